What follows belongs to an exercise in optimizing a design on an open flow for a short achievable clock period and few clock cycles per item; a production flow would make more cautious choices. Where RTL was checked, it was by simulation tests only, not by an equivalence proof against the original. Order is by start time. A run may have started before the one above it ended, and the first run may already hold edits. Some runs may be left out. An edit can pass the tests and still lose a function that they never use. Only the layout flow was run in runs 1 to 4; the RTL was not checked for function there. No activity file was given, so power comes from the tool's default toggle rates.

**design/flow/config.mk**
```make
export PLATFORM = sky130hd
export DESIGN_NAME = rvfe_top
export DESIGN_NICKNAME = rvfe_top
export VERILOG_FILES = /design/flow/design.v
export SDC_FILE = /design/flow/constraint.sdc
export NUM_CORES = 4
export LEC_CHECK = 0
export CAP_MARGIN = 20
export CORE_MARGIN = 2
export CORE_UTILIZATION = 40
export PLACE_DENSITY = 0.6
export SLEW_MARGIN = 20
```
**design/flow/constraint.sdc**
```tcl
create_clock -name core_clock -period 7.5 [get_ports {clk}]
set_input_delay 1.5000 -clock core_clock [delete_from_list [all_inputs] [get_ports {clk}]]
set_output_delay 1.5000 -clock core_clock [all_outputs]
set_load 0.01 [all_outputs]
```
**design/flow/design.v**
```verilog
`default_nettype none
package rv_isa_pkg;
    typedef enum logic [4:0] {
        LOAD      = 5'b00000,
        LOAD_FP   = 5'b00001,
        MISC_MEM  = 5'b00011,
        OP_IMM    = 5'b00100,
        AUIPC     = 5'b00101,
        OP_IMM_32 = 5'b00110,
        STORE     = 5'b01000,
        STORE_FP  = 5'b01001,
        AMO       = 5'b01011,
        OP        = 5'b01100,
        LUI       = 5'b01101,
        OP_32     = 5'b01110,
        MADD      = 5'b10000,
        MSUB      = 5'b10001,
        NMSUB     = 5'b10010,
        NMADD     = 5'b10011,
        OP_FP     = 5'b10100,
        BRANCH    = 5'b11000,
        JALR      = 5'b11001,
        JAL       = 5'b11011,
        SYSTEM    = 5'b11100
    } opcode_e;
    typedef logic [31:0] instr_t;
    typedef logic [15:0] half_t;     
    typedef logic [4:0]  reg_addr_t;
    typedef logic [2:0]  funct3_t;
    typedef logic [6:0]  funct7_t;
    typedef struct packed {
        logic i;
        logic u;
        logic s;
        logic r;
        logic r4;
        logic b;
        logic j;
    } instr_format_t;
endpackage
`default_nettype wire
`default_nettype none
package fe_pkg;
    typedef logic [63:0] addr_t;
    typedef logic [63:0] xword_t;
    typedef logic [4:0]  delta_t;     
    typedef logic [7:0]  bit_off_t;   
    localparam int SLOTS = 4;
    typedef struct packed {
        logic  valid;
        addr_t pc;
    } pc_req_t;
    typedef struct packed {
        logic   valid;
        delta_t delta;
    } pc_adv_t;
    typedef struct packed {
        logic                 valid;
        addr_t                pc;
        xword_t               data;
        bit_off_t [SLOTS:0]   offset;   
    } fetch_blk_t;
    typedef struct packed {
        logic   valid;
        addr_t  pc;
        logic [31:0] instr;
        logic   compressed;
    } slot_t;
    typedef struct packed {
        logic      valid;
        addr_t     pc;
        logic [4:0]  opcode;
        logic [2:0]  funct3;
        logic [6:0]  funct7;
        xword_t    imm;
        logic [4:0]  rs1;
        logic [4:0]  rs2;
        logic [4:0]  rd;
        logic      compressed;
        logic      illegal;
    } decoded_t;
endpackage
`default_nettype wire
`default_nettype none
module rvc_expand (
    input  rv_isa_pkg::instr_t parcel,
    output rv_isa_pkg::instr_t instr
);
    rv_isa_pkg::half_t     c;
    rv_isa_pkg::reg_addr_t r_hi;   
    rv_isa_pkg::reg_addr_t r_lo;   
    assign c    = parcel[15:0];
    assign r_hi = {2'b01, c[9:7]};
    assign r_lo = {2'b01, c[4:2]};
    always_comb begin
        if (parcel[1:0] == 2'b11) begin
            instr = parcel;
        end else begin
            case ({c[15:13], c[1:0]})
                5'b00000:   
                    if (c[12:5] == 8'd0)
                        instr = '0;
                    else
                        instr = {2'd0, c[10:7], c[12:11], c[5], c[6], 2'd0,
                                 5'd2, 3'b000, r_lo, rv_isa_pkg::OP_IMM, 2'b11};
                5'b01000:   
                    instr = {5'd0, c[5], c[12:10], c[6], 2'd0,
                             r_hi, 3'b010, r_lo, rv_isa_pkg::LOAD, 2'b11};
                5'b01100:   
                    instr = {4'd0, c[6:5], c[12:10], 3'd0,
                             r_hi, 3'b011, r_lo, rv_isa_pkg::LOAD, 2'b11};
                5'b11000:   
                    instr = {5'd0, c[5], c[12], r_lo, r_hi, 3'b010,
                             c[11:10], c[6], 2'd0, rv_isa_pkg::STORE, 2'b11};
                5'b11100:   
                    instr = {4'd0, c[6:5], c[12], r_lo, r_hi, 3'b011,
                             c[11:10], 3'd0, rv_isa_pkg::STORE, 2'b11};
                5'b00001:   
                    instr = {{7{c[12]}}, c[6:2], c[11:7], 3'b000, c[11:7], rv_isa_pkg::OP_IMM, 2'b11};
                5'b00101:   
                    instr = {{7{c[12]}}, c[6:2], c[11:7], 3'b000, c[11:7], rv_isa_pkg::OP_IMM_32, 2'b11};
                5'b01001:   
                    instr = {{7{c[12]}}, c[6:2], 5'd0, 3'b000, c[11:7], rv_isa_pkg::OP_IMM, 2'b11};
                5'b01101:
                    if ({c[12], c[6:2]} == 6'd0)
                        instr = '0;
                    else if (c[11:7] == 5'd2)   
                        instr = {{3{c[12]}}, c[4:3], c[5], c[2], c[6], 4'd0,
                                 5'd2, 3'b000, 5'd2, rv_isa_pkg::OP_IMM, 2'b11};
                    else   
                        instr = {{15{c[12]}}, c[6:2], c[11:7], rv_isa_pkg::LUI, 2'b11};
                5'b10001:
                    case (c[11:10])
                        2'b00, 2'b01:   
                            instr = {1'b0, c[10], 4'd0, c[12], c[6:2],
                                     r_hi, 3'b101, r_hi, rv_isa_pkg::OP_IMM, 2'b11};
                        2'b10:   
                            instr = {{7{c[12]}}, c[6:2], r_hi, 3'b111, r_hi, rv_isa_pkg::OP_IMM, 2'b11};
                        default:
                            case ({c[12], c[6:5]})
                                3'b000:  instr = {7'h20, r_lo, r_hi, 3'b000, r_hi, rv_isa_pkg::OP, 2'b11};
                                3'b001:  instr = {7'h00, r_lo, r_hi, 3'b100, r_hi, rv_isa_pkg::OP, 2'b11};
                                3'b010:  instr = {7'h00, r_lo, r_hi, 3'b110, r_hi, rv_isa_pkg::OP, 2'b11};
                                3'b011:  instr = {7'h00, r_lo, r_hi, 3'b111, r_hi, rv_isa_pkg::OP, 2'b11};
                                3'b100:  instr = {7'h20, r_lo, r_hi, 3'b000, r_hi, rv_isa_pkg::OP_32, 2'b11};
                                3'b101:  instr = {7'h00, r_lo, r_hi, 3'b000, r_hi, rv_isa_pkg::OP_32, 2'b11};
                                default: instr = '0;
                            endcase
                    endcase
                5'b10101:   
                    instr = {c[12], c[8], c[10:9], c[6], c[7], c[2], c[11], c[5:3],
                             c[12], {8{c[12]}}, 5'd0, rv_isa_pkg::JAL, 2'b11};
                5'b11001, 5'b11101:   
                    instr = {{4{c[12]}}, c[6:5], c[2], 5'd0, r_hi, 2'b00, c[13],
                             c[11:10], c[4:3], c[12], rv_isa_pkg::BRANCH, 2'b11};
                5'b00010:   
                    if ({c[12], c[6:2]} == 6'd0)
                        instr = '0;
                    else
                        instr = {6'd0, c[12], c[6:2], c[11:7], 3'b001, c[11:7], rv_isa_pkg::OP_IMM, 2'b11};
                5'b01010:   
                    instr = {4'd0, c[3:2], c[12], c[6:4], 2'd0, 5'd2, 3'b010, c[11:7], rv_isa_pkg::LOAD, 2'b11};
                5'b01110:   
                    instr = {3'd0, c[4:2], c[12], c[6:5], 3'd0, 5'd2, 3'b011, c[11:7], rv_isa_pkg::LOAD, 2'b11};
                5'b10010:
                    if (c[6:2] != 5'd0)   
                        instr = {7'd0, c[6:2], c[12] ? c[11:7] : 5'd0, 3'b000, c[11:7], rv_isa_pkg::OP, 2'b11};
                    else if (c[11:7] != 5'd0)   
                        instr = {12'd0, c[11:7], 3'b000, 4'd0, c[12], rv_isa_pkg::JALR, 2'b11};
                    else if (c[12])   
                        instr = {12'd1, 5'd0, 3'b000, 5'd0, rv_isa_pkg::SYSTEM, 2'b11};
                    else
                        instr = '0;
                5'b11010:   
                    instr = {4'd0, c[8:7], c[12], c[6:2], 5'd2, 3'b010, c[11:9], 2'd0, rv_isa_pkg::STORE, 2'b11};
                5'b11110:   
                    instr = {3'd0, c[9:7], c[12], c[6:2], 5'd2, 3'b011, c[11:10], 3'd0, rv_isa_pkg::STORE, 2'b11};
                default:
                    instr = '0;   
            endcase
        end
    end
endmodule
`default_nettype wire
`default_nettype none
module fe_pc #(
    parameter fe_pkg::addr_t RST_PC = 64'h400000
) (
    input  logic    clk,
    input  logic    rst,
    output fe_pkg::pc_req_t pc_req,
    input  logic    pc_take,
    input  fe_pkg::pc_adv_t pc_adv
);
    fe_pkg::addr_t pc;
    logic  valid;
    assign pc_req.valid = valid;
    assign pc_req.pc = pc;
    always_ff @(posedge clk) begin
        if (rst) begin
            pc    <= RST_PC;
            valid <= 1'b1;
        end else if (pc_take) begin
            if (pc_adv.valid) begin
                pc    <= pc + fe_pkg::addr_t'(pc_adv.delta);
                valid <= 1'b1;
            end else begin
                valid <= 1'b0;   
            end
        end
    end
endmodule
`default_nettype wire
`default_nettype none
module fe_fetch (
    input  logic       clk,
    input  logic       rst,
    input  fe_pkg::pc_req_t    pc_req,
    output logic       pc_take,
    output fe_pkg::pc_adv_t    pc_adv,
    output fe_pkg::fetch_blk_t blk,
    input  logic       blk_take,
    output logic       icache_req,
    output fe_pkg::addr_t      icache_addr,
    input  logic       icache_done,
    input  fe_pkg::xword_t     icache_data
);
    localparam int SLOTS = fe_pkg::SLOTS;
    logic                sent;
    logic                hold_blk;
    logic                hold_adv;
    fe_pkg::addr_t               req_pc;
    fe_pkg::xword_t              data_q;
    fe_pkg::xword_t              data;
    fe_pkg::bit_off_t [SLOTS:0]  off;
    fe_pkg::delta_t              delta;
    assign pc_take     = blk_take & ~(sent & ~icache_done) | ~pc_req.valid;
    assign icache_req  = pc_take & pc_req.valid;
    assign icache_addr = pc_req.pc;
    assign data        = icache_done ? icache_data : data_q;
    always_comb begin
        off[0] = '0;
        for (int k = 0; k < SLOTS; k++) begin
            off[k+1] = off[k] + ((data[off[k][5:0] +: 2] == 2'b11) ? 8'd32 : 8'd16);
        end
    end
    always_comb begin
        delta = '0;
        for (int k = 1; k <= SLOTS; k++) begin
            if (off[k] <= 8'd64)
                delta = off[k][7:3];
        end
    end
    assign blk.valid = icache_done | hold_blk;
    assign blk.pc = req_pc;
    assign blk.data = data;
    assign blk.offset = off;
    assign pc_adv.valid = icache_done | hold_adv;
    assign pc_adv.delta = delta;
    always_ff @(posedge clk) begin
        if (rst) begin
            sent     <= 1'b0;
            hold_blk <= 1'b0;
            hold_adv <= 1'b0;
        end else begin
            sent     <= icache_req | (sent & ~icache_done);
            hold_blk <= blk.valid & ~blk_take;
            hold_adv <= pc_adv.valid & ~pc_take;
        end
    end
    always_ff @(posedge clk) begin
        if (icache_req)
            req_pc <= pc_req.pc;
        if (icache_done)
            data_q <= icache_data;
    end
endmodule
`default_nettype wire
`default_nettype none
module fe_align (
    input  logic       clk,
    input  logic       rst,
    input  fe_pkg::fetch_blk_t blk,
    output logic       blk_take,
    output fe_pkg::slot_t      slot,
    input  logic       slot_take
);
    localparam int SLOTS = fe_pkg::SLOTS;
    fe_pkg::addr_t                   base;
    fe_pkg::bit_off_t [SLOTS-1:0]    off_q;
    rv_isa_pkg::instr_t   [SLOTS-1:0]    win;
    rv_isa_pkg::instr_t   [SLOTS-1:0]    exp_w;
    rv_isa_pkg::instr_t   [SLOTS-1:0]    instr_q;
    logic     [SLOTS-1:0]    cmp;
    logic     [SLOTS-1:0]    cmp_q;
    logic     [SLOTS-1:0]    mask_n;
    logic     [SLOTS-1:0]    mask_q;
    logic                    load;
    assign blk_take = slot_take & ~mask_q[1] | ~blk.valid;
    assign load     = blk_take & blk.valid;
    always_comb begin
        for (int k = 0; k < SLOTS; k++) begin
            win[k]    = rv_isa_pkg::instr_t'({32'd0, blk.data} >> blk.offset[k][5:0]);   
            cmp[k]    = win[k][1:0] != 2'b11;
            mask_n[k] = blk.offset[k+1] <= 8'd64;   
        end
    end
    for (genvar k = 0; k < SLOTS; k++) begin : g_exp
        rvc_expand u_exp (
            .parcel (win[k]),
            .instr  (exp_w[k])
        );
    end
    assign slot.valid = mask_q[0];
    assign slot.pc = base + fe_pkg::addr_t'(off_q[0][7:3]);
    assign slot.instr = instr_q[0];
    assign slot.compressed = cmp_q[0];
    always_ff @(posedge clk) begin
        if (rst)
            mask_q <= '0;
        else if (load)
            mask_q <= mask_n;
        else if (slot_take)
            mask_q <= mask_q >> 1;
    end
    always_ff @(posedge clk) begin
        if (load) begin
            base    <= blk.pc;
            off_q   <= blk.offset[SLOTS-1:0];
            instr_q <= exp_w;
            cmp_q   <= cmp;
        end else if (slot_take) begin
            off_q   <= {fe_pkg::bit_off_t'(0), off_q[SLOTS-1:1]};
            instr_q <= {rv_isa_pkg::instr_t'(0), instr_q[SLOTS-1:1]};
            cmp_q   <= cmp_q >> 1;
        end
    end
endmodule
`default_nettype wire
`default_nettype none
module fe_decode (
    input  logic     clk,
    input  logic     rst,
    input  fe_pkg::slot_t    slot,
    output logic     slot_take,
    output fe_pkg::decoded_t dec,
    input  logic     dec_ready
);
    rv_isa_pkg::instr_t        ir;
    rv_isa_pkg::opcode_e       opc;
    rv_isa_pkg::instr_format_t fmt;
    fe_pkg::xword_t        imm;
    rv_isa_pkg::reg_addr_t     rs1;
    rv_isa_pkg::reg_addr_t     rs2;
    rv_isa_pkg::reg_addr_t     rd;
    logic          ena;
    assign ir        = slot.instr;
    assign opc       = rv_isa_pkg::opcode_e'(ir[6:2]);
    assign ena       = dec_ready | ~dec.valid;
    assign slot_take = ena | ~slot.valid;
    always_comb begin
        fmt.i  = (opc == rv_isa_pkg::LOAD | opc == rv_isa_pkg::LOAD_FP | opc == rv_isa_pkg::MISC_MEM | opc == rv_isa_pkg::OP_IMM | opc == rv_isa_pkg::OP_IMM_32 | opc == rv_isa_pkg::JALR | opc == rv_isa_pkg::SYSTEM);
        fmt.u  = (opc == rv_isa_pkg::AUIPC | opc == rv_isa_pkg::LUI);
        fmt.s  = (opc == rv_isa_pkg::STORE | opc == rv_isa_pkg::STORE_FP);
        fmt.r  = (opc == rv_isa_pkg::AMO | opc == rv_isa_pkg::OP | opc == rv_isa_pkg::OP_32 | opc == rv_isa_pkg::OP_FP);
        fmt.r4 = (opc == rv_isa_pkg::MADD | opc == rv_isa_pkg::MSUB | opc == rv_isa_pkg::NMSUB | opc == rv_isa_pkg::NMADD);
        fmt.b  = opc == rv_isa_pkg::BRANCH;
        fmt.j  = opc == rv_isa_pkg::JAL;
    end
    always_comb begin
        imm = '0;
        if (fmt.i)
            imm = {{53{ir[31]}}, ir[30:20]};
        else if (fmt.u)
            imm = {{32{ir[31]}}, ir[31:12], 12'd0};
        else if (fmt.s)
            imm = {{53{ir[31]}}, ir[30:25], ir[11:7]};
        else if (fmt.b)
            imm = {{52{ir[31]}}, ir[7], ir[30:25], ir[11:8], 1'b0};
        else if (fmt.j)
            imm = {{44{ir[31]}}, ir[19:12], ir[20], ir[30:21], 1'b0};
    end
    assign rs1 = (opc == rv_isa_pkg::SYSTEM && ir[14]) ? '0 :
                 (fmt.i | fmt.s | fmt.r | fmt.r4 | fmt.b) ? ir[19:15] : '0;
    assign rs2 = (fmt.r | fmt.s | fmt.b) ? ir[24:20] : '0;
    assign rd  = (fmt.i | fmt.u | fmt.r | fmt.r4 | fmt.j) ? ir[11:7] : '0;
    always_ff @(posedge clk) begin
        if (rst)
            dec.valid <= 1'b0;
        else if (ena)
            dec.valid <= slot.valid;
        if (ena) begin
            dec.pc         <= slot.pc;
            dec.opcode     <= opc;
            dec.funct3     <= ir[14:12];
            dec.funct7     <= ir[31:25];
            dec.imm        <= imm;
            dec.rs1        <= rs1;
            dec.rs2        <= rs2;
            dec.rd         <= rd;
            dec.compressed <= slot.compressed;
            dec.illegal    <= ir[1:0] != 2'b11;
        end
    end
endmodule
`default_nettype wire
`default_nettype none
module rvfe_top #(
    parameter fe_pkg::addr_t RST_PC = 64'h400000
) (
    input  logic        clk,
    input  logic        rst,
    output logic        icache_req,
    output logic [63:0] icache_addr,
    input  logic        icache_done,
    input  logic [63:0] icache_data,
    output logic        dec_valid,
    output logic [63:0] dec_pc,
    output logic [4:0]  dec_opcode,
    output logic [2:0]  dec_funct3,
    output logic [6:0]  dec_funct7,
    output logic [63:0] dec_imm,
    output logic [4:0]  dec_rs1,
    output logic [4:0]  dec_rs2,
    output logic [4:0]  dec_rd,
    output logic        dec_compressed,
    output logic        dec_illegal,
    input  logic        dec_ready
);
    fe_pkg::pc_req_t    pc_req;
    logic       pc_take;
    fe_pkg::pc_adv_t    pc_adv;
    fe_pkg::fetch_blk_t blk;
    logic       blk_take;
    fe_pkg::slot_t      slot;
    logic       slot_take;
    fe_pkg::decoded_t   dec;
    assign dec_valid      = dec.valid;
    assign dec_pc         = dec.pc;
    assign dec_opcode     = dec.opcode;
    assign dec_funct3     = dec.funct3;
    assign dec_funct7     = dec.funct7;
    assign dec_imm        = dec.imm;
    assign dec_rs1        = dec.rs1;
    assign dec_rs2        = dec.rs2;
    assign dec_rd         = dec.rd;
    assign dec_compressed = dec.compressed;
    assign dec_illegal    = dec.illegal;
    fe_pc #(
        .RST_PC (RST_PC)
    ) u_pc (
        .clk     (clk),
        .rst     (rst),
        .pc_req  (pc_req),
        .pc_take (pc_take),
        .pc_adv  (pc_adv)
    );
    fe_fetch u_fetch (
        .clk         (clk),
        .rst         (rst),
        .pc_req      (pc_req),
        .pc_take     (pc_take),
        .pc_adv      (pc_adv),
        .blk         (blk),
        .blk_take    (blk_take),
        .icache_req  (icache_req),
        .icache_addr (icache_addr),
        .icache_done (icache_done),
        .icache_data (icache_data)
    );
    fe_align u_align (
        .clk       (clk),
        .rst       (rst),
        .blk       (blk),
        .blk_take  (blk_take),
        .slot      (slot),
        .slot_take (slot_take)
    );
    fe_decode u_decode (
        .clk       (clk),
        .rst       (rst),
        .slot      (slot),
        .slot_take (slot_take),
        .dec       (dec),
        .dec_ready (dec_ready)
    );
endmodule
`default_nettype wire
```
**design/flow/run.sh**
```bash
#!/bin/bash
# synth_recipe.tcl (not shown) runs the flow's synth.tcl, then flattens the netlist and writes it again
# the make line also repeats each setting of config.mk as NAME=value (left out here)
make -C /OpenROAD-flow-scripts/flow DESIGN_CONFIG=/design/flow/config.mk WORK_HOME=/design/flow/orfs CLKGATE_MAP_FILE= SYNTH_SCRIPT=/design/flow/synth_recipe.tcl finish
```
==> results.rst, run 1 <==
.. list-table::
   :header-rows: 1

   * - Metric
     - Value
   * - Slew HR
     - ~28%
   * - Top cell type by total area after synthesis
     - sky130_fd_sc_hd__edfxtp_1
   * - Number of DRC markers after the initial detailed-route iteration
     - around 3300
   * - DR WL/cell
     - 30.19 um
   * - CTS clk-pin slew, worst paths
     - 60 ps
   * - Post-synthesis sequential area ratio
     - 50.31%
   * - Total track usage
     - ~33%
   * - Routed via count divided by cell count
     - 6.308
   * - Count of buffers inserted at the top-level ports
     - just under 300
   * - Final Cycle Share
     - 93.69%
   * - Number of routed nets with antenna violations
     - 0
   * - Post-place instance area
     - 33800 um^2
   * - CP Class
     - primary input to register
   * - Commonest non-fill, non-tap cell in the layout
     - sky130_fd_sc_hd__edfxtp_1
   * - Count of distinct cell types in the synthesized netlist
     - 119
   * - Crit path required time
     - 8070 ps
   * - Max cap viols
     - 0
   * - Run status
     - no timing/DRC/antenna violations
   * - Detailed-routing iteration count for the pre-antenna-repair pass
     - 7
   * - Global-route wire length before repair
     - 180.6 mm
   * - Simple-gate area share of the yosys netlist
     - 16.65%
   * - Resized cells post-CTS
     - 0
   * - Kind of start point of the critical path
     - primary input
   * - Die Footprint
     - 75910 um^2
   * - Effective utilization at floorplan
     - between 40 and 50%
   * - Fmax
     - roughly 0.14 GHz
   * - Data arrival time of the critical path
     - 7600 ps
   * - Final slew viol count
     - 0
   * - Root buf cell
     - sky130_fd_sc_hd__clkbuf_16
   * - Number of enable-type register cells in the synthesized netlist
     - 400
   * - Worst-case clock buffer depth
     - 3
   * - Final design area excluding fillers
     - approximately 36000 um^2
   * - Synthesized-area fraction occupied by ao, oa, aoi and oai cells
     - 19.37%
   * - CTS tree
     - built
   * - Syn Inst Count
     - 2876
   * - Post-placement setup slack
     - -124.1 ps
   * - Ranking of synthesized cells by area
     - sky130_fd_sc_hd__edfxtp_1, sky130_fd_sc_hd__dfxtp_1, sky130_fd_sc_hd__nor2_1, sky130_fd_sc_hd__nand2_1, sky130_fd_sc_hd__a21oi_1
   * - Post-Synthesis Cell Area
     - 29490 um^2
   * - Period minus WS final
     - about 7000 ps
   * - Number of setup buffers added after CTS
     - 0
   * - Final Wtd Congestion
     - 1.012
   * - Post-route clock skew
     - 49.35 ps
   * - Adder-cell share of the synthesized area
     - 0.7892%
   * - Final-report setup violation count
     - 0
   * - Measured slew at the worst slew-check pin
     - 1082 ps
   * - Filler-free cell count of the finished design
     - 4190
   * - Insertion delay to the later sink of the worst-skew pair
     - 660 ps
   * - Count of clock tree sinks
     - 541
   * - Largest fanout on the critical path
     - 6
   * - Dominant synthesized flop cell
     - sky130_fd_sc_hd__edfxtp_1
   * - Core area
     - 72960 um^2
   * - Kind of capture point of the worst setup path
     - register
   * - Via count of the routed design
     - between 20000 and 30000
   * - Final WS setup
     - between 400 and 500 ps
   * - Placed Cells incl. Taps
     - 4078
   * - Yosys warnings
     - 5
   * - Avg Synthesized Cell Area
     - 10.25 um^2
   * - Remaining global-route overflow
     - 0
   * - Area Growth Syn to Fin
     - 21.45%
   * - Post-synthesis share of cell area spent on xor and xnor gates
     - 3.267%
   * - Antenna violations before repair
     - 4
   * - Fraction of synthesized area in multiplexers
     - 4.706%
   * - CTS H-tree lvls
     - 2
   * - Number of storage elements in the synthesis netlist
     - 541
   * - Number of rows in the core area
     - 99
   * - Combinational family with the most area after synthesis
     - compound AO/OA/AOI/OAI gates
   * - Area share of the largest cell type after synthesis
     - 40.73%
   * - Maximum vdd ir drop
     - 0.2946 mV
   * - Share of synthesized flip-flops with an asynchronous set or reset
     - 0%
   * - Core Util, Final
     - 49.09%
   * - Multi-input logic area
     - 13390 um^2
   * - Post-layout net count
     - 3264
   * - Horizontal die dimension
     - 275.5 um
   * - Hold violation count in the final report
     - 0
   * - Number of filler instances in the final layout
     - 6621
   * - Remaining DRCs
     - 0
   * - Unrepaired setup endpoints after global routing
     - false
   * - Fraction of final layout cells with drive strength greater than 1
     - 12.32%
   * - Pin count of the biggest net entering global routing
     - 95
   * - Leak Pwr
     - between 10 and 15 nW
   * - DP HPWL
     - between 90 and 100 mm
   * - Height of the die
     - 275.5 um
   * - Worst min path class
     - register to register
   * - Most frequent cells in the layout
     - sky130_fd_sc_hd__edfxtp_1, sky130_fd_sc_hd__clkdlybuf4s50_1, sky130_fd_sc_hd__nor2_1
   * - Number of buffers created by CTS
     - 59
   * - Register Area
     - 14830 um^2
   * - Number of global-route vias before repair
     - approximately 25000
   * - Pwr per Cell Area
     - 326.0 nW/um^2
   * - Total wire length
     - 126.5 mm
   * - Top Ports
     - 294
   * - Number of hold buffers added after CTS
     - 0
[power breakdown]
part	switching, mW	internal, mW
Clock	1.24	1.73
Combinational	2.61	1.63
Sequential	0.404	4.06
Total	4.26	7.42
[final cells by class]
class | instances | share of cell area [%]
inverter | 102 | 1.104
clock inverter | 28 | 0.8629
antenna | 1 | 0.006987
multi-input combinational | 2042 | 37.39
sequential | 541 | 41.42
clock buffer | 83 | 4.741
tap | 959 | 3.350
timing repair buffer | 434 | 11.13
[synthesized netlist by cell type, drive strengths merged, types with 17 or more instances]
master and count:
a211oi 28, a21o 34, a21oi 161, a31oi 58
and2 36, and3 35, and4 21, buf 103
clkbuf 90, dfxtp 141, edfxtp 400, inv 101
mux2 17, mux2i 62, mux4 24, nand2 238
nand2b 17, nand3 103, nand4 43, nor2 287
nor2b 21, nor3 82, o211ai 31, o21a 20
o21ai 180, o22ai 47, o31ai 21, o32a 34
o32ai 23, or2 18, or3 27, xnor2 64
xor2 46
[critical path, cell delays in order]
cell and delay [ps]:
sky130_fd_sc_hd__clkdlybuf4s50_1 410, sky130_fd_sc_hd__and3_1 260, sky130_fd_sc_hd__or3_4 420, sky130_fd_sc_hd__o21a_4 240, sky130_fd_sc_hd__nand3_4 90, sky130_fd_sc_hd__ha_4 130, sky130_fd_sc_hd__inv_2 30, sky130_fd_sc_hd__fa_1 570
sky130_fd_sc_hd__inv_4 70, sky130_fd_sc_hd__mux2i_4 180, sky130_fd_sc_hd__nor2_2 290, sky130_fd_sc_hd__buf_4 240, sky130_fd_sc_hd__xnor2_4 130, sky130_fd_sc_hd__ha_4 230, sky130_fd_sc_hd__nor2_2 120, sky130_fd_sc_hd__o22ai_1 80
sky130_fd_sc_hd__a221o_1 360, sky130_fd_sc_hd__buf_4 160, sky130_fd_sc_hd__mux2i_1 130, sky130_fd_sc_hd__fa_2 350, sky130_fd_sc_hd__nor2b_1 160, sky130_fd_sc_hd__o21ai_1 110, sky130_fd_sc_hd__a21oi_1 180, sky130_fd_sc_hd__and3_1 210
sky130_fd_sc_hd__nand4_1 310, sky130_fd_sc_hd__or3_1 490, sky130_fd_sc_hd__a21oi_1 130
[logic make-up after synthesis]
kind of cell               Yosys count
adders and majority gates           17
AOI/OAI and AO/OA                  825
other                                1
and+or+nand+nor                    984
xor gates and xnor gates           110
DFF                                541
buffers and inverters              295
muxes                              103
[registers in the layout (all words and copies together), names as in the netlist]
name,flops
u_decode.dec,129
u_pc.valid,1
u_fetch.sent,1
u_fetch.data_q,64
u_fetch.hold_adv,1
u_pc.pc,63
u_fetch.req_pc,63
u_align.off_q,19
u_align.mask_q,4
u_fetch.hold_blk,1
u_align.base,63
u_align.cmp_q,4
u_align.instr_q,128
[metal layers]
layer | track usage [%] | up-vias | routed length (um)
met1 | 44.16 | 13030 | 52470
met5 | 0 | - | 8
met3 | 6.055 | 322 | 10710
met4 | 14.77 | 2 | 6475
met2 | 51.23 | 1531 | 56840
li1 | - | 11540 | -
[final timing paths]
path | slack, ps | start | depth (start not counted) | end
max reg2reg | 1060 | u_fetch.data_q[17]$_DFF_P_ | 27 | u_pc.pc[61]$_SDFFE_PP0P_
min | 420 | u_fetch.req_pc[24]$_DFFE_PP_ | 0 | u_align.base[24]$_DFFE_PP_
min reg2reg | 420 | u_fetch.req_pc[24]$_DFFE_PP_ | 0 | u_align.base[24]$_DFFE_PP_
max | 470 | icache_data[32] | 27 | u_pc.pc[61]$_SDFFE_PP0P_
[stage by stage]
stage | total power [mW] | setup TNS, ps | hold WS (ps)
final | 11.68 | 0 | 415.1
after global routing | 12.13 | 0 | 424.0
after CTS | 11.63 | 0 | 415.8
after detailed placement | 8.644 | -814.4 | 404.5
after global placement | 8.646 | 0 | 400.4
after floorplan | 6.734 | 0 | 400.3
==> inputs of run 2 (changes only) <==
--- a/design/flow/design.v
+++ b/design/flow/design.v
@@ -184,180 +184,194 @@
 `default_nettype wire
 `default_nettype none
 module fe_pc #(
-    parameter fe_pkg::addr_t RST_PC = 64'h400000
+    parameter fe_pkg::addr_t RST_PC = 64'h400000,
+    parameter int            LO     = 8
 ) (
-    input  logic    clk,
-    input  logic    rst,
-    output fe_pkg::pc_req_t pc_req,
-    input  logic    pc_take,
-    input  fe_pkg::pc_adv_t pc_adv
+    input  logic          clk,
+    input  logic          rst,
+    input  logic [3:0]    step,
+    output fe_pkg::addr_t q
 );
-    fe_pkg::addr_t pc;
-    logic  valid;
-    assign pc_req.valid = valid;
-    assign pc_req.pc = pc;
+    logic [LO-1:0] lo_q;
+    logic [63-LO:0] hi_q;
+    logic [LO:0]   lo_sum;
+    assign lo_sum = {1'b0, lo_q} + {{(LO-3){1'b0}}, step};
+    assign q      = {hi_q, lo_q};
     always_ff @(posedge clk) begin
         if (rst) begin
-            pc    <= RST_PC;
-            valid <= 1'b1;
-        end else if (pc_take) begin
-            if (pc_adv.valid) begin
-                pc    <= pc + fe_pkg::addr_t'(pc_adv.delta);
-                valid <= 1'b1;
-            end else begin
-                valid <= 1'b0;   
-            end
+            {hi_q, lo_q} <= RST_PC;
+        end else begin
+            lo_q <= lo_sum[LO-1:0];
+            if (lo_sum[LO])
+                hi_q <= hi_q + 1'b1;
         end
     end
 endmodule
 `default_nettype wire
 `default_nettype none
-module fe_fetch (
-    input  logic       clk,
-    input  logic       rst,
-    input  fe_pkg::pc_req_t    pc_req,
-    output logic       pc_take,
-    output fe_pkg::pc_adv_t    pc_adv,
-    output fe_pkg::fetch_blk_t blk,
-    input  logic       blk_take,
-    output logic       icache_req,
-    output fe_pkg::addr_t      icache_addr,
-    input  logic       icache_done,
-    input  fe_pkg::xword_t     icache_data
+module fe_fetch #(
+    parameter fe_pkg::addr_t RST_PC = 64'h400000
+) (
+    input  logic           clk,
+    input  logic           rst,
+    input  logic           space4,       
+    input  logic           space8,       
+    output logic           blk_valid,
+    output fe_pkg::xword_t blk_data,
+    output logic           icache_req,
+    output fe_pkg::addr_t  icache_addr,
+    input  logic           icache_done,
+    input  fe_pkg::xword_t icache_data
 );
-    localparam int SLOTS = fe_pkg::SLOTS;
-    logic                sent;
-    logic                hold_blk;
-    logic                hold_adv;
-    fe_pkg::addr_t               req_pc;
-    fe_pkg::xword_t              data_q;
-    fe_pkg::xword_t              data;
-    fe_pkg::bit_off_t [SLOTS:0]  off;
-    fe_pkg::delta_t              delta;
-    assign pc_take     = blk_take & ~(sent & ~icache_done) | ~pc_req.valid;
-    assign icache_req  = pc_take & pc_req.valid;
-    assign icache_addr = pc_req.pc;
-    assign data        = icache_done ? icache_data : data_q;
-    always_comb begin
-        off[0] = '0;
-        for (int k = 0; k < SLOTS; k++) begin
-            off[k+1] = off[k] + ((data[off[k][5:0] +: 2] == 2'b11) ? 8'd32 : 8'd16);
-        end
-    end
-    always_comb begin
-        delta = '0;
-        for (int k = 1; k <= SLOTS; k++) begin
-            if (off[k] <= 8'd64)
-                delta = off[k][7:3];
-        end
-    end
-    assign blk.valid = icache_done | hold_blk;
-    assign blk.pc = req_pc;
-    assign blk.data = data;
-    assign blk.offset = off;
-    assign pc_adv.valid = icache_done | hold_adv;
-    assign pc_adv.delta = delta;
+    logic req_q;
+    logic busy_q;
+    logic done_q;
+    fe_pkg::xword_t data_q;
+    assign icache_req = req_q;
+    assign blk_valid  = done_q;
+    assign blk_data   = data_q;
+    fe_pc #(
+        .RST_PC (RST_PC),
+        .LO     (8)
+    ) u_addr (
+        .clk  (clk),
+        .rst  (rst),
+        .step ({req_q, 3'd0}),
+        .q    (icache_addr)
+    );
     always_ff @(posedge clk) begin
         if (rst) begin
-            sent     <= 1'b0;
-            hold_blk <= 1'b0;
-            hold_adv <= 1'b0;
+            req_q  <= 1'b1;
+            busy_q <= 1'b0;
+            done_q <= 1'b0;
         end else begin
-            sent     <= icache_req | (sent & ~icache_done);
-            hold_blk <= blk.valid & ~blk_take;
-            hold_adv <= pc_adv.valid & ~pc_take;
+            req_q  <= (busy_q & icache_done & space8) | (~busy_q & ~req_q & space4);
+            busy_q <= req_q | (busy_q & ~icache_done);
+            done_q <= busy_q & icache_done;
         end
     end
-    always_ff @(posedge clk) begin
-        if (icache_req)
-            req_pc <= pc_req.pc;
-        if (icache_done)
-            data_q <= icache_data;
-    end
+    always_ff @(posedge clk)
+        data_q <= icache_data;
 endmodule
 `default_nettype wire
 `default_nettype none
-module fe_align (
-    input  logic       clk,
-    input  logic       rst,
-    input  fe_pkg::fetch_blk_t blk,
-    output logic       blk_take,
-    output fe_pkg::slot_t      slot,
-    input  logic       slot_take
+module fe_align #(
+    parameter fe_pkg::addr_t RST_PC = 64'h400000,
+    parameter int            C      = 16
+) (
+    input  logic               clk,
+    input  logic               rst,
+    input  logic               blk_valid,
+    input  fe_pkg::xword_t     blk_data,
+    input  logic               room,        
+    output logic               space4,      
+    output logic               space8,      
+    output logic               x_valid,
+    output rv_isa_pkg::instr_t x_ir,
+    output fe_pkg::addr_t      x_pc,
+    output logic               x_cmp
 );
-    localparam int SLOTS = fe_pkg::SLOTS;
-    fe_pkg::addr_t                   base;
-    fe_pkg::bit_off_t [SLOTS-1:0]    off_q;
-    rv_isa_pkg::instr_t   [SLOTS-1:0]    win;
-    rv_isa_pkg::instr_t   [SLOTS-1:0]    exp_w;
-    rv_isa_pkg::instr_t   [SLOTS-1:0]    instr_q;
-    logic     [SLOTS-1:0]    cmp;
-    logic     [SLOTS-1:0]    cmp_q;
-    logic     [SLOTS-1:0]    mask_n;
-    logic     [SLOTS-1:0]    mask_q;
-    logic                    load;
-    assign blk_take = slot_take & ~mask_q[1] | ~blk.valid;
-    assign load     = blk_take & blk.valid;
+    logic [C-1:0][15:0] w_q;
+    logic [C-1:0][15:0] w_sh;
+    logic [C-1:0][15:0] w_n;
+    logic [C:0]         cnt_q;     
+    logic [C:0]         base;
+    logic [C:0]         cnt_n;
+    logic               len2;
+    logic               avail;
+    logic               emit;
+    logic               sh1;
+    logic               sh2;
+    fe_pkg::addr_t      pc;
+    rv_isa_pkg::instr_t exp_w;
+    assign len2  = w_q[0][1:0] == 2'b11;
+    assign avail = len2 ? ~(cnt_q[0] | cnt_q[1]) : ~cnt_q[0];
+    assign emit  = room & avail;
+    assign sh1   = emit & ~len2;
+    assign sh2   = emit & len2;
+    assign base  = sh2 ? (cnt_q >> 2) : sh1 ? (cnt_q >> 1) : cnt_q;
+    assign cnt_n = blk_valid ? (base << 4) : base;
+    assign space4 = |cnt_n[C-4:0];
+    assign space8 = |cnt_n[C-8:0];
     always_comb begin
-        for (int k = 0; k < SLOTS; k++) begin
-            win[k]    = rv_isa_pkg::instr_t'({32'd0, blk.data} >> blk.offset[k][5:0]);   
-            cmp[k]    = win[k][1:0] != 2'b11;
-            mask_n[k] = blk.offset[k+1] <= 8'd64;   
+        for (int i = 0; i < C; i++) begin
+            if (sh2)
+                w_sh[i] = (i + 2 < C) ? w_q[(i+2)%C] : 16'd0;
+            else if (sh1)
+                w_sh[i] = (i + 1 < C) ? w_q[(i+1)%C] : 16'd0;
+            else
+                w_sh[i] = w_q[i];
+        end
+        for (int i = 0; i < C; i++) begin
+            w_n[i] = w_sh[i];
+            for (int j = 0; j < 4; j++)
+                if (i >= j && blk_valid && base[(i-j+C)%C])
+                    w_n[i] = blk_data[16*j +: 16];
         end
     end
-    for (genvar k = 0; k < SLOTS; k++) begin : g_exp
-        rvc_expand u_exp (
-            .parcel (win[k]),
-            .instr  (exp_w[k])
-        );
-    end
-    assign slot.valid = mask_q[0];
-    assign slot.pc = base + fe_pkg::addr_t'(off_q[0][7:3]);
-    assign slot.instr = instr_q[0];
-    assign slot.compressed = cmp_q[0];
+    fe_pc #(
+        .RST_PC (RST_PC),
+        .LO     (8)
+    ) u_pc (
+        .clk  (clk),
+        .rst  (rst),
+        .step ({1'b0, sh2, sh1, 1'b0}),
+        .q    (pc)
+    );
+    rvc_expand u_exp (
+        .parcel ({w_q[1], w_q[0]}),
+        .instr  (exp_w)
+    );
     always_ff @(posedge clk) begin
-        if (rst)
-            mask_q <= '0;
-        else if (load)
-            mask_q <= mask_n;
-        else if (slot_take)
-            mask_q <= mask_q >> 1;
+        if (rst) begin
+            cnt_q   <= {{C{1'b0}}, 1'b1};
+            x_valid <= 1'b0;
+        end else begin
+            cnt_q   <= cnt_n;
+            x_valid <= emit;
+        end
     end
     always_ff @(posedge clk) begin
-        if (load) begin
-            base    <= blk.pc;
-            off_q   <= blk.offset[SLOTS-1:0];
-            instr_q <= exp_w;
-            cmp_q   <= cmp;
-        end else if (slot_take) begin
-            off_q   <= {fe_pkg::bit_off_t'(0), off_q[SLOTS-1:1]};
-            instr_q <= {rv_isa_pkg::instr_t'(0), instr_q[SLOTS-1:1]};
-            cmp_q   <= cmp_q >> 1;
-        end
+        w_q   <= w_n;
+        x_ir  <= exp_w;
+        x_pc  <= pc;
+        x_cmp <= ~len2;
     end
 endmodule
 `default_nettype wire
 `default_nettype none
-module fe_decode (
-    input  logic     clk,
-    input  logic     rst,
-    input  fe_pkg::slot_t    slot,
-    output logic     slot_take,
-    output fe_pkg::decoded_t dec,
-    input  logic     dec_ready
+module fe_decode #(
+    parameter int N = 4
+) (
+    input  logic               clk,
+    input  logic               rst,
+    input  logic               x_valid,
+    input  rv_isa_pkg::instr_t x_ir,
+    input  fe_pkg::addr_t      x_pc,
+    input  logic               x_cmp,
+    output logic               room,        
+    output fe_pkg::decoded_t   dec,
+    input  logic               dec_ready
 );
+    localparam int PW = $clog2(N);
     rv_isa_pkg::instr_t        ir;
     rv_isa_pkg::opcode_e       opc;
     rv_isa_pkg::instr_format_t fmt;
-    fe_pkg::xword_t        imm;
+    fe_pkg::xword_t            imm;
     rv_isa_pkg::reg_addr_t     rs1;
     rv_isa_pkg::reg_addr_t     rs2;
     rv_isa_pkg::reg_addr_t     rd;
-    logic          ena;
-    assign ir        = slot.instr;
-    assign opc       = rv_isa_pkg::opcode_e'(ir[6:2]);
-    assign ena       = dec_ready | ~dec.valid;
-    assign slot_take = ena | ~slot.valid;
+    fe_pkg::decoded_t          rec;
+    logic [N-1:0][160:0]       fifo;        
+    fe_pkg::decoded_t          head;
+    logic [PW-1:0]             wr_q;
+    logic [PW-1:0]             rd_q;
+    logic [PW:0]               cnt_q;
+    logic                      nonempty;
+    logic                      ld;
+    logic                      pop;
+    assign ir  = x_ir;
+    assign opc = rv_isa_pkg::opcode_e'(ir[6:2]);
     always_comb begin
         fmt.i  = (opc == rv_isa_pkg::LOAD | opc == rv_isa_pkg::LOAD_FP | opc == rv_isa_pkg::MISC_MEM | opc == rv_isa_pkg::OP_IMM | opc == rv_isa_pkg::OP_IMM_32 | opc == rv_isa_pkg::JALR | opc == rv_isa_pkg::SYSTEM);
         fmt.u  = (opc == rv_isa_pkg::AUIPC | opc == rv_isa_pkg::LUI);
@@ -384,22 +398,58 @@
                  (fmt.i | fmt.s | fmt.r | fmt.r4 | fmt.b) ? ir[19:15] : '0;
     assign rs2 = (fmt.r | fmt.s | fmt.b) ? ir[24:20] : '0;
     assign rd  = (fmt.i | fmt.u | fmt.r | fmt.r4 | fmt.j) ? ir[11:7] : '0;
+    assign rec.valid      = 1'b1;
+    assign rec.pc         = x_pc;
+    assign rec.opcode     = opc;
+    assign rec.funct3     = ir[14:12];
+    assign rec.funct7     = ir[31:25];
+    assign rec.imm        = imm;
+    assign rec.rs1        = rs1;
+    assign rec.rs2        = rs2;
+    assign rec.rd         = rd;
+    assign rec.compressed = x_cmp;
+    assign rec.illegal    = ir[1:0] != 2'b11;
+    assign room     = (cnt_q + {{PW{1'b0}}, x_valid}) < (PW+1)'(N);
+    assign nonempty = cnt_q != '0;
+    assign head     = fifo[rd_q];
+    assign ld       = nonempty & (dec_ready | ~dec.valid);
+    assign pop      = ld;
+    always_ff @(posedge clk) begin
+        if (rst) begin
+            wr_q  <= '0;
+            rd_q  <= '0;
+            cnt_q <= '0;
+        end else begin
+            if (x_valid)
+                wr_q <= (wr_q == PW'(N-1)) ? '0 : wr_q + 1'b1;
+            if (pop)
+                rd_q <= (rd_q == PW'(N-1)) ? '0 : rd_q + 1'b1;
+            cnt_q <= cnt_q + {{PW{1'b0}}, x_valid} - {{PW{1'b0}}, pop};
+        end
+    end
+    for (genvar k = 0; k < N; k++) begin : g_fifo
+        always_ff @(posedge clk)
+            if (x_valid && wr_q == PW'(k))
+                fifo[k] <= rec;
+    end
     always_ff @(posedge clk) begin
         if (rst)
             dec.valid <= 1'b0;
-        else if (ena)
-            dec.valid <= slot.valid;
-        if (ena) begin
-            dec.pc         <= slot.pc;
-            dec.opcode     <= opc;
-            dec.funct3     <= ir[14:12];
-            dec.funct7     <= ir[31:25];
-            dec.imm        <= imm;
-            dec.rs1        <= rs1;
-            dec.rs2        <= rs2;
-            dec.rd         <= rd;
-            dec.compressed <= slot.compressed;
-            dec.illegal    <= ir[1:0] != 2'b11;
+        else if (dec_ready | ~dec.valid)
+            dec.valid <= nonempty;
+    end
+    always_ff @(posedge clk) begin
+        if (ld) begin
+            dec.pc         <= head.pc;
+            dec.opcode     <= head.opcode;
+            dec.funct3     <= head.funct3;
+            dec.funct7     <= head.funct7;
+            dec.imm        <= head.imm;
+            dec.rs1        <= head.rs1;
+            dec.rs2        <= head.rs2;
+            dec.rd         <= head.rd;
+            dec.compressed <= head.compressed;
+            dec.illegal    <= head.illegal;
         end
     end
 endmodule
@@ -427,13 +477,15 @@
     output logic        dec_illegal,
     input  logic        dec_ready
 );
-    fe_pkg::pc_req_t    pc_req;
-    logic       pc_take;
-    fe_pkg::pc_adv_t    pc_adv;
-    fe_pkg::fetch_blk_t blk;
-    logic       blk_take;
-    fe_pkg::slot_t      slot;
-    logic       slot_take;
+    logic               space4;
+    logic               space8;
+    logic               blk_valid;
+    fe_pkg::xword_t     blk_data;
+    logic               room;
+    logic               x_valid;
+    rv_isa_pkg::instr_t x_ir;
+    fe_pkg::addr_t      x_pc;
+    logic               x_cmp;
     fe_pkg::decoded_t   dec;
     assign dec_valid      = dec.valid;
     assign dec_pc         = dec.pc;
@@ -446,41 +498,43 @@
     assign dec_rd         = dec.rd;
     assign dec_compressed = dec.compressed;
     assign dec_illegal    = dec.illegal;
-    fe_pc #(
+    fe_fetch #(
         .RST_PC (RST_PC)
-    ) u_pc (
-        .clk     (clk),
-        .rst     (rst),
-        .pc_req  (pc_req),
-        .pc_take (pc_take),
-        .pc_adv  (pc_adv)
-    );
-    fe_fetch u_fetch (
+    ) u_fetch (
         .clk         (clk),
         .rst         (rst),
-        .pc_req      (pc_req),
-        .pc_take     (pc_take),
-        .pc_adv      (pc_adv),
-        .blk         (blk),
-        .blk_take    (blk_take),
+        .space4      (space4),
+        .space8      (space8),
+        .blk_valid   (blk_valid),
+        .blk_data    (blk_data),
         .icache_req  (icache_req),
         .icache_addr (icache_addr),
         .icache_done (icache_done),
         .icache_data (icache_data)
     );
-    fe_align u_align (
+    fe_align #(
+        .RST_PC (RST_PC)
+    ) u_align (
         .clk       (clk),
         .rst       (rst),
-        .blk       (blk),
-        .blk_take  (blk_take),
-        .slot      (slot),
-        .slot_take (slot_take)
+        .blk_valid (blk_valid),
+        .blk_data  (blk_data),
+        .room      (room),
+        .space4    (space4),
+        .space8    (space8),
+        .x_valid   (x_valid),
+        .x_ir      (x_ir),
+        .x_pc      (x_pc),
+        .x_cmp     (x_cmp)
     );
     fe_decode u_decode (
         .clk       (clk),
         .rst       (rst),
-        .slot      (slot),
-        .slot_take (slot_take),
+        .x_valid   (x_valid),
+        .x_ir      (x_ir),
+        .x_pc      (x_pc),
+        .x_cmp     (x_cmp),
+        .room      (room),
         .dec       (dec),
         .dec_ready (dec_ready)
     );
==> results.rst, run 2 <==
.. list-table::
   :header-rows: 1

   * - Metric
     - Value
   * - Insertion delay to the later sink of the worst-skew pair
     - 780 ps
   * - Total wire length
     - around 150 mm
   * - Area Growth Syn to Fin
     - 15.28%
   * - Pwr per Cell Area
     - 298.6 nW/um^2
   * - Number of buffers created by CTS
     - 134
   * - Total track usage
     - 20.79%
   * - Detailed-routing iteration count for the pre-antenna-repair pass
     - 6
   * - Number of setup buffers added after CTS
     - 0
   * - R2R cell count
     - 12
   * - Number of routed nets with antenna violations
     - 0
   * - Max FFs per register
     - ~510
   * - Register containing the most flip-flops in the final layout
     - u_decode.fifo
   * - Remaining DRCs
     - 0
   * - Leak Pwr
     - 21.31 nW
   * - Worst-case clock buffer depth
     - 3
   * - CP Class
     - register to register
   * - HP Start
     - u_align.u_pc.lo_q[1]$_SDFF_PP0_
   * - Syn Inst Count
     - 4690
   * - Share of synthesized flip-flops with an asynchronous set or reset
     - 0%
   * - Filler-free cell count of the finished design
     - between 6000 and 7000
   * - Count of distinct cell types in the synthesized netlist
     - 104
   * - Remaining global-route overflow
     - 0
   * - DR WL/cell
     - approximately 22 um
   * - Count of clock tree sinks
     - between 1000 and 1500
   * - Top Ports
     - approximately 300
   * - Top Registers
     - u_decode.fifo: 508 flops, u_align.w_q: 256 flops, u_decode.dec: 128 flops
   * - Ranking of synthesized cells by area
     - sky130_fd_sc_hd__edfxtp_1, sky130_fd_sc_hd__dfxtp_1, sky130_fd_sc_hd__mux4_2, sky130_fd_sc_hd__nand2_1, sky130_fd_sc_hd__nor2_1
   * - Kind of capture point of the worst setup path
     - register
   * - Antenna diode count
     - 0
   * - Count of buffers inserted at the top-level ports
     - 289
   * - Die Footprint
     - around 140000 um^2
   * - Post-layout net count
     - 4828
   * - Number of enable-type register cells in the synthesized netlist
     - 891
   * - Final-report setup violation count
     - 0
   * - CTS tree
     - built
   * - Data arrival time of the critical path
     - 5960 ps
   * - Dominant synthesized flop cell
     - sky130_fd_sc_hd__edfxtp_1
   * - Number of DRC markers after the initial detailed-route iteration
     - 3960
   * - List of most frequent post-synthesis cells
     - sky130_fd_sc_hd__edfxtp_1, sky130_fd_sc_hd__nand2_1, sky130_fd_sc_hd__nor2_1
   * - Global-route wire length before repair
     - 224.8 mm
   * - DP HPWL
     - 96.25 mm
   * - Fraction of final layout cells with drive strength greater than 1
     - 10.38%
   * - Kind of start point of the critical path
     - register
   * - Setup crit start
     - u_align.x_valid$_SDFF_PP0_
   * - Unrepaired setup endpoints after global routing
     - false
   * - Max cap viols
     - 0
   * - Routed via count divided by cell count
     - 5.791
   * - Crit path required time
     - approximately 8000 ps
   * - Number of hold buffers added after CTS
     - 0
   * - Slew HR
     - 24.21%
   * - Final Wtd Congestion
     - just under 0.9
   * - Final Cycle Share
     - 72.15%
   * - Fmax
     - roughly 0.18 GHz
   * - Antenna violations before repair
     - 4
   * - Commonest non-fill, non-tap cell in the layout
     - sky130_fd_sc_hd__edfxtp_1
   * - Period minus WS final
     - 5411 ps
   * - Core area
     - 135100 um^2
   * - Pin count of the biggest net entering global routing
     - 195
   * - Area share of the largest cell type after synthesis
     - 49.27%
   * - Number of storage elements in the synthesis netlist
     - between 1000 and 1500
   * - Root buf cell
     - sky130_fd_sc_hd__clkbuf_16
   * - Number of rows in the core area
     - 135
   * - Most frequent cells in the layout
     - sky130_fd_sc_hd__edfxtp_1, sky130_fd_sc_hd__nand2_1, sky130_fd_sc_hd__nor2_1
   * - Total negative slack
     - 0 ps
   * - Most instantiated library cell after synthesis
     - sky130_fd_sc_hd__edfxtp_1
   * - Number of global-route vias before repair
     - 36830
   * - Hold Path Cell Cnt
     - 0
   * - Top cell type by total area after synthesis
     - sky130_fd_sc_hd__edfxtp_1
   * - CTS clk-pin slew, worst paths
     - roughly 60 ps
   * - Power consumption
     - 18.70 mW
   * - Largest fanout on the critical path
     - 90
   * - Startpoint of the worst-slack reg-to-reg timing path
     - u_align.x_valid$_SDFF_PP0_
   * - Final slew viol count
     - 0
   * - Horizontal die dimension
     - about 370 um
   * - Effective utilization at floorplan
     - 40.19%
   * - Worst min path class
     - register to register
   * - Hold violation count in the final report
     - 0
   * - Resized cells post-CTS
     - 0
   * - Core Util, Final
     - 46.33%
   * - Measured slew at the worst slew-check pin
     - roughly 1100 ps
   * - Height of the die
     - 372.5 um
   * - Post-synthesis sequential area ratio
     - 60.80%
   * - Post-Synthesis Cell Area
     - 54310 um^2
   * - Placed Cells incl. Taps
     - 6389
   * - Yosys warnings
     - 5
   * - Avg Synthesized Cell Area
     - 11.58 um^2
   * - Run status
     - no timing/DRC/antenna violations
   * - Maximum vdd ir drop
     - 0.3059 mV
   * - Via count of the routed design
     - approximately 38000
   * - Post-route clock skew
     - 50.65 ps
   * - CTS H-tree lvls
     - 4
## run 2: changes by cell type in the layout (fill, tap and decap cells not counted), moves of 80 or more
cell	change
sky130_fd_sc_hd__dfxtp_1	+169
sky130_fd_sc_hd__nor2_1	+181
sky130_fd_sc_hd__nand3_1	+101
sky130_fd_sc_hd__mux4_2	+103
sky130_fd_sc_hd__clkbuf_16	+80
sky130_fd_sc_hd__nand2_1	+418
sky130_fd_sc_hd__a21oi_1	+151
sky130_fd_sc_hd__edfxtp_1	+491
## run 2: critical path: stages (launching register included)
cell,delay (ps)
sky130_fd_sc_hd__dfxtp_1,380
sky130_fd_sc_hd__ha_1,230
sky130_fd_sc_hd__ha_1,280
sky130_fd_sc_hd__xor2_4,210
sky130_fd_sc_hd__buf_4,230
sky130_fd_sc_hd__or3_4,660
sky130_fd_sc_hd__inv_6,480
sky130_fd_sc_hd__buf_4,790
sky130_fd_sc_hd__buf_4,890
sky130_fd_sc_hd__nand2_1,140
sky130_fd_sc_hd__nand3_1,120
sky130_fd_sc_hd__a21oi_1,80
sky130_fd_sc_hd__o41ai_1,470
## run 2: kinds of logic after synthesis
family	Yosys count	synth area share, %
AOI/OAI and AO/OA	1074	13.44
xor gates and xnor gates	106	1.744
adders and majority gates	16	0.3824
buffers and inverters	474	4.096
DFF	1204	60.80
muxes	150	5.711
other	1	0.006905
and+or+nand+nor	1665	13.82
## run 2: power by group
part / total [mW] / switching [mW] / internal, mW
clock: 6.73 / 2.81 / 3.93
sequential: 8.56 / 0.520 / 8.04
combinational: 3.40 / 1.75 / 1.66
## run 2: layout make-up
| type | instances | area, um^2 |
|---|---|---|
| tap | 1781 | 2228 |
| inverter | 35 | 138.9 |
| clock buffer | 181 | 3827 |
| clock inverter | 66 | 783.3 |
| fill | 12140 | 72520 |
| sequential | 1204 | 33030 |
| multi-input combinational | 3015 | 19190 |
| timing repair buffer | 354 | 3403 |
## run 2: worst paths after layout
check                                                 end  slack, ps
worst max-delay path            u_align.w_q[79]$_DFFE_PP_       2090
worst min register to register    u_align.x_pc[1]$_DFF_P_        360
worst min-delay path              u_align.x_pc[1]$_DFF_P_        360
worst max register to register  u_align.w_q[79]$_DFFE_PP_       2090
## run 2: per-layer routing
metal  part of all wire [%]  routed length [um]  track usage (%)
met5                  0.014                  21                0
met4                    3.3                4814            7.700
met3                    7.3               10700            3.860
met2                     47               69600            33.18
met1                     42               61710            28.24
## run 2: stage by stage
stage                     area [um^2]  hold slack (ps)  worst slack (ps)
after global routing            62610            371.0              1966
final                           62610            359.4              2089
after detailed placement        57970            351.4              2255
after global placement          57970            345.5              2340
after floorplan                 54320            336.8              1464
after CTS                       62580            359.9              2241
==> inputs of run 3 (changes only) <==
--- a/design/flow/design.v
+++ b/design/flow/design.v
@@ -185,25 +185,29 @@
 `default_nettype none
 module fe_pc #(
     parameter fe_pkg::addr_t RST_PC = 64'h400000,
-    parameter int            LO     = 8
+    parameter int            SH     = 1,
+    parameter int            LO     = 7
 ) (
     input  logic          clk,
     input  logic          rst,
-    input  logic [3:0]    step,
+    input  logic          en,
+    input  logic [1:0]    step,
     output fe_pkg::addr_t q
 );
-    logic [LO-1:0] lo_q;
-    logic [63-LO:0] hi_q;
-    logic [LO:0]   lo_sum;
-    assign lo_sum = {1'b0, lo_q} + {{(LO-3){1'b0}}, step};
-    assign q      = {hi_q, lo_q};
+    logic [LO-1:0]      lo_q;
+    logic [63-SH-LO:0]  hi_q;
+    logic [LO:0]        lo_sum;
+    logic [63-SH-LO:0]  hi_inc;
+    assign lo_sum = {1'b0, lo_q} + {{(LO-1){1'b0}}, step};
+    assign hi_inc = hi_q + 1'b1;
+    assign q      = {hi_q, lo_q, RST_PC[SH-1:0]};
     always_ff @(posedge clk) begin
         if (rst) begin
-            {hi_q, lo_q} <= RST_PC;
-        end else begin
+            {hi_q, lo_q} <= RST_PC[63:SH];
+        end else if (en) begin
             lo_q <= lo_sum[LO-1:0];
             if (lo_sum[LO])
-                hi_q <= hi_q + 1'b1;
+                hi_q <= hi_inc;
         end
     end
 endmodule
@@ -225,39 +229,34 @@
 );
     logic req_q;
     logic busy_q;
-    logic done_q;
-    fe_pkg::xword_t data_q;
     assign icache_req = req_q;
-    assign blk_valid  = done_q;
-    assign blk_data   = data_q;
+    assign blk_valid  = busy_q & icache_done;
+    assign blk_data   = icache_data;
     fe_pc #(
         .RST_PC (RST_PC),
-        .LO     (8)
+        .SH     (3),
+        .LO     (6)
     ) u_addr (
         .clk  (clk),
         .rst  (rst),
-        .step ({req_q, 3'd0}),
+        .en   (req_q),
+        .step (2'd1),
         .q    (icache_addr)
     );
     always_ff @(posedge clk) begin
         if (rst) begin
             req_q  <= 1'b1;
             busy_q <= 1'b0;
-            done_q <= 1'b0;
         end else begin
-            req_q  <= (busy_q & icache_done & space8) | (~busy_q & ~req_q & space4);
+            req_q  <= (blk_valid & space8) | (~busy_q & ~req_q & space4);
             busy_q <= req_q | (busy_q & ~icache_done);
-            done_q <= busy_q & icache_done;
         end
     end
-    always_ff @(posedge clk)
-        data_q <= icache_data;
 endmodule
 `default_nettype wire
 `default_nettype none
 module fe_align #(
-    parameter fe_pkg::addr_t RST_PC = 64'h400000,
-    parameter int            C      = 16
+    parameter int C = 16
 ) (
     input  logic               clk,
     input  logic               rst,
@@ -266,10 +265,9 @@
     input  logic               room,        
     output logic               space4,      
     output logic               space8,      
-    output logic               x_valid,
-    output rv_isa_pkg::instr_t x_ir,
-    output fe_pkg::addr_t      x_pc,
-    output logic               x_cmp
+    output logic               emit,
+    output rv_isa_pkg::instr_t e_ir,
+    output logic               e_cmp
 );
     logic [C-1:0][15:0] w_q;
     logic [C-1:0][15:0] w_sh;
@@ -279,11 +277,8 @@
     logic [C:0]         cnt_n;
     logic               len2;
     logic               avail;
-    logic               emit;
     logic               sh1;
     logic               sh2;
-    fe_pkg::addr_t      pc;
-    rv_isa_pkg::instr_t exp_w;
     assign len2  = w_q[0][1:0] == 2'b11;
     assign avail = len2 ? ~(cnt_q[0] | cnt_q[1]) : ~cnt_q[0];
     assign emit  = room & avail;
@@ -291,8 +286,9 @@
     assign sh2   = emit & len2;
     assign base  = sh2 ? (cnt_q >> 2) : sh1 ? (cnt_q >> 1) : cnt_q;
     assign cnt_n = blk_valid ? (base << 4) : base;
-    assign space4 = |cnt_n[C-4:0];
-    assign space8 = |cnt_n[C-8:0];
+    assign space4 = |base[C-4:0];
+    assign space8 = |base[C-8:0];
+    assign e_cmp  = ~len2;
     always_comb begin
         for (int i = 0; i < C; i++) begin
             if (sh2)
@@ -309,51 +305,44 @@
                     w_n[i] = blk_data[16*j +: 16];
         end
     end
-    fe_pc #(
-        .RST_PC (RST_PC),
-        .LO     (8)
-    ) u_pc (
-        .clk  (clk),
-        .rst  (rst),
-        .step ({1'b0, sh2, sh1, 1'b0}),
-        .q    (pc)
-    );
     rvc_expand u_exp (
         .parcel ({w_q[1], w_q[0]}),
-        .instr  (exp_w)
+        .instr  (e_ir)
     );
     always_ff @(posedge clk) begin
-        if (rst) begin
-            cnt_q   <= {{C{1'b0}}, 1'b1};
-            x_valid <= 1'b0;
-        end else begin
-            cnt_q   <= cnt_n;
-            x_valid <= emit;
-        end
-    end
-    always_ff @(posedge clk) begin
-        w_q   <= w_n;
-        x_ir  <= exp_w;
-        x_pc  <= pc;
-        x_cmp <= ~len2;
+        if (rst)
+            cnt_q <= {{C{1'b0}}, 1'b1};
+        else
+            cnt_q <= cnt_n;
     end
+    always_ff @(posedge clk)
+        w_q <= w_n;
 endmodule
 `default_nettype wire
 `default_nettype none
 module fe_decode #(
-    parameter int N = 4
+    parameter fe_pkg::addr_t RST_PC = 64'h400000,
+    parameter int            N      = 2
 ) (
     input  logic               clk,
     input  logic               rst,
-    input  logic               x_valid,
-    input  rv_isa_pkg::instr_t x_ir,
-    input  fe_pkg::addr_t      x_pc,
-    input  logic               x_cmp,
+    input  logic               emit,
+    input  rv_isa_pkg::instr_t e_ir,
+    input  logic               e_cmp,
     output logic               room,        
     output fe_pkg::decoded_t   dec,
     input  logic               dec_ready
 );
-    localparam int PW = $clog2(N);
+    localparam int PW = (N > 1) ? $clog2(N) : 1;
+    logic [N-1:0][32:0]        fq;          
+    logic [PW-1:0]             wr_q;
+    logic [PW-1:0]             rd_q;
+    logic [PW:0]               cnt_q;
+    logic [PW:0]               cnt_n;
+    logic                      room_q;
+    logic                      nonempty;
+    logic                      ld;
+    logic [32:0]               head;
     rv_isa_pkg::instr_t        ir;
     rv_isa_pkg::opcode_e       opc;
     rv_isa_pkg::instr_format_t fmt;
@@ -361,17 +350,13 @@
     rv_isa_pkg::reg_addr_t     rs1;
     rv_isa_pkg::reg_addr_t     rs2;
     rv_isa_pkg::reg_addr_t     rd;
-    fe_pkg::decoded_t          rec;
-    logic [N-1:0][160:0]       fifo;        
-    fe_pkg::decoded_t          head;
-    logic [PW-1:0]             wr_q;
-    logic [PW-1:0]             rd_q;
-    logic [PW:0]               cnt_q;
-    logic                      nonempty;
-    logic                      ld;
-    logic                      pop;
-    assign ir  = x_ir;
-    assign opc = rv_isa_pkg::opcode_e'(ir[6:2]);
+    assign room     = room_q;
+    assign nonempty = cnt_q != '0;
+    assign ld       = nonempty & (dec_ready | ~dec.valid);
+    assign cnt_n    = cnt_q + {{PW{1'b0}}, emit} - {{PW{1'b0}}, ld};
+    assign head     = fq[rd_q];
+    assign ir       = head[31:0];
+    assign opc      = rv_isa_pkg::opcode_e'(ir[6:2]);
     always_comb begin
         fmt.i  = (opc == rv_isa_pkg::LOAD | opc == rv_isa_pkg::LOAD_FP | opc == rv_isa_pkg::MISC_MEM | opc == rv_isa_pkg::OP_IMM | opc == rv_isa_pkg::OP_IMM_32 | opc == rv_isa_pkg::JALR | opc == rv_isa_pkg::SYSTEM);
         fmt.u  = (opc == rv_isa_pkg::AUIPC | opc == rv_isa_pkg::LUI);
@@ -398,40 +383,37 @@
                  (fmt.i | fmt.s | fmt.r | fmt.r4 | fmt.b) ? ir[19:15] : '0;
     assign rs2 = (fmt.r | fmt.s | fmt.b) ? ir[24:20] : '0;
     assign rd  = (fmt.i | fmt.u | fmt.r | fmt.r4 | fmt.j) ? ir[11:7] : '0;
-    assign rec.valid      = 1'b1;
-    assign rec.pc         = x_pc;
-    assign rec.opcode     = opc;
-    assign rec.funct3     = ir[14:12];
-    assign rec.funct7     = ir[31:25];
-    assign rec.imm        = imm;
-    assign rec.rs1        = rs1;
-    assign rec.rs2        = rs2;
-    assign rec.rd         = rd;
-    assign rec.compressed = x_cmp;
-    assign rec.illegal    = ir[1:0] != 2'b11;
-    assign room     = (cnt_q + {{PW{1'b0}}, x_valid}) < (PW+1)'(N);
-    assign nonempty = cnt_q != '0;
-    assign head     = fifo[rd_q];
-    assign ld       = nonempty & (dec_ready | ~dec.valid);
-    assign pop      = ld;
     always_ff @(posedge clk) begin
         if (rst) begin
-            wr_q  <= '0;
-            rd_q  <= '0;
-            cnt_q <= '0;
+            wr_q   <= '0;
+            rd_q   <= '0;
+            cnt_q  <= '0;
+            room_q <= 1'b1;
         end else begin
-            if (x_valid)
+            if (emit)
                 wr_q <= (wr_q == PW'(N-1)) ? '0 : wr_q + 1'b1;
-            if (pop)
+            if (ld)
                 rd_q <= (rd_q == PW'(N-1)) ? '0 : rd_q + 1'b1;
-            cnt_q <= cnt_q + {{PW{1'b0}}, x_valid} - {{PW{1'b0}}, pop};
+            cnt_q  <= cnt_n;
+            room_q <= cnt_n < (PW+1)'(N);
         end
     end
     for (genvar k = 0; k < N; k++) begin : g_fifo
         always_ff @(posedge clk)
-            if (x_valid && wr_q == PW'(k))
-                fifo[k] <= rec;
+            if (emit && wr_q == PW'(k))
+                fq[k] <= {e_cmp, e_ir};
     end
+    fe_pc #(
+        .RST_PC (RST_PC),
+        .SH     (1),
+        .LO     (7)
+    ) u_pc (
+        .clk  (clk),
+        .rst  (rst),
+        .en   (dec.valid & dec_ready),
+        .step (dec.compressed ? 2'd1 : 2'd2),
+        .q    (dec.pc)
+    );
     always_ff @(posedge clk) begin
         if (rst)
             dec.valid <= 1'b0;
@@ -440,16 +422,15 @@
     end
     always_ff @(posedge clk) begin
         if (ld) begin
-            dec.pc         <= head.pc;
-            dec.opcode     <= head.opcode;
-            dec.funct3     <= head.funct3;
-            dec.funct7     <= head.funct7;
-            dec.imm        <= head.imm;
-            dec.rs1        <= head.rs1;
-            dec.rs2        <= head.rs2;
-            dec.rd         <= head.rd;
-            dec.compressed <= head.compressed;
-            dec.illegal    <= head.illegal;
+            dec.opcode     <= opc;
+            dec.funct3     <= ir[14:12];
+            dec.funct7     <= ir[31:25];
+            dec.imm        <= imm;
+            dec.rs1        <= rs1;
+            dec.rs2        <= rs2;
+            dec.rd         <= rd;
+            dec.compressed <= head[32];
+            dec.illegal    <= ir[1:0] != 2'b11;
         end
     end
 endmodule
@@ -482,10 +463,9 @@
     logic               blk_valid;
     fe_pkg::xword_t     blk_data;
     logic               room;
-    logic               x_valid;
-    rv_isa_pkg::instr_t x_ir;
-    fe_pkg::addr_t      x_pc;
-    logic               x_cmp;
+    logic               emit;
+    rv_isa_pkg::instr_t e_ir;
+    logic               e_cmp;
     fe_pkg::decoded_t   dec;
     assign dec_valid      = dec.valid;
     assign dec_pc         = dec.pc;
@@ -512,9 +492,7 @@
         .icache_done (icache_done),
         .icache_data (icache_data)
     );
-    fe_align #(
-        .RST_PC (RST_PC)
-    ) u_align (
+    fe_align u_align (
         .clk       (clk),
         .rst       (rst),
         .blk_valid (blk_valid),
@@ -522,18 +500,18 @@
         .room      (room),
         .space4    (space4),
         .space8    (space8),
-        .x_valid   (x_valid),
-        .x_ir      (x_ir),
-        .x_pc      (x_pc),
-        .x_cmp     (x_cmp)
+        .emit      (emit),
+        .e_ir      (e_ir),
+        .e_cmp     (e_cmp)
     );
-    fe_decode u_decode (
+    fe_decode #(
+        .RST_PC (RST_PC)
+    ) u_decode (
         .clk       (clk),
         .rst       (rst),
-        .x_valid   (x_valid),
-        .x_ir      (x_ir),
-        .x_pc      (x_pc),
-        .x_cmp     (x_cmp),
+        .emit      (emit),
+        .e_ir      (e_ir),
+        .e_cmp     (e_cmp),
         .room      (room),
         .dec       (dec),
         .dec_ready (dec_ready)
--- a/design/flow/config.mk
+++ b/design/flow/config.mk
@@ -9,4 +9,5 @@
 export CORE_MARGIN = 2
 export CORE_UTILIZATION = 40
 export PLACE_DENSITY = 0.6
+export SETUP_SLACK_MARGIN = 4.8
 export SLEW_MARGIN = 20
==> results.rst, run 3 <==
.. list-table::
   :header-rows: 1

   * - Metric
     - Value
   * - Number of global-route vias before repair
     - 31320
   * - Post-layout net count
     - approximately 4200
   * - Crit path required time
     - approximately 6000 ps
   * - List of most frequent post-synthesis cells
     - sky130_fd_sc_hd__nand2_1, sky130_fd_sc_hd__edfxtp_1, sky130_fd_sc_hd__nor2_1
   * - Number of hold buffers added after CTS
     - 0
   * - Total wire length
     - 135.2 mm
   * - Antenna violations before repair
     - 0
   * - Height of the die
     - 290.9 um
   * - Antenna diode count
     - 0
   * - Avg Synthesized Cell Area
     - between 8 and 9 um^2
   * - Multi-input logic area
     - 17970 um^2
   * - Number of filler instances in the final layout
     - 7625
   * - Flop pwr share
     - 35.1%
   * - Area share of the largest cell type after synthesis
     - 35.20%
   * - Detailed-routing iteration count for the pre-antenna-repair pass
     - 7
   * - Hold WS
     - 481.3 ps
   * - Commonest non-fill, non-tap cell in the layout
     - sky130_fd_sc_hd__nand2_1
   * - CTS H-tree lvls
     - 3
   * - Top Ports
     - just under 300
   * - Count of clock tree sinks
     - roughly 540
   * - Most frequent cells in the layout
     - sky130_fd_sc_hd__nand2_1, sky130_fd_sc_hd__edfxtp_1, sky130_fd_sc_hd__nor2_1
   * - Measured slew at the worst slew-check pin
     - 1206 ps
   * - Run status
     - no timing/DRC/antenna violations
   * - Maximum vdd ir drop
     - 0.1517 mV
   * - Total track usage
     - 29.90%
   * - Number of rows in the core area
     - 105
   * - Effective utilization at floorplan
     - 40.23%
   * - DP HPWL
     - approximately 80 mm
   * - Register containing the most flip-flops in the final layout
     - u_align.w_q
   * - Via count of the routed design
     - roughly 34000
   * - Post-synthesis sequential area ratio
     - around 44%
   * - Top cell type by total area after synthesis
     - sky130_fd_sc_hd__edfxtp_1
   * - Syn Inst Count
     - approximately 3900
   * - Max cap viols
     - 0
   * - CP Class
     - register to primary output
   * - Pin count of the biggest net entering global routing
     - 83
   * - Clock power share
     - 27.3%
   * - Leak Pwr
     - 15.42 nW
   * - Ranking of synthesized cells by area
     - sky130_fd_sc_hd__edfxtp_1, sky130_fd_sc_hd__dfxtp_1, sky130_fd_sc_hd__nand2_1, sky130_fd_sc_hd__a21oi_1, sky130_fd_sc_hd__nor2_1
   * - Routed via count divided by cell count
     - about 6.5
   * - Fmax
     - 0.3321 GHz
   * - Final slew viol count
     - 0
   * - Count of buffers inserted at the top-level ports
     - 289
   * - Die Footprint
     - 84630 um^2
   * - Yosys warnings
     - 6
   * - Number of routed nets with antenna violations
     - 0
   * - Post-route clock skew
     - 30.84 ps
   * - Fraction of final layout cells with drive strength greater than 1
     - 22.45%
   * - Dominant synthesized flop cell
     - sky130_fd_sc_hd__edfxtp_1
   * - Horizontal die dimension
     - 290.9 um
   * - Worst min path class
     - register to register
   * - Remaining DRCs
     - 0
   * - Number of DRC markers after the initial detailed-route iteration
     - 4363
   * - Setup slack on the worst flop-to-flop path
     - approximately 4800 ps
   * - Register Area
     - about 15000 um^2
   * - Number of enable-type register cells in the synthesized netlist
     - approximately 390
   * - Core area
     - 81850 um^2
   * - Pwr per Cell Area
     - 301.4 nW/um^2
   * - Data arrival time of the critical path
     - 1510 ps
   * - Count of distinct cell types in the synthesized netlist
     - 77
   * - Cell-internal power
     - around 7.9 mW
   * - Number of storage elements in the synthesis netlist
     - 535
   * - Hold violation count in the final report
     - 0
   * - Unrepaired setup endpoints after global routing
     - true
   * - Remaining global-route overflow
     - 0
   * - Root buf cell
     - sky130_fd_sc_hd__clkbuf_16
   * - Core Util, Final
     - around half
   * - Largest fanout on the critical path
     - 17
   * - CTS tree
     - built
   * - CTS clk-pin slew, worst paths
     - approximately 60 ps
   * - Sw Pwr
     - between 4 and 5 mW
   * - Share of synthesized flip-flops with an asynchronous set or reset
     - 0%
   * - Global-route wire length before repair
     - 198.6 mm
   * - Post-Synthesis Cell Area
     - 32930 um^2
   * - Combinational fraction of design power
     - 37.6%
   * - Final-report setup violation count
     - 0
   * - Insertion delay to the later sink of the worst-skew pair
     - 640 ps
   * - Switching part of the total power
     - 36.97%
   * - Period minus WS final
     - 3011 ps
   * - Most instantiated library cell after synthesis
     - sky130_fd_sc_hd__nand2_1
   * - Area Growth Syn to Fin
     - 26.60%
   * - Kind of capture point of the worst setup path
     - primary output
   * - Max FFs per register
     - 256
   * - Number of buffers created by CTS
     - 68
   * - Setup crit start
     - u_decode.dec[80]$_DFFE_PP_
   * - Worst-case clock buffer depth
     - 3
   * - Final Cycle Share
     - between 40% and 50%
   * - Slew HR
     - 19.60%
   * - Kind of start point of the critical path
     - register
   * - HP Start
     - u_decode.u_pc.hi_q[55]$_SDFFE_PP0P_
   * - Total negative slack
     - 0 ps
   * - Startpoint of the worst-slack reg-to-reg timing path
     - u_align.w_q[1]$_DFFE_PP_
   * - Final Wtd Congestion
     - roughly 0.94
   * - Top Registers
     - u_align.w_q: 256 flops, u_decode.fq: 66 flops, u_decode.dec: 65 flops
   * - DR WL/cell
     - 25.99 um
run 3: cell types whose count changed after synthesis, sizes merged, moves of 33 or more:
| cell | delta |
|---|---|
| a21oi | +33 |
| a221oi | -69 |
| buf | -97 |
| clkbuf | +91 |
| dfxtp | -164 |
| edfxtp | -505 |
| mux2i | +42 |
| mux4 | -123 |
| nand2 | -79 |
| nor2 | -93 |
run 3: power by group through the flow:
stage               combinational, mW  sequential, mW  clock (mW)
global route                     5.04            4.45        3.60
finish                           4.73            4.41        3.43
CTS                              4.36            4.39        3.47
floorplan                        2.73            4.40           0
detailed placement               4.06            4.48           0
global placement                 4.03            4.48           0
run 3: final cells by class:
class                   count  share of cell area, %
clock buffers              96                  4.754
clock inverters            27                 0.8584
inverters                  61                 0.5853
multi-input cells        2863                  43.11
flip-flops and latches    535                  35.58
well taps                1070                  3.212
repair buffers            548                  11.90
run 3: timing repair:
action,in CTS,in global routing
setup buffers,111,57
resized for setup,1167,182
pin swaps,21,36
cloned,23,14
setup endpoints to repair,984,668
run 3: cell families (layout without fill, tap and decap cells):
kind of cell	after synthesis	after routing	share of synthesized area (%)
other	1	4	0.01139
AND/OR/NAND/NOR	1488	1502	20.41
multiplexers	81	81	2.683
AO/OA/AOI/OAI	1173	1175	23.67
adder cells (fa/ha/maj)	8	8	0.3268
buffers and inverters	494	732	6.171
XOR/XNOR	93	93	2.474
flip-flops	535	535	44.26
run 3: layer usage:
layer,vias up,part of all wire (%),track usage [%]
met5,-,0,0
met4,0,4.8,13.05
met3,501,12,6.398
met2,2309,44,46.34
met1,16350,40,40.27
li1,14780,-,-
run 3: worst max-delay path: stages, from the launching register on:
cell and delay (ps):
sky130_fd_sc_hd__edfxtp_1 420, sky130_fd_sc_hd__buf_6 170, sky130_fd_sc_hd__dlygate4sd2_1 290
run 3: worst paths after layout:
kind / depth (start not counted) / endpoint
setup / recovery: 2 / dec_imm[35]
hold / removal: 2 / u_decode.u_pc.hi_q[55]$_SDFFE_PP0P_
setup reg to reg: 11 / u_align.w_q[90]$_DFFE_PP_
hold reg to reg: 2 / u_decode.u_pc.hi_q[55]$_SDFFE_PP0P_
run 3: per-stage QoR:
step | cell area, um^2 | cells | worst slack, ps | power, mW
detailed placement | 36460 | 4872 | 2552 | 8.541
global route | 41690 | 5200 | 4433 | 13.09
CTS | 40410 | 5129 | 4468 | 12.22
finish | 41690 | 5200 | 4489 | 12.57
global placement | 36460 | 4872 | 2620 | 8.508
floorplan | 33730 | 3876 | 4301 | 7.135
==> inputs of run 4 (changes only) <==
==> design/flow/flow/run.sh (new file) <==
#!/bin/bash
# Standard ORFS layout, with two sizing choices changed: port buffers are
# sky130_fd_sc_hd__buf_4 (not the default delay-cell buffer) and the resizer
# may change a cell's footprint when it sizes it.
set -euo pipefail
bash standard.sh MATCH_CELL_FOOTPRINT=0 \
    "BUFFER_PORTS_ARGS=-buffer_cell sky130_fd_sc_hd__buf_4" \
    finish > standard_make.log 2>&1
==> design/flow/standard.sh (new file) <==
#!/bin/bash
# synth_recipe.tcl (not shown) runs the flow's synth.tcl, then flattens the netlist and writes it again
# the make line also repeats each setting of config.mk as NAME=value (left out here)
make -C /OpenROAD-flow-scripts/flow DESIGN_CONFIG=/design/flow/config.mk WORK_HOME=/design/flow/orfs CLKGATE_MAP_FILE= SYNTH_SCRIPT=/design/flow/synth_recipe.tcl "${@:-finish}"
removed: design/flow/run.sh
==> results.rst, run 4 <==
.. list-table::
   :header-rows: 1

   * - Metric
     - Value
   * - Final-report setup violation count
     - 0
   * - CTS tree
     - built
   * - CTS H-tree lvls
     - 3
   * - Post-layout net count
     - 4090
   * - Setup crit start
     - u_decode.dec[80]$_DFFE_PP_
   * - Detailed-routing iteration count for the pre-antenna-repair pass
     - 7
   * - Post-Synthesis Cell Area
     - approximately 33000 um^2
   * - Number of rows in the core area
     - between 100 and 150
   * - Insertion delay to the later sink of the worst-skew pair
     - 640 ps
   * - Number of buffers created by CTS
     - 67
   * - Share of synthesized flip-flops with an asynchronous set or reset
     - 0%
   * - Largest fanout on the critical path
     - 17
   * - Ranking of synthesized cells by area
     - sky130_fd_sc_hd__edfxtp_1, sky130_fd_sc_hd__dfxtp_1, sky130_fd_sc_hd__nand2_1, sky130_fd_sc_hd__a21oi_1, sky130_fd_sc_hd__nor2_1
   * - Max cap viols
     - 0
   * - Count of buffer and inverter cells on the critical path
     - 2
   * - Kind of capture point of the worst setup path
     - primary output
   * - Pin count of the biggest net entering global routing
     - 96
   * - Maximum vdd ir drop
     - 0.1846 mV
   * - Cell breakdown of the critical path
     - buf_6 > buf_4
   * - Top cell type by total area after synthesis
     - sky130_fd_sc_hd__edfxtp_1
   * - Routed via count divided by cell count
     - 6.640
   * - Via count of the routed design
     - 34120
   * - Unrepaired setup endpoints after global routing
     - true
   * - Count of buffers inserted at the top-level ports
     - just under 300
   * - Number of filler instances in the final layout
     - 7625
   * - Run status
     - no timing/DRC/antenna violations
   * - Worst-case clock buffer depth
     - 3
   * - Avg Synthesized Cell Area
     - 8.502 um^2
   * - Fraction of final layout cells with drive strength greater than 1
     - 23.03%
   * - Placed Cells incl. Taps
     - approximately 4900
   * - Hold violation count in the final report
     - 0
   * - Global-route wire length before repair
     - 202.1 mm
   * - Post-placement setup slack
     - 3137 ps
   * - Slew HR
     - 33.73%
   * - HP Start
     - u_decode.u_pc.lo_q[0]$_SDFFE_PP0P_
   * - Max FFs per register
     - about 260
   * - Hold WS
     - 485.6 ps
   * - Post-route clock skew
     - 21.58 ps
   * - Effective utilization at floorplan
     - approximately 40%
   * - Top delay family on crit path
     - flip-flops
   * - Final slew viol count
     - 0
   * - Number of storage elements in the synthesis netlist
     - 535
   * - Worst min path class
     - register to register
   * - CTS clk-pin slew, worst paths
     - 60 ps
   * - Final Cycle Share
     - 38.18%
   * - Total track usage
     - 30.67%
   * - Number of routed nets with antenna violations
     - 0
   * - Total wire length
     - 140.2 mm
   * - Data arrival time of the critical path
     - 1360 ps
   * - Peak per-stage delay on the critical path
     - 410 ps
   * - Count of clock tree sinks
     - 535
   * - Height of the die
     - around 290 um
   * - Top Registers
     - u_align.w_q: 256 flops, u_decode.fq: 66 flops, u_decode.dec: 65 flops
   * - List of most frequent post-synthesis cells
     - sky130_fd_sc_hd__nand2_1, sky130_fd_sc_hd__edfxtp_1, sky130_fd_sc_hd__nor2_1
   * - CP Class
     - register to primary output
   * - Total negative slack
     - 0 ps
   * - Top Ports
     - ~290
   * - Dominant synthesized flop cell
     - sky130_fd_sc_hd__edfxtp_1
   * - Remaining DRCs
     - 0
   * - DR WL/cell
     - approximately 27 um
   * - Most instantiated library cell after synthesis
     - sky130_fd_sc_hd__nand2_1
   * - Remaining global-route overflow
     - 0
   * - Register containing the most flip-flops in the final layout
     - u_align.w_q
   * - Kind of start point of the critical path
     - register
   * - DP HPWL
     - 81.38 mm
   * - Fmax
     - 0.3493 GHz
   * - Antenna violations before repair
     - 3
   * - Post-synthesis sequential area ratio
     - 44.26%
   * - Area share of the largest cell type after synthesis
     - 35.20%
   * - Final Wtd Congestion
     - 0.9107
   * - Startpoint of the worst-slack reg-to-reg timing path
     - u_align.w_q[0]$_DFFE_PP_
   * - Period minus WS final
     - 2863 ps
   * - Commonest non-fill, non-tap cell in the layout
     - sky130_fd_sc_hd__nand2_1
   * - Number of global-route vias before repair
     - 31460
   * - Register Area
     - 14750 um^2
   * - Yosys warnings
     - 6
   * - Number of DRC markers after the initial detailed-route iteration
     - 5078
   * - Die Footprint
     - 84630 um^2
   * - Pwr per Cell Area
     - 301.4 nW/um^2
   * - Syn Inst Count
     - 3873
   * - Root buf cell
     - sky130_fd_sc_hd__clkbuf_16
   * - Crit path required time
     - 6000 ps
   * - Most frequent cells in the layout
     - sky130_fd_sc_hd__nand2_1, sky130_fd_sc_hd__buf_4, sky130_fd_sc_hd__edfxtp_1
   * - Area Growth Syn to Fin
     - 24.39%
   * - Count of distinct cell types in the synthesized netlist
     - 77
   * - Number of enable-type register cells in the synthesized netlist
     - ~390
   * - Multi-input logic area
     - 18020 um^2
   * - Core area
     - between 80000 and 90000 um^2
   * - Final WS setup
     - 4637 ps
   * - Leak Pwr
     - 14.79 nW
   * - Filler-free cell count of the finished design
     - 5138
   * - Measured slew at the worst slew-check pin
     - 986.4 ps
   * - Horizontal die dimension
     - 290.9 um
   * - Slowest cell on the critical path
     - sky130_fd_sc_hd__edfxtp_1
run 4: changes by cell type in the layout (fill, tap and decap cells not counted), moves of 15 or more:
cell                              previous run  this run
sky130_fd_sc_hd__buf_2                     178         1
sky130_fd_sc_hd__dlymetal6s2s_1             15         0
sky130_fd_sc_hd__dfxtp_4                    41        16
sky130_fd_sc_hd__buf_4                     170       396
sky130_fd_sc_hd__dlygate4sd2_1              65         0
sky130_fd_sc_hd__clkdlybuf4s50_1            15         0
sky130_fd_sc_hd__dfxtp_1                    26        43
run 4: metal layers:
layer	vias to the layer above	share of wire, %	GRT usage, %
li1	14660	-	-
met1	16190	39	41.22
met2	2656	43	46.62
met3	607	13	6.895
met4	0	6.0	15.03
met5	-	0	0
run 4: repair_timing:
action                                  CTS  global route
gates cloned                             13            20
gates resized for setup                 257           165
pin swaps                                21            33
hold buffers                              0             0
endpoints found under the setup margin  804           567
setup buffers                            62            55
run 4: through the flow:
step	instance area [um^2]	power, mW	utilization (%)
3_5_place_dp	35880	8.499	43.84
3_3_place_gp	35880	8.469	43.84
2_1_floorplan	34000	7.169	-
6_report	40960	12.34	50.05
5_1_grt	40950	12.82	50.04
4_1_cts	39530	11.96	48.29
run 4: power breakdown:
group          internal (mW)  switching [mW]
clock network           1.73            1.38
registers               4.07           0.376
logic                   1.86            2.93
run 4: kinds of logic (layout without fill, tap and decap cells):
family / count (synthesis) / count (layout) / share of synthesized area, %
buffers and inverters: 494 / 667 / 6.171
AO/OA/AOI/OAI: 1173 / 1175 / 23.67
AND/OR/NAND/NOR: 1488 / 1502 / 20.41
other: 1 / 7 / 0.01139
XOR/XNOR: 93 / 93 / 2.474
flip-flops: 535 / 535 / 44.26
adder cells (fa/ha/maj): 8 / 8 / 0.3268
multiplexers: 81 / 81 / 2.683
run 4: area by class of cell:
type                            count  share of cell area (%)
Sequential cell                   535                   36.00
Clock inverter                     29                  0.5743
Timing Repair Buffer              486                   11.16
Tap cell                         1070                   3.268
Clock buffer                       91                   4.386
Inverter                           61                  0.5957
Antenna cell                        3                 0.01833
Multi-Input combinational cell   2863                   43.99
run 4: path summary, 6_finish.rpt:
check | depth (start not counted) | end | slack [ps]
setup / recovery | 2 | dec_imm[44] | 4640
hold / removal | 2 | u_decode.u_pc.lo_q[0]$_SDFFE_PP0P_ | 490
setup reg to reg | 9 | u_align.w_q[175]$_DFFE_PP_ | 4770
hold reg to reg | 2 | u_decode.u_pc.lo_q[0]$_SDFFE_PP0P_ | 490
run 4: worst reg2reg max path, stage by stage (launching register included):
cell and delay, ps:
sky130_fd_sc_hd__edfxtp_1 480, sky130_fd_sc_hd__buf_4 200, sky130_fd_sc_hd__buf_4 130, sky130_fd_sc_hd__nor4bb_1 150
sky130_fd_sc_hd__or2_2 320, sky130_fd_sc_hd__a21oi_2 160, sky130_fd_sc_hd__clkbuf_8 340, sky130_fd_sc_hd__and4_4 480
sky130_fd_sc_hd__o2bb2ai_1 160, sky130_fd_sc_hd__a21oi_1 70
==> inputs of run 5 (changes only) <==
--- a/design/flow/design.v
+++ b/design/flow/design.v
@@ -333,7 +333,7 @@
     output fe_pkg::decoded_t   dec,
     input  logic               dec_ready
 );
-    localparam int PW = (N > 1) ? $clog2(N) : 1;
+    localparam int PW = (N > 2) ? 2 : 1;   
     logic [N-1:0][32:0]        fq;          
     logic [PW-1:0]             wr_q;
     logic [PW-1:0]             rd_q;
==> design/flow/run.sh (new file) <==
#!/bin/bash
# synth_recipe.tcl (not shown) runs the flow's synth.tcl, then flattens the netlist and writes it again
# the make line also repeats each setting of config.mk as NAME=value (left out here)
make -C /OpenROAD-flow-scripts/flow DESIGN_CONFIG=/design/flow/config.mk WORK_HOME=/design/flow/orfs CLKGATE_MAP_FILE= SYNTH_SCRIPT=/design/flow/synth_recipe.tcl finish
removed: design/flow/flow/run.sh
removed: design/flow/standard.sh
==> results.rst, run 5 <==
.. list-table::
   :header-rows: 1

   * - Metric
     - Value
   * - CTS H-tree lvls
     - 3
   * - R2R cell count
     - 11
   * - Crit path required time
     - 6000 ps
   * - Die Footprint
     - ~85000 um^2
   * - Final Cycle Share
     - 40.15%
   * - CTS tree
     - built
   * - Dominant synthesized flop cell
     - sky130_fd_sc_hd__edfxtp_1
   * - Core area
     - 81850 um^2
   * - Pin count of the biggest net entering global routing
     - 83
   * - Number of DRC markers after the initial detailed-route iteration
     - roughly 4400
   * - Number of storage elements in the synthesis netlist
     - between 500 and 600
   * - Register containing the most flip-flops in the final layout
     - u_align.w_q
   * - Run status
     - no timing/DRC/antenna violations
   * - Total track usage
     - ~30%
   * - Fraction of final layout cells with drive strength greater than 1
     - 22.45%
   * - List of most frequent post-synthesis cells
     - sky130_fd_sc_hd__nand2_1, sky130_fd_sc_hd__edfxtp_1, sky130_fd_sc_hd__nor2_1
   * - Number of buffers created by CTS
     - 68
   * - Area Growth Syn to Fin
     - 26.60%
   * - Height of the die
     - between 200 and 300 um
   * - Antenna diode count
     - 0
   * - Insertion delay to the later sink of the worst-skew pair
     - 640 ps
   * - Final Wtd Congestion
     - 0.9420
   * - Yosys warnings
     - 6
   * - Global-route wire length before repair
     - 198.6 mm
   * - Count of clock tree sinks
     - 535
   * - Worst min path class
     - register to register
   * - Detailed-routing iteration count for the pre-antenna-repair pass
     - 7
   * - Kind of start point of the critical path
     - register
   * - Post-route clock skew
     - around 31 ps
   * - Cell breakdown of the critical path
     - buf_6 > dlygate4sd2_1
   * - Hold Path Cell Cnt
     - 2
   * - Max cap viols
     - 0
   * - DP HPWL
     - 79.84 mm
   * - DR WL/cell
     - 25.99 um
   * - Leak Pwr
     - 15.42 nW
   * - Area share of the largest cell type after synthesis
     - about a third
   * - Count of buffer and inverter cells on the critical path
     - 2
   * - Worst-case clock buffer depth
     - 3
   * - Most frequent cells in the layout
     - sky130_fd_sc_hd__nand2_1, sky130_fd_sc_hd__edfxtp_1, sky130_fd_sc_hd__nor2_1
   * - Slowest cell on the critical path
     - sky130_fd_sc_hd__edfxtp_1
   * - Effective utilization at floorplan
     - approximately 40%
   * - Unrepaired setup endpoints after global routing
     - true
   * - Top cell type by total area after synthesis
     - sky130_fd_sc_hd__edfxtp_1
   * - Peak per-stage delay on the critical path
     - 420 ps
   * - Pwr per Cell Area
     - around 300 nW/um^2
   * - Worst R2R End
     - u_align.w_q[90]$_DFFE_PP_
   * - Via count of the routed design
     - 33930
   * - Hold violation count in the final report
     - 0
   * - Root buf cell
     - sky130_fd_sc_hd__clkbuf_16
   * - CP Class
     - register to primary output
   * - Fmax
     - 0.3321 GHz
   * - Data arrival time of the critical path
     - 1510 ps
   * - Maximum vdd ir drop
     - 0.1517 mV
   * - Syn Inst Count
     - 3873
   * - Startpoint of the worst-slack reg-to-reg timing path
     - u_align.w_q[1]$_DFFE_PP_
   * - Number of global-route vias before repair
     - 31320
   * - CTS clk-pin slew, worst paths
     - 60 ps
   * - Count of buffers inserted at the top-level ports
     - 289
   * - Period minus WS final
     - 3011 ps
   * - Post-layout net count
     - 4153
   * - Commonest non-fill, non-tap cell in the layout
     - sky130_fd_sc_hd__nand2_1
   * - Max FFs per register
     - between 200 and 300
   * - Horizontal die dimension
     - between 200 and 300 um
   * - Ranking of synthesized cells by area
     - sky130_fd_sc_hd__edfxtp_1, sky130_fd_sc_hd__dfxtp_1, sky130_fd_sc_hd__nand2_1, sky130_fd_sc_hd__a21oi_1, sky130_fd_sc_hd__nor2_1
   * - Total wire length
     - ~140 mm
   * - Number of routed nets with antenna violations
     - 0
   * - Top delay family on crit path
     - buffers and inverters
   * - HP Start
     - u_decode.u_pc.hi_q[55]$_SDFFE_PP0P_
   * - Antenna violations before repair
     - 0
   * - Routed via count divided by cell count
     - 6.526
   * - Total negative slack
     - 0 ps
   * - Number of enable-type register cells in the synthesized netlist
     - 386
   * - Number of rows in the core area
     - 105
   * - Avg Synthesized Cell Area
     - 8.502 um^2
   * - Final WS setup
     - 4489 ps
   * - Kind of capture point of the worst setup path
     - primary output
   * - Final-report setup violation count
     - 0
   * - Largest fanout on the critical path
     - 17
   * - Post-synthesis sequential area ratio
     - 44.26%
   * - Share of synthesized flip-flops with an asynchronous set or reset
     - 0%
   * - Count of distinct cell types in the synthesized netlist
     - 77
   * - Endpoint of the worst hold-timing path
     - u_decode.u_pc.hi_q[55]$_SDFFE_PP0P_
   * - Final slew viol count
     - 0
   * - Top Registers
     - u_align.w_q: 256 flops, u_decode.fq: 66 flops, u_decode.dec: 65 flops
   * - Measured slew at the worst slew-check pin
     - between 1000 and 1500 ps
   * - Post-placement setup slack
     - 2552 ps
   * - Number of filler instances in the final layout
     - 7625
   * - Remaining global-route overflow
     - 0
   * - Top Ports
     - 294
   * - Slew HR
     - 19.60%
   * - Post-Synthesis Cell Area
     - 32930 um^2
   * - Setup slack on the worst flop-to-flop path
     - 4780 ps
   * - Most instantiated library cell after synthesis
     - sky130_fd_sc_hd__nand2_1
   * - Remaining DRCs
     - 0
==> run 5: cell count changes in the layout (fill, tap and decap cells not counted), sizes merged, moves of 3 or more <==
cell | before | now
clkbuf | 109 | 105
clkdlybuf4s15 | 0 | 5
dlygate4sd2 | 0 | 65
bufinv | 1 | 4
nor2 | 369 | 372
clkdlybuf4s50 | 0 | 15
dlymetal6s2s | 0 | 15
buf | 468 | 428
bufbuf | 0 | 11
inv | 62 | 59
diode | 3 | 0
nand3 | 238 | 233
==> run 5: worst max path at each step <==
| stage | start | end | slack, ps | cells after the start |
|---|---|---|---|---|
| finish | u_decode.dec[80]$_DFFE_PP_ | dec_imm[35] | 4490 | 2 |
| global route | u_decode.dec[80]$_DFFE_PP_ | dec_imm[56] | 4430 | 2 |
| CTS | u_decode.dec[80]$_DFFE_PP_ | dec_imm[35] | 4470 | 2 |
| detailed placement | icache_done | u_align.w_q[250]$_DFFE_PP_ | 2550 | 7 |
| global placement | icache_done | u_align.w_q[246]$_DFFE_PP_ | 2620 | 7 |
| floorplan | icache_done | u_align.w_q[48]$_DFFE_PP_ | 4300 | 7 |
==> run 5: cells by family after synthesis <==
group,after synthesis,share of synthesized area [%]
compound gates,1173,23.67
other cells,1,0.01139
xor+xnor,93,2.474
buf+inv,494,6.171
fa+ha+maj,8,0.3268
mux,81,2.683
simple gates,1488,20.41
flops,535,44.26
==> run 5: stage by stage <==
step | hold WS (ps) | cells | total power [mW] | utilization [%] | area [um^2]
floorplan | 461.2 | 3876 | 7.135 | - | 33730
global placement | 462.6 | 4872 | 8.508 | 44.55 | 36460
detailed placement | 482.7 | 4872 | 8.541 | 44.55 | 36460
CTS | 479.0 | 5129 | 12.22 | 49.37 | 40410
global route | 501.2 | 5200 | 13.09 | 50.93 | 41690
finish | 481.3 | 5200 | 12.57 | 50.93 | 41690
==> run 5: final cells by class <==
cell class / count / area (um^2) / area share, %
inverter: 61 / 244.0 / 0.5853
multi-input combinational: 2863 / 17970 / 43.11
clock buffer: 96 / 1982 / 4.754
clock inverter: 27 / 357.8 / 0.8584
sequential: 535 / 14830 / 35.58
tap: 1070 / 1339 / 3.212
timing repair buffer: 548 / 4962 / 11.90
==> run 5: what timing repair did <==
action / 4_1_cts / 5_1_grt
setup endpoints to repair: 984 / 668
setup buffers: 111 / 57
hold buffers: 0 / 0
cloned: 23 / 14
endpoints found under the hold margin: 0 / 0
pin swaps: 21 / 36
gates resized for setup: 1167 / 182
==> run 5: power by group <==
part	internal (mW)	switching (mW)
Combinational	1.86	2.87
Sequential	4.05	0.359
Clock	2.01	1.42
==> run 5: worst min-delay path, cell delays in order (launching register included) <==
cell	delay, ps
sky130_fd_sc_hd__dfxtp_2	320
sky130_fd_sc_hd__o31ai_1	60
sky130_fd_sc_hd__a21oi_1	60
==> run 5: routing by layer <==
metal / wire length (um) / vias to the layer above / GRT usage, %
li1: - / 14780 / -
met3: 15630 / 501 / 6.398
met5: 0 / - / 0
met1: 53540 / 16350 / 40.27
met4: 6476 / 0 / 13.05
met2: 59510 / 2309 / 46.34
Testbench counts for the RTL of run 5, summed over its fixed seeds: cycles 20,296, instrs 16,000.
==> inputs of run 6 (changes only) <==
--- a/design/flow/design.v
+++ b/design/flow/design.v
@@ -202,13 +202,10 @@
     assign hi_inc = hi_q + 1'b1;
     assign q      = {hi_q, lo_q, RST_PC[SH-1:0]};
     always_ff @(posedge clk) begin
-        if (rst) begin
+        if (rst)
             {hi_q, lo_q} <= RST_PC[63:SH];
-        end else if (en) begin
-            lo_q <= lo_sum[LO-1:0];
-            if (lo_sum[LO])
-                hi_q <= hi_inc;
-        end
+        else if (en)
+            {hi_q, lo_q} <= {lo_sum[LO] ? hi_inc : hi_q, lo_sum[LO-1:0]};
     end
 endmodule
 `default_nettype wire
@@ -239,7 +236,7 @@
     ) u_addr (
         .clk  (clk),
         .rst  (rst),
-        .en   (req_q),
+        .en   (blk_valid),   
         .step (2'd1),
         .q    (icache_addr)
     );
@@ -266,11 +263,14 @@
     output logic               space4,      
     output logic               space8,      
     output logic               emit,
-    output rv_isa_pkg::instr_t e_ir,
-    output logic               e_cmp
+    output logic               x_valid,     
+    output rv_isa_pkg::instr_t x_ir,
+    output logic               x_cmp
 );
     logic [C-1:0][15:0] w_q;
     logic [C-1:0][15:0] w_sh;
+    logic [C-1:0][15:0] c1;
+    logic [C-1:0][15:0] c2;
     logic [C-1:0][15:0] w_n;
     logic [C:0]         cnt_q;     
     logic [C:0]         base;
@@ -279,6 +279,7 @@
     logic               avail;
     logic               sh1;
     logic               sh2;
+    rv_isa_pkg::instr_t x_raw;
     assign len2  = w_q[0][1:0] == 2'b11;
     assign avail = len2 ? ~(cnt_q[0] | cnt_q[1]) : ~cnt_q[0];
     assign emit  = room & avail;
@@ -288,75 +289,60 @@
     assign cnt_n = blk_valid ? (base << 4) : base;
     assign space4 = |base[C-4:0];
     assign space8 = |base[C-8:0];
-    assign e_cmp  = ~len2;
+    assign x_cmp  = x_raw[1:0] != 2'b11;
     always_comb begin
         for (int i = 0; i < C; i++) begin
-            if (sh2)
-                w_sh[i] = (i + 2 < C) ? w_q[(i+2)%C] : 16'd0;
-            else if (sh1)
-                w_sh[i] = (i + 1 < C) ? w_q[(i+1)%C] : 16'd0;
-            else
-                w_sh[i] = w_q[i];
-        end
-        for (int i = 0; i < C; i++) begin
-            w_n[i] = w_sh[i];
+            w_sh[i] = w_q[i];
+            for (int j = 0; j < 4; j++)
+                if (i >= j && cnt_q[(i-j+C+1)%(C+1)])
+                    w_sh[i] = blk_data[16*j +: 16];
+            c1[i] = (i + 1 < C) ? w_q[(i+1)%C] : 16'd0;
             for (int j = 0; j < 4; j++)
-                if (i >= j && blk_valid && base[(i-j+C)%C])
-                    w_n[i] = blk_data[16*j +: 16];
+                if (i >= j && cnt_q[(i-j+C+2)%(C+1)])
+                    c1[i] = blk_data[16*j +: 16];
+            c2[i] = (i + 2 < C) ? w_q[(i+2)%C] : 16'd0;
+            for (int j = 0; j < 4; j++)
+                if (i >= j && cnt_q[(i-j+C+3)%(C+1)])
+                    c2[i] = blk_data[16*j +: 16];
+            if (!blk_valid) begin
+                w_sh[i] = w_q[i];
+                c1[i]   = (i + 1 < C) ? w_q[(i+1)%C] : 16'd0;
+                c2[i]   = (i + 2 < C) ? w_q[(i+2)%C] : 16'd0;
+            end
+            w_n[i] = sh2 ? c2[i] : sh1 ? c1[i] : w_sh[i];
         end
     end
     rvc_expand u_exp (
-        .parcel ({w_q[1], w_q[0]}),
-        .instr  (e_ir)
+        .parcel (x_raw),
+        .instr  (x_ir)
     );
     always_ff @(posedge clk) begin
         if (rst)
             cnt_q <= {{C{1'b0}}, 1'b1};
         else
             cnt_q <= cnt_n;
+        if (rst)
+            x_valid <= 1'b0;
+        else
+            x_valid <= emit;
+    end
+    always_ff @(posedge clk) begin
+        w_q   <= w_n;
+        x_raw <= {w_q[1], w_q[0]};
     end
-    always_ff @(posedge clk)
-        w_q <= w_n;
 endmodule
 `default_nettype wire
 `default_nettype none
-module fe_decode #(
-    parameter fe_pkg::addr_t RST_PC = 64'h400000,
-    parameter int            N      = 2
-) (
-    input  logic               clk,
-    input  logic               rst,
-    input  logic               emit,
-    input  rv_isa_pkg::instr_t e_ir,
-    input  logic               e_cmp,
-    output logic               room,        
-    output fe_pkg::decoded_t   dec,
-    input  logic               dec_ready
+module fe_rec (
+    input  logic [32:0]      ent,
+    output fe_pkg::decoded_t rec
 );
-    localparam int PW = (N > 2) ? 2 : 1;   
-    logic [N-1:0][32:0]        fq;          
-    logic [PW-1:0]             wr_q;
-    logic [PW-1:0]             rd_q;
-    logic [PW:0]               cnt_q;
-    logic [PW:0]               cnt_n;
-    logic                      room_q;
-    logic                      nonempty;
-    logic                      ld;
-    logic [32:0]               head;
     rv_isa_pkg::instr_t        ir;
     rv_isa_pkg::opcode_e       opc;
     rv_isa_pkg::instr_format_t fmt;
     fe_pkg::xword_t            imm;
-    rv_isa_pkg::reg_addr_t     rs1;
-    rv_isa_pkg::reg_addr_t     rs2;
-    rv_isa_pkg::reg_addr_t     rd;
-    assign room     = room_q;
-    assign nonempty = cnt_q != '0;
-    assign ld       = nonempty & (dec_ready | ~dec.valid);
-    assign cnt_n    = cnt_q + {{PW{1'b0}}, emit} - {{PW{1'b0}}, ld};
-    assign head     = fq[rd_q];
-    assign ir       = head[31:0];
-    assign opc      = rv_isa_pkg::opcode_e'(ir[6:2]);
+    assign ir  = ent[31:0];
+    assign opc = rv_isa_pkg::opcode_e'(ir[6:2]);
     always_comb begin
         fmt.i  = (opc == rv_isa_pkg::LOAD | opc == rv_isa_pkg::LOAD_FP | opc == rv_isa_pkg::MISC_MEM | opc == rv_isa_pkg::OP_IMM | opc == rv_isa_pkg::OP_IMM_32 | opc == rv_isa_pkg::JALR | opc == rv_isa_pkg::SYSTEM);
         fmt.u  = (opc == rv_isa_pkg::AUIPC | opc == rv_isa_pkg::LUI);
@@ -379,29 +365,87 @@
         else if (fmt.j)
             imm = {{44{ir[31]}}, ir[19:12], ir[20], ir[30:21], 1'b0};
     end
-    assign rs1 = (opc == rv_isa_pkg::SYSTEM && ir[14]) ? '0 :
-                 (fmt.i | fmt.s | fmt.r | fmt.r4 | fmt.b) ? ir[19:15] : '0;
-    assign rs2 = (fmt.r | fmt.s | fmt.b) ? ir[24:20] : '0;
-    assign rd  = (fmt.i | fmt.u | fmt.r | fmt.r4 | fmt.j) ? ir[11:7] : '0;
+    assign rec.valid      = 1'b1;
+    assign rec.pc         = '0;   
+    assign rec.opcode     = opc;
+    assign rec.funct3     = ir[14:12];
+    assign rec.funct7     = ir[31:25];
+    assign rec.imm        = imm;
+    assign rec.rs1        = (opc == rv_isa_pkg::SYSTEM && ir[14]) ? '0 :
+                            (fmt.i | fmt.s | fmt.r | fmt.r4 | fmt.b) ? ir[19:15] : '0;
+    assign rec.rs2        = (fmt.r | fmt.s | fmt.b) ? ir[24:20] : '0;
+    assign rec.rd         = (fmt.i | fmt.u | fmt.r | fmt.r4 | fmt.j) ? ir[11:7] : '0;
+    assign rec.compressed = ent[32];
+    assign rec.illegal    = ir[1:0] != 2'b11;
+endmodule
+module fe_decode #(
+    parameter fe_pkg::addr_t RST_PC = 64'h400000,
+    parameter int            N      = 4
+) (
+    input  logic               clk,
+    input  logic               rst,
+    input  logic               emit,
+    input  logic               x_valid,
+    input  rv_isa_pkg::instr_t x_ir,
+    input  logic               x_cmp,
+    output logic               room,        
+    output fe_pkg::decoded_t   dec,
+    input  logic               dec_ready
+);
+    localparam int PW = (N > 2) ? 2 : 1;   
+    logic [N-1:0][32:0]        fq;
+    logic [PW-1:0]             wr_q;
+    logic [N-1:0]              rd_oh;       
+    logic [N-1:0]              rd1_oh;      
+    logic [32:0]               ent0;
+    logic [32:0]               ent1;
+    logic [PW:0]               cnt_q;
+    logic [PW:0]               cnt_n;
+    logic                      room_q;
+    logic                      xfer;
+    fe_pkg::decoded_t          rec0;        
+    fe_pkg::decoded_t          rec1;        
+    assign room  = room_q;
+    assign xfer  = dec.valid & dec_ready;
+    assign cnt_n = cnt_q + {{PW{1'b0}}, x_valid} - {{PW{1'b0}}, xfer};
+    always_comb begin
+        ent0 = '0;
+        ent1 = '0;
+        for (int k = 0; k < N; k++) begin
+            ent0 = ent0 | (fq[k] & {33{rd_oh[k]}});
+            ent1 = ent1 | (fq[k] & {33{rd1_oh[k]}});
+        end
+    end
+    fe_rec u_rec0 (
+        .ent (ent0),
+        .rec (rec0)
+    );
+    fe_rec u_rec1 (
+        .ent (ent1),
+        .rec (rec1)
+    );
     always_ff @(posedge clk) begin
         if (rst) begin
             wr_q   <= '0;
-            rd_q   <= '0;
+            rd_oh  <= N'(1);
+            rd1_oh <= N'(2);
             cnt_q  <= '0;
             room_q <= 1'b1;
         end else begin
-            if (emit)
+            if (x_valid)
                 wr_q <= (wr_q == PW'(N-1)) ? '0 : wr_q + 1'b1;
-            if (ld)
-                rd_q <= (rd_q == PW'(N-1)) ? '0 : rd_q + 1'b1;
+            if (xfer) begin
+                rd_oh  <= rd1_oh;
+                rd1_oh <= {rd1_oh[N-2:0], rd1_oh[N-1]};
+            end
             cnt_q  <= cnt_n;
-            room_q <= cnt_n < (PW+1)'(N);
+            room_q <= (cnt_n + {{PW{1'b0}}, emit}) < (PW+1)'(N);
         end
     end
     for (genvar k = 0; k < N; k++) begin : g_fifo
         always_ff @(posedge clk)
-            if (emit && wr_q == PW'(k))
-                fq[k] <= {e_cmp, e_ir};
+            if (x_valid && wr_q == PW'(k))
+                fq[k] <= {x_cmp, x_ir};
     end
     fe_pc #(
         .RST_PC (RST_PC),
@@ -410,28 +454,26 @@
     ) u_pc (
         .clk  (clk),
         .rst  (rst),
-        .en   (dec.valid & dec_ready),
+        .en   (xfer),
         .step (dec.compressed ? 2'd1 : 2'd2),
         .q    (dec.pc)
     );
     always_ff @(posedge clk) begin
         if (rst)
             dec.valid <= 1'b0;
-        else if (dec_ready | ~dec.valid)
-            dec.valid <= nonempty;
+        else
+            dec.valid <= xfer ? (cnt_q > (PW+1)'(1)) : (cnt_q != '0);
     end
     always_ff @(posedge clk) begin
-        if (ld) begin
-            dec.opcode     <= opc;
-            dec.funct3     <= ir[14:12];
-            dec.funct7     <= ir[31:25];
-            dec.imm        <= imm;
-            dec.rs1        <= rs1;
-            dec.rs2        <= rs2;
-            dec.rd         <= rd;
-            dec.compressed <= head[32];
-            dec.illegal    <= ir[1:0] != 2'b11;
-        end
+        dec.opcode     <= xfer ? rec1.opcode     : rec0.opcode;
+        dec.funct3     <= xfer ? rec1.funct3     : rec0.funct3;
+        dec.funct7     <= xfer ? rec1.funct7     : rec0.funct7;
+        dec.imm        <= xfer ? rec1.imm        : rec0.imm;
+        dec.rs1        <= xfer ? rec1.rs1        : rec0.rs1;
+        dec.rs2        <= xfer ? rec1.rs2        : rec0.rs2;
+        dec.rd         <= xfer ? rec1.rd         : rec0.rd;
+        dec.compressed <= xfer ? rec1.compressed : rec0.compressed;
+        dec.illegal    <= xfer ? rec1.illegal    : rec0.illegal;
     end
 endmodule
 `default_nettype wire
@@ -464,8 +506,9 @@
     fe_pkg::xword_t     blk_data;
     logic               room;
     logic               emit;
-    rv_isa_pkg::instr_t e_ir;
-    logic               e_cmp;
+    logic               x_valid;
+    rv_isa_pkg::instr_t x_ir;
+    logic               x_cmp;
     fe_pkg::decoded_t   dec;
     assign dec_valid      = dec.valid;
     assign dec_pc         = dec.pc;
@@ -501,8 +544,9 @@
         .space4    (space4),
         .space8    (space8),
         .emit      (emit),
-        .e_ir      (e_ir),
-        .e_cmp     (e_cmp)
+        .x_valid   (x_valid),
+        .x_ir      (x_ir),
+        .x_cmp     (x_cmp)
     );
     fe_decode #(
         .RST_PC (RST_PC)
@@ -510,8 +554,9 @@
         .clk       (clk),
         .rst       (rst),
         .emit      (emit),
-        .e_ir      (e_ir),
-        .e_cmp     (e_cmp),
+        .x_valid   (x_valid),
+        .x_ir      (x_ir),
+        .x_cmp     (x_cmp),
         .room      (room),
         .dec       (dec),
         .dec_ready (dec_ready)
==> design/flow/flow/run.sh (new file) <==
#!/bin/bash
# Standard ORFS layout, with two sizing choices changed: port buffers are
# sky130_fd_sc_hd__buf_4 (not the default delay-cell buffer) and the resizer
# may change a cell's footprint when it sizes it.
set -euo pipefail
bash standard.sh MATCH_CELL_FOOTPRINT=0 \
    "BUFFER_PORTS_ARGS=-buffer_cell sky130_fd_sc_hd__buf_4" \
    finish > standard_make.log 2>&1
==> design/flow/standard.sh (new file) <==
#!/bin/bash
# synth_recipe.tcl (not shown) runs the flow's synth.tcl, then flattens the netlist and writes it again
# the make line also repeats each setting of config.mk as NAME=value (left out here)
make -C /OpenROAD-flow-scripts/flow DESIGN_CONFIG=/design/flow/config.mk WORK_HOME=/design/flow/orfs CLKGATE_MAP_FILE= SYNTH_SCRIPT=/design/flow/synth_recipe.tcl "${@:-finish}"
--- a/design/flow/config.mk
+++ b/design/flow/config.mk
@@ -7,7 +7,7 @@
 export LEC_CHECK = 0
 export CAP_MARGIN = 20
 export CORE_MARGIN = 2
-export CORE_UTILIZATION = 40
-export PLACE_DENSITY = 0.6
+export CORE_UTILIZATION = 60
+export PLACE_DENSITY = 0.75
 export SETUP_SLACK_MARGIN = 4.8
 export SLEW_MARGIN = 20
removed: design/flow/run.sh
==> results.rst, run 6 <==
.. list-table::
   :header-rows: 1

   * - Metric
     - Value
   * - Hold WS
     - about 340 ps
   * - Kind of start point of the critical path
     - register
   * - Syn Inst Count
     - 4918
   * - Global-route wire length before repair
     - 209.9 mm
   * - Max FFs per register
     - 256
   * - Top Ports
     - 294
   * - Commonest non-fill, non-tap cell in the layout
     - sky130_fd_sc_hd__a21oi_1
   * - Fmax
     - 0.3539 GHz
   * - Most instantiated library cell after synthesis
     - sky130_fd_sc_hd__a21oi_1
   * - Cell breakdown of the critical path
     - buf_12 > buf_4
   * - Final slew viol count
     - 0
   * - Final Wtd Congestion
     - 1.024
   * - Effective utilization at floorplan
     - roughly three fifths
   * - Number of rows in the core area
     - 95
   * - Register containing the most flip-flops in the final layout
     - u_align.w_q
   * - Power consumption
     - 14.26 mW
   * - Slew HR
     - 27.38%
   * - Data arrival time of the critical path
     - 1330 ps
   * - Number of routed nets with antenna violations
     - 0
   * - Largest fanout on the critical path
     - 17
   * - Ranking of synthesized cells by area
     - sky130_fd_sc_hd__dfxtp_1, sky130_fd_sc_hd__edfxtp_1, sky130_fd_sc_hd__a21oi_1, sky130_fd_sc_hd__mux2i_1, sky130_fd_sc_hd__o21ai_0
   * - Post-route clock skew
     - 22.33 ps
   * - Number of DRC markers after the initial detailed-route iteration
     - 5400
   * - List of most frequent post-synthesis cells
     - sky130_fd_sc_hd__a21oi_1, sky130_fd_sc_hd__dfxtp_1, sky130_fd_sc_hd__nand2_1
   * - Detailed-routing iteration count for the pre-antenna-repair pass
     - 11
   * - Number of global-route vias before repair
     - 36300
   * - Area Growth Syn to Fin
     - 13.38%
   * - Die Footprint
     - roughly 71000 um^2
   * - Number of buffers created by CTS
     - 72
   * - Yosys warnings
     - 7
   * - Worst min path class
     - register to register
   * - Post-layout net count
     - 4873
   * - Pin count of the biggest net entering global routing
     - 104
   * - Remaining DRCs
     - 0
   * - Antenna violations before repair
     - 17
   * - Via count of the routed design
     - 40570
   * - DP HPWL
     - 78.78 mm
   * - Core Util, Final
     - 69.06%
   * - Dominant synthesized flop cell
     - sky130_fd_sc_hd__dfxtp_1
   * - Number of filler instances in the final layout
     - roughly 5500
   * - Remaining global-route overflow
     - 0
   * - Root buf cell
     - sky130_fd_sc_hd__clkbuf_16
   * - CTS tree
     - built
   * - Peak per-stage delay on the critical path
     - 400 ps
   * - Maximum vdd ir drop
     - approximately 0.23 mV
   * - Final Cycle Share
     - 37.67%
   * - Total wire length
     - 139.6 mm
   * - Pwr per Cell Area
     - 305.8 nW/um^2
   * - Total track usage
     - a little under two fifths
   * - Slowest cell on the critical path
     - sky130_fd_sc_hd__dfxtp_4
   * - Post-Synthesis Cell Area
     - 41130 um^2
   * - Top delay family on crit path
     - flip-flops
   * - Count of distinct cell types in the synthesized netlist
     - 75
   * - Post-synthesis sequential area ratio
     - between 30% and 40%
   * - CTS H-tree lvls
     - 3
   * - Top Registers
     - u_align.w_q: 256 flops, u_decode.fq: 132 flops, u_decode.dec: 65 flops
   * - Total negative slack
     - 0 ps
   * - Avg Synthesized Cell Area
     - 8.363 um^2
   * - Count of buffers inserted at the top-level ports
     - 289
   * - Number of storage elements in the synthesis netlist
     - 639
   * - Number of hold buffers added after CTS
     - 0
   * - Number of enable-type register cells in the synthesized netlist
     - 196
   * - CP Class
     - register to primary output
   * - Area share of the largest cell type after synthesis
     - a little over a fifth
   * - Insertion delay to the later sink of the worst-skew pair
     - 640 ps
   * - Horizontal die dimension
     - about 270 um
   * - Share of synthesized flip-flops with an asynchronous set or reset
     - 0%
   * - Crit path required time
     - 6000 ps
   * - Fraction of final layout cells with drive strength greater than 1
     - ~16%
   * - Unrepaired setup endpoints after global routing
     - true
   * - Kind of capture point of the worst setup path
     - primary output
   * - Top cell type by total area after synthesis
     - sky130_fd_sc_hd__dfxtp_1
   * - Most frequent cells in the layout
     - sky130_fd_sc_hd__a21oi_1, sky130_fd_sc_hd__nand2_1, sky130_fd_sc_hd__dfxtp_1
   * - Worst-case clock buffer depth
     - 3
   * - Height of the die
     - 265.8 um
   * - Routed via count divided by cell count
     - just over 7
   * - Count of buffer and inverter cells on the critical path
     - 2
   * - CTS clk-pin slew, worst paths
     - 60 ps
   * - Count of clock tree sinks
     - roughly 640
   * - Period minus WS final
     - between 2000 and 3000 ps
   * - Core area
     - 67510 um^2
   * - Final-report setup violation count
     - 0
   * - Measured slew at the worst slew-check pin
     - 1089 ps
   * - DR WL/cell
     - 24.32 um
   * - Max cap viols
     - 0
   * - Leak Pwr
     - 18.31 nW
   * - Run status
     - no timing/DRC/antenna violations
   * - Hold violation count in the final report
     - 0
[run 6: cell count changes in the layout (fill, tap and decap cells not counted), sizes merged, moves of 144 or more]
cell    delta
dfxtp    +294
edfxtp   -190
nor2b    +203
mux2i    +220
o21ai    +209
nand3    -164
a22o     +158
a211o    +144
a21oi    +213
[run 6: worst register-to-register path, delay by kind of cell, from the launching register on]
family           cells  cell delay, ps
AO/OA/AOI/OAI        2             720
flip-flops           1             440
AND/OR/NAND/NOR      3            1180
[run 6: layout make-up]
cell class                 count  area (um^2)  area share, %
clock inverter                21        192.7         0.4132
multi-input combinational   3605        24340          52.20
clock buffer                 113         2192          4.701
tap                          873         1092          2.343
timing repair buffer         387         3458          7.417
timing repair inverter         2        22.52        0.04830
inverter                      84        341.6         0.7326
sequential                   639        14950          32.06
antenna                       15        37.54        0.08050
[run 6: stage by stage]
step                cell area (um^2)  instances  worst slack, ps
floorplan                      42150       4921             4296
global placement               42830       5529             3171
detailed placement             42870       5531             3163
CTS                            46170       5708             4677
global route                   46630       5738             4643
finish                         46630       5739             4675
[run 6: cells by family after synthesis]
logic type / count (synthesis) / synth area share (%)
buf+inv: 688 / 6.888
mux: 315 / 8.214
other cells: 1 / 0.009118
fa+ha+maj: 14 / 0.4624
xor+xnor: 113 / 2.406
compound gates: 1925 / 31.75
flops: 639 / 35.87
simple gates: 1223 / 14.40
[run 6: path summary, 6_finish.rpt]
path | start | cells after the start | endpoint | slack [ps]
setup / recovery | u_decode.dec[80]$_DFF_P_ | 2 | dec_imm[56] | 4670
hold / removal | u_align.w_q[3]$_DFFE_PP_ | 0 | u_align.x_raw[3]$_DFF_P_ | 340
setup reg to reg | u_align.x_raw[11]$_DFF_P_ | 5 | u_decode.fq[59]$_DFFE_PP_ | 4810
hold reg to reg | u_align.w_q[3]$_DFFE_PP_ | 0 | u_align.x_raw[3]$_DFF_P_ | 340
[run 6: per-layer routing]
layer	wire, um	global-route usage, %	share of wire [%]
met5	33	0	0.024
met4	6677	18.02	4.8
met1	54980	49.45	39
met3	14920	6.765	11
met2	62990	57.45	45
[run 6: report_power, final]
group          switching (mW)  total, mW  internal, mW
combinational            3.05       5.72          2.67
sequential              0.549       4.95          4.40
clock                    1.53       3.60          2.07
total                    5.13       14.3          9.13
[run 6: repair_timing]
action / in CTS / in global routing
gates resized for setup: 161 / 77
pin swaps: 10 / 9
setup buffers: 26 / 12
cloned: 17 / 4
setup endpoints to repair: 585 / 383
Testbench counts for the RTL of run 6, summed over its fixed seeds: cycles 20,306, instrs 16,000.
==> inputs of run 7 (changes only) <==
--- a/design/flow/design.v
+++ b/design/flow/design.v
@@ -335,7 +335,8 @@
 `default_nettype none
 module fe_rec (
     input  logic [32:0]      ent,
-    output fe_pkg::decoded_t rec
+    output fe_pkg::decoded_t rec,
+    output logic             sign       
 );
     rv_isa_pkg::instr_t        ir;
     rv_isa_pkg::opcode_e       opc;
@@ -365,6 +366,7 @@
         else if (fmt.j)
             imm = {{44{ir[31]}}, ir[19:12], ir[20], ir[30:21], 1'b0};
     end
+    assign sign           = ir[31] & (fmt.i | fmt.u | fmt.s | fmt.b | fmt.j);
     assign rec.valid      = 1'b1;
     assign rec.pc         = '0;   
     assign rec.opcode     = opc;
@@ -401,13 +403,17 @@
     logic [32:0]               ent1;
     logic [PW:0]               cnt_q;
     logic [PW:0]               cnt_n;
+    logic [PW:0]               cnt_kx;      
     logic                      room_q;
     logic                      xfer;
     fe_pkg::decoded_t          rec0;        
     fe_pkg::decoded_t          rec1;        
+    logic                      sign0;
+    logic                      sign1;
     assign room  = room_q;
     assign xfer  = dec.valid & dec_ready;
-    assign cnt_n = cnt_q + {{PW{1'b0}}, x_valid} - {{PW{1'b0}}, xfer};
+    assign cnt_kx = cnt_q + {{PW{1'b0}}, x_valid};
+    assign cnt_n  = xfer ? cnt_kx - 1'b1 : cnt_kx;
     always_comb begin
         ent0 = '0;
         ent1 = '0;
@@ -417,12 +423,14 @@
         end
     end
     fe_rec u_rec0 (
-        .ent (ent0),
-        .rec (rec0)
+        .ent  (ent0),
+        .rec  (rec0),
+        .sign (sign0)
     );
     fe_rec u_rec1 (
-        .ent (ent1),
-        .rec (rec1)
+        .ent  (ent1),
+        .rec  (rec1),
+        .sign (sign1)
     );
     always_ff @(posedge clk) begin
         if (rst) begin
@@ -468,7 +476,8 @@
         dec.opcode     <= xfer ? rec1.opcode     : rec0.opcode;
         dec.funct3     <= xfer ? rec1.funct3     : rec0.funct3;
         dec.funct7     <= xfer ? rec1.funct7     : rec0.funct7;
-        dec.imm        <= xfer ? rec1.imm        : rec0.imm;
+        dec.imm[47:0]  <= xfer ? rec1.imm[47:0]  : rec0.imm[47:0];
+        dec.imm[63:48] <= {16{xfer ? sign1 : sign0}};
         dec.rs1        <= xfer ? rec1.rs1        : rec0.rs1;
         dec.rs2        <= xfer ? rec1.rs2        : rec0.rs2;
         dec.rd         <= xfer ? rec1.rd         : rec0.rd;
==> results.rst, run 7 <==
.. list-table::
   :header-rows: 1

   * - Metric
     - Value
   * - Unrepaired setup endpoints after global routing
     - true
   * - Area Growth Syn to Fin
     - 13.17%
   * - Combinational family with the most area after synthesis
     - compound AO/OA/AOI/OAI gates
   * - Total negative slack
     - 0 ps
   * - Top cell type by total area after synthesis
     - sky130_fd_sc_hd__dfxtp_1
   * - Count of distinct cell types in the synthesized netlist
     - 70
   * - Number of enable-type register cells in the synthesized netlist
     - 196
   * - Hold violation count in the final report
     - 0
   * - Number of filler instances in the final layout
     - 5521
   * - Pwr per Cell Area
     - 273.8 nW/um^2
   * - Share of synthesized flip-flops with an asynchronous set or reset
     - 0%
   * - Post-synthesis sequential area ratio
     - 35.89%
   * - Synthesized-area fraction occupied by ao, oa, aoi and oai cells
     - a little under a third
   * - Post-route clock skew
     - approximately 21 ps
   * - Power consumption
     - 12.76 mW
   * - CTS tree
     - built
   * - Antenna violations before repair
     - 13
   * - Die Footprint
     - 70730 um^2
   * - Uppermost metal layer occupied by signal nets
     - met4
   * - Insertion delay to the later sink of the worst-skew pair
     - 630 ps
   * - Effective utilization at floorplan
     - 60.34%
   * - Register Area
     - 14960 um^2
   * - Top Registers
     - u_align.w_q: 256 flops, u_decode.fq: 132 flops, u_decode.dec: 66 flops
   * - Count of clock tree sinks
     - 640
   * - Dominant synthesized flop cell
     - sky130_fd_sc_hd__dfxtp_1
   * - Multi-input logic area
     - 24390 um^2
   * - Remaining global-route overflow
     - 0
   * - Most instantiated library cell after synthesis
     - sky130_fd_sc_hd__a21oi_1
   * - Final Wtd Congestion
     - 1.005
   * - Slowest cell on the critical path
     - sky130_fd_sc_hd__dfxtp_4
   * - Crit path required time
     - 6000 ps
   * - Number of global-route vias before repair
     - approximately 36000
   * - Avg Synthesized Cell Area
     - 8.312 um^2
   * - Flop pwr share
     - 37.2%
   * - Peak per-stage delay on the critical path
     - ~360 ps
   * - Routed met2 length
     - around 63 mm
   * - CTS clk-pin slew, worst paths
     - around 70 ps
   * - Met3 Wirelength
     - 14.23 mm
   * - Period minus WS final
     - roughly 2700 ps
   * - Total wire length
     - about 140 mm
   * - Clock power share
     - 27.8%
   * - Pin count of the biggest net entering global routing
     - ~110
   * - Post-synthesis share of cell area spent on xor and xnor gates
     - about 2.3%
   * - Sw Pwr
     - 4.334 mW
   * - Cell-internal power
     - 8.424 mW
   * - Cell breakdown of the critical path
     - buf_12 > buf_4
   * - Register containing the most flip-flops in the final layout
     - u_align.w_q
   * - Number of rows in the core area
     - between 90 and 100
   * - Worst min path class
     - register to register
   * - Global-route wire length before repair
     - approximately 210 mm
   * - Top Ports
     - 294
   * - Height of the die
     - 265.9 um
   * - List of most frequent post-synthesis cells
     - sky130_fd_sc_hd__a21oi_1, sky130_fd_sc_hd__nand2_1, sky130_fd_sc_hd__clkbuf_1
   * - Post-Synthesis Cell Area
     - 41170 um^2
   * - Combinational fraction of design power
     - 35.0%
   * - Post-layout net count
     - 4893
   * - Final-report setup violation count
     - 0
   * - CP Class
     - register to primary output
   * - Fraction of synthesized area in multiplexers
     - under 10%
   * - Filler-free cell count of the finished design
     - 5768
   * - Via count of the routed design
     - 40440
   * - Switching part of the total power
     - 33.97%
   * - DP HPWL
     - 79.04 mm
   * - Commonest non-fill, non-tap cell in the layout
     - sky130_fd_sc_hd__a21oi_1
   * - Number of storage elements in the synthesis netlist
     - 640
   * - Kind of start point of the critical path
     - register
   * - Fraction of final layout cells with drive strength greater than 1
     - between 10% and 20%
   * - Ranking of synthesized cells by area
     - sky130_fd_sc_hd__dfxtp_1, sky130_fd_sc_hd__edfxtp_1, sky130_fd_sc_hd__mux2i_1, sky130_fd_sc_hd__a21oi_1, sky130_fd_sc_hd__o21ai_0
   * - Number of DRC markers after the initial detailed-route iteration
     - around 5800
   * - Routed via count divided by cell count
     - 7.011
   * - Data arrival time of the critical path
     - between 1000 and 1500 ps
   * - DR WL/cell
     - 24.02 um
   * - Kind of capture point of the worst setup path
     - primary output
   * - Number of buffers created by CTS
     - 73
   * - Max cap viols
     - 0
   * - Simple-gate area share of the yosys netlist
     - 14.42%
   * - Final design area excluding fillers
     - ~47000 um^2
   * - Max FFs per register
     - about 260
   * - Total track usage
     - a little over a third
   * - Measured slew at the worst slew-check pin
     - 982.3 ps
   * - Count of buffer and inverter cells on the critical path
     - 2
   * - Met1 wire length
     - 55.33 mm
   * - Horizontal die dimension
     - between 200 and 300 um
   * - Yosys warnings
     - 7
   * - Post-place instance area
     - 42860 um^2
   * - CTS H-tree lvls
     - 3
   * - Largest fanout on the critical path
     - 8
   * - Syn Inst Count
     - between 4000 and 5000
   * - Core Util, Final
     - just under 70%
   * - Maximum vdd ir drop
     - just over 0.2 mV
   * - Core area
     - a little under 70000 um^2
   * - Area share of the largest cell type after synthesis
     - 21.59%
   * - Final slew viol count
     - 0
   * - Fmax
     - 0.3645 GHz
   * - Detailed-routing iteration count for the pre-antenna-repair pass
     - 10
   * - Count of buffers inserted at the top-level ports
     - 289
   * - Root buf cell
     - sky130_fd_sc_hd__clkbuf_16
   * - Placed Cells incl. Taps
     - 5576
   * - Number of routed nets with antenna violations
     - 0
   * - Top delay family on crit path
     - flip-flops
   * - Final Cycle Share
     - 36.58%
   * - Remaining DRCs
     - 0
   * - Slew HR
     - around 35%
   * - Run status
     - no timing/DRC/antenna violations
   * - Leak Pwr
     - 18.08 nW
   * - Worst-case clock buffer depth
     - 3
   * - Adder-cell share of the synthesized area
     - 0.4133%
   * - Most frequent cells in the layout
     - sky130_fd_sc_hd__a21oi_1, sky130_fd_sc_hd__nand2_1, sky130_fd_sc_hd__dfxtp_1
## run 7: cell count changes in the layout (fill, tap and decap cells not counted), moves of 10 or more
cell / change
sky130_fd_sc_hd__buf_6: -11
sky130_fd_sc_hd__o21ai_1: -11
sky130_fd_sc_hd__a221oi_2: -11
sky130_fd_sc_hd__o211ai_1: +13
sky130_fd_sc_hd__a22oi_1: +25
sky130_fd_sc_hd__nor2b_1: -15
sky130_fd_sc_hd__a211o_1: -11
sky130_fd_sc_hd__xnor2_1: +15
sky130_fd_sc_hd__xor2_1: -16
sky130_fd_sc_hd__nand2_1: +10
## run 7: power groups by stage
stage	sequential [mW]	clock (mW)	combinational, mW
after floorplan	4.59	0	3.51
after global placement	4.79	0	4.11
after detailed placement	4.80	0	4.21
after CTS	4.73	3.58	4.30
after global routing	4.81	3.71	4.86
final	4.75	3.55	4.46
## run 7: metal layers
metal / vias to the layer above / GRT usage, %
li1: 18250 / -
met1: 19300 / 48.68
met2: 2478 / 56.24
met3: 413 / 6.035
met4: 0 / 16.93
met5: - / 0
## run 7: layout make-up
type | count | share of cell area (%)
repair buffers | 384 | 7.366
clock buffers | 122 | 4.799
flip-flops and latches | 640 | 32.12
multi-input cells | 3633 | 52.35
inverters | 80 | 0.6526
diodes | 13 | 0.06982
well taps | 882 | 2.369
clock inverters | 14 | 0.2712
## run 7: through the flow
step | hold WS [ps] | setup slack [ps]
4_1_cts | 326.2 | 4602
3_5_place_dp | 326.9 | 3297
3_3_place_gp | 324.7 | 3350
6_report | 327.9 | 4757
5_1_grt | 328.9 | 4711
2_1_floorplan | 323.3 | 4416
## run 7: final timing paths
path | end | cells after the start | slack [ps] | start
setup / recovery | dec_imm[51] | 2 | 4760 | u_decode.dec[80]$_DFF_P_
hold / removal | u_align.x_raw[5]$_DFF_P_ | 0 | 330 | u_align.w_q[5]$_DFFE_PP_
setup reg to reg | u_decode.fq[106]$_DFFE_PP_ | 6 | 4780 | u_align.x_raw[6]$_DFF_P_
hold reg to reg | u_align.x_raw[5]$_DFF_P_ | 0 | 330 | u_align.w_q[5]$_DFFE_PP_
## run 7: repair_timing
item | 4_1_cts | 5_1_grt
pin swaps | 9 | 9
cloned | 8 | 9
setup buffers | 17 | 9
endpoints found under the setup margin | 591 | 358
hold buffers | 0 | 0
gates resized for setup | 160 | 104
## run 7: kinds of logic (layout without fill, tap and decap cells)
kind of cell               after synthesis  count (layout)
xor gates and xnor gates               109             109
buffers and inverters                  694             600
DFF                                    640             640
adders and majority gates               13              13
and+or+nand+nor                       1241            1252
other                                    1              17
muxes                                  329             329
AOI/OAI and AO/OA                     1926            1926
Testbench counts for the RTL of run 7, summed over its fixed seeds: cycles 20,306, instrs 16,000.
==> inputs of run 8 (changes only) <==
--- a/design/flow/design.v
+++ b/design/flow/design.v
@@ -183,6 +183,127 @@
 endmodule
 `default_nettype wire
 `default_nettype none
+module rvc_class (
+    input  rv_isa_pkg::instr_t parcel,
+    output logic [28:0]        cls
+);
+    rv_isa_pkg::half_t c;
+    logic [4:0]        op;
+    assign c  = parcel[15:0];
+    assign op = {c[15:13], c[1:0]};
+    always_comb begin
+        cls = '0;
+        if (parcel[1:0] == 2'b11)
+            cls[0] = 1'b1;                                    
+        else begin
+            case (op)
+                5'b00000: cls[1]  = c[12:5] != 8'd0;            
+                5'b01000: cls[2]  = 1'b1;                       
+                5'b01100: cls[3]  = 1'b1;                       
+                5'b11000: cls[4]  = 1'b1;                       
+                5'b11100: cls[5]  = 1'b1;                       
+                5'b00001: cls[6]  = 1'b1;                       
+                5'b00101: cls[7]  = 1'b1;                       
+                5'b01001: cls[8]  = 1'b1;                       
+                5'b01101:
+                    if ({c[12], c[6:2]} != 6'd0) begin
+                        if (c[11:7] == 5'd2)
+                            cls[9]  = 1'b1;                     
+                        else
+                            cls[10] = 1'b1;                     
+                    end
+                5'b10001:
+                    case (c[11:10])
+                        2'b00, 2'b01: cls[11] = 1'b1;           
+                        2'b10:        cls[12] = 1'b1;           
+                        default:
+                            case ({c[12], c[6:5]})
+                                3'b000:  cls[13] = 1'b1;        
+                                3'b001:  cls[14] = 1'b1;        
+                                3'b010:  cls[15] = 1'b1;        
+                                3'b011:  cls[16] = 1'b1;        
+                                3'b100:  cls[17] = 1'b1;        
+                                3'b101:  cls[18] = 1'b1;        
+                                default: ;
+                            endcase
+                    endcase
+                5'b10101: cls[19] = 1'b1;                       
+                5'b11001, 5'b11101: cls[20] = 1'b1;             
+                5'b00010: cls[21] = {c[12], c[6:2]} != 6'd0;    
+                5'b01010: cls[22] = 1'b1;                       
+                5'b01110: cls[23] = 1'b1;                       
+                5'b10010:
+                    if (c[6:2] != 5'd0)
+                        cls[24] = 1'b1;                         
+                    else if (c[11:7] != 5'd0)
+                        cls[25] = 1'b1;                         
+                    else if (c[12])
+                        cls[26] = 1'b1;                         
+                5'b11010: cls[27] = 1'b1;                       
+                5'b11110: cls[28] = 1'b1;                       
+                default: ;
+            endcase
+        end
+    end
+endmodule
+module rvc_build (
+    input  rv_isa_pkg::instr_t parcel,
+    input  logic [28:0]        cls,
+    output rv_isa_pkg::instr_t instr
+);
+    rv_isa_pkg::half_t     c;
+    rv_isa_pkg::reg_addr_t r_hi;
+    rv_isa_pkg::reg_addr_t r_lo;
+    logic [28:0][31:0]     t;           
+    assign c    = parcel[15:0];
+    assign r_hi = {2'b01, c[9:7]};
+    assign r_lo = {2'b01, c[4:2]};
+    assign t[0]  = parcel;
+    assign t[1]  = {2'd0, c[10:7], c[12:11], c[5], c[6], 2'd0,
+                    5'd2, 3'b000, r_lo, rv_isa_pkg::OP_IMM, 2'b11};
+    assign t[2]  = {5'd0, c[5], c[12:10], c[6], 2'd0,
+                    r_hi, 3'b010, r_lo, rv_isa_pkg::LOAD, 2'b11};
+    assign t[3]  = {4'd0, c[6:5], c[12:10], 3'd0,
+                    r_hi, 3'b011, r_lo, rv_isa_pkg::LOAD, 2'b11};
+    assign t[4]  = {5'd0, c[5], c[12], r_lo, r_hi, 3'b010,
+                    c[11:10], c[6], 2'd0, rv_isa_pkg::STORE, 2'b11};
+    assign t[5]  = {4'd0, c[6:5], c[12], r_lo, r_hi, 3'b011,
+                    c[11:10], 3'd0, rv_isa_pkg::STORE, 2'b11};
+    assign t[6]  = {{7{c[12]}}, c[6:2], c[11:7], 3'b000, c[11:7], rv_isa_pkg::OP_IMM, 2'b11};
+    assign t[7]  = {{7{c[12]}}, c[6:2], c[11:7], 3'b000, c[11:7], rv_isa_pkg::OP_IMM_32, 2'b11};
+    assign t[8]  = {{7{c[12]}}, c[6:2], 5'd0, 3'b000, c[11:7], rv_isa_pkg::OP_IMM, 2'b11};
+    assign t[9]  = {{3{c[12]}}, c[4:3], c[5], c[2], c[6], 4'd0,
+                    5'd2, 3'b000, 5'd2, rv_isa_pkg::OP_IMM, 2'b11};
+    assign t[10] = {{15{c[12]}}, c[6:2], c[11:7], rv_isa_pkg::LUI, 2'b11};
+    assign t[11] = {1'b0, c[10], 4'd0, c[12], c[6:2],
+                    r_hi, 3'b101, r_hi, rv_isa_pkg::OP_IMM, 2'b11};
+    assign t[12] = {{7{c[12]}}, c[6:2], r_hi, 3'b111, r_hi, rv_isa_pkg::OP_IMM, 2'b11};
+    assign t[13] = {7'h20, r_lo, r_hi, 3'b000, r_hi, rv_isa_pkg::OP, 2'b11};
+    assign t[14] = {7'h00, r_lo, r_hi, 3'b100, r_hi, rv_isa_pkg::OP, 2'b11};
+    assign t[15] = {7'h00, r_lo, r_hi, 3'b110, r_hi, rv_isa_pkg::OP, 2'b11};
+    assign t[16] = {7'h00, r_lo, r_hi, 3'b111, r_hi, rv_isa_pkg::OP, 2'b11};
+    assign t[17] = {7'h20, r_lo, r_hi, 3'b000, r_hi, rv_isa_pkg::OP_32, 2'b11};
+    assign t[18] = {7'h00, r_lo, r_hi, 3'b000, r_hi, rv_isa_pkg::OP_32, 2'b11};
+    assign t[19] = {c[12], c[8], c[10:9], c[6], c[7], c[2], c[11], c[5:3],
+                    c[12], {8{c[12]}}, 5'd0, rv_isa_pkg::JAL, 2'b11};
+    assign t[20] = {{4{c[12]}}, c[6:5], c[2], 5'd0, r_hi, 2'b00, c[13],
+                    c[11:10], c[4:3], c[12], rv_isa_pkg::BRANCH, 2'b11};
+    assign t[21] = {6'd0, c[12], c[6:2], c[11:7], 3'b001, c[11:7], rv_isa_pkg::OP_IMM, 2'b11};
+    assign t[22] = {4'd0, c[3:2], c[12], c[6:4], 2'd0, 5'd2, 3'b010, c[11:7], rv_isa_pkg::LOAD, 2'b11};
+    assign t[23] = {3'd0, c[4:2], c[12], c[6:5], 3'd0, 5'd2, 3'b011, c[11:7], rv_isa_pkg::LOAD, 2'b11};
+    assign t[24] = {7'd0, c[6:2], c[12] ? c[11:7] : 5'd0, 3'b000, c[11:7], rv_isa_pkg::OP, 2'b11};
+    assign t[25] = {12'd0, c[11:7], 3'b000, 4'd0, c[12], rv_isa_pkg::JALR, 2'b11};
+    assign t[26] = {12'd1, 5'd0, 3'b000, 5'd0, rv_isa_pkg::SYSTEM, 2'b11};
+    assign t[27] = {4'd0, c[8:7], c[12], c[6:2], 5'd2, 3'b010, c[11:9], 2'd0, rv_isa_pkg::STORE, 2'b11};
+    assign t[28] = {3'd0, c[9:7], c[12], c[6:2], 5'd2, 3'b011, c[11:10], 3'd0, rv_isa_pkg::STORE, 2'b11};
+    always_comb begin
+        instr = '0;
+        for (int k = 0; k < 29; k++)
+            instr = instr | (t[k] & {32{cls[k]}});
+    end
+endmodule
+`default_nettype wire
+`default_nettype none
 module fe_pc #(
     parameter fe_pkg::addr_t RST_PC = 64'h400000,
     parameter int            SH     = 1,
@@ -280,6 +401,8 @@
     logic               sh1;
     logic               sh2;
     rv_isa_pkg::instr_t x_raw;
+    logic [28:0]        cls;
+    logic [28:0]        x_cls;
     assign len2  = w_q[0][1:0] == 2'b11;
     assign avail = len2 ? ~(cnt_q[0] | cnt_q[1]) : ~cnt_q[0];
     assign emit  = room & avail;
@@ -312,8 +435,13 @@
             w_n[i] = sh2 ? c2[i] : sh1 ? c1[i] : w_sh[i];
         end
     end
-    rvc_expand u_exp (
+    rvc_class u_cls (
+        .parcel ({w_q[1], w_q[0]}),
+        .cls    (cls)
+    );
+    rvc_build u_exp (
         .parcel (x_raw),
+        .cls    (x_cls),
         .instr  (x_ir)
     );
     always_ff @(posedge clk) begin
@@ -329,6 +457,7 @@
     always_ff @(posedge clk) begin
         w_q   <= w_n;
         x_raw <= {w_q[1], w_q[0]};
+        x_cls <= cls;
     end
 endmodule
 `default_nettype wire
@@ -395,12 +524,14 @@
     input  logic               dec_ready
 );
     localparam int PW = (N > 2) ? 2 : 1;   
-    logic [N-1:0][32:0]        fq;
+    logic [N-1:0][33:0]        fq;
     logic [PW-1:0]             wr_q;
     logic [N-1:0]              rd_oh;       
     logic [N-1:0]              rd1_oh;      
-    logic [32:0]               ent0;
-    logic [32:0]               ent1;
+    logic [33:0]               ent0;
+    logic [33:0]               ent1;
+    rv_isa_pkg::opcode_e       x_opc;
+    logic                      x_sign;      
     logic [PW:0]               cnt_q;
     logic [PW:0]               cnt_n;
     logic [PW:0]               cnt_kx;      
@@ -414,21 +545,27 @@
     assign xfer  = dec.valid & dec_ready;
     assign cnt_kx = cnt_q + {{PW{1'b0}}, x_valid};
     assign cnt_n  = xfer ? cnt_kx - 1'b1 : cnt_kx;
+    assign x_opc  = rv_isa_pkg::opcode_e'(x_ir[6:2]);
+    assign x_sign = x_ir[31] & (x_opc == rv_isa_pkg::LOAD | x_opc == rv_isa_pkg::LOAD_FP | x_opc == rv_isa_pkg::MISC_MEM |
+                                x_opc == rv_isa_pkg::OP_IMM | x_opc == rv_isa_pkg::OP_IMM_32 | x_opc == rv_isa_pkg::JALR |
+                                x_opc == rv_isa_pkg::SYSTEM | x_opc == rv_isa_pkg::AUIPC | x_opc == rv_isa_pkg::LUI |
+                                x_opc == rv_isa_pkg::STORE | x_opc == rv_isa_pkg::STORE_FP | x_opc == rv_isa_pkg::BRANCH |
+                                x_opc == rv_isa_pkg::JAL);
     always_comb begin
         ent0 = '0;
         ent1 = '0;
         for (int k = 0; k < N; k++) begin
-            ent0 = ent0 | (fq[k] & {33{rd_oh[k]}});
-            ent1 = ent1 | (fq[k] & {33{rd1_oh[k]}});
+            ent0 = ent0 | (fq[k] & {34{rd_oh[k]}});
+            ent1 = ent1 | (fq[k] & {34{rd1_oh[k]}});
         end
     end
     fe_rec u_rec0 (
-        .ent  (ent0),
+        .ent  (ent0[32:0]),
         .rec  (rec0),
         .sign (sign0)
     );
     fe_rec u_rec1 (
-        .ent  (ent1),
+        .ent  (ent1[32:0]),
         .rec  (rec1),
         .sign (sign1)
     );
@@ -453,7 +590,7 @@
     for (genvar k = 0; k < N; k++) begin : g_fifo
         always_ff @(posedge clk)
             if (x_valid && wr_q == PW'(k))
-                fq[k] <= {x_cmp, x_ir};
+                fq[k] <= {x_sign, x_cmp, x_ir};
     end
     fe_pc #(
         .RST_PC (RST_PC),
@@ -476,8 +613,9 @@
         dec.opcode     <= xfer ? rec1.opcode     : rec0.opcode;
         dec.funct3     <= xfer ? rec1.funct3     : rec0.funct3;
         dec.funct7     <= xfer ? rec1.funct7     : rec0.funct7;
-        dec.imm[47:0]  <= xfer ? rec1.imm[47:0]  : rec0.imm[47:0];
-        dec.imm[63:48] <= {16{xfer ? sign1 : sign0}};
+        dec.imm[42:0]  <= xfer ? rec1.imm[42:0]  : rec0.imm[42:0];
+        dec.imm[53:43] <= {11{xfer ? sign1 : sign0}};
+        dec.imm[63:54] <= {10{xfer ? ent1[33] : ent0[33]}};
         dec.rs1        <= xfer ? rec1.rs1        : rec0.rs1;
         dec.rs2        <= xfer ? rec1.rs2        : rec0.rs2;
         dec.rd         <= xfer ? rec1.rd         : rec0.rd;
==> results.rst, run 8 <==
.. list-table::
   :header-rows: 1

   * - Metric
     - Value
   * - Pin count of the biggest net entering global routing
     - 182
   * - Syn Inst Count
     - a little under 5000
   * - Worst min path class
     - register to register
   * - Top cell type by total area after synthesis
     - sky130_fd_sc_hd__dfxtp_1
   * - Top Ports
     - 294
   * - Die Footprint
     - between 60000 and 70000 um^2
   * - Commonest non-fill, non-tap cell in the layout
     - sky130_fd_sc_hd__a21oi_1
   * - Depth of the critical timing path with buffers and inverters included
     - 7
   * - Area Growth Syn to Fin
     - 14.06%
   * - Top Registers
     - u_align.w_q: 256 flops, u_decode.fq: 136 flops, u_decode.dec: 67 flops
   * - Number of routed nets with antenna violations
     - 0
   * - Final design area excluding fillers
     - 45930 um^2
   * - Slew HR
     - 19.18%
   * - List of most frequent post-synthesis cells
     - sky130_fd_sc_hd__a21oi_1, sky130_fd_sc_hd__dfxtp_1, sky130_fd_sc_hd__nor2_1
   * - Uppermost metal layer occupied by signal nets
     - met5
   * - Routed via count divided by cell count
     - 7.121
   * - Remaining global-route overflow
     - 0
   * - Met1 wire length
     - 52.54 mm
   * - Dominant synthesized flop cell
     - sky130_fd_sc_hd__dfxtp_1
   * - Post-Synthesis Cell Area
     - 40270 um^2
   * - Measured slew at the worst slew-check pin
     - 1212 ps
   * - Slowest cell on the critical path
     - sky130_fd_sc_hd__or4b_1
   * - Period minus WS final
     - 2787 ps
   * - Run status
     - no timing/DRC/antenna violations
   * - Crit path required time
     - between 8000 and 9000 ps
   * - Post-place instance area
     - 41850 um^2
   * - Number of rows in the core area
     - 94
   * - Kind of capture point of the worst setup path
     - register
   * - Post-route clock skew
     - 19.81 ps
   * - Core area
     - between 60000 and 70000 um^2
   * - Remaining DRCs
     - 0
   * - Number of hold buffers added after CTS
     - 0
   * - Antenna violations before repair
     - 21
   * - Total negative slack
     - 0 ps
   * - Post-synthesis sequential area ratio
     - 38.48%
   * - Hold violation count in the final report
     - 0
   * - Routed met2 length
     - ~64 mm
   * - Number of enable-type register cells in the synthesized netlist
     - 200
   * - Met3 Wirelength
     - 15.02 mm
   * - Avg Synthesized Cell Area
     - 8.372 um^2
   * - Effective utilization at floorplan
     - 60.92%
   * - Number of buffers created by CTS
     - 76
   * - Ranking of synthesized cells by area
     - sky130_fd_sc_hd__dfxtp_1, sky130_fd_sc_hd__edfxtp_1, sky130_fd_sc_hd__a21oi_1, sky130_fd_sc_hd__a22oi_1, sky130_fd_sc_hd__mux2i_1
   * - Yosys warnings
     - 8
   * - CTS clk-pin slew, worst paths
     - 60 ps
   * - Hold Path Cell Cnt
     - 0
   * - Leak Pwr
     - between 15 and 20 nW
   * - Final-report setup violation count
     - 0
   * - CP Class
     - register to register
   * - Final Cycle Share
     - about 37%
   * - Maximum vdd ir drop
     - between 0.2 and 0.25 mV
   * - Final slew viol count
     - 0
   * - Fmax
     - 0.3588 GHz
   * - Total wire length
     - 141.6 mm
   * - Root buf cell
     - sky130_fd_sc_hd__clkbuf_16
   * - Number of global-route vias before repair
     - between 30000 and 40000
   * - Insertion delay to the later sink of the worst-skew pair
     - 650 ps
   * - Area share of the largest cell type after synthesis
     - around a quarter
   * - Post-layout net count
     - 4784
   * - Top delay family on crit path
     - simple AND/OR/NAND/NOR gates
   * - Share of synthesized flip-flops with an asynchronous set or reset
     - 0%
   * - Kind of start point of the critical path
     - register
   * - Via count of the routed design
     - slightly above 40000
   * - Total track usage
     - between 30 and 40%
   * - Count of distinct cell types in the synthesized netlist
     - 87
   * - Unrepaired setup endpoints after global routing
     - true
   * - Number of storage elements in the synthesis netlist
     - 674
   * - CTS H-tree lvls
     - 3
   * - Detailed-routing iteration count for the pre-antenna-repair pass
     - 14
   * - Register containing the most flip-flops in the final layout
     - u_align.w_q
   * - CTS tree
     - built
   * - Pwr per Cell Area
     - 276.8 nW/um^2
   * - Worst-case clock buffer depth
     - 3
   * - Count of buffer and inverter cells on the critical path
     - 2
   * - Most instantiated library cell after synthesis
     - sky130_fd_sc_hd__a21oi_1
   * - Global-route wire length before repair
     - 210.3 mm
   * - Cell breakdown of the critical path
     - buf_16 > nand2b_2 > a21oi_4 > buf_6 > mux2i_1 > or4b_1 > a211o_1
   * - Count of buffers inserted at the top-level ports
     - 289
   * - Count of clock tree sinks
     - just under 700
   * - Most frequent cells in the layout
     - sky130_fd_sc_hd__a21oi_1, sky130_fd_sc_hd__nor2_1, sky130_fd_sc_hd__dfxtp_1
   * - Largest fanout on the critical path
     - 51
   * - Fraction of final layout cells with drive strength greater than 1
     - between 15 and 20%
   * - Final Wtd Congestion
     - 0.9531
   * - Max FFs per register
     - 256
   * - Peak per-stage delay on the critical path
     - 520 ps
   * - Max cap viols
     - 0
   * - R2R cell count
     - 7
   * - DR WL/cell
     - around 25 um
   * - Data arrival time of the critical path
     - 3310 ps
   * - Number of DRC markers after the initial detailed-route iteration
     - 6805
   * - Horizontal die dimension
     - 263.1 um
   * - DP HPWL
     - approximately 80 mm
   * - Height of the die
     - 263.1 um
## run 8: changes by cell type in the layout (fill, tap and decap cells not counted), moves of 45 or more
cell / before / now
sky130_fd_sc_hd__nor2_1: 253 / 423
sky130_fd_sc_hd__a22oi_1: 128 / 265
sky130_fd_sc_hd__nor2b_1: 202 / 68
sky130_fd_sc_hd__a222oi_1: 17 / 129
sky130_fd_sc_hd__a22o_1: 171 / 70
sky130_fd_sc_hd__a21oi_1: 556 / 654
sky130_fd_sc_hd__nand2_1: 441 / 343
sky130_fd_sc_hd__o21ai_1: 128 / 35
sky130_fd_sc_hd__mux2i_1: 287 / 202
sky130_fd_sc_hd__a211o_1: 152 / 81
sky130_fd_sc_hd__a221o_1: 141 / 85
sky130_fd_sc_hd__a211oi_1: 15 / 60
## run 8: path summary, 6_finish.rpt
check | start | to | slack, ps
setup / recovery | u_align.cnt_q[0]$_SDFF_PP1_ | u_fetch.req_q$_SDFF_PP1_ | 4710
hold / removal | u_align.w_q[7]$_DFFE_PP_ | u_align.x_raw[7]$_DFF_P_ | 410
setup reg to reg | u_align.cnt_q[0]$_SDFF_PP1_ | u_fetch.req_q$_SDFF_PP1_ | 4710
hold reg to reg | u_align.w_q[7]$_DFFE_PP_ | u_align.x_raw[7]$_DFF_P_ | 410
## run 8: kinds of logic after synthesis
kind of cell    count (synthesis)  synth area share [%]
compound gates               1912                 32.35
simple gates                 1212                 14.07
buf+inv                       677                 7.029
flops                         674                 38.48
mux                           207                 5.161
xor+xnor                      114                 2.480
fa+ha+maj                      13                0.4226
other cells                     1              0.009313
## run 8: power by group
part	internal (mW)	total, mW	switching, mW
logic	1.70	3.86	2.15
clock network	2.28	3.94	1.65
registers	4.43	4.92	0.491
total	8.41	12.7	4.30
## run 8: routing by layer
metal / GRT usage, % / vias up
li1: - / 18000
met1: 47.27 / 18970
met2: 59.38 / 2699
met3: 6.772 / 557
met4: 24.99 / 2
met5: 0 / -
## run 8: what timing repair did
item,4_1_cts,5_1_grt
gates resized for setup,181,97
pin swaps,3,1
cloned,7,3
setup endpoints to repair,554,427
setup buffers,16,23
## run 8: layout make-up
class	instances	area, um^2
diodes	19	47.55
inverters	100	377.9
flip-flops and latches	674	15730
fillers	5160	20170
multi-input cells	3466	22540
repair buffers	385	3533
well taps	864	1081
clock buffers	111	2277
clock inverters	30	347.8
## run 8: per-stage QoR
step / std cells / worst slack (ps) / total power [mW] / hold WS [ps] / util (%)
after floorplan: 4813 / 4617 / 7.686 / 346.2 / -
after global placement: 5439 / 3408 / 8.458 / 383.5 / 63.27
after detailed placement: 5440 / 3350 / 8.554 / 390.4 / 63.31
after CTS: 5604 / 4566 / 12.52 / 404.8 / 68.45
after global routing: 5647 / 4639 / 13.23 / 403.2 / 69.48
final: 5649 / 4713 / 12.71 / 410.2 / 69.49
Testbench counts for the RTL of run 8, summed over its fixed seeds: cycles 20,306, instrs 16,000.
==> inputs of run 9 (changes only) <==
--- a/design/flow/design.v
+++ b/design/flow/design.v
@@ -540,6 +540,10 @@
     fe_pkg::decoded_t          rec0;        
     fe_pkg::decoded_t          rec1;        
     logic                      sign0;
+    logic [62:0]               pc_q;        
+    logic [62:0]               pc_nx;       
+    logic [62:0]               pc_a0;
+    logic [62:0]               pc_a1;
     logic                      sign1;
     assign room  = room_q;
     assign xfer  = dec.valid & dec_ready;
@@ -592,17 +596,24 @@
             if (x_valid && wr_q == PW'(k))
                 fq[k] <= {x_sign, x_cmp, x_ir};
     end
-    fe_pc #(
-        .RST_PC (RST_PC),
-        .SH     (1),
-        .LO     (7)
-    ) u_pc (
-        .clk  (clk),
-        .rst  (rst),
-        .en   (xfer),
-        .step (dec.compressed ? 2'd1 : 2'd2),
-        .q    (dec.pc)
+    fe_inc u_inc0 (
+        .a    (pc_q),
+        .step (ent0[32] ? 2'd1 : 2'd2),
+        .y    (pc_a0)
     );
+    fe_inc u_inc1 (
+        .a    (pc_nx),
+        .step (ent1[32] ? 2'd1 : 2'd2),
+        .y    (pc_a1)
+    );
+    assign dec.pc = {pc_q, 1'b0};
+    always_ff @(posedge clk) begin
+        if (rst)
+            pc_q <= RST_PC[63:1];
+        else if (xfer)
+            pc_q <= pc_nx;
+        pc_nx <= xfer ? pc_a1 : pc_a0;
+    end
     always_ff @(posedge clk) begin
         if (rst)
             dec.valid <= 1'b0;
@@ -625,6 +636,19 @@
 endmodule
 `default_nettype wire
 `default_nettype none
+module fe_inc (
+    input  logic [62:0] a,
+    input  logic [1:0]  step,
+    output logic [62:0] y
+);
+    logic [7:0]  lo;
+    logic [55:0] hi_inc;
+    assign lo     = {1'b0, a[6:0]} + {6'd0, step};
+    assign hi_inc = a[62:7] + 1'b1;
+    assign y      = {lo[7] ? hi_inc : a[62:7], lo[6:0]};
+endmodule
+`default_nettype wire
+`default_nettype none
 module rvfe_top #(
     parameter fe_pkg::addr_t RST_PC = 64'h400000
 ) (
==> results.rst, run 9 <==
.. list-table::
   :header-rows: 1

   * - Metric
     - Value
   * - Run status
     - no timing/DRC/antenna violations
   * - Max cap viols
     - 0
   * - Slew HR
     - 19.62%
   * - Setup slack on the worst flop-to-flop path
     - 4720 ps
   * - DR WL/cell
     - 23.94 um
   * - Register containing the most flip-flops in the final layout
     - u_align.w_q
   * - Leak Pwr
     - 20.12 nW
   * - Most instantiated library cell after synthesis
     - sky130_fd_sc_hd__nand2_1
   * - Number of hold buffers added after CTS
     - 0
   * - Pwr per Cell Area
     - 263.6 nW/um^2
   * - Post-placement setup slack
     - 3220 ps
   * - Effective utilization at floorplan
     - 60.43%
   * - Remaining DRCs
     - 0
   * - Measured slew at the worst slew-check pin
     - 1204 ps
   * - Crit path top cell by count
     - sky130_fd_sc_hd__buf_4
   * - Total wire length
     - roughly 150 mm
   * - Hold violation count in the final report
     - 0
   * - Kind of capture point of the worst setup path
     - register
   * - Post-synthesis sequential area ratio
     - 37.85%
   * - Total negative slack
     - 0 ps
   * - CTS tree
     - built
   * - Final slew viol count
     - 0
   * - Slowest cell on the critical path
     - sky130_fd_sc_hd__dfxtp_4
   * - Number of rows in the core area
     - between 100 and 150
   * - CTS clk-pin slew, worst paths
     - 60 ps
   * - Top cell type by total area after synthesis
     - sky130_fd_sc_hd__dfxtp_1
   * - Count of clock tree sinks
     - 737
   * - Most frequent cells in the layout
     - sky130_fd_sc_hd__nand2_1, sky130_fd_sc_hd__a21oi_1, sky130_fd_sc_hd__buf_4
   * - Final-report setup violation count
     - 0
   * - List of most frequent post-synthesis cells
     - sky130_fd_sc_hd__nand2_1, sky130_fd_sc_hd__a21oi_1, sky130_fd_sc_hd__dfxtp_1
   * - Die Footprint
     - 78470 um^2
   * - Yosys warnings
     - 7
   * - Core area
     - 75700 um^2
   * - Insertion delay to the later sink of the worst-skew pair
     - 650 ps
   * - Via count of the routed design
     - 44330
   * - Count of buffers inserted at the top-level ports
     - 289
   * - Worst min path class
     - register to register
   * - Remaining global-route overflow
     - 0
   * - Period minus WS final
     - 2779 ps
   * - Number of routed nets with antenna violations
     - 0
   * - Horizontal die dimension
     - 280.1 um
   * - CTS H-tree lvls
     - 3
   * - Worst-case clock buffer depth
     - 3
   * - Cell breakdown of the critical path
     - buf_12 > a22o_4 > a221oi_4 > ha_4 > a21oi_4 > nor4_4 > buf_4 > nand4_1 > buf_6 > buf_4 > nor3_2 > xnor2_1 > mux2i_1
   * - Dominant synthesized flop cell
     - sky130_fd_sc_hd__dfxtp_1
   * - Root buf cell
     - sky130_fd_sc_hd__clkbuf_16
   * - Number of filler instances in the final layout
     - 5845
   * - Syn Inst Count
     - 5457
   * - Number of storage elements in the synthesis netlist
     - 737
   * - DP HPWL
     - 91.65 mm
   * - Largest fanout on the critical path
     - 6
   * - Fmax
     - 0.3599 GHz
   * - Max FFs per register
     - 256
   * - Post-route clock skew
     - between 20 and 25 ps
   * - Count of distinct cell types in the synthesized netlist
     - 74
   * - Number of buffers created by CTS
     - 81
   * - Pin count of the biggest net entering global routing
     - between 100 and 150
   * - Hold WS
     - ~380 ps
   * - Top Registers
     - u_align.w_q: 256 flops, u_decode.fq: 136 flops, u_decode.dec: 67 flops
   * - CP Class
     - register to register
   * - Area Growth Syn to Fin
     - 14.72%
   * - Ranking of synthesized cells by area
     - sky130_fd_sc_hd__dfxtp_1, sky130_fd_sc_hd__edfxtp_1, sky130_fd_sc_hd__mux2i_1, sky130_fd_sc_hd__a21oi_1, sky130_fd_sc_hd__nand2_1
   * - Kind of start point of the critical path
     - register
   * - Top Ports
     - roughly 290
   * - Final Wtd Congestion
     - 0.9452
   * - Final WS setup
     - about 4700 ps
   * - Number of enable-type register cells in the synthesized netlist
     - 256
   * - Final Cycle Share
     - 37.05%
   * - Crit path required time
     - 7880 ps
   * - Commonest non-fill, non-tap cell in the layout
     - sky130_fd_sc_hd__nand2_1
   * - Antenna violations before repair
     - 13
   * - Power consumption
     - around 14 mW
   * - Area share of the largest cell type after synthesis
     - 21.05%
   * - Share of synthesized flip-flops with an asynchronous set or reset
     - 0%
   * - Data arrival time of the critical path
     - 3160 ps
   * - Maximum vdd ir drop
     - 0.2402 mV
   * - Total track usage
     - 36.67%
   * - Unrepaired setup endpoints after global routing
     - true
   * - Avg Synthesized Cell Area
     - 8.383 um^2
   * - Number of DRC markers after the initial detailed-route iteration
     - 5831
   * - Post-layout net count
     - ~5500
   * - Post-Synthesis Cell Area
     - ~46000 um^2
   * - Peak per-stage delay on the critical path
     - 350 ps
   * - Detailed-routing iteration count for the pre-antenna-repair pass
     - 10
   * - Height of the die
     - 280.1 um
   * - Global-route wire length before repair
     - 231.3 mm
   * - Routed via count divided by cell count
     - 6.876
   * - Fraction of final layout cells with drive strength greater than 1
     - approximately 17%
   * - Number of global-route vias before repair
     - 40200
==> run 9: metrics by stage <==
| step | utilization, % | cells | instance area (um^2) |
|---|---|---|---|
| finish | 69.33 | 6447 | 52480 |
| global placement | 63.11 | 6194 | 47770 |
| CTS | 68.12 | 6380 | 51570 |
| global route | 69.33 | 6447 | 52480 |
| floorplan | - | 5460 | 46830 |
| detailed placement | 63.14 | 6195 | 47800 |
==> run 9: area by class of cell <==
cell class	instances	area (um^2)	share of cell area, %
diodes	11	27.53	0.05245
clock buffers	124	2485	4.735
clock inverters	25	245.2	0.4673
inverters	98	394.1	0.7510
multi-input cells	4039	26640	50.76
flip-flops and latches	737	17660	33.65
well taps	978	1224	2.332
repair buffers	433	3784	7.209
repair inverters	2	22.52	0.04291
==> run 9: path summary, 6_finish.rpt <==
path,from,depth (start not counted),to
hold reg to reg,u_align.w_q[9]$_DFFE_PP_,0,u_align.x_raw[9]$_DFF_P_
setup reg to reg,u_decode.rd1_oh[1]$_SDFFE_PP1P_,13,u_decode.pc_nx[48]$_DFFE_PP_
setup / recovery,u_decode.rd1_oh[1]$_SDFFE_PP1P_,13,u_decode.pc_nx[48]$_DFFE_PP_
hold / removal,u_align.w_q[9]$_DFFE_PP_,0,u_align.x_raw[9]$_DFF_P_
==> run 9: logic make-up after synthesis <==
logic type                 after synthesis  share of synthesized area, %
and+or+nand+nor                       1572                         16.10
buffers and inverters                  691                         6.159
other                                    1                      0.008197
muxes                                  425                         9.775
DFF                                    737                         37.85
adders and majority gates               17                        0.4978
xor gates and xnor gates               173                         3.312
AOI/OAI and AO/OA                     1841                         26.29
==> run 9: what timing repair did <==
item | CTS | global route
endpoints found under the setup margin | 656 | 489
pin swaps | 16 | 19
resized for setup | 241 | 121
setup buffers | 26 | 49
cloned | 10 | 7
==> run 9: per-layer routing <==
| metal | part of all wire (%) | vias to the layer above | global-route usage [%] |
|---|---|---|---|
| met3 | 10 | 485 | 6.012 |
| met5 | 0.0084 | - | 0 |
| met4 | 5.6 | 2 | 21.18 |
| met2 | 46 | 2768 | 58.28 |
| li1 | - | 20020 | - |
| met1 | 38 | 21060 | 47.33 |
==> run 9: where the power goes <==
| group | leakage, nW | switching [mW] | total (mW) | internal [mW] |
|---|---|---|---|---|
| Clock | 1.36 | 1.74 | 4.11 | 2.37 |
| Sequential | 6.58 | 0.495 | 5.36 | 4.86 |
| Combinational | 12.2 | 2.37 | 4.36 | 2.00 |
==> run 9: worst max-delay path, delay by kind of cell, from the launching register on <==
kind / cells / cell delay, ps
compound gates: 3 / 810
xor+xnor: 1 / 150
simple gates: 3 / 220
buf+inv: 4 / 630
fa+ha+maj: 1 / 270
flops: 1 / 350
mux: 1 / 90
Testbench counts for the RTL of run 9, summed over its fixed seeds: cycles 20,306, instrs 16,000.
==> inputs of run 10 (changes only) <==
--- a/design/flow/design.v
+++ b/design/flow/design.v
@@ -347,9 +347,11 @@
 );
     logic req_q;
     logic busy_q;
+    logic done_q;
+    fe_pkg::xword_t data_q;
     assign icache_req = req_q;
-    assign blk_valid  = busy_q & icache_done;
-    assign blk_data   = icache_data;
+    assign blk_valid  = done_q;
+    assign blk_data   = data_q;
     fe_pc #(
         .RST_PC (RST_PC),
         .SH     (3),
@@ -357,7 +359,7 @@
     ) u_addr (
         .clk  (clk),
         .rst  (rst),
-        .en   (blk_valid),   
+        .en   (busy_q & icache_done),   
         .step (2'd1),
         .q    (icache_addr)
     );
@@ -365,20 +367,24 @@
         if (rst) begin
             req_q  <= 1'b1;
             busy_q <= 1'b0;
+            done_q <= 1'b0;
         end else begin
-            req_q  <= (blk_valid & space8) | (~busy_q & ~req_q & space4);
+            req_q  <= (busy_q & icache_done & space8) | (~busy_q & ~req_q & space4);
             busy_q <= req_q | (busy_q & ~icache_done);
+            done_q <= busy_q & icache_done;
         end
     end
+    always_ff @(posedge clk)
+        data_q <= icache_data;
 endmodule
 `default_nettype wire
 `default_nettype none
 module fe_align #(
-    parameter int C = 16
+    parameter int C = 24
 ) (
     input  logic               clk,
     input  logic               rst,
-    input  logic               blk_valid,
+    input  logic               blk_valid,   
     input  fe_pkg::xword_t     blk_data,
     input  logic               room,        
     output logic               space4,      
@@ -410,8 +416,8 @@
     assign sh2   = emit & len2;
     assign base  = sh2 ? (cnt_q >> 2) : sh1 ? (cnt_q >> 1) : cnt_q;
     assign cnt_n = blk_valid ? (base << 4) : base;
-    assign space4 = |base[C-4:0];
-    assign space8 = |base[C-8:0];
+    assign space8 = |cnt_q[C-8:0];
+    assign space4 = blk_valid ? |cnt_q[C-8:0] : |cnt_q[C-4:0];
     assign x_cmp  = x_raw[1:0] != 2'b11;
     always_comb begin
         for (int i = 0; i < C; i++) begin
@@ -641,11 +647,17 @@
     input  logic [1:0]  step,
     output logic [62:0] y
 );
-    logic [7:0]  lo;
+    logic [7:0]  lo1;
+    logic [7:0]  lo2;
     logic [55:0] hi_inc;
-    assign lo     = {1'b0, a[6:0]} + {6'd0, step};
+    logic [62:0] y1;
+    logic [62:0] y2;
+    assign lo1    = {1'b0, a[6:0]} + 8'd1;
+    assign lo2    = {1'b0, a[6:0]} + 8'd2;
     assign hi_inc = a[62:7] + 1'b1;
-    assign y      = {lo[7] ? hi_inc : a[62:7], lo[6:0]};
+    assign y1     = {lo1[7] ? hi_inc : a[62:7], lo1[6:0]};
+    assign y2     = {lo2[7] ? hi_inc : a[62:7], lo2[6:0]};
+    assign y      = step[0] ? y1 : y2;
 endmodule
 `default_nettype wire
 `default_nettype none
==> results.rst, run 10 <==
.. list-table::
   :header-rows: 1

   * - Metric
     - Value
   * - List of most frequent post-synthesis cells
     - sky130_fd_sc_hd__nand2_1, sky130_fd_sc_hd__dfxtp_1, sky130_fd_sc_hd__a21oi_1
   * - Adder-cell share of the synthesized area
     - less than 1%
   * - Top Ports
     - 294
   * - Number of storage elements in the synthesis netlist
     - 938
   * - Setup slack on the worst flop-to-flop path
     - 4660 ps
   * - Effective utilization at floorplan
     - 60.70%
   * - Maximum vdd ir drop
     - 0.2255 mV
   * - Height of the die
     - between 300 and 400 um
   * - Post-place instance area
     - 58770 um^2
   * - Detailed-routing iteration count for the pre-antenna-repair pass
     - 17
   * - Most frequent cells in the layout
     - sky130_fd_sc_hd__nand2_1, sky130_fd_sc_hd__a21oi_1, sky130_fd_sc_hd__o21ai_0
   * - Endpoint of the worst hold-timing path
     - u_align.x_raw[2]$_DFF_P_
   * - Top cell type by total area after synthesis
     - sky130_fd_sc_hd__dfxtp_1
   * - Number of filler instances in the final layout
     - 7239
   * - Area Growth Syn to Fin
     - 15.45%
   * - Ranking of synthesized cells by area
     - sky130_fd_sc_hd__dfxtp_1, sky130_fd_sc_hd__edfxtp_1, sky130_fd_sc_hd__mux2i_1, sky130_fd_sc_hd__nand2_1, sky130_fd_sc_hd__a21oi_1
   * - Run status
     - no timing/DRC/antenna violations
   * - Yosys warnings
     - 7
   * - Count of buffer and inverter cells on the critical path
     - 1
   * - Combinational family with the most area after synthesis
     - compound AO/OA/AOI/OAI gates
   * - Share of synthesized flip-flops with an asynchronous set or reset
     - 0%
   * - Simple-gate area share of the yosys netlist
     - 15.41%
   * - Worst min path class
     - register to register
   * - Max cap viols
     - 0
   * - Top delay family on crit path
     - simple AND/OR/NAND/NOR gates
   * - Number of enable-type register cells in the synthesized netlist
     - ~260
   * - Final Wtd Congestion
     - roughly 0.96
   * - Horizontal die dimension
     - 311.7 um
   * - Pin count of the biggest net entering global routing
     - 125
   * - Crit path required time
     - 8150 ps
   * - Placed Cells incl. Taps
     - 7886
   * - Dominant synthesized flop cell
     - sky130_fd_sc_hd__dfxtp_1
   * - Number of DRC markers after the initial detailed-route iteration
     - around 9800
   * - Register Area
     - 21790 um^2
   * - Peak per-stage delay on the critical path
     - 660 ps
   * - Final-report setup violation count
     - 0
   * - Period minus WS final
     - 2838 ps
   * - Number of buffers created by CTS
     - 102
   * - HP Start
     - u_align.w_q[2]$_DFFE_PP_
   * - Insertion delay to the later sink of the worst-skew pair
     - 740 ps
   * - Antenna violations before repair
     - 3
   * - Unrepaired setup endpoints after global routing
     - true
   * - Die Footprint
     - about 100000 um^2
   * - Count of clock tree sinks
     - 938
   * - Number of routed nets with antenna violations
     - 0
   * - Synthesized-area fraction occupied by ao, oa, aoi and oai cells
     - 30.09%
   * - Number of hold buffers added after CTS
     - 0
   * - Post-layout net count
     - around 7000
   * - Syn Inst Count
     - roughly 7000
   * - Hold violation count in the final report
     - 0
   * - Kind of start point of the critical path
     - register
   * - DR WL/cell
     - between 20 and 30 um
   * - Filler-free cell count of the finished design
     - 8276
   * - Leak Pwr
     - roughly 24 nW
   * - Worst-case clock buffer depth
     - 3
   * - Fraction of synthesized area in multiplexers
     - between 7 and 8%
   * - Total track usage
     - 41.75%
   * - Count of distinct cell types in the synthesized netlist
     - 76
   * - Hold Path Cell Cnt
     - 0
   * - Number of global-route vias before repair
     - 55710
   * - Post-synthesis share of cell area spent on xor and xnor gates
     - under 10%
   * - Worst R2R End
     - u_align.w_q[192]$_DFF_P_
   * - Slowest cell on the critical path
     - sky130_fd_sc_hd__nand2_2
   * - Area share of the largest cell type after synthesis
     - 23.99%
   * - Commonest non-fill, non-tap cell in the layout
     - sky130_fd_sc_hd__nand2_1
   * - Data arrival time of the critical path
     - 3490 ps
   * - CTS tree
     - built
   * - Number of rows in the core area
     - 112
   * - Largest fanout on the critical path
     - 17
   * - Final Cycle Share
     - 37.85%
   * - Via count of the routed design
     - between 60000 and 70000
   * - Hold WS
     - just under 400 ps
   * - Max FFs per register
     - 384
   * - CTS H-tree lvls
     - 3
   * - Fmax
     - 0.3523 GHz
   * - CTS clk-pin slew, worst paths
     - 60 ps
   * - Routed via count divided by cell count
     - 7.269
   * - Remaining global-route overflow
     - 0
   * - Most instantiated library cell after synthesis
     - sky130_fd_sc_hd__nand2_1
   * - Count of buffers inserted at the top-level ports
     - between 200 and 300
   * - Startpoint of the worst-slack reg-to-reg timing path
     - u_align.cnt_q[10]$_SDFF_PP0_
   * - Avg Synthesized Cell Area
     - 8.107 um^2
   * - R2R cell count
     - 5
   * - DP HPWL
     - 122.0 mm
   * - Top Registers
     - u_align.w_q: 384 flops, u_decode.fq: 136 flops, u_decode.dec: 67 flops
   * - Measured slew at the worst slew-check pin
     - around 1200 ps
   * - Post-Synthesis Cell Area
     - ~57000 um^2
   * - Final slew viol count
     - 0
   * - Final design area excluding fillers
     - between 60000 and 70000 um^2
   * - Global-route wire length before repair
     - 325.6 mm
   * - Core area
     - 93610 um^2
   * - Post-route clock skew
     - 28.78 ps
   * - Fraction of final layout cells with drive strength greater than 1
     - 16.36%
   * - Remaining DRCs
     - 0
   * - Register containing the most flip-flops in the final layout
     - u_align.w_q
   * - Multi-input logic area
     - 32390 um^2
   * - Slew HR
     - 17.69%
   * - Total wire length
     - 218.4 mm
   * - Power consumption
     - 17.10 mW
   * - Total negative slack
     - 0 ps
   * - CP Class
     - register to register
   * - Root buf cell
     - sky130_fd_sc_hd__clkbuf_16
   * - Pwr per Cell Area
     - 260.7 nW/um^2
   * - Cell breakdown of the critical path
     - clkinvlp_4 > nand2_2 > o221ai_2 > mux2_2 > a21oi_1
   * - Kind of capture point of the worst setup path
     - register
   * - Post-synthesis sequential area ratio
     - 37.57%
-- run 10: changes by cell type after synthesis, sizes merged, moves of 178 or more --
cell and delta:
clkbuf +223, o2bb2ai +178, a221oi +220, nor2 +193
nand2 +224, dfxtp +200
-- run 10: kinds of logic (layout without fill, tap and decap cells) --
logic type | Yosys count | in the layout
AOI/OAI and AO/OA | 2560 | 2561
and+or+nand+nor | 1956 | 1962
buffers and inverters | 958 | 958
DFF | 938 | 938
muxes | 412 | 412
xor gates and xnor gates | 169 | 169
adders and majority gates | 15 | 15
other | 1 | 7
-- run 10: worst max-delay path by stage --
stage,from,endpoint,slack (ps),depth (start not counted)
6_report,u_align.cnt_q[10]$_SDFF_PP0_,u_align.w_q[192]$_DFF_P_,4660,5
5_1_grt,u_decode.dec[59]$_DFF_P_,dec_imm[32],4660,2
4_1_cts,u_decode.dec[59]$_DFF_P_,dec_imm[40],4640,2
3_5_place_dp,icache_done,u_fetch.u_addr.hi_q[53]$_SDFFE_PP0P_,3510,7
3_3_place_gp,icache_done,u_fetch.u_addr.hi_q[53]$_SDFFE_PP0P_,3580,7
2_1_floorplan,icache_done,u_fetch.u_addr.hi_q[25]$_SDFFE_PP0P_,4630,7
-- run 10: worst reg2reg max path: cells and delay by family, from the launching register on --
| kind | cells | cell delay, ps |
|---|---|---|
| AOI/OAI and AO/OA | 2 | 470 |
| buffers and inverters | 1 | 640 |
| DFF | 1 | 560 |
| and+or+nand+nor | 1 | 670 |
| muxes | 1 | 420 |
-- run 10: where the power goes --
part           switching (mW)  leakage (nW)  internal (mW)
combinational            3.00          13.9           2.16
sequential              0.534          8.27           6.19
clock                    2.24          1.68           2.98
-- run 10: area by class of cell --
type	count	area share, %
flip-flops and latches	938	33.21
repair inverters	2	0.02861
multi-input cells	5123	49.38
repair buffers	629	8.844
well taps	1254	2.392
clock buffers	156	4.568
inverters	135	0.9117
diodes	3	0.01144
clock inverters	36	0.6542
-- run 10: routing by layer --
layer  share of wire [%]  vias to the layer above  routed length, um  track usage (%)
li1                    -                    25860                  -                -
met1                  36                    28080              77560            51.60
met2                  44                     4934              95210            64.77
met3                  13                     1281              29240            11.16
met4                 7.5                        6              16300            26.05
met5               0.030                        -                 65                0
-- run 10: timing repair --
item / CTS / global route
endpoints found under the setup margin: 819 / 550
setup buffers: 145 / 34
pin swaps: 5 / 8
gates resized for setup: 468 / 103
gates cloned: 9 / 7
-- run 10: metrics by stage --
stage	util, %	setup slack, ps
2_1_floorplan	-	4628
3_5_place_dp	62.78	3509
4_1_cts	69.18	4641
5_1_grt	70.07	4656
3_3_place_gp	62.78	3581
6_report	70.08	4662
Testbench counts for the RTL of run 10, summed over its fixed seeds: cycles 20,291, instrs 16,000.
==> inputs of run 11 (changes only) <==
--- a/design/flow/design.v
+++ b/design/flow/design.v
@@ -347,44 +347,44 @@
 );
     logic req_q;
     logic busy_q;
-    logic done_q;
-    fe_pkg::xword_t data_q;
     assign icache_req = req_q;
-    assign blk_valid  = done_q;
-    assign blk_data   = data_q;
-    fe_pc #(
-        .RST_PC (RST_PC),
-        .SH     (3),
-        .LO     (6)
-    ) u_addr (
-        .clk  (clk),
-        .rst  (rst),
-        .en   (busy_q & icache_done),   
-        .step (2'd1),
-        .q    (icache_addr)
-    );
+    assign blk_valid  = busy_q & icache_done;
+    assign blk_data   = icache_data;
+    logic        done_q;
+    logic [60:0] addr_q;
+    logic [60:0] addr_nx;
+    assign icache_addr = {addr_q, 3'd0};
+    always_ff @(posedge clk) begin
+        if (rst) begin
+            done_q  <= 1'b0;
+            addr_q  <= RST_PC[63:3];
+            addr_nx <= RST_PC[63:3] + 1'b1;
+        end else begin
+            done_q <= blk_valid;
+            if (blk_valid)
+                addr_q <= addr_nx;
+            if (done_q)
+                addr_nx <= addr_nx + 1'b1;
+        end
+    end
     always_ff @(posedge clk) begin
         if (rst) begin
             req_q  <= 1'b1;
             busy_q <= 1'b0;
-            done_q <= 1'b0;
         end else begin
-            req_q  <= (busy_q & icache_done & space8) | (~busy_q & ~req_q & space4);
+            req_q  <= (blk_valid & space8) | (~busy_q & ~req_q & space4);
             busy_q <= req_q | (busy_q & ~icache_done);
-            done_q <= busy_q & icache_done;
         end
     end
-    always_ff @(posedge clk)
-        data_q <= icache_data;
 endmodule
 `default_nettype wire
 `default_nettype none
 module fe_align #(
-    parameter int C = 24
+    parameter int C = 16
 ) (
     input  logic               clk,
     input  logic               rst,
-    input  logic               blk_valid,   
+    input  logic               blk_valid,
     input  fe_pkg::xword_t     blk_data,
     input  logic               room,        
     output logic               space4,      
@@ -416,8 +416,8 @@
     assign sh2   = emit & len2;
     assign base  = sh2 ? (cnt_q >> 2) : sh1 ? (cnt_q >> 1) : cnt_q;
     assign cnt_n = blk_valid ? (base << 4) : base;
-    assign space8 = |cnt_q[C-8:0];
-    assign space4 = blk_valid ? |cnt_q[C-8:0] : |cnt_q[C-4:0];
+    assign space4 = |base[C-4:0];
+    assign space8 = |base[C-8:0];
     assign x_cmp  = x_raw[1:0] != 2'b11;
     always_comb begin
         for (int i = 0; i < C; i++) begin
==> results.rst, run 11 <==
.. list-table::
   :header-rows: 1

   * - Metric
     - Value
   * - Final slew viol count
     - 0
   * - Post-synthesis sequential area ratio
     - between 30% and 40%
   * - Syn Inst Count
     - slightly below 6000
   * - Measured slew at the worst slew-check pin
     - 1009 ps
   * - Number of routed nets with antenna violations
     - 0
   * - Horizontal die dimension
     - 287.5 um
   * - Max cap viols
     - 0
   * - Clock power share
     - between 20 and 30%
   * - Core area
     - 79260 um^2
   * - Largest fanout on the critical path
     - 26
   * - Top cell type by total area after synthesis
     - sky130_fd_sc_hd__dfxtp_1
   * - Switching part of the total power
     - 32.62%
   * - DP HPWL
     - between 90 and 100 mm
   * - Count of clock tree sinks
     - 799
   * - Crit path required time
     - just over 8000 ps
   * - Most frequent cells in the layout
     - sky130_fd_sc_hd__nand2_1, sky130_fd_sc_hd__a21oi_1, sky130_fd_sc_hd__dfxtp_1
   * - List of most frequent post-synthesis cells
     - sky130_fd_sc_hd__nand2_1, sky130_fd_sc_hd__a21oi_1, sky130_fd_sc_hd__dfxtp_1
   * - Insertion delay to the later sink of the worst-skew pair
     - 660 ps
   * - Post-route clock skew
     - 17.64 ps
   * - Top delay family on crit path
     - simple AND/OR/NAND/NOR gates
   * - Global-route wire length before repair
     - 238.7 mm
   * - Kind of start point of the critical path
     - primary input
   * - CTS clk-pin slew, worst paths
     - 60 ps
   * - Slowest cell on the critical path
     - sky130_fd_sc_hd__nor2_1
   * - Leak Pwr
     - roughly 21 nW
   * - Kind of capture point of the worst setup path
     - register
   * - Total wire length
     - 158.7 mm
   * - Top Ports
     - roughly 300
   * - Ranking of synthesized cells by area
     - sky130_fd_sc_hd__dfxtp_1, sky130_fd_sc_hd__edfxtp_1, sky130_fd_sc_hd__a21oi_1, sky130_fd_sc_hd__nand2_1, sky130_fd_sc_hd__mux2i_1
   * - Area Growth Syn to Fin
     - 13.06%
   * - Register containing the most flip-flops in the final layout
     - u_align.w_q
   * - Root buf cell
     - sky130_fd_sc_hd__clkbuf_16
   * - Fraction of final layout cells with drive strength greater than 1
     - 13.92%
   * - Uppermost metal layer occupied by signal nets
     - met5
   * - Number of buffers created by CTS
     - 87
   * - Unrepaired setup endpoints after global routing
     - true
   * - Final design area excluding fillers
     - 54530 um^2
   * - R2R cell count
     - 4
   * - CTS tree
     - built
   * - Top Registers
     - u_align.w_q: 256 flops, u_decode.fq: 136 flops, u_decode.dec: 67 flops
   * - Count of buffer and inverter cells on the critical path
     - 2
   * - Count of buffers inserted at the top-level ports
     - 289
   * - Detailed-routing iteration count for the pre-antenna-repair pass
     - 9
   * - Total negative slack
     - 0 ps
   * - CP Class
     - primary input to register
   * - Count of distinct cell types in the synthesized netlist
     - 76
   * - Routed via count divided by cell count
     - a little under 7
   * - Startpoint of the worst-slack reg-to-reg timing path
     - u_fetch.busy_q$_SDFF_PP0_
   * - Crit path top cell by count
     - sky130_fd_sc_hd__buf_4
   * - Hold violation count in the final report
     - 0
   * - Hold WS
     - 374.5 ps
   * - Sw Pwr
     - 4.870 mW
   * - Number of global-route vias before repair
     - 42360
   * - Combinational fraction of design power
     - 32.1%
   * - Antenna violations before repair
     - 15
   * - Number of rows in the core area
     - 103
   * - Fmax
     - about 0.36 GHz
   * - Final Wtd Congestion
     - 0.9464
   * - Die Footprint
     - 82670 um^2
   * - Slew HR
     - 32.67%
   * - Total track usage
     - a little over a third
   * - Commonest non-fill, non-tap cell in the layout
     - sky130_fd_sc_hd__nand2_1
   * - Number of filler instances in the final layout
     - between 6000 and 7000
   * - Remaining global-route overflow
     - 0
   * - Pin count of the biggest net entering global routing
     - 153
   * - Met3 Wirelength
     - 15.46 mm
   * - Area share of the largest cell type after synthesis
     - between 20% and 30%
   * - HP Start
     - u_align.w_q[4]$_DFFE_PP_
   * - Post-place instance area
     - 49940 um^2
   * - Remaining DRCs
     - 0
   * - Worst min path class
     - register to register
   * - Final Cycle Share
     - 37.09%
   * - Share of synthesized flip-flops with an asynchronous set or reset
     - 0%
   * - DR WL/cell
     - 23.39 um
   * - Met1 wire length
     - 62.82 mm
   * - Worst-case clock buffer depth
     - 3
   * - Cell breakdown of the critical path
     - buf_4 > nand2_8 > nor2_1 > buf_4 > a221o_1
   * - CTS H-tree lvls
     - 3
   * - Number of hold buffers added after CTS
     - 0
   * - Number of DRC markers after the initial detailed-route iteration
     - about 5800
   * - Post-Synthesis Cell Area
     - 48230 um^2
   * - Worst R2R End
     - u_align.w_q[246]$_DFF_P_
   * - Dominant synthesized flop cell
     - sky130_fd_sc_hd__dfxtp_1
   * - Period minus WS final
     - between 2000 and 3000 ps
   * - Hold Path Cell Cnt
     - 0
   * - Final-report setup violation count
     - 0
   * - Core Util, Final
     - 68.80%
   * - Via count of the routed design
     - 46550
   * - Max FFs per register
     - 256
   * - Pwr per Cell Area
     - 273.8 nW/um^2
   * - Setup slack on the worst flop-to-flop path
     - 4770 ps
   * - Endpoint of the worst hold-timing path
     - u_align.x_raw[4]$_DFF_P_
   * - Height of the die
     - around 290 um
   * - Number of enable-type register cells in the synthesized netlist
     - ~260
   * - Most instantiated library cell after synthesis
     - sky130_fd_sc_hd__nand2_1
   * - Effective utilization at floorplan
     - 60.85%
   * - Avg Synthesized Cell Area
     - 8.359 um^2
   * - Power consumption
     - 14.93 mW
   * - Run status
     - no timing/DRC/antenna violations
   * - Peak per-stage delay on the critical path
     - around 700 ps
   * - Maximum vdd ir drop
     - 0.2283 mV
   * - Routed met2 length
     - between 70 and 80 mm
   * - Yosys warnings
     - 6
   * - Number of storage elements in the synthesis netlist
     - 799
   * - Flop pwr share
     - a little under two fifths
   * - Post-layout net count
     - ~5700
   * - Cell-internal power
     - 10.06 mW
   * - Data arrival time of the critical path
     - 3370 ps
run 11: cell types whose count changed in the layout (fill, tap and decap cells not counted), sizes merged, moves of 112 or more:
cell	previous run	this run
nand2	916	735
o21ai	598	327
a22o	42	172
o2bb2ai	180	0
a221o	15	169
o221ai	162	0
a211o	49	161
buf	620	412
a221oi	318	109
dfxtp	681	542
nor2b	91	217
nor2	444	292
run 11: cell type report:
type | instances | area (um^2) | area share [%]
Clock inverter | 36 | 355.3 | 0.6517
Timing Repair inverter | 1 | 11.26 | 0.02065
Multi-Input combinational cell | 4243 | 27330 | 50.11
Clock buffer | 127 | 2584 | 4.738
Inverter | 96 | 390.4 | 0.7159
Antenna cell | 15 | 37.54 | 0.06884
Timing Repair Buffer | 418 | 3645 | 6.684
Sequential cell | 799 | 18870 | 34.60
Tap cell | 1050 | 1314 | 2.409
run 11: worst max path at each step:
stage                                   startpoint                            to  slack (ps)  depth (start not counted)
final                                  icache_done      u_align.w_q[246]$_DFF_P_        4720                          5
after global routing      u_decode.dec[59]$_DFF_P_                   dec_imm[34]        4700                          2
after CTS                 u_align.w_q[1]$_DFFE_PP_      u_fetch.req_q$_SDFF_PP1_        4690                          8
after detailed placement  u_align.w_q[1]$_DFFE_PP_      u_fetch.req_q$_SDFF_PP1_        3170                          8
after global placement    u_align.w_q[1]$_DFFE_PP_      u_fetch.req_q$_SDFF_PP1_        3180                          8
after floorplan                          dec_ready  u_decode.pc_nx[10]$_DFFE_PP_        4550                          6
run 11: routing by layer:
layer | vias up | global-route usage, %
met4 | 4 | 16.78
met2 | 2808 | 56.28
met3 | 485 | 5.848
met1 | 22180 | 47.45
met5 | - | 0
li1 | 21070 | -
run 11: per-stage QoR:
step	std cells	setup slack, ps
2_1_floorplan	5773	4547
3_5_place_dp	6535	3166
4_1_cts	6725	4686
6_report	6785	4718
3_3_place_gp	6535	3183
5_1_grt	6783	4697
run 11: logic make-up (layout without fill, tap and decap cells):
family	count (synthesis)	count (layout)	share of synthesized area, %
xor gates and xnor gates	174	174	3.160
other	1	19	0.007775
and+or+nand+nor	1737	1744	17.17
adders and majority gates	14	14	0.3632
muxes	308	308	6.486
AOI/OAI and AO/OA	1998	1999	28.13
buffers and inverters	739	678	6.185
DFF	799	799	38.50
run 11: power by group through the flow:
stage	Combinational (mW)	Sequential, mW	Clock, mW
6_report	4.79	5.71	4.43
5_1_grt	5.25	5.77	4.64
2_1_floorplan	3.72	5.61	0
4_1_cts	4.60	5.70	4.46
3_5_place_dp	4.50	5.80	0
3_3_place_gp	4.39	5.78	0
run 11: timing repair:
action / in CTS / in global routing
setup endpoints to repair: 703 / 484
setup buffers: 21 / 37
hold endpoints to repair: 0 / 0
pin swaps: 7 / 7
gates resized for setup: 220 / 69
cloned: 6 / 8
Testbench counts for the RTL of run 11, summed over its fixed seeds: cycles 20,306, instrs 16,000.
==> inputs of run 12 (changes only) <==
--- a/design/flow/config.mk
+++ b/design/flow/config.mk
@@ -9,5 +9,5 @@
 export CORE_MARGIN = 2
 export CORE_UTILIZATION = 60
 export PLACE_DENSITY = 0.75
-export SETUP_SLACK_MARGIN = 4.8
+export SETUP_SLACK_MARGIN = 5.0
 export SLEW_MARGIN = 20
==> results.rst, run 12 <==
.. list-table::
   :header-rows: 1

   * - Metric
     - Value
   * - Run status
     - no timing/DRC/antenna violations
   * - CP Class
     - register to primary output
   * - Max FFs per register
     - 256
   * - Post-synthesis sequential area ratio
     - 38.50%
   * - Total track usage
     - between 30% and 40%
   * - Slowest cell on the critical path
     - sky130_fd_sc_hd__dfxtp_4
   * - Max cap viols
     - 0
   * - Antenna violations before repair
     - 22
   * - Commonest non-fill, non-tap cell in the layout
     - sky130_fd_sc_hd__nand2_1
   * - Share of synthesized flip-flops with an asynchronous set or reset
     - 0%
   * - Largest fanout on the critical path
     - 12
   * - Cell breakdown of the critical path
     - buf_4
   * - Period minus WS final
     - 2711 ps
   * - Final Wtd Congestion
     - 0.9637
   * - Core area
     - about 79000 um^2
   * - Switching part of the total power
     - about a third
   * - Number of routed nets with antenna violations
     - 0
   * - Area Growth Syn to Fin
     - 18.17%
   * - Dominant synthesized flop cell
     - sky130_fd_sc_hd__dfxtp_1
   * - Avg Synthesized Cell Area
     - 8.359 um^2
   * - Most frequent cells in the layout
     - sky130_fd_sc_hd__nand2_1, sky130_fd_sc_hd__a21oi_1, sky130_fd_sc_hd__dfxtp_1
   * - Count of distinct cell types in the synthesized netlist
     - 76
   * - Number of enable-type register cells in the synthesized netlist
     - 257
   * - Syn Inst Count
     - slightly below 6000
   * - CTS tree
     - built
   * - Slew HR
     - 35.72%
   * - Maximum vdd ir drop
     - 0.1922 mV
   * - Height of the die
     - 287.5 um
   * - Pwr per Cell Area
     - between 200 and 300 nW/um^2
   * - Hold violation count in the final report
     - 0
   * - Root buf cell
     - sky130_fd_sc_hd__clkbuf_16
   * - Power consumption
     - between 15 and 20 mW
   * - Remaining DRCs
     - 0
   * - Top delay family on crit path
     - flip-flops
   * - Ranking of synthesized cells by area
     - sky130_fd_sc_hd__dfxtp_1, sky130_fd_sc_hd__edfxtp_1, sky130_fd_sc_hd__a21oi_1, sky130_fd_sc_hd__nand2_1, sky130_fd_sc_hd__mux2i_1
   * - Number of storage elements in the synthesis netlist
     - 799
   * - CTS H-tree lvls
     - 3
   * - Fraction of final layout cells with drive strength greater than 1
     - between 10% and 20%
   * - List of most frequent post-synthesis cells
     - sky130_fd_sc_hd__nand2_1, sky130_fd_sc_hd__a21oi_1, sky130_fd_sc_hd__dfxtp_1
   * - Peak per-stage delay on the critical path
     - 420 ps
   * - Count of buffer and inverter cells on the critical path
     - 1
   * - CTS clk-pin slew, worst paths
     - 60 ps
   * - Pin count of the biggest net entering global routing
     - 92
   * - Final slew viol count
     - 0
   * - Crit path required time
     - roughly 6000 ps
   * - Final Cycle Share
     - 36.15%
   * - Remaining global-route overflow
     - 0
   * - DP HPWL
     - 91.02 mm
   * - Top Registers
     - u_align.w_q: 256 flops, u_decode.fq: 136 flops, u_decode.dec: 67 flops
   * - Unrepaired setup endpoints after global routing
     - true
   * - Global-route wire length before repair
     - 247.4 mm
   * - Most instantiated library cell after synthesis
     - sky130_fd_sc_hd__nand2_1
   * - Count of buffers inserted at the top-level ports
     - a little under 300
   * - Area share of the largest cell type after synthesis
     - 22.50%
   * - Total negative slack
     - 0 ps
   * - Number of buffers created by CTS
     - 87
   * - Count of clock tree sinks
     - 799
   * - Top cell type by total area after synthesis
     - sky130_fd_sc_hd__dfxtp_1
   * - Cell-internal power
     - 10.04 mW
   * - Kind of start point of the critical path
     - register
   * - Combinational fraction of design power
     - 33.1%
   * - Clock power share
     - 28.7%
   * - Worst-case clock buffer depth
     - 3
   * - Horizontal die dimension
     - roughly 290 um
   * - Leak Pwr
     - about 22 nW
   * - Sw Pwr
     - ~5.0 mW
   * - Number of DRC markers after the initial detailed-route iteration
     - 6792
   * - Via count of the routed design
     - 47910
   * - Final-report setup violation count
     - 0
   * - Insertion delay to the later sink of the worst-skew pair
     - about 670 ps
   * - Fmax
     - 0.3688 GHz
   * - DR WL/cell
     - 24.66 um
   * - Data arrival time of the critical path
     - 1210 ps
   * - Measured slew at the worst slew-check pin
     - 963.2 ps
   * - Number of rows in the core area
     - approximately 100
   * - Worst min path class
     - register to register
   * - Detailed-routing iteration count for the pre-antenna-repair pass
     - 8
   * - Total wire length
     - 170.1 mm
   * - Number of global-route vias before repair
     - roughly 43000
   * - Post-Synthesis Cell Area
     - 48230 um^2
   * - Yosys warnings
     - 6
   * - Flop pwr share
     - 38.2%
   * - Kind of capture point of the worst setup path
     - primary output
   * - Die Footprint
     - 82670 um^2
   * - Routed via count divided by cell count
     - a little under 7
   * - Post-layout net count
     - 5843
   * - Core Util, Final
     - 71.91%
   * - Effective utilization at floorplan
     - 60.85%
   * - Post-route clock skew
     - 32.92 ps
   * - Top Ports
     - 294
   * - Register containing the most flip-flops in the final layout
     - u_align.w_q
run 12: cell counts after synthesis:
No cell type changed its count.
run 12: worst paths after layout:
| check | end | startpoint | depth (start not counted) | slack, ps |
|---|---|---|---|---|
| worst max-delay path | dec_imm[33] | u_decode.dec[59]$_DFF_P_ | 1 | 4790 |
| worst min-delay path | u_align.x_raw[22]$_DFF_P_ | u_align.w_q[22]$_DFFE_PP_ | 0 | 410 |
| worst max register to register | u_fetch.req_q$_SDFF_PP1_ | u_align.cnt_q[1]$_SDFF_PP0_ | 6 | 4930 |
| worst min register to register | u_align.x_raw[22]$_DFF_P_ | u_align.w_q[22]$_DFFE_PP_ | 0 | 410 |
run 12: final cells by class:
| cell class | instances | area [um^2] |
|---|---|---|
| multi-input combinational | 4247 | 27750 |
| inverter | 96 | 435.4 |
| timing repair buffer | 527 | 5539 |
| clock buffer | 130 | 2608 |
| timing repair inverter | 3 | 33.78 |
| clock inverter | 31 | 259.0 |
| antenna | 15 | 37.54 |
| tap | 1050 | 1314 |
| fill | 5840 | 22260 |
| sequential | 799 | 19020 |
run 12: timing repair:
action,CTS,global route
endpoints found under the setup margin,864,679
gates cloned,18,11
hold buffers,0,0
gates resized for setup,539,132
setup buffers,93,68
pin swaps,7,13
run 12: power groups by stage:
stage	clock, mW	combinational [mW]	sequential (mW)
floorplan	0	3.77	5.61
global placement	0	4.41	5.80
detailed placement	0	4.50	5.81
CTS	4.33	4.70	5.73
global route	4.52	5.41	5.80
finish	4.32	4.98	5.76
run 12: cell families after synthesis:
group | after synthesis | synth area share [%]
AO/OA/AOI/OAI | 1998 | 28.13
XOR/XNOR | 174 | 3.160
adder cells (fa/ha/maj) | 14 | 0.3632
buffers and inverters | 739 | 6.185
flip-flops | 799 | 38.50
multiplexers | 308 | 6.486
other | 1 | 0.007775
AND/OR/NAND/NOR | 1737 | 17.17
run 12: stage by stage:
stage | hold WS (ps) | std cells | area [um^2] | worst slack (ps)
CTS | 404.3 | 6804 | 55480 | 4791
global placement | 383.9 | 6532 | 50040 | 3163
detailed placement | 377.8 | 6532 | 50040 | 3080
finish | 414.5 | 6898 | 56990 | 4789
floorplan | 339.7 | 5773 | 49070 | 4547
global route | 412.8 | 6897 | 56990 | 4757
run 12: layer usage:
| layer | track usage [%] | part of all wire (%) | up-vias |
|---|---|---|---|
| li1 | - | - | 21300 |
| met1 | 49.11 | 38 | 22720 |
| met2 | 58.52 | 45 | 3224 |
| met3 | 6.490 | 11 | 662 |
| met4 | 19.27 | 6.3 | 10 |
| met5 | 0 | 0.061 | - |
==> inputs of run 13 (changes only) <==
==> design/flow/design.v: back to that of run 7 <==
==> results.rst, run 13 <==
.. list-table::
   :header-rows: 1

   * - Metric
     - Value
   * - Register containing the most flip-flops in the final layout
     - u_align.w_q
   * - Power consumption
     - 12.97 mW
   * - CTS clk-pin slew, worst paths
     - 70 ps
   * - Remaining global-route overflow
     - 0
   * - Max FFs per register
     - 256
   * - Final Cycle Share
     - a little under two fifths
   * - Area Growth Syn to Fin
     - 21.93%
   * - Max cap viols
     - 0
   * - Count of clock tree sinks
     - 640
   * - Insertion delay to the later sink of the worst-skew pair
     - 640 ps
   * - Pwr per Cell Area
     - approximately 260 nW/um^2
   * - Final WS setup
     - 4695 ps
   * - Core Util, Final
     - 73.58%
   * - Post-layout net count
     - 5114
   * - Leak Pwr
     - 19.58 nW
   * - Number of rows in the core area
     - 96
   * - Total track usage
     - approximately two fifths
   * - Multi-input logic area
     - 25040 um^2
   * - Run status
     - no timing/DRC/antenna violations
   * - Number of buffers created by CTS
     - 72
   * - CP Class
     - register to register
   * - Root buf cell
     - sky130_fd_sc_hd__clkbuf_16
   * - Height of the die
     - 265.9 um
   * - Most frequent cells in the layout
     - sky130_fd_sc_hd__a21oi_1, sky130_fd_sc_hd__nand2_1, sky130_fd_sc_hd__buf_4
   * - Post-Synthesis Cell Area
     - 41170 um^2
   * - DP HPWL
     - 79.49 mm
   * - Count of buffers inserted at the top-level ports
     - 289
   * - Fraction of final layout cells with drive strength greater than 1
     - a little under a quarter
   * - Unrepaired setup endpoints after global routing
     - true
   * - Maximum vdd ir drop
     - ~0.16 mV
   * - Yosys warnings
     - 7
   * - Post-synthesis sequential area ratio
     - 35.89%
   * - Worst R2R End
     - u_decode.u_pc.hi_q[38]$_SDFFE_PP0P_
   * - Count of distinct cell types in the synthesized netlist
     - 70
   * - Hold Path Cell Cnt
     - 0
   * - Top Ports
     - 294
   * - Number of enable-type register cells in the synthesized netlist
     - 196
   * - Worst-case clock buffer depth
     - 3
   * - HP Start
     - u_align.w_q[11]$_DFFE_PP_
   * - Global-route wire length before repair
     - around 220 mm
   * - Startpoint of the worst-slack reg-to-reg timing path
     - u_decode.u_pc.hi_q[11]$_SDFFE_PP0P_
   * - Fmax
     - between 0.3 and 0.4 GHz
   * - Number of routed nets with antenna violations
     - 0
   * - Number of global-route vias before repair
     - between 30000 and 40000
   * - Dominant synthesized flop cell
     - sky130_fd_sc_hd__dfxtp_1
   * - Crit path required time
     - 8020 ps
   * - Pin count of the biggest net entering global routing
     - ~120
   * - Avg Synthesized Cell Area
     - 8.312 um^2
   * - Via count of the routed design
     - ~43000
   * - Core area
     - around 68000 um^2
   * - Measured slew at the worst slew-check pin
     - 804.9 ps
   * - Total wire length
     - 157.5 mm
   * - Die Footprint
     - 70730 um^2
   * - Kind of start point of the critical path
     - register
   * - Post-route clock skew
     - 35.94 ps
   * - Top Registers
     - u_align.w_q: 256 flops, u_decode.fq: 132 flops, u_decode.dec: 66 flops
   * - Top cell type by total area after synthesis
     - sky130_fd_sc_hd__dfxtp_1
   * - DR WL/cell
     - 26.31 um
   * - Kind of capture point of the worst setup path
     - register
   * - Ranking of synthesized cells by area
     - sky130_fd_sc_hd__dfxtp_1, sky130_fd_sc_hd__edfxtp_1, sky130_fd_sc_hd__mux2i_1, sky130_fd_sc_hd__a21oi_1, sky130_fd_sc_hd__o21ai_0
   * - R2R cell count
     - 7
   * - CTS tree
     - built
   * - Largest fanout on the critical path
     - 19
   * - Most instantiated library cell after synthesis
     - sky130_fd_sc_hd__a21oi_1
   * - Final Wtd Congestion
     - 0.9914
   * - Number of filler instances in the final layout
     - about 4800
   * - Routed via count divided by cell count
     - 7.223
   * - Commonest non-fill, non-tap cell in the layout
     - sky130_fd_sc_hd__a21oi_1
   * - Register Area
     - ~15000 um^2
   * - Hold WS
     - between 300 and 400 ps
   * - Total negative slack
     - 0 ps
   * - Share of synthesized flip-flops with an asynchronous set or reset
     - 0%
   * - Antenna violations before repair
     - 16
   * - Endpoint of the worst hold-timing path
     - u_align.x_raw[11]$_DFF_P_
   * - Worst min path class
     - register to register
   * - Period minus WS final
     - 2805 ps
   * - Hold violation count in the final report
     - 0
   * - Number of storage elements in the synthesis netlist
     - 640
   * - Setup slack on the worst flop-to-flop path
     - 4700 ps
   * - Final-report setup violation count
     - 0
   * - Detailed-routing iteration count for the pre-antenna-repair pass
     - 9
   * - CTS H-tree lvls
     - 3
   * - Slew HR
     - 46.34%
   * - Syn Inst Count
     - 4953
   * - Number of DRC markers after the initial detailed-route iteration
     - 6664
   * - Remaining DRCs
     - 0
   * - List of most frequent post-synthesis cells
     - sky130_fd_sc_hd__a21oi_1, sky130_fd_sc_hd__nand2_1, sky130_fd_sc_hd__clkbuf_1
   * - Area share of the largest cell type after synthesis
     - 21.59%
   * - Horizontal die dimension
     - 265.9 um
   * - Number of hold buffers added after CTS
     - 0
   * - Final slew viol count
     - 0
   * - Post-placement setup slack
     - between 3000 and 4000 ps
   * - Data arrival time of the critical path
     - 3330 ps
   * - Effective utilization at floorplan
     - 60.34%
[run 13: cell count changes after synthesis, moves of 38 or more]
cell                       change
sky130_fd_sc_hd__a211oi_1     -46
sky130_fd_sc_hd__a21oi_1      -71
sky130_fd_sc_hd__clkbuf_1     -38
sky130_fd_sc_hd__dfxtp_1      -98
sky130_fd_sc_hd__edfxtp_1     -61
sky130_fd_sc_hd__nand2_1     -279
sky130_fd_sc_hd__nor3_1       -50
sky130_fd_sc_hd__o21ai_0      +58
sky130_fd_sc_hd__xnor2_1      -67
[run 13: report_power, final]
group	switching [mW]	internal (mW)
registers	0.489	4.26
logic	2.48	2.26
clock network	1.54	1.93
[run 13: layout make-up]
cell class,instances,area share [%]
flip-flops and latches,640,30.33
clock inverters,33,0.4910
clock buffers,100,4.020
multi-input cells,3641,49.88
well taps,882,2.198
repair buffers,598,12.31
inverters,80,0.7104
diodes,13,0.06480
[run 13: worst max-delay path by stage]
| stage | startpoint | endpoint | slack (ps) |
|---|---|---|---|
| floorplan | dec_ready | u_decode.u_pc.hi_q[46]$_SDFFE_PP0P_ | 4420 |
| global placement | dec_ready | u_decode.u_pc.hi_q[48]$_SDFFE_PP0P_ | 3350 |
| detailed placement | dec_ready | u_decode.u_pc.hi_q[48]$_SDFFE_PP0P_ | 3290 |
| CTS | u_decode.dec[64]$_DFF_P_ | dec_imm[42] | 4760 |
| global route | u_decode.u_pc.hi_q[11]$_SDFFE_PP0P_ | u_decode.u_pc.hi_q[48]$_SDFFE_PP0P_ | 4660 |
| finish | u_decode.u_pc.hi_q[11]$_SDFFE_PP0P_ | u_decode.u_pc.hi_q[38]$_SDFFE_PP0P_ | 4700 |
[run 13: critical path, cell delays in order, from the launching register on]
cell and delay, ps:
sky130_fd_sc_hd__dfxtp_2 370, sky130_fd_sc_hd__and4_1 320, sky130_fd_sc_hd__nand3_2 300, sky130_fd_sc_hd__or3_4 620, sky130_fd_sc_hd__or3_4 450, sky130_fd_sc_hd__buf_4 160
sky130_fd_sc_hd__or3_1 320, sky130_fd_sc_hd__a21oi_1 150
[run 13: per-layer routing]
layer / vias up / GRT usage, % / wire length, um
li1: 18730 / - / -
met1: 20500 / 50.73 / 57810
met2: 3297 / 61.72 / 70080
met3: 706 / 8.364 / 19450
met4: 6 / 21.70 / 10120
met5: - / 0.2772 / 33
[run 13: what timing repair did]
action | 4_1_cts | 5_1_grt
cloned | 18 | 10
setup buffers | 175 | 67
gates resized for setup | 568 | 181
pin swaps | 28 | 37
setup endpoints to repair | 771 | 686
[run 13: cells by family after synthesis]
logic type	count (synthesis)	synth area share (%)
AO/OA/AOI/OAI	1926	31.65
AND/OR/NAND/NOR	1241	14.42
buffers and inverters	694	6.768
flip-flops	640	35.89
multiplexers	329	8.537
XOR/XNOR	109	2.319
adder cells (fa/ha/maj)	13	0.4133
other	1	0.009109
[run 13: stage by stage]
stage	cells	instance area [um^2]
floorplan	4956	42350
global placement	5571	43080
detailed placement	5571	43080
CTS	5897	48730
global route	5987	50200
finish	5987	50200
Testbench counts for the RTL of run 13, summed over its fixed seeds: cycles 20,306, instrs 16,000.

[afterwards: timing with drivers on the ports]
No port has a modelled driver above. Below, the same layouts with a new extraction and two added sets of constraints.
Step 1 (the two cells are an assumption about what drives the block):
set clk [get_ports {clk}]
set_driving_cell -lib_cell sky130_fd_sc_hd__clkbuf_16 $clk
set_driving_cell -lib_cell sky130_fd_sc_hd__buf_2 [delete_from_list [all_inputs] $clk]
Step 2 adds t to the input delays and takes it off the output delays; t is the mean of the earliest and latest rising clock arrival at the registers after step 1. Input paths then give back, and output paths get back, about the clock's delay inside the block.
Three values: ideal ports, drivers, drivers and shift; two values: the first two.
run | t, ns | setup slack, ns | slew at the worst register clock pin (ns)
run 1 | 0.696 | 0.473 / 0.513 / -0.183 | 0.07 / 0.07
run 2 | 0.823 | 2.089 / 2.089 / 2.089 | 0.07 / 0.07
run 3 | 0.690 | 4.489 / 4.423 / 4.060 | 0.07 / 0.07
run 4 | 0.697 | 4.637 / 4.565 / 4.018 | 0.06 / 0.06
run 5 | 0.690 | 4.489 / 4.423 / 4.060 | 0.07 / 0.07
run 6 | 0.705 | 4.675 / 4.599 / 4.092 | 0.07 / 0.07
run 7 | 0.685 | 4.757 / 4.686 / 4.115 | 0.07 / 0.07
run 8 | 0.708 | 4.713 / 4.641 / 4.022 | 0.07 / 0.07
run 9 | 0.702 | 4.721 / 4.721 / 4.041 | 0.07 / 0.07
run 10 | 0.799 | 4.662 / 4.613 / 4.074 | 0.07 / 0.07
run 11 | 0.719 | 4.718 / 4.660 / 3.953 | 0.06 / 0.06
run 12 | 0.724 | 4.789 / 4.717 / 4.229 | 0.06 / 0.06
run 13 | 0.688 | 4.695 / 4.672 / 4.035 | 0.07 / 0.07
With both steps, setup timing fails in run 1, where it was met with ideal ports. The setup slack of run 11, which loses most, moves by -0.058 ns with the drivers and by -0.765 ns with both steps.
